Context: an optimization exercise on an open-source flow, tuned for small area. The choices shown serve that exercise and are no tape-out recipe.
RTL that was checked went through simulation tests only; none was proved equivalent to the original.
The runs stand in the order in which they began. Some may have run side by side, so a run need not build on the results above it, and the first need not be the original design.
Not every run is shown, and edits may drop behaviour that the tests do not exercise.
For run 4, only the layout was checked, not whether the RTL still works. The flow treats the clock pin as an ideal source, which a real chip does not have.

--- run.sh ---
#!/bin/bash
# synth_recipe.tcl (not shown) runs the flow's synth.tcl, then flattens the netlist and writes it again
# the make line also repeats each setting of config.mk as NAME=value (left out here)
make -C /OpenROAD-flow-scripts/flow DESIGN_CONFIG=/design/flow/config.mk WORK_HOME=/design/flow/orfs CLKGATE_MAP_FILE= SYNTH_SCRIPT=/design/flow/synth_recipe.tcl finish
--- config.mk ---
export PLATFORM = sky130hd
export DESIGN_NAME = cnn_top
export DESIGN_NICKNAME = cnn_top
export VERILOG_FILES = /design/flow/design.v
export SDC_FILE = /design/flow/constraint.sdc
export NUM_CORES = 4
export LEC_CHECK = 0
export CAP_MARGIN = 20
export CORE_MARGIN = 2
export CORE_UTILIZATION = 40
export SLEW_MARGIN = 20
--- constraint.sdc ---
create_clock -name core_clock -period 11.0 [get_ports {clk}]
set_input_delay 2.2000 -clock core_clock [delete_from_list [all_inputs] [get_ports {clk}]]
set_output_delay 2.2000 -clock core_clock [all_outputs]
set_load 0.01 [all_outputs]
--- design.v ---
package cnn_pkg;
    localparam int IMG_DIM     = 6;
    localparam int KER_DIM     = 3;
    localparam int NUM_KERNELS = 2;
    localparam int MAP_DIM     = IMG_DIM - KER_DIM + 1;
    localparam int NUM_FEATURES = NUM_KERNELS * (MAP_DIM / 2) * (MAP_DIM / 2);
    localparam int NUM_CLASSES  = 4;
    localparam int CONV_WEIGHTS  = NUM_KERNELS * KER_DIM * KER_DIM;
    localparam int TOTAL_WEIGHTS = CONV_WEIGHTS + NUM_CLASSES * NUM_FEATURES;
    localparam int WADDR_W       = $clog2(TOTAL_WEIGHTS);
    typedef logic signed [7:0]  pixel_t;
    typedef logic signed [31:0] acc_t;
    typedef struct packed {
        logic               valid;
        logic [WADDR_W-1:0] addr;
    } wt_req_t;
    typedef struct packed {
        logic [$clog2(NUM_KERNELS)-1:0] kernel;
        logic [$clog2(MAP_DIM)-1:0]     row;
        logic [$clog2(MAP_DIM)-1:0]     col;
        acc_t                           sum;
    } map_px_t;
    typedef pixel_t [NUM_FEATURES-1:0] feature_vec_t;
    typedef enum logic [1:0] {
        C_IDLE,
        C_LOAD,
        C_COMPUTE,
        C_EMIT
    } conv_state_t;
    typedef enum logic [1:0] {
        F_IDLE,
        F_COMPUTE,
        F_OUTPUT
    } fc_state_t;
endpackage
`timescale 1ns/1ps
module cnn_top
#(
    parameter int RELU_SHIFT = 4
)
(
    input  logic            clk,
    input  logic            resetn,
    input  logic            weight_tvalid,
    output logic            weight_tready,
    input  cnn_pkg::pixel_t weight_tdata,
    input  logic            image_tvalid,
    output logic            image_tready,
    input  cnn_pkg::pixel_t image_tdata,
    output logic            result_tvalid,
    input  logic            result_tready,
    output cnn_pkg::acc_t   result_tdata,
    output logic            result_tlast
);
    localparam logic [2:0] S_IN  = 3'd0;    
    localparam logic [2:0] S_W   = 3'd1;    
    localparam logic [2:0] S_P   = 3'd2;    
    localparam logic [2:0] S_RW  = 3'd3;    
    localparam logic [2:0] S_RT  = 3'd4;    
    localparam logic [2:0] S_PL  = 3'd5;    
    localparam logic [2:0] S_OUT = 3'd6;    
    logic [399:0]       wring;
    logic [119:0]       pring;
    logic [55:0]        fring;
    logic signed [18:0] acc;
    logic [5:0] c;        
    logic [2:0] pf;       
    logic [3:0] pa;       
    logic [5:0] wt;       
    logic       loaded;
    logic [2:0] st;
    logic       fcm;      
    logic       k;
    logic [2:0] p;        
    logic [1:0] j;
    logic [2:0] R, C;     
    logic [2:0] s;        
    logic [7:0] w49, px14;
    logic [6:0] f7;
    assign w49  = wring[399:392];
    assign px14 = pring[119:112];
    assign f7   = fring[55:49];
    logic wfire;
    assign weight_tready = !loaded && (c == wt);
    assign wfire         = weight_tvalid && weight_tready;
    logic [7:0] w_in;
    always_comb
    begin
        if (wfire)
            w_in = weight_tdata;
        else if (st == S_RT)
            w_in = {w49[6:0], w49[7]};
        else
            w_in = w49;
    end
    logic ifire;
    assign image_tready = loaded && (st == S_IN) && (pa == 4'd0);
    assign ifire        = image_tvalid && image_tready;
    logic [2:0] nR, nC;
    always_comb
    begin
        if (C == 3'd5)
        begin
            nC = 3'd0;
            nR = (R == 3'd5) ? 3'd0 : R + 3'd1;
        end
        else
        begin
            nC = C + 3'd1;
            nR = R;
        end
    end
    logic       tap;
    logic [1:0] kr;
    always_comb
    begin
        tap = 1'b0;
        kr  = 2'd0;
        case (pa)
            4'd0, 4'd1, 4'd2:    begin tap = 1'b1; kr = 2'd0; end
            4'd6, 4'd7, 4'd8:    begin tap = 1'b1; kr = 2'd1; end
            4'd12, 4'd13, 4'd14: begin tap = 1'b1; kr = 2'd2; end
            default:             begin tap = 1'b0; kr = 2'd0; end
        endcase
    end
    logic [3:0] sel;
    logic [10:0] tapbits;
    assign sel = {1'b0, s} + ((kr == 2'd1) ? 4'd3 : (kr == 2'd2) ? 4'd6 : 4'd0);
    genvar g;
    generate
        for (g = 0; g < 11; g++)
        begin : g_tap
            assign tapbits[g] = wring[8*g+7];
        end
    endgenerate
    logic wbit;
    assign wbit = fcm ? wring[7] : tapbits[sel];
    logic mac, first, neg, add;
    assign mac   = (st == S_P) && (fcm || tap);
    assign first = (st == S_P) && (fcm ? (pf == 3'd0) : (pa == 4'd0));
    assign neg   = (p == 3'd0);
    assign add   = mac && wbit;
    logic [7:0]  op;
    logic [18:0] opx, tx, base;
    assign op   = fcm ? {1'b0, f7} : px14;
    assign opx  = {{11{op[7]}}, op};
    assign tx   = add ? (neg ? ~opx : opx) : 19'd0;
    assign base = first ? (neg ? 19'd0 : {acc[17:0], 1'b0}) : acc;
    logic [6:0] q;
    always_comb
    begin
        if (acc[18])
            q = 7'd0;
        else if (|acc[17:RELU_SHIFT+7])
            q = 7'd127;
        else
            q = acc[RELU_SHIFT+6:RELU_SHIFT];
    end
    logic [2:0] f;
    logic       pfirst, pwr;
    assign f      = {k, R[2], C[2]};
    assign pfirst = !R[0] && !C[0];
    assign pwr    = (st == S_PL) && (pf == f) && (pfirst || q > f7);
    logic conv_go, fc_go;
    assign conv_go = (pa == 4'd14) && (k ? (c >= 6'd9 && c <= 6'd13) : (c <= 6'd4));
    assign fc_go   = (pf == 3'd7) && (c == 6'd18 + {1'b0, j, 3'b000});
    always_ff @(posedge clk)
    begin
        wring <= {wring[391:0], w_in};
        pring <= {pring[111:0], ifire ? image_tdata : px14};
        fring <= {fring[48:0], pwr ? q : f7};
        acc   <= base + tx + {18'd0, add && neg};
        if (st == S_W && conv_go)
            s <= k ? 3'(c - 6'd9) : c[2:0];
    end
    always_ff @(posedge clk or negedge resetn)
    begin
        if (!resetn)
        begin
            c      <= 6'd0;
            pf     <= 3'd1;
            pa     <= 4'd0;
            wt     <= 6'd0;
            loaded <= 1'b0;
            st     <= S_IN;
            fcm    <= 1'b0;
            k      <= 1'b0;
            p      <= 3'd0;
            j      <= 2'd0;
            R      <= 3'd5;
            C      <= 3'd5;
        end
        else
        begin
            c  <= (c == 6'd49) ? 6'd0 : c + 6'd1;
            pf <= pf + 3'd1;
            pa <= (ifire || pa == 4'd14) ? 4'd0 : pa + 4'd1;
            if (wfire)
            begin
                wt <= wt + 6'd1;
                if (wt == 6'd49)
                    loaded <= 1'b1;
            end
            case (st)
                S_IN:
                begin
                    if (ifire)
                    begin
                        R <= nR;
                        C <= nC;
                        if ((nR >= 3'd2) && (nC >= 3'd2))
                            st <= S_W;
                    end
                end
                S_W:
                begin
                    if (fcm ? fc_go : conv_go)
                        st <= S_P;
                end
                S_P:
                begin
                    if (fcm ? (pf == 3'd7) : (pa == 4'd14))
                    begin
                        p  <= p + 3'd1;
                        st <= S_RW;
                    end
                end
                S_RW:
                begin
                    if (c == 6'd49)
                        st <= S_RT;
                end
                S_RT:
                begin
                    if (c == 6'd49)
                        st <= (p != 3'd0) ? S_W : (fcm ? S_OUT : S_PL);
                end
                S_PL:
                begin
                    if (pf == f)
                    begin
                        k <= !k;
                        if (!k)
                            st <= S_W;
                        else if (R == 3'd5 && C == 3'd5)
                        begin
                            fcm <= 1'b1;
                            st  <= S_W;
                        end
                        else
                            st <= S_IN;
                    end
                end
                S_OUT:
                begin
                    if (result_tready)
                    begin
                        j <= j + 2'd1;
                        if (j == 2'd3)
                        begin
                            fcm <= 1'b0;
                            st  <= S_IN;
                        end
                        else
                            st <= S_W;
                    end
                end
                default:
                    st <= S_IN;
            endcase
        end
    end
    assign result_tvalid = (st == S_OUT);
    assign result_tdata  = {{13{acc[18]}}, acc};
    assign result_tlast  = (j == 2'd3);
endmodule
==> results of run 1 <==
final cells by class:
class / count / share of cell area
Sequential cell: 634 / 0.655
Multi-Input combinational cell: 475 / 0.165
Clock buffer: 81 / 0.0862
Tap cell: 532 / 0.0338
Timing Repair Buffer: 60 / 0.0299
Clock inverter: 27 / 0.0223
Inverter: 42 / 0.00799
stage by stage:
stage | hold slack [ns] | instances | worst slack, ns | utilization
floorplan | 0.310 | 1188 | 6.07 | -
global placement | 0.310 | 1743 | 5.75 | 0.431
detailed placement | 0.312 | 1743 | 5.55 | 0.431
CTS | 0.294 | 1851 | 5.53 | 0.483
global route | 0.314 | 1851 | 5.11 | 0.483
finish | 0.299 | 1851 | 5.52 | 0.483
state kept, by name, summed over array words and instances (netlist names), 4 cells and up:
| name | count |
|---|---|
| c | 6 |
| acc | 19 |
| pring | 120 |
| fring | 56 |
| wring | 400 |
| wt | 6 |
| pa | 4 |
worst max-delay path, stage by stage (launching register included):
cell,delay [ns]
dfrtp_1,0.40
inv_1,0.10
ha_1,0.23
a31o_2,0.26
ha_1,0.33
fa_1,0.62
mux4_2,0.33
a211o_1,0.28
o211ai_1,0.09
a21o_1,0.19
nand2_1,0.08
nand2_1,0.19
nor2_1,0.11
fa_1,0.44
inv_1,0.08
fa_1,0.20
nor2b_1,0.06
o21a_1,0.17
o21ai_0,0.35
a211o_1,0.24
a21oi_1,0.12
o41ai_1,0.40
xnor2_1,0.16
final timing paths:
path / start / end / depth (start not counted)
setup reg to reg: pa[0] / acc[16] / 22
setup / recovery: pa[0] / acc[16] / 22
max in group asynchronous: resetn / pf[0] / 2
hold / removal: fring[16] / fring[23] / 0
hold reg to reg: fring[16] / fring[23] / 0
min in group asynchronous: resetn / wt[3] / 2
logic make-up (layout without fill, tap and decap cells):
family / count (synthesis) / after routing
adders and majority gates: 49 / 49
and+or+nand+nor: 216 / 216
muxes: 28 / 28
xor gates and xnor gates: 51 / 51
buffers and inverters: 79 / 210
AOI/OAI and AO/OA: 131 / 131
DFF: 634 / 634
placed cells by master, fill, tap and decap left out, types with 4 or more instances in the layout:
cell / synthesis / layout
dfxtp_1: 595 / 595
nand2_1: 91 / 91
clkbuf_16: 0 / 59
clkdlybuf4s50_1: 0 / 56
ha_1: 46 / 46
inv_1: 42 / 42
nor2_1: 42 / 42
o21ai_0: 36 / 36
a21oi_1: 36 / 36
xnor2_1: 33 / 33
dfrtp_1: 31 / 31
mux2i_1: 19 / 19
nand3_1: 19 / 19
xor2_1: 18 / 18
a21o_1: 14 / 14
clkbuf_8: 0 / 14
nor3_1: 13 / 13
bufinv_16: 0 / 10
nand2b_1: 8 / 8
nor2b_1: 8 / 8
clkbuf_1: 13 / 8
mux2_2: 7 / 7
clkinv_2: 0 / 7
dfstp_2: 5 / 5
a31oi_1: 5 / 5
nand4_1: 5 / 5
o31ai_1: 5 / 5
o21a_1: 4 / 4
nor3b_1: 4 / 4
inv_6: 0 / 4
buf_4: 13 / 4
per-layer routing:
metal / track usage / up-vias / part of all wire
met1: 0.166 / 3664 / 0.53
met3: 0.0278 / 49 / 0.048
met2: 0.158 / 153 / 0.39
met5: 0 / - / 0
met4: 0.0532 / 0 / 0.031
li1: - / 4065 / -
==> reports/results.tsv, run 1 <==
metric	value	unit
area share of fa/ha/maj cells after synthesis	0.0384	
Cells after Synth	1188	
compound-gate portion of the synthesized area	0.0504	
area of the multi-input gates	0.00326	mm²
RSZ-0062 raised after global routing	no	
Core ar.	0.0408	mm²
Max-slew headroom	0.387	
Initial Util	0.405	
Reg2Reg Setup Slack	5.52	ns
largest net degree at the start of global routing	38	
area share of the largest cell type after synthesis	0.720	
outcome	complete, no violations	
global-route wire length before repair	39.7	mm
Post-Place Cell Area	0.0176	mm²
CP arrival	5.99	ns
initial antenna violation count	0	
main flop type after synthesis	dfxtp_1	
Yosys warning count	1	
Die Height	207	µm
area leader, netlist	dfxtp_1	
hold crit path type	reg2reg	
IO Pins	57	
synthesis-stage register bit count	634	
clock transition at the registers of the reported paths	0.06	ns
drt wl/cell	12.9	µm
Worst-Margin Slew	0.914	ns
vias in the first global route	7855	
register area share after synthesis	0.781	
cts repair resizes	0	
DR vias	7931	
Setup Skew	0.0311	ns
xor-xnor portion of the synthesized cell area	0.0270	
Slew Viols, Final	0	
simple-gate share of the synthesized area	0.0617	
top cells by count, synth	dfxtp_1 (595), nand2_1 (91), ha_1 (46), inv_1 (42), nor2_1 (42)	
Post-synth EDFFs	3	
Finished Cell Area	0.0197	mm²
CTS tree	done	
Synth cell types	64	
critical path required time	11.51	ns
cell with the most instances after synthesis	dfxtp_1	
drt total wl	23.8	mm
H-tree depth	2	
syn_nets	1258	
fmax	182	MHz
Filler cells	3513	
largest family of logic cells by synthesized area	simple AND/OR/NAND/NOR gates	
Setup Fix Bufs, Post-CTS	0	
Final nets	1341	
Final min period	5.48	ns
PortBufs	56	
Layout area overhead	19.2	%
share of post-route cells with drive strength above 1	0.101	
Antenna diodes	0	
worst skew pair latency	0.60	ns
num rows	74	
GR Overflow Total	0	
sequential cell area	0.0129	mm²
GRT Total Usage	0.114	
Crit Path Class	reg2reg	
MaxCap Viol Count	0	
worst-path maximum fanout	7	
drt first-iter violations	275	
drc violations	0	
Hold-fix buffers, CTS	0	
Post-Syn Area per Cell	13.9	µm²
setup TNS	0	ns
clock sinks	634	
part of the cycle the worst path needs	0.498	
mux cell area share after synthesis	0.0190	
Longest Clk Path Bufs	3	
Setup-failing EPs final	0	
ys async rst share	0.0568	
Post-DRT Antenna Nets	0	
DIE AREA	0.0430	mm²
critical path startpoint category	register	
DP Wirelength	14.7	mm
Final Wtd Congestion	0.791	
final hold vios	0	
Via density	4.28	
drt pass-1 iters	4	
CTS buffer count	58	
Post-Syn Area	0.0165	mm²
Area contributors post-synth	dfxtp_1 (72%), dfrtp_1 (4.7%), ha_1 (3.5%), nand2_1 (2.1%), xnor2_1 (1.7%)	
Root Buffer	clkbuf_16	
endpoint class of the critical path	register	
Die Wd	207	µm
Power of run 1 is not shown: the default activity estimate is doubtful for this run.
==> inputs of run 2 (changes only) <==
--- a/config.mk
+++ b/config.mk
@@ -5,7 +5,10 @@
 export SDC_FILE = /design/flow/constraint.sdc
 export NUM_CORES = 4
 export LEC_CHECK = 0
+export ABC_AREA = 1
 export CAP_MARGIN = 20
 export CORE_MARGIN = 2
-export CORE_UTILIZATION = 40
+export CORE_UTILIZATION = 65
+export CTS_BUF_LIST = sky130_fd_sc_hd__clkbuf_8
+export CTS_CLUSTER_SIZE = 20
 export SLEW_MARGIN = 20
==> run 2 against run 1 <==
Wire length is 13% higher. Critical path depth shrank 17. Via count is 10% higher. Die area fell by 37%. Worst setup slack improved by 0.60 ns. Highest routed layer unchanged.
==> reports/results.tsv, run 2 <==
metric	value	unit	change
critical path startpoint category	register		
syn_nets	1399		+11%
Setup Skew	0.0281	ns	-0.00307 ns
critical path required time	8.80	ns	-2.71 ns
commonest non-fill, non-tap cell in the layout	dfxtp_1		
Die Wd	164	µm	-21%
Yosys warning count	1		unchanged
top flop regs	wring: 400 flops, pring: 120 flops, fring: 56 flops		
Antenna diodes	0		unchanged
synthesis-stage register bit count	634		unchanged
largest net degree at the start of global routing	37		-2.6%
outcome	complete, no violations		
Crit Path Class	reg2out		
global-route wire length before repair	43.9	mm	+11%
top cells by count, synth	dfxtp_1 (595), nand2_1 (189), inv_1 (88), nand3_1 (69), nor2_1 (58)		
GRT Total Usage	0.208		+0.0946
Post-Syn Area per Cell	12.6	µm²	-9.5%
Hold-fix buffers, CTS	0		unchanged
cell with the most instances after synthesis	dfxtp_1		
Post-synth EDFFs	3		unchanged
setup TNS	0	ns	unchanged
Final min period	4.88	ns	-0.603 ns
DR vias	8752		+10%
part of the cycle the worst path needs	0.443		-0.0548
Largest register FFs	400		unchanged
drt wl/cell	14.7	µm	+14%
main flop type after synthesis	dfxtp_1		
Slew Viols, Final	0		unchanged
Synth cell types	50		-22%
area share of the largest cell type after synthesis	0.712		-0.00867
Post-Syn Area	0.0167	mm²	+1.2%
PortBufs	56		unchanged
ys async rst share	0.0568		unchanged
vias in the first global route	8767		+12%
Core ar.	0.0253	mm²	-38%
worst-path maximum fanout	12		+5
CTS buffer count	88		+52%
RSZ-0062 raised after global routing	no		
Setup-failing EPs final	0		unchanged
DP Wirelength	15.9	mm	+8.3%
Finished Cell Area	0.0194	mm²	-1.7%
Setup Fix Bufs, Post-CTS	0		unchanged
drt total wl	27.0	mm	+13%
Initial Util	0.663		+0.258
clock transition at the registers of the reported paths	0.06	ns	about the same
CP arrival	2.68	ns	-3.31 ns
final hold vios	0		unchanged
H-tree depth	3		+1
Post-Place Cell Area	0.0175	mm²	-0.25%
DIE AREA	0.0271	mm²	-37%
Max-slew headroom	0.446		+0.0593
cts repair resizes	0		unchanged
CTS tree	done		
Final nets	1515		+13%
fmax	205	MHz	+12%
drt pass-1 iters	5		+1
IO Pins	57		unchanged
worst skew pair latency	0.61	ns	about the same
Area contributors post-synth	dfxtp_1 (71%), dfrtp_1 (4.6%), nand2_1 (4.2%), ha_1 (3.4%), nand3_1 (2.1%)		
drc violations	0		unchanged
most frequent cells in the layout	dfxtp_1 (595), nand2_1 (189), inv_1 (120)		
area leader, netlist	dfxtp_1		
register area share after synthesis	0.771		-0.00939
Die Height	164	µm	-21%
top register by number of flip-flops	wring		
initial antenna violation count	1		+1
endpoint class of the critical path	primary output		
hold crit path type	reg2reg		
drt first-iter violations	434		+58%
Root Buffer	clkbuf_8		
share of post-route cells with drive strength above 1	0.109		+0.00792
Via density	4.76		+11%
Post-DRT Antenna Nets	0		unchanged
GR Overflow Total	0		unchanged
Layout area overhead	15.8	%	
Worst-Margin Slew	0.824	ns	-0.0907 ns
MaxCap Viol Count	0		unchanged
Cells after Synth	1329		+12%
Final Wtd Congestion	0.868		+9.8%
Longest Clk Path Bufs	3		unchanged
clock sinks	634		unchanged
num rows	58		-22%
run 2: worst paths after layout:
kind,start,cells after the start,end,slack [ns]
max,c[0],5,weight_tready,6.12
min in group asynchronous,resetn,2,st[0],2.04
min,wring[103],0,wring[111],0.31
min reg2reg,wring[103],0,wring[111],0.31
max reg2reg,pa[0],28,acc[10],6.43
max in group asynchronous,resetn,2,C[2],8.61
run 2: area by class of cell:
cell class,instances,area [µm²]
Sequential cell,634,12900
Clock buffer,106,1460
Timing Repair Buffer,57,568
Fill cell,1624,5870
Tap cell,330,413
Multi-Input combinational cell,565,3260
Clock inverter,47,385
Inverter,99,385
run 2: metal layers:
layer  track usage  routed length, µm
met1         0.295              13400
met2         0.311              11900
met3        0.0482               1070
met4        0.0866                591
met5             0                  0
run 2: critical path, cell delays in order (launching register included):
cell	delay, ns
dfrtp_1	0.46
inv_1	0.14
nand2_1	0.08
o211ai_1	0.10
nor3_2	0.63
clkdlybuf4s50_1	0.67
run 2: logic make-up (layout without fill, tap and decap cells):
family / count (synthesis) / in the layout / share of synthesized area
compound gates: 111 / 111 / 0.0376
mux: 1 / 1 / 0.000673
fa+ha+maj: 49 / 49 / 0.0380
simple gates: 360 / 360 / 0.0957
xor+xnor: 44 / 44 / 0.0230
flops: 634 / 634 / 0.771
buf+inv: 130 / 309 / 0.0339
run 2: per-stage QoR:
stage / setup slack, ns / util / cells / hold WS (ns)
final: 6.12 / 0.767 / 1838 / 0.307
after global routing: 5.91 / 0.767 / 1838 / 0.306
after CTS: 6.06 / 0.767 / 1838 / 0.298
after detailed placement: 6.45 / 0.694 / 1685 / 0.312
after global placement: 6.62 / 0.694 / 1685 / 0.310
after floorplan: 6.98 / - / 1329 / 0.310
Power of run 2 is not shown: the default activity estimate is doubtful for this run.
==> inputs of run 3 (changes only) <==
--- a/config.mk
+++ b/config.mk
@@ -8,7 +8,7 @@
 export ABC_AREA = 1
 export CAP_MARGIN = 20
 export CORE_MARGIN = 2
-export CORE_UTILIZATION = 65
-export CTS_BUF_LIST = sky130_fd_sc_hd__clkbuf_8
-export CTS_CLUSTER_SIZE = 20
+export CORE_UTILIZATION = 40
+export CTS_BUF_LIST = sky130_fd_sc_hd__clkbuf_4
+export CTS_CLUSTER_SIZE = 30
 export SLEW_MARGIN = 20
==> run 3 against run 2 <==
Worst setup slack got worse by 0.27 ns. Register-to-register slack got worse by 0.07 ns. Via count rose by 5.2%. Die area rose by 61%. Maximum frequency fell by 5.2%. Non-clock buffer count fell by 1. Largest cell class unchanged. Worst hold slack got worse by 0.032 ns. Synthesized area did not move. Utilization fell by 29 points. Final cell count rose by 17%.
==> reports/results.tsv, run 3 <==
metric	value	unit	change
outcome	complete, no violations		
Final min period	5.14	ns	+0.266 ns
drt pass-1 iters	4		-1
Slew Viols, Final	0		unchanged
Largest register FFs	400		unchanged
Root Buffer	clkbuf_4		
top register by number of flip-flops	wring		
setup TNS	0	ns	unchanged
area share of the largest cell type after synthesis	0.712		unchanged
FF-to-FF End	acc[16]		
drt total wl	26.7	mm	-0.81%
Area contributors post-synth	dfxtp_1 (71%), dfrtp_1 (4.6%), nand2_1 (4.2%), ha_1 (3.4%), nand3_1 (2.1%)		
Longest Clk Path Bufs	3		unchanged
FF-to-FF path depth	30		+7.1%
met2 global-route usage	0.183		-0.129
Post-Syn Area per Cell	12.6	µm²	unchanged
Crit Path Class	reg2out		
H-tree depth	4		+1
CTS tree	done		
largest net degree at the start of global routing	37		unchanged
Worst-Margin Slew	0.864	ns	+0.0408 ns
endpoint class of the critical path	primary output		
xor-xnor portion of the synthesized cell area	0.0230		unchanged
synthesis-stage register bit count	634		unchanged
cts repair resizes	0		unchanged
Final Wtd Congestion	0.838		-3.5%
Die Height	209	µm	+27%
fmax	194	MHz	-5.2%
worst r2r src	pa[0]		
global-route wire length before repair	44.8	mm	+2.0%
Post-DRT Antenna Nets	0		unchanged
initial antenna violation count	1		unchanged
final hold vios	0		unchanged
gr busiest metal	met2		
mux cell area share after synthesis	0.000673		unchanged
GR Overflow Total	0		unchanged
num rows	74		+28%
part of the cycle the worst path needs	0.468		+0.0242
area share of fa/ha/maj cells after synthesis	0.0380		unchanged
DP Wirelength	16.7	mm	+4.8%
hold crit path type	reg2reg		
MaxCap Viol Count	0		unchanged
area leader, netlist	dfxtp_1		
clock transition at the registers of the reported paths	0.06	ns	about the same
Final nets	1577		+4.1%
Yosys warning count	1		unchanged
register area share after synthesis	0.771		unchanged
Hold-fix buffers, CTS	0		unchanged
drc violations	0		unchanged
Max-slew headroom	0.424		-0.0226
compound-gate portion of the synthesized area	0.0376		unchanged
Reg2Reg Setup Slack	6.36	ns	-0.07 ns
largest family of logic cells by synthesized area	simple AND/OR/NAND/NOR gates		
most frequent cells in the layout	dfxtp_1 (595), clkbuf_4 (229), nand2_1 (189)		
worst skew pair latency	0.85	ns	+0.24 ns
RSZ-0062 raised after global routing	no		
Post-Syn Area	0.0167	mm²	unchanged
Core ar.	0.0411	mm²	+63%
Via density	4.27		-10%
simple-gate share of the synthesized area	0.0957		unchanged
Synth cell types	50		unchanged
critical path required time	8.80	ns	about the same
Post-synth EDFFs	3		unchanged
share of post-route cells with drive strength above 1	0.180		+0.0716
clock sinks	634		unchanged
GRT Total Usage	0.129		-0.0795
IO Pins	57		unchanged
Setup Fix Bufs, Post-CTS	0		unchanged
vias in the first global route	9569		+9.1%
main flop type after synthesis	dfxtp_1		
top cells by count, synth	dfxtp_1 (595), nand2_1 (189), inv_1 (88), nand3_1 (69), nor2_1 (58)		
DR vias	9209		+5.2%
Setup-failing EPs final	0		unchanged
cell with the most instances after synthesis	dfxtp_1		
CTS buffer count	151		+72%
top flop regs	wring: 400 flops, pring: 120 flops, fring: 56 flops		
M3 GR Usage	0.0512		+0.00295
critical path startpoint category	register		
Filler cells	3772		+130%
Cells after Synth	1329		unchanged
Die Wd	209	µm	+27%
Layout area overhead	18.3	%	
CP arrival	2.94	ns	+0.26 ns
Initial Util	0.407		-0.256
drt first-iter violations	348		-20%
launch point of the worst path	c[0]		
DIE AREA	0.0435	mm²	+61%
worst-path maximum fanout	12		unchanged
syn_nets	1399		unchanged
GR Util met1	0.169		-0.126
PortBufs	56		unchanged
ys async rst share	0.0568		unchanged
commonest non-fill, non-tap cell in the layout	dfxtp_1		
Setup Skew	0.0518	ns	+0.0238 ns
drt wl/cell	12.4	µm	-16%
CP endpoint	weight_tready		
[run 3: cell count changes in the layout (fill, tap and decap cells not counted), sizes merged]
cell,previous run,this run
clkbuf,106,229
inv,132,103
clkinv,6,32
bufinv,6,3
clkdlybuf4s50,56,55
clkinvlp,2,3
diode,0,1
[run 3: how the worst min path moves through the flow]
| stage | from | end | slack (ns) | cells past startpoint |
|---|---|---|---|---|
| after global routing | pring[9] | pring[17] | 0.28 | 0 |
| after CTS | pring[9] | pring[17] | 0.27 | 0 |
| final | pring[9] | pring[17] | 0.27 | 0 |
| after detailed placement | pring[108] | pring[116] | 0.31 | 0 |
| after floorplan | fring[3] | fring[10] | 0.31 | 0 |
| after global placement | wring[112] | wring[120] | 0.31 | 0 |
[run 3: layer usage]
| layer | share of wire | vias up | routed length, µm |
|---|---|---|---|
| met3 | 0.061 | 52 | 1640 |
| met1 | 0.50 | 4270 | 13300 |
| met2 | 0.42 | 203 | 11200 |
| met4 | 0.021 | 0 | 550 |
| li1 | - | 4684 | - |
| met5 | 0 | - | 0 |
[run 3: area by class of cell]
cell class                 count  area [µm²]  share of cell area
antenna                        1        2.50            0.000126
inverter                      99         385              0.0195
tap                          532         666              0.0336
sequential                   634       12900               0.652
timing repair buffer          56         556              0.0281
clock inverter                42         299              0.0151
multi-input combinational    565        3260               0.165
clock buffer                 229        1720              0.0868
[run 3: cell families after synthesis]
family,after synthesis
flops,634
mux,1
xor+xnor,44
compound gates,111
simple gates,360
fa+ha+maj,49
buf+inv,130
[run 3: stage by stage]
step	setup WS [ns]	hold WS, ns	instance area, µm²	util	instances
6_report	5.86	0.274	19800	0.482	2158
3_5_place_dp	6.42	0.312	17800	0.432	1886
5_1_grt	5.55	0.278	19800	0.482	2158
4_1_cts	5.72	0.268	19800	0.482	2157
3_3_place_gp	6.57	0.310	17800	0.432	1886
2_1_floorplan	6.98	0.310	16700	-	1329
[run 3: worst max-delay path, stage by stage (launching register included)]
cell and delay [ns]:
dfrtp_1 0.46, inv_1 0.15, nand2_1 0.08, o211ai_1 0.09
nor3_2 0.65, clkdlybuf4s50_1 0.68
Power of run 3 is not shown: the default activity estimate is doubtful for this run.
==> inputs of run 4 (changes only) <==
--- a/design.v
+++ b/design.v
@@ -75,6 +75,7 @@
     logic [1:0] j;
     logic [2:0] R, C;     
     logic [2:0] s;        
+    assign wt = {k, j, p};
     logic [7:0] w49, px14;
     logic [6:0] f7;
     assign w49  = wring[399:392];
@@ -162,8 +163,8 @@
     assign pfirst = !R[0] && !C[0];
     assign pwr    = (st == S_PL) && (pf == f) && (pfirst || q > f7);
     logic conv_go, fc_go;
-    assign conv_go = (pa == 4'd14) && (k ? (c >= 6'd9 && c <= 6'd13) : (c <= 6'd4));
-    assign fc_go   = (pf == 3'd7) && (c == 6'd18 + {1'b0, j, 3'b000});
+    assign conv_go = (pa == 4'd14) && (k ? (c >= 6'd23 && c <= 6'd27) : (c >= 6'd14 && c <= 6'd18));
+    assign fc_go   = (pf == 3'd7) && (c == {1'b1, j, 3'b000});
     always_ff @(posedge clk)
     begin
         wring <= {wring[391:0], w_in};
@@ -171,34 +172,33 @@
         fring <= {fring[48:0], pwr ? q : f7};
         acc   <= base + tx + {18'd0, add && neg};
         if (st == S_W && conv_go)
-            s <= k ? 3'(c - 6'd9) : c[2:0];
+            s <= c[2:0] + (k ? 3'd1 : 3'd2);
     end
     always_ff @(posedge clk or negedge resetn)
     begin
         if (!resetn)
         begin
-            c      <= 6'd0;
+            c      <= 6'd14;
             pf     <= 3'd1;
             pa     <= 4'd0;
-            wt     <= 6'd0;
             loaded <= 1'b0;
             st     <= S_IN;
             fcm    <= 1'b0;
             k      <= 1'b0;
-            p      <= 3'd0;
-            j      <= 2'd0;
+            j      <= 2'd1;
+            p      <= 3'd6;
             R      <= 3'd5;
             C      <= 3'd5;
         end
         else
         begin
-            c  <= (c == 6'd49) ? 6'd0 : c + 6'd1;
+            c  <= (&c) ? 6'd14 : c + 6'd1;
             pf <= pf + 3'd1;
             pa <= (ifire || pa == 4'd14) ? 4'd0 : pa + 4'd1;
             if (wfire)
             begin
-                wt <= wt + 6'd1;
-                if (wt == 6'd49)
+                {k, j, p} <= wt + 6'd1;
+                if (&wt)
                     loaded <= 1'b1;
             end
             case (st)
@@ -227,12 +227,12 @@
                 end
                 S_RW:
                 begin
-                    if (c == 6'd49)
+                    if (&c)
                         st <= S_RT;
                 end
                 S_RT:
                 begin
-                    if (c == 6'd49)
+                    if (&c)
                         st <= (p != 3'd0) ? S_W : (fcm ? S_OUT : S_PL);
                 end
                 S_PL:
==> config.mk (replaced) <==
export PLATFORM = sky130hd
export DESIGN_NAME = cnn_top
export DESIGN_NICKNAME = cnn_top
export VERILOG_FILES = /design/flow/design.v
export SDC_FILE = /design/flow/constraint.sdc
export NUM_CORES = 4
export LEC_CHECK = 0
export CAP_MARGIN = 20
export CORE_MARGIN = 2
export CORE_UTILIZATION = 65
export CTS_BUF_LIST = sky130_fd_sc_hd__clkbuf_8 sky130_fd_sc_hd__clkbuf_16
export CTS_CLUSTER_DIAMETER = 100
export CTS_CLUSTER_SIZE = 30
export SLEW_MARGIN = 20
==> run 4 against run 3 <==
Sequential share of layout area up 7.1 points. Utilization up 24 points. Highest routed layer unchanged. Critical endpoint is now acc[18]. Largest cell class unchanged. Wire length down 14%. Final cell count down 29%. Via count down 19%. Maximum frequency down 6.0%. Global-route usage up 5.3 points. First-iteration DRC count up 52%. Clock skew down 0.036 ns. Die area down 40%.
==> reports/results.tsv, run 4 <==
metric	value	unit	change
outcome	complete, no violations		
final hold vios	0		unchanged
clock sinks	628		-0.95%
area of the multi-input gates	0.00310	mm²	-4.9%
CTS buffer count	24		-84%
Final min period	5.47	ns	+0.327 ns
Hold Crit Start	wring[253]		
register area share after synthesis	0.785		+0.0139
launch point of the worst path	pa[0]		
Layout area overhead	8.66	%	
Setup Skew	0.0157	ns	-0.0361 ns
num rows	57		-23%
drt first-iter violations	530		+52%
Longest Clk Path Bufs	3		unchanged
GRT Total Usage	0.182		+0.0528
top register by number of flip-flops	wring		
CTS tree	done		
sequential cell area	0.0128	mm²	-1.1%
Final WS setup	5.53	ns	-0.327 ns
Root Buffer	clkbuf_16		
commonest non-fill, non-tap cell in the layout	dfxtp_1		
ys async rst share	0.0478		-0.00901
Post-Syn Area per Cell	14.1	µm²	+12%
Largest register FFs	400		unchanged
IO Pins	57		unchanged
Core ar.	0.0245	mm²	-40%
Yosys warning count	1		unchanged
RSZ-0062 raised after global routing	no		
fmax	183	MHz	-6.0%
Worst-Margin Slew	0.826	ns	-0.0385 ns
endpoint class of the critical path	register		
cts repair resizes	0		unchanged
worst skew pair latency	0.56	ns	-0.29 ns
critical path startpoint category	register		
vias in the first global route	7431		-22%
share of post-route cells with drive strength above 1	0.0532		-0.127
PortBufs	56		unchanged
top flop regs	wring: 400 flops, pring: 120 flops, fring: 56 flops		
Crit Path Class	reg2reg		
drt total wl	23.1	mm	-14%
Die Wd	162	µm	-22%
Die Height	162	µm	-22%
drt pass-1 iters	4		unchanged
Final Wtd Congestion	0.850		+1.5%
Max-slew headroom	0.449		+0.0256
drt wl/cell	15.1	µm	+22%
cell with the most instances after synthesis	dfxtp_1		
Synth cell types	67		+34%
DP Wirelength	14.4	mm	-14%
Area contributors post-synth	dfxtp_1 (73%), ha_1 (3.3%), dfrtp_1 (2.9%), nand2_1 (2.2%), dfstp_2 (1.8%)		
Initial Util	0.665		+0.258
MaxCap Viol Count	0		unchanged
top cells by count, synth	dfxtp_1 (595), nand2_1 (95), ha_1 (43), o21ai_0 (43), inv_1 (42)		
syn_nets	1219		-13%
synthesis-stage register bit count	628		-0.95%
Post-Syn Area	0.0163	mm²	-2.9%
critical path required time	11.44	ns	+2.64 ns
area share of the largest cell type after synthesis	0.733		+0.0209
Final nets	1266		-20%
Post-Place Cell Area	0.0170	mm²	-4.4%
DIE AREA	0.0263	mm²	-40%
Setup-failing EPs final	0		unchanged
worst-path maximum fanout	7		-5
Cells after Synth	1151		-13%
setup TNS	0	ns	unchanged
Via density	4.88		+14%
Finished Cell Area	0.0177	mm²	-11%
initial antenna violation count	1		unchanged
Post-synth EDFFs	3		unchanged
global-route wire length before repair	38.0	mm	-15%
Post-DRT Antenna Nets	0		unchanged
Antenna diodes	0		-1
Setup Fix Bufs, Post-CTS	0		unchanged
clock transition at the registers of the reported paths	0.11	ns	+0.05 ns
main flop type after synthesis	dfxtp_1		
largest net degree at the start of global routing	38		+2.7%
hold crit path type	reg2reg		
Filler cells	1625		-57%
CP arrival	5.91	ns	+2.97 ns
placement-stage worst setup slack	5.58	ns	-0.843 ns
Slew Viols, Final	0		unchanged
GR Overflow Total	0		unchanged
part of the cycle the worst path needs	0.497		+0.0297
worst r2r src	pa[0]		
Hold-fix buffers, CTS	0		unchanged
most frequent cells in the layout	dfxtp_1 (595), nand2_1 (94), clkdlybuf4s50_1 (56)		
H-tree depth	1		-3
DR vias	7463		-19%
drc violations	0		unchanged
area leader, netlist	dfxtp_1		
## run 4: changes by cell type after synthesis, moves of 12 or more
cell / before / now
xor2_1: 27 / 14
inv_1: 88 / 42
nor2_1: 58 / 24
dfrtp_1: 31 / 19
xnor2_1: 17 / 29
nand2_1: 189 / 95
mux2i_1: 0 / 20
nand3_1: 69 / 14
## run 4: final timing paths
check / depth (start not counted) / slack, ns / end
setup / recovery: 22 / 5.53 / acc[18]
max in group asynchronous: 2 / 8.63 / C[0]
hold reg to reg: 0 / 0.32 / wring[261]
hold / removal: 0 / 0.32 / wring[261]
min in group asynchronous: 2 / 2.04 / pa[3]
setup reg to reg: 22 / 5.53 / acc[18]
## run 4: logic make-up (layout without fill, tap and decap cells)
group	count (synthesis)	in the layout	synth area share
DFF	628	628	0.785
and+or+nand+nor	187	187	0.0547
AOI/OAI and AO/OA	138	138	0.0546
buffers and inverters	79	132	0.0245
adders and majority gates	47	47	0.0380
xor gates and xnor gates	43	43	0.0232
muxes	29	29	0.0199
## run 4: per-layer routing
layer | wire [µm] | vias to the layer above | global-route usage | share of wire
li1 | - | 3822 | - | -
met1 | 11800 | 3482 | 0.274 | 0.51
met2 | 9840 | 119 | 0.279 | 0.43
met3 | 887 | 40 | 0.0278 | 0.038
met4 | 513 | 0 | 0.0438 | 0.022
met5 | 0 | - | 0 | 0
## run 4: area by class of cell
cell class	instances	area share
Sequential cell	628	0.723
Multi-Input combinational cell	444	0.176
Clock buffer	26	0.0362
Timing Repair Buffer	58	0.0326
Tap cell	324	0.0229
Inverter	42	0.00892
Clock inverter	6	0.00127
## run 4: per-stage QoR
step           hold WS [ns]  instances   util
2_1_floorplan         0.310       1151      -
5_1_grt               0.329       1528  0.722
6_report              0.325       1528  0.722
3_5_place_dp          0.312       1496  0.695
3_3_place_gp          0.310       1496  0.695
4_1_cts               0.323       1528  0.722
## run 4: worst max-delay path: stages, from the launching register on
cell and delay, ns:
dfrtp_1 0.41, inv_1 0.09, ha_1 0.25, a31o_2 0.27, ha_1 0.33, fa_1 0.62, mux4_2 0.32, a211o_1 0.27
o211ai_1 0.09, a21o_1 0.17, nand2_1 0.07, nand2_1 0.19, nor2_1 0.10, fa_1 0.44, inv_1 0.08, fa_1 0.20
nor2b_1 0.06, o31a_1 0.27, o31ai_1 0.38, o21ai_0 0.24, o21ai_0 0.17, o21ai_0 0.17, xnor2_1 0.15
Power of run 4 is not shown: the default activity estimate is doubtful for this run.
==> inputs of run 5 (changes only) <==
--- a/design.v
+++ b/design.v
@@ -165,12 +165,23 @@
     logic conv_go, fc_go;
     assign conv_go = (pa == 4'd14) && (k ? (c >= 6'd23 && c <= 6'd27) : (c >= 6'd14 && c <= 6'd18));
     assign fc_go   = (pf == 3'd7) && (c == {1'b1, j, 3'b000});
+    logic [18:0] acc_sum;
+    logic [19:0] acc_cy;
+    always_comb
+    begin
+        acc_cy[0] = add && neg;
+        for (int i = 0; i < 19; i++)
+        begin
+            acc_sum[i]  = base[i] ^ tx[i] ^ acc_cy[i];
+            acc_cy[i+1] = (base[i] & tx[i]) | (acc_cy[i] & (base[i] ^ tx[i]));
+        end
+    end
     always_ff @(posedge clk)
     begin
         wring <= {wring[391:0], w_in};
         pring <= {pring[111:0], ifire ? image_tdata : px14};
         fring <= {fring[48:0], pwr ? q : f7};
-        acc   <= base + tx + {18'd0, add && neg};
+        acc   <= acc_sum;
         if (st == S_W && conv_go)
             s <= c[2:0] + (k ? 3'd1 : 3'd2);
     end
==> run 5 against run 4 <==
Worst hold slack got worse by 0.0062 ns. Register-to-register slack got worse by 5.0 ns. Final cell count decreased by 6.3%. Sequential share of layout area increased by 1.4 points. Sequential cell count unchanged. Maximum frequency decreased by 48%. Critical path type unchanged. Critical endpoint unchanged. Largest cell class unchanged.
==> reports/results.tsv, run 5 <==
metric	value	unit	change
WHS Endpoint	fring[53]		
area of the multi-input gates	0.00272	mm²	-12%
syn_nets	1121		-8.0%
CP arrival	10.99	ns	+5.08 ns
global-route wire length before repair	34.5	mm	-9.2%
CP max stage delay	0.49	ns	-0.13 ns
final hold vios	0		unchanged
Crit path top cell by count	fa_1		
Post-synth EDFFs	3		unchanged
register area share after synthesis	0.803		+0.0182
PortBufs	56		unchanged
drt pass-1 iters	5		+1
part of the cycle the worst path needs	0.954		+0.457
worst-path maximum fanout	8		+1
top flop regs	wring: 400 flops, pring: 120 flops, fring: 56 flops		
MaxCap Viol Count	0		unchanged
Hold-fix buffers, CTS	0		unchanged
ys async rst share	0.0478		unchanged
top register by number of flip-flops	wring		
initial antenna violation count	0		-1
Slew Viols, Final	0		unchanged
critical path required time	11.50	ns	+0.06 ns
most frequent cells in the layout	dfxtp_1 (595), inv_1 (59), clkdlybuf4s50_1 (56)		
CTS tree	done		
Core ar.	0.0242	mm²	-1.2%
H-tree depth	1		unchanged
largest net degree at the start of global routing	32		-16%
DIE AREA	0.0257	mm²	-2.2%
drt first-iter violations	415		-22%
Final Wtd Congestion	0.834		-2.0%
Cells after Synth	1054		-8.4%
Initial Util	0.657		-0.00737
DP Wirelength	12.9	mm	-10%
Final min period	10.49	ns	+5.02 ns
drc violations	0		unchanged
drt total wl	21.1	mm	-8.6%
Yosys warning count	1		unchanged
critical path startpoint category	register		
area share of fa/ha/maj cells after synthesis	0.0457		+0.00765
Post-DRT Antenna Nets	0		unchanged
Reg2Reg Setup Slack	0.51	ns	-5.02 ns
top cells by count, synth	dfxtp_1 (595), inv_1 (54), a21oi_1 (36), nor2_1 (30), nand2_1 (29)		
WHS Path Cells	0		unchanged
Setup Skew	0.0176	ns	+0.00191 ns
Die Wd	160	µm	-1.1%
critical path's slowest cell	fa_1		
hold crit path type	reg2reg		
FF-to-FF End	acc[18]		
xor-xnor portion of the synthesized cell area	0.0171		-0.00608
endpoint class of the critical path	register		
FF-to-FF path depth	36		+64%
Post-Syn Area	0.0159	mm²	-2.3%
largest family of logic cells by synthesized area	simple AND/OR/NAND/NOR gates		
area share of the largest cell type after synthesis	0.749		+0.0170
worst skew pair latency	0.55	ns	about the same
commonest non-fill, non-tap cell in the layout	dfxtp_1		
Hold Crit Start	fring[46]		
IO Pins	57		unchanged
fmax	95.3	MHz	-48%
clock transition at the registers of the reported paths	0.12	ns	about the same
Largest register FFs	400		unchanged
Longest Clk Path Bufs	3		unchanged
DR vias	6794		-9.0%
vias in the first global route	6680		-10%
CTS buffer count	24		unchanged
sequential cell area	0.0128	mm²	about the same
outcome	complete, no violations		
GR Overflow Total	0		unchanged
area leader, netlist	dfxtp_1		
synthesis-stage register bit count	628		unchanged
Final nets	1170		-7.6%
Layout area overhead	9.05	%	
RSZ-0062 raised after global routing	no		
simple-gate share of the synthesized area	0.0457		-0.00897
Area contributors post-synth	dfxtp_1 (75%), dfrtp_1 (3.0%), fa_1 (2.5%), ha_1 (2.0%), dfstp_2 (1.8%)		
Setup-failing EPs final	0		unchanged
Crit Path Class	reg2reg		
clock sinks	628		unchanged
Root Buffer	clkbuf_16		
Filler cells	1541		-5.2%
Inst Count DP	1401		-6.4%
Setup Fix Bufs, Post-CTS	0		unchanged
Antenna diodes	0		unchanged
Synth cell types	67		unchanged
share of post-route cells with drive strength above 1	0.0677		+0.0145
worst r2r src	pa[0]		
num rows	57		unchanged
Max-slew headroom	0.277		-0.172
GRT Total Usage	0.168		-0.0139
drt wl/cell	14.7	µm	-2.5%
Via density	4.74		-2.9%
Post-Syn Area per Cell	15.1	µm²	+6.7%
cell with the most instances after synthesis	dfxtp_1		
mux cell area share after synthesis	0.0263		+0.00637
Die Height	160	µm	-1.1%
setup TNS	0	ns	unchanged
main flop type after synthesis	dfxtp_1		
Worst-Margin Slew	1.08	ns	+0.250 ns
Layout Cells excl Fill	1432		-6.3%
compound-gate portion of the synthesized area	0.0356		-0.0190
==> run 5: cell families (layout without fill, tap and decap cells) <==
| logic type | after synthesis | count (layout) |
|---|---|---|
| simple gates | 134 | 134 |
| compound gates | 88 | 88 |
| buf+inv | 91 | 145 |
| fa+ha+maj | 46 | 46 |
| mux | 36 | 36 |
| flops | 628 | 628 |
| xor+xnor | 31 | 31 |
==> run 5: critical path: cells and delay by family, from the launching register on <==
family          cells  cell delay [ns]
simple gates        4             0.65
flops               1             0.43
compound gates      2             0.34
mux                 1             0.29
xor+xnor            2             0.33
fa+ha+maj          23             8.16
buf+inv             4             0.26
==> run 5: timing repair <==
item / 4_1_cts / 5_1_grt
gates resized for setup: 0 / 3
endpoints found under the setup margin: 0 / 1
endpoints found under the hold margin: 0 / 0
==> run 5: how the worst max path moves through the flow <==
stage                          to  cells after the start  startpoint
after floorplan           acc[18]                     36       pa[3]
after global placement    acc[18]                     35       pa[2]
after detailed placement  acc[18]                     36       pa[0]
after CTS                 acc[18]                     36       pa[0]
after global routing      acc[18]                     36       pa[0]
final                     acc[18]                     36       pa[0]
==> run 5: per-layer routing <==
metal | share of wire | wire length (µm) | GRT usage
met5 | 0 | 0 | 0
met2 | 0.42 | 8940 | 0.252
met4 | 0.022 | 468 | 0.0434
met3 | 0.033 | 686 | 0.0271
met1 | 0.52 | 11000 | 0.257
==> run 5: through the flow <==
| stage | util | hold WS (ns) | setup WS [ns] | cell area, µm² |
|---|---|---|---|---|
| global placement | 0.690 | 0.310 | 0.672 | 16700 |
| finish | 0.717 | 0.318 | 0.506 | 17300 |
| floorplan | - | 0.310 | 1.01 | 15900 |
| CTS | 0.717 | 0.323 | 0.415 | 17300 |
| global route | 0.717 | 0.335 | 0.0117 | 17300 |
| detailed placement | 0.690 | 0.312 | 0.453 | 16700 |
==> run 5: area by class of cell <==
| type | count | area share |
|---|---|---|
| Sequential cell | 628 | 0.737 |
| Multi-Input combinational cell | 335 | 0.157 |
| Clock buffer | 25 | 0.0354 |
| Timing Repair Buffer | 59 | 0.0336 |
| Tap cell | 324 | 0.0234 |
| Inverter | 55 | 0.0119 |
| Clock inverter | 6 | 0.00202 |
Power of run 5 is not shown: the default activity estimate is doubtful for this run.
==> inputs of run 6 (changes only) <==
--- a/config.mk
+++ b/config.mk
@@ -7,8 +7,8 @@
 export LEC_CHECK = 0
 export CAP_MARGIN = 20
 export CORE_MARGIN = 2
-export CORE_UTILIZATION = 65
+export CORE_UTILIZATION = 80
 export CTS_BUF_LIST = sky130_fd_sc_hd__clkbuf_8 sky130_fd_sc_hd__clkbuf_16
 export CTS_CLUSTER_DIAMETER = 100
-export CTS_CLUSTER_SIZE = 30
+export CTS_CLUSTER_SIZE = 40
 export SLEW_MARGIN = 20
==> run 6 against run 5 <==
The flow now stops in 5_1_grt. Synthesized cell count stayed put. Synthesized area stayed put.
==> reports/results.tsv, run 6 <==
metric	value	unit	change
Post-synth EDFFs	3		unchanged
Yosys warning count	1		unchanged
top cells by count, synth	dfxtp_1 (595), inv_1 (54), a21oi_1 (36), nor2_1 (30), nand2_1 (29)		
num rows	51		-11%
Hold-fix buffers, CTS	0		unchanged
area share of the largest cell type after synthesis	0.749		unchanged
syn_nets	1121		unchanged
Error	[ERROR DPL-0033] detailed placement checks failed during check placement.		
PortBufs	56		unchanged
Final Wtd Congestion	0.819		-1.8%
Post-Syn Area	0.0159	mm²	unchanged
cell with the most instances after synthesis	dfxtp_1		
DP Wirelength	19.0	mm	+48%
H-tree depth	1		unchanged
Worst EP kind	sequential cell input		
Cells after Synth	1054		unchanged
Longest Clk Path Bufs	3		unchanged
synthesis-stage register bit count	628		unchanged
Worst EP post-GRT repair	acc[18]$_DFF_P_/D		
Synth cell types	67		unchanged
area leader, netlist	dfxtp_1		
IO Pins	57		unchanged
Inst Count DP	1343		-4.1%
register area share after synthesis	0.803		unchanged
ys async rst share	0.0478		unchanged
main flop type after synthesis	dfxtp_1		
Die Height	145	µm	-9.6%
Area contributors post-synth	dfxtp_1 (75%), dfrtp_1 (3.0%), fa_1 (2.5%), ha_1 (2.0%), dfstp_2 (1.8%)		
outcome	aborted with a tool error		
CTS buffer count	19		-21%
Post-Syn Area per Cell	15.1	µm²	unchanged
initial antenna violation count	4		
stopping stage	5_1_grt		
clock sinks	628		unchanged
Root Buffer	clkbuf_16		
Die Wd	145	µm	-9.6%
Initial Util	0.817		+0.159
largest net degree at the start of global routing	42		
[run 6: cell counts after synthesis]
Identical to the previous run, type by type.
[run 6: how the worst max path moves through the flow]
stage               slack, ns  cells after the start      end
CTS                      0.02                     37  acc[18]
detailed placement      -0.04                     35  acc[18]
floorplan                1.01                     36  acc[18]
global placement         0.69                     35  acc[18]
[run 6: kinds of logic after synthesis]
family | synth area share
flops | 0.803
simple gates | 0.0457
buf+inv | 0.0264
compound gates | 0.0356
fa+ha+maj | 0.0457
mux | 0.0263
xor+xnor | 0.0171
[run 6: repair_timing]
action | CTS
pin swaps | 3
setup endpoints to repair | 2
resized for setup | 12
setup buffers | 7
endpoints found under the hold margin | 0
[run 6: stage by stage]
| stage | cell area (µm²) | worst slack [ns] |
|---|---|---|
| 4_1_cts | 17200 | 0.0224 |
| 3_5_place_dp | 16600 | -0.0436 |
| 3_3_place_gp | 16600 | 0.692 |
| 2_1_floorplan | 15900 | 1.01 |
==> inputs of run 7 (changes only) <==
==> flow/run.sh (new file) <==
#!/bin/bash
# The standard layout (standard.sh) with three changes:
#  - synthesis maps logic with an area-oriented ABC script (flow/my_synth.tcl);
#  - port buffers are buf_1 cells;
#  - clock tree synthesis inserts no dummy loads.
set -euo pipefail
here=$PWD
bash standard.sh SYNTH_SCRIPT=$here/flow/my_synth.tcl synth > synth.log 2>&1
export BUFFER_PORTS_ARGS="-buffer_cell sky130_fd_sc_hd__buf_1"
export CTS_ARGS="-sink_clustering_enable -repair_clock_nets -dont_use_dummy_load -sink_clustering_size 30 -sink_clustering_max_diameter 100 -buf_list {sky130_fd_sc_hd__clkbuf_8 sky130_fd_sc_hd__clkbuf_16}"
bash standard.sh > layout.log 2>&1
==> flow/area.abc (new file) <==
strash
 &get -n
 &fraig -x
 &put
 scorr
 dc2
 dretime
 strash
 &get -n
 &dch -f
 &nf -R 1000
 &put
==> flow/my_synth.tcl (new file) <==
# The standard synthesis script (synth_recipe.tcl) with two changes that only
# affect combinational mapping: no full-adder extraction, and an area-oriented
# ABC script (area.abc beside this file) in place of ORFS's speed script.
# Flip-flop mapping, flattening and renaming are unchanged.
set ::area_abc_script [file join [file dirname [file normalize [info script]]] area.abc]
proc abc {args} {
  set i [lsearch -exact $args -script]
  if {$i >= 0} { lset args [expr {$i + 1}] $::area_abc_script }
  yosys abc {*}$args
}
proc extract_fa {args} {}
proc synth {args} { yosys synth -nofsm -noshare {*}$args }
source $::env(SCRIPTS_DIR)/synth.tcl
# left out here: clear keep_hierarchy, flatten, clean up, hide names made inside functions, write 1_2_yosys.v
==> standard.sh (new file) <==
#!/bin/bash
# synth_recipe.tcl (not shown) runs the flow's synth.tcl, then flattens the netlist and writes it again
# the make line also repeats each setting of config.mk as NAME=value (left out here)
make -C /OpenROAD-flow-scripts/flow DESIGN_CONFIG=/design/flow/config.mk WORK_HOME=/design/flow/orfs CLKGATE_MAP_FILE= SYNTH_SCRIPT=/design/flow/synth_recipe.tcl "${@:-finish}"
--- a/config.mk
+++ b/config.mk
@@ -7,8 +7,8 @@
 export LEC_CHECK = 0
 export CAP_MARGIN = 20
 export CORE_MARGIN = 2
-export CORE_UTILIZATION = 80
+export CORE_UTILIZATION = 65
 export CTS_BUF_LIST = sky130_fd_sc_hd__clkbuf_8 sky130_fd_sc_hd__clkbuf_16
 export CTS_CLUSTER_DIAMETER = 100
-export CTS_CLUSTER_SIZE = 40
+export CTS_CLUSTER_SIZE = 30
 export SLEW_MARGIN = 20
removed: run.sh
==> run 7 against run 6 <==
The run now finishes clean. Synthesized cell count increased by 3.3%. Synthesized area decreased by 3.4%.
==> reports/results.tsv, run 7 <==
metric	value	unit	change
Hold-fix buffers, CTS	0		unchanged
ys async rst share	0.0478		unchanged
Post-Syn Area	0.0154	mm²	-3.4%
setup TNS	0	ns	
top cells by count, synth	dfxtp_1 (595), nor2_1 (82), nand2_1 (73), a21oi_1 (62), xnor2_1 (27)		
CP delay by family, top	compound AO/OA/AOI/OAI gates		
Post-synth EDFFs	3		unchanged
Final nets	1184		
Die Wd	158	µm	+8.8%
largest net degree at the start of global routing	38		
commonest non-fill, non-tap cell in the layout	dfxtp_1		
outcome	complete, no violations		
top flop regs	wring: 400 flops, pring: 120 flops, fring: 56 flops		
MaxCap Viol Count	0		
share of post-route cells with drive strength above 1	0.0362		
DP Wirelength	12.6	mm	-34%
Setup Skew	0.0592	ns	
endpoint class of the critical path	register		
PortBufs	56		unchanged
register area share after synthesis	0.831		+0.0280
Root Buffer	clkbuf_16		
Layout area overhead	7.54	%	
critical path required time	11.41	ns	
Synth cell types	42		-37%
area share of the largest cell type after synthesis	0.776		+0.0261
drt wl/cell	14.5	µm	
Setup-failing EPs final	0		
top register by number of flip-flops	wring		
Antenna diodes	0		
critical path startpoint category	register		
CP arrival	7.68	ns	
cell with the most instances after synthesis	dfxtp_1		
Yosys warning count	1		unchanged
num rows	56		+9.8%
Post-DRT Antenna Nets	0		
CTS tree	done		
cts repair resizes	0		-12
drt pass-1 iters	4		
H-tree depth	1		unchanged
fmax	138	MHz	
DR vias	7149		
initial antenna violation count	0		
part of the cycle the worst path needs	0.661		
Final min period	7.27	ns	
Setup Fix Bufs, Post-CTS	0		-7
area leader, netlist	dfxtp_1		
hold crit path type	reg2reg		
Crit Path Class	reg2reg		
main flop type after synthesis	dfxtp_1		
IO Pins	57		unchanged
global-route wire length before repair	34.3	mm	
clock sinks	628		unchanged
Worst-Margin Slew	1.08	ns	
RSZ-0062 raised after global routing	no		
DIE AREA	0.0249	mm²	
final hold vios	0		
CTS buffer count	24		+5
Area contributors post-synth	dfxtp_1 (78%), dfrtp_1 (3.1%), a21oi_1 (2.0%), nor2_1 (2.0%), dfstp_2 (1.9%)		
Slew Viols, Final	0		
Via density	4.83		
Longest Clk Path Bufs	3		unchanged
clock transition at the registers of the reported paths	0.11	ns	
drt first-iter violations	439		
Crit path top cell by count	o21a_1		
Reg2Reg Setup Slack	3.73	ns	
Max-slew headroom	0.275		
Final Wtd Congestion	0.804		-1.8%
Cells after Synth	1089		+3.3%
Initial Util	0.658		-0.158
GR Overflow Total	0		
number of cells on the critical path	33		
FF-to-FF path depth	33		
crit path buf inv count	1		
worst skew pair latency	0.57	ns	
worst-path maximum fanout	36		
WHS Path Cells	0		
drt total wl	21.4	mm	
Die Height	158	µm	+8.8%
drc violations	0		
synthesis-stage register bit count	628		unchanged
GRT Total Usage	0.175		
CP max stage delay	0.46	ns	
Post-Syn Area per Cell	14.1	µm²	-6.5%
syn_nets	1110		-0.98%
most frequent cells in the layout	dfxtp_1 (595), nor2_1 (82), nand2_1 (73)		
Core ar.	0.0233	mm²	
Largest register FFs	400		
vias in the first global route	6748		
critical path's slowest cell	dfrtp_1		
[run 7: area by class of cell]
| cell class | instances | area, µm² |
|---|---|---|
| flip-flops and latches | 628 | 12800 |
| repair buffers | 61 | 248 |
| well taps | 319 | 399 |
| multi-input cells | 435 | 2450 |
| inverters | 13 | 48.8 |
| fillers | 1608 | 6820 |
| clock buffers | 24 | 601 |
[run 7: worst register-to-register path, delay by kind of cell (launching register included)]
kind,cells,cell delay (ns)
AOI/OAI and AO/OA,24,4.86
buffers and inverters,1,0.33
and+or+nand+nor,6,1.02
xor gates and xnor gates,2,0.52
DFF,1,0.46
[run 7: final timing paths]
check	from	end
setup / recovery	pa[1]	acc[18]
hold / removal	wring[387]	wring[395]
setup reg to reg	pa[1]	acc[18]
hold reg to reg	wring[387]	wring[395]
max in group asynchronous	resetn	c[3]
min in group asynchronous	resetn	C[1]
[run 7: kinds of logic (layout without fill, tap and decap cells)]
group | after synthesis | after routing | synth area share
DFF | 628 | 628 | 0.831
and+or+nand+nor | 234 | 234 | 0.0684
AOI/OAI and AO/OA | 137 | 137 | 0.0527
xor gates and xnor gates | 44 | 44 | 0.0251
buffers and inverters | 26 | 98 | 0.00953
muxes | 18 | 18 | 0.0117
adders and majority gates | 2 | 2 | 0.00130
[run 7: metal layers]
metal | track usage | vias to the layer above | wire, µm
li1 | - | 3705 | -
met1 | 0.274 | 3308 | 11100
met2 | 0.261 | 106 | 9110
met3 | 0.0257 | 30 | 800
met4 | 0.0351 | 0 | 389
met5 | 0 | - | 0
[run 7: through the flow]
step | hold slack (ns) | setup slack, ns | instances | utilization | cell area (µm²)
floorplan | 0.310 | 3.72 | 1089 | - | 15400
CTS | 0.279 | 3.77 | 1480 | 0.708 | 16500
finish | 0.293 | 3.73 | 1480 | 0.708 | 16500
global placement | 0.310 | 4.14 | 1456 | 0.682 | 15900
detailed placement | 0.312 | 3.81 | 1456 | 0.682 | 15900
global route | 0.301 | 3.23 | 1480 | 0.708 | 16500
Power of run 7 is not shown: the default activity estimate is doubtful for this run.
==> inputs of run 8 (changes only) <==
==> flow/run.sh (replaced) <==
#!/bin/bash
# The standard layout (standard.sh) with three changes:
#  - synthesis maps logic with an area-oriented ABC script (flow/my_synth.tcl);
#  - port buffers are buf_1 cells;
#  - clock tree synthesis inserts no dummy loads.
set -euo pipefail
here=$PWD
bash standard.sh SYNTH_SCRIPT=$here/flow/my_synth.tcl synth > synth.log 2>&1
export BUFFER_PORTS_ARGS="-buffer_cell sky130_fd_sc_hd__buf_1"
export CTS_ARGS="-sink_clustering_enable -repair_clock_nets -dont_use_dummy_load -sink_clustering_size 36 -sink_clustering_max_diameter 80 -buf_list {sky130_fd_sc_hd__clkbuf_8 sky130_fd_sc_hd__clkbuf_16}"
bash standard.sh > layout.log 2>&1
==> run 8 against run 7 <==
Critical path type unchanged. Die area unchanged. Via count decreased by 0.99%. Synthesized cell count unchanged. Highest routed layer unchanged. Global-route usage fell by 0.77 points. Utilization down 0.32 points. First-iteration DRC count up 6.2%. Worst hold slack improved by 0.014 ns.
==> reports/results.tsv, run 8 <==
metric	value	unit	change
Via density	4.79		-0.79%
CP max stage delay	0.47	ns	about the same
CTS buffer count	21		-13%
Largest register FFs	400		unchanged
syn_nets	1110		unchanged
Cells after Synth	1089		unchanged
Post-Syn Area per Cell	14.1	µm²	unchanged
critical path required time	11.38	ns	-0.03 ns
outcome	complete, no violations		
Setup Skew	0.0627	ns	+0.00348 ns
worst r2r src	pa[1]		
RSZ-0062 raised after global routing	no		
Final Wtd Congestion	0.804		unchanged
FF-to-FF End	acc[18]		
part of the cycle the worst path needs	0.668		+0.00703
Antenna diodes	0		unchanged
MaxCap Viol Count	0		unchanged
largest net degree at the start of global routing	38		unchanged
Filler cells	1619		+0.68%
Max-slew headroom	0.279		+0.00422
share of post-route cells with drive strength above 1	0.0337		-0.00250
synthesis-stage register bit count	628		unchanged
Initial Util	0.658		unchanged
initial antenna violation count	0		unchanged
Post-Syn Area	0.0154	mm²	unchanged
Layout area overhead	7.06	%	
H-tree depth	1		unchanged
drt wl/cell	13.9	µm	-4.1%
DR vias	7078		-0.99%
DP Wirelength	12.6	mm	unchanged
GR Overflow Total	0		unchanged
IO Pins	57		unchanged
drt pass-1 iters	4		unchanged
Synth cell types	42		unchanged
WHS Path Cells	0		unchanged
Final nets	1181		-0.25%
drt total wl	20.5	mm	-4.3%
top cells by count, synth	dfxtp_1 (595), nor2_1 (82), nand2_1 (73), a21oi_1 (62), xnor2_1 (27)		
Worst-Margin Slew	1.08	ns	-0.00630 ns
main flop type after synthesis	dfxtp_1		
DIE AREA	0.0249	mm²	unchanged
top register by number of flip-flops	wring		
FF-to-FF path depth	33		unchanged
ys async rst share	0.0478		unchanged
Slew Viols, Final	0		unchanged
global-route wire length before repair	33.1	mm	-3.6%
GRT Total Usage	0.167		-0.00767
clock transition at the registers of the reported paths	0.12	ns	about the same
setup TNS	0	ns	unchanged
critical path's slowest cell	dfrtp_1		
Setup-failing EPs final	0		unchanged
fmax	136	MHz	-1.1%
hold crit path type	reg2reg		
Crit path top cell by count	o21a_1		
area share of the largest cell type after synthesis	0.776		unchanged
commonest non-fill, non-tap cell in the layout	dfxtp_1		
final hold vios	0		unchanged
Die Wd	158	µm	unchanged
critical path startpoint category	register		
Area contributors post-synth	dfxtp_1 (78%), dfrtp_1 (3.1%), a21oi_1 (2.0%), nor2_1 (2.0%), dfstp_2 (1.9%)		
drt first-iter violations	466		+6.2%
Setup Fix Bufs, Post-CTS	0		unchanged
register area share after synthesis	0.831		unchanged
PortBufs	56		unchanged
num rows	56		unchanged
worst-path maximum fanout	36		unchanged
WHS Endpoint	pring[111]		
Die Height	158	µm	unchanged
clock sinks	628		unchanged
Root Buffer	clkbuf_16		
CP arrival	7.73	ns	+0.05 ns
Longest Clk Path Bufs	3		unchanged
area leader, netlist	dfxtp_1		
vias in the first global route	6665		-1.2%
Hold Crit Start	pring[103]		
Crit Path Class	reg2reg		
worst skew pair latency	0.55	ns	-0.02 ns
Reg2Reg Setup Slack	3.65	ns	-0.08 ns
Final min period	7.35	ns	+0.0773 ns
cell with the most instances after synthesis	dfxtp_1		
Post-synth EDFFs	3		unchanged
Hold-fix buffers, CTS	0		unchanged
cts repair resizes	0		unchanged
Yosys warning count	1		unchanged
endpoint class of the critical path	register		
drc violations	0		unchanged
CTS tree	done		
top flop regs	wring: 400 flops, pring: 120 flops, fring: 56 flops		
most frequent cells in the layout	dfxtp_1 (595), nor2_1 (82), nand2_1 (73)		
Post-DRT Antenna Nets	0		unchanged
Core ar.	0.0233	mm²	unchanged
run 8: final cells by class:
type	count	area (µm²)	area share
Clock buffer	21	526	0.0320
Inverter	13	48.8	0.00297
Multi-Input combinational cell	435	2450	0.149
Sequential cell	628	12800	0.776
Tap cell	319	399	0.0243
Timing Repair Buffer	61	248	0.0151
run 8: cell families after synthesis:
kind of cell / share of synthesized area
adders and majority gates: 0.00130
xor gates and xnor gates: 0.0251
AOI/OAI and AO/OA: 0.0527
and+or+nand+nor: 0.0684
buffers and inverters: 0.00953
DFF: 0.831
muxes: 0.0117
run 8: critical path, delay by kind of cell (launching register included):
| family | cells | cell delay [ns] |
|---|---|---|
| AND/OR/NAND/NOR | 6 | 0.99 |
| XOR/XNOR | 2 | 0.52 |
| flip-flops | 1 | 0.47 |
| AO/OA/AOI/OAI | 24 | 4.85 |
| buffers and inverters | 1 | 0.33 |
run 8: worst max-delay path by stage:
stage	startpoint	to	cells after the start
after global placement	pa[1]	acc[18]	33
after floorplan	pa[1]	acc[18]	32
after CTS	pa[1]	acc[18]	33
after detailed placement	pa[1]	acc[18]	33
after global routing	pa[0]	acc[18]	33
final	pa[1]	acc[18]	33
run 8: routing by layer:
| metal | up-vias | share of wire | track usage |
|---|---|---|---|
| li1 | 3687 | - | - |
| met1 | 3278 | 0.54 | 0.265 |
| met2 | 84 | 0.41 | 0.243 |
| met3 | 29 | 0.032 | 0.0235 |
| met4 | 0 | 0.019 | 0.0424 |
| met5 | - | 0 | 0 |
run 8: stage by stage:
step / worst slack, ns / std cells / utilization / instance area [µm²] / hold slack [ns]
detailed placement: 3.81 / 1456 / 0.682 / 15900 / 0.312
finish: 3.65 / 1477 / 0.705 / 16400 / 0.307
CTS: 3.69 / 1477 / 0.705 / 16400 / 0.306
global route: 3.15 / 1477 / 0.705 / 16400 / 0.304
floorplan: 3.72 / 1089 / - / 15400 / 0.310
global placement: 4.14 / 1456 / 0.682 / 15900 / 0.310
Power of run 8 is not shown: the default activity estimate is doubtful for this run.
==> inputs of run 9 (changes only) <==
==> flow/run.sh (replaced) <==
#!/bin/bash
# The standard layout (standard.sh) with three changes:
#  - synthesis maps logic with an area-oriented ABC script (flow/my_synth.tcl);
#  - port buffers are buf_1 cells;
#  - clock tree synthesis inserts no dummy loads.
set -euo pipefail
here=$PWD
bash standard.sh SYNTH_SCRIPT=$here/flow/my_synth.tcl synth > synth.log 2>&1
export BUFFER_PORTS_ARGS="-buffer_cell sky130_fd_sc_hd__buf_1"
export CTS_ARGS="-sink_clustering_enable -repair_clock_nets -dont_use_dummy_load -sink_clustering_size 18 -sink_clustering_max_diameter 60 -buf_list {sky130_fd_sc_hd__clkbuf_8 sky130_fd_sc_hd__clkbuf_16} -root_buf sky130_fd_sc_hd__clkbuf_16 -sink_clustering_buffer sky130_fd_sc_hd__clkbuf_8"
bash standard.sh > layout.log 2>&1
==> run 9 against run 8 <==
Maximum frequency is 0.50% higher. Critical path depth unchanged. Register-to-register slack gained 0.04 ns. Synthesized cell count unchanged. Final area up 0.66%. Die area unchanged. Sequential share of layout area shrank 0.51 points. Critical path type unchanged.
==> reports/results.tsv, run 9 <==
metric	value	unit	change
outcome	complete, no violations		
Layout Cells excl Fill	1498		+1.4%
global-route wire length before repair	33.4	mm	+0.92%
Yosys warning count	1		unchanged
Worst-Margin Slew	1.05	ns	-0.0248 ns
DP Wirelength	12.6	mm	unchanged
drt total wl	20.5	mm	+0.14%
RSZ-0062 raised after global routing	no		
mux cell area share after synthesis	0.0117		unchanged
clock transition at the registers of the reported paths	0.10	ns	-0.02 ns
fmax	137	MHz	+0.50%
Setup-failing EPs final	0		unchanged
Post-Place Cell Area	0.0159	mm²	unchanged
Final Wtd Congestion	0.804		unchanged
part of the cycle the worst path needs	0.664		-0.00330
DR vias	7211		+1.9%
ys async rst share	0.0478		unchanged
worst-path maximum fanout	36		unchanged
crit path buf inv count	1		unchanged
Setup Skew	0.0717	ns	+0.00902 ns
area leader, netlist	dfxtp_1		
Setup Fix Bufs, Post-CTS	0		unchanged
Final min period	7.31	ns	-0.0363 ns
Area contributors post-synth	dfxtp_1 (78%), dfrtp_1 (3.1%), a21oi_1 (2.0%), nor2_1 (2.0%), dfstp_2 (1.9%)		
Post-Syn Area per Cell	14.1	µm²	unchanged
Layout area overhead	7.76	%	
simple-gate share of the synthesized area	0.0684		unchanged
Hold-fix buffers, CTS	0		unchanged
Finished Cell Area	0.0165	mm²	+0.66%
Post-synth EDFFs	3		unchanged
Initial Util	0.658		unchanged
CP arrival	7.67	ns	-0.06 ns
num rows	56		unchanged
area share of the largest cell type after synthesis	0.776		unchanged
Post-Syn Area	0.0154	mm²	unchanged
Final nets	1202		+1.8%
CTS tree	done		
H-tree depth	2		+1
compound-gate portion of the synthesized area	0.0527		unchanged
drt first-iter violations	380		-18%
endpoint class of the critical path	register		
area share of fa/ha/maj cells after synthesis	0.00130		unchanged
largest net degree at the start of global routing	38		unchanged
hold crit path type	reg2reg		
GRT Total Usage	0.170		+0.00254
CP max stage delay	0.46	ns	about the same
Post-DRT Antenna Nets	0		unchanged
Crit Path Class	reg2reg		
Max-slew headroom	0.296		+0.0166
DIE AREA	0.0249	mm²	unchanged
worst skew pair latency	0.51	ns	-0.04 ns
main flop type after synthesis	dfxtp_1		
xor-xnor portion of the synthesized cell area	0.0251		unchanged
Longest Clk Path Bufs	3		unchanged
PortBufs	56		unchanged
MaxCap Viol Count	0		unchanged
GR Overflow Total	0		unchanged
Via density	4.81		+0.45%
cts repair resizes	0		unchanged
cell with the most instances after synthesis	dfxtp_1		
Die Height	158	µm	unchanged
top flop regs	wring: 400 flops, pring: 120 flops, fring: 56 flops		
CP delay by family, top	compound AO/OA/AOI/OAI gates		
drt wl/cell	13.7	µm	-1.3%
Final Util	0.709		+0.00467
Slew Viols, Final	0		unchanged
drt pass-1 iters	4		unchanged
syn_nets	1110		unchanged
drc violations	0		unchanged
vias in the first global route	6830		+2.5%
Crit path top cell by count	o21a_1		
Antenna diodes	0		unchanged
CTS buffer count	42		+100%
Core ar.	0.0233	mm²	unchanged
Inst Count DP	1456		unchanged
setup TNS	0	ns	unchanged
initial antenna violation count	0		unchanged
critical path startpoint category	register		
register area share after synthesis	0.831		unchanged
most frequent cells in the layout	dfxtp_1 (595), nor2_1 (82), nand2_1 (73)		
top cells by count, synth	dfxtp_1 (595), nor2_1 (82), nand2_1 (73), a21oi_1 (62), xnor2_1 (27)		
Root Buffer	clkbuf_16		
IO Pins	57		unchanged
Synth cell types	42		unchanged
top register by number of flip-flops	wring		
Cells after Synth	1089		unchanged
final hold vios	0		unchanged
share of post-route cells with drive strength above 1	0.0509		+0.0172
synthesis-stage register bit count	628		unchanged
clock sinks	628		unchanged
largest family of logic cells by synthesized area	simple AND/OR/NAND/NOR gates		
Die Wd	158	µm	unchanged
critical path required time	11.36	ns	-0.02 ns
Largest register FFs	400		unchanged
critical path's slowest cell	dfrtp_1		
commonest non-fill, non-tap cell in the layout	dfxtp_1		
-- run 9: cell counts after synthesis --
Identical to the previous run, type by type.
-- run 9: area by class of cell --
type | instances | area (µm²)
inverter | 13 | 48.8
sequential | 628 | 12800
tap | 319 | 399
multi-input combinational | 435 | 2450
clock buffer | 42 | 634
fill | 1608 | 6780
timing repair buffer | 61 | 248
-- run 9: logic make-up (layout without fill, tap and decap cells) --
| family | count (synthesis) | in the layout |
|---|---|---|
| compound gates | 137 | 137 |
| xor+xnor | 44 | 44 |
| fa+ha+maj | 2 | 2 |
| buf+inv | 26 | 116 |
| flops | 628 | 628 |
| mux | 18 | 18 |
| simple gates | 234 | 234 |
-- run 9: final timing paths --
check,to,slack [ns],start,cells after the start
worst max-delay path,acc[18],3.69,pa[1],33
worst min-delay path,wring[375],0.29,wring[367],0
worst max register to register,acc[18],3.69,pa[1],33
worst min register to register,wring[375],0.29,wring[367],0
max in group asynchronous,k,8.98,resetn,2
min in group asynchronous,st[1],1.69,resetn,2
-- run 9: metal layers --
layer / up-vias / global-route usage / wire, µm
met5: - / 0 / 0
met2: 115 / 0.240 / 8240
li1: 3739 / - / -
met3: 36 / 0.0328 / 787
met1: 3321 / 0.263 / 11000
met4: 0 / 0.0580 / 459
-- run 9: metrics by stage --
| step | worst slack [ns] | hold slack, ns |
|---|---|---|
| final | 3.69 | 0.286 |
| after global routing | 3.19 | 0.288 |
| after CTS | 3.74 | 0.279 |
| after detailed placement | 3.81 | 0.312 |
| after global placement | 4.14 | 0.310 |
| after floorplan | 3.72 | 0.310 |
Power of run 9 is not shown: the default activity estimate is doubtful for this run.
==> inputs of run 10 (changes only) <==
--- a/design.v
+++ b/design.v
@@ -88,7 +88,7 @@
     always_comb
     begin
         if (wfire)
-            w_in = weight_tdata;
+            w_in = {weight_tdata[0], weight_tdata[7:1]};
         else if (st == S_RT)
             w_in = {w49[6:0], w49[7]};
         else
@@ -136,17 +136,18 @@
     endgenerate
     logic wbit;
     assign wbit = fcm ? wring[7] : tapbits[sel];
-    logic mac, first, neg, add;
+    logic mac, first, neg, add, dbl;
     assign mac   = (st == S_P) && (fcm || tap);
     assign first = (st == S_P) && (fcm ? (pf == 3'd0) : (pa == 4'd0));
     assign neg   = (p == 3'd0);
     assign add   = mac && wbit;
+    assign dbl   = first || (st == S_RT && neg);
     logic [7:0]  op;
     logic [18:0] opx, tx, base;
     assign op   = fcm ? {1'b0, f7} : px14;
     assign opx  = {{11{op[7]}}, op};
     assign tx   = add ? (neg ? ~opx : opx) : 19'd0;
-    assign base = first ? (neg ? 19'd0 : {acc[17:0], 1'b0}) : acc;
+    assign base = dbl ? {acc[17:0], 1'b0} : acc;
     logic [6:0] q;
     always_comb
     begin
@@ -220,7 +221,7 @@
                         R <= nR;
                         C <= nC;
                         if ((nR >= 3'd2) && (nC >= 3'd2))
-                            st <= S_W;
+                            st <= S_RW;
                     end
                 end
                 S_W:
@@ -233,7 +234,7 @@
                     if (fcm ? (pf == 3'd7) : (pa == 4'd14))
                     begin
                         p  <= p + 3'd1;
-                        st <= S_RW;
+                        st <= (p == 3'd7) ? (fcm ? S_OUT : S_PL) : S_RW;
                     end
                 end
                 S_RW:
@@ -244,7 +245,7 @@
                 S_RT:
                 begin
                     if (&c)
-                        st <= (p != 3'd0) ? S_W : (fcm ? S_OUT : S_PL);
+                        st <= S_W;
                 end
                 S_PL:
                 begin
@@ -252,11 +253,11 @@
                     begin
                         k <= !k;
                         if (!k)
-                            st <= S_W;
+                            st <= S_RW;
                         else if (R == 3'd5 && C == 3'd5)
                         begin
                             fcm <= 1'b1;
-                            st  <= S_W;
+                            st  <= S_RW;
                         end
                         else
                             st <= S_IN;
@@ -273,7 +274,7 @@
                             st  <= S_IN;
                         end
                         else
-                            st <= S_W;
+                            st <= S_RW;
                     end
                 end
                 default:
==> flow/run.sh (replaced) <==
#!/bin/bash
# The standard layout (standard.sh) with three changes:
#  - synthesis maps logic with an area-oriented ABC script (flow/my_synth.tcl);
#  - port buffers are buf_1 cells;
#  - clock tree synthesis inserts no dummy loads.
set -euo pipefail
here=$PWD
bash standard.sh SYNTH_SCRIPT=$here/flow/my_synth.tcl synth > synth.log 2>&1
export BUFFER_PORTS_ARGS="-buffer_cell sky130_fd_sc_hd__buf_1"
export CTS_ARGS="-sink_clustering_enable -repair_clock_nets -dont_use_dummy_load -sink_clustering_size 36 -sink_clustering_max_diameter 80 -buf_list {sky130_fd_sc_hd__clkbuf_8 sky130_fd_sc_hd__clkbuf_16}"
bash standard.sh > layout.log 2>&1
==> flow/area.abc (replaced) <==
strash
 &get -n
 &fraig -x
 &put
 scorr
 dc2
 dretime
 strash
 dch -f
 amap -m -F 8 -A 16
 topo
==> config.mk (replaced) <==
export PLATFORM = sky130hd
export DESIGN_NAME = cnn_top
export DESIGN_NICKNAME = cnn_top
export VERILOG_FILES = /design/flow/design.v
export SDC_FILE = /design/flow/constraint.sdc
export NUM_CORES = 4
export LEC_CHECK = 0
export CAP_MARGIN = 20
export CORE_MARGIN = 2
export CORE_UTILIZATION = 70
export SLEW_MARGIN = 20
==> run 10 against run 9 <==
Still clean on timing, DRC and antenna. Worst hold slack better by 0.021 ns. Global-route usage is 1.4 points higher. Non-clock buffer count fell by 2. Final cell count shrank 6.1%. First-iteration DRC count rose by 11%. Count of clock-buffer cells in the layout fell by 21. Register-to-register slack got worse by 0.04 ns. Synthesized area down 2.2%. Critical path type unchanged. Largest cell class unchanged.
==> reports/results.tsv, run 10 <==
metric	value	unit	change
outcome	complete, no violations		
Crit path top cell by count	nor2_1		
initial antenna violation count	0		unchanged
Post-Syn Area per Cell	14.1	µm²	about the same
hold crit path type	reg2reg		
GR Overflow Total	0		unchanged
Root Buffer	clkbuf_16		
Hold-fix buffers, CTS	0		unchanged
Post-Syn Area	0.0150	mm²	-2.2%
CP delay by family, top	simple AND/OR/NAND/NOR gates		
Die Wd	151	µm	-4.6%
Layout Cells excl Fill	1407		-6.1%
largest net degree at the start of global routing	37		-2.6%
Final min period	7.35	ns	+0.0437 ns
worst r2r src	pa[0]		
Slew Viols, Final	0		unchanged
cell with the most instances after synthesis	dfxtp_1		
crit path buf inv count	4		+3
Post-synth EDFFs	3		unchanged
top register by number of flip-flops	wring		
cts repair resizes	0		unchanged
Final Wtd Congestion	0.839		+4.4%
drc violations	0		unchanged
PortBufs	56		unchanged
commonest non-fill, non-tap cell in the layout	dfxtp_1		
fmax	136	MHz	-0.59%
syn_nets	1086		-2.2%
CTS tree	done		
synthesis-stage register bit count	628		unchanged
Hold Crit Start	fring[0]		
Setup-failing EPs final	0		unchanged
RSZ-0062 raised after global routing	no		
final hold vios	0		unchanged
area leader, netlist	dfxtp_1		
Die Height	151	µm	-4.6%
worst-path maximum fanout	8		-78%
critical path required time	11.40	ns	+0.04 ns
global-route wire length before repair	32.8	mm	-1.9%
Layout area overhead	6.74	%	
clock transition at the registers of the reported paths	0.12	ns	+0.02 ns
ys async rst share	0.0478		unchanged
part of the cycle the worst path needs	0.668		+0.00397
simple-gate share of the synthesized area	0.0460		-0.0224
Post-DRT Antenna Nets	0		unchanged
Core ar.	0.0210	mm²	-9.9%
WHS Endpoint	fring[7]		
main flop type after synthesis	dfxtp_1		
largest family of logic cells by synthesized area	compound AO/OA/AOI/OAI gates		
most frequent cells in the layout	dfxtp_1 (595), nor2_1 (85), nand2_1 (58)		
DP Wirelength	12.7	mm	+1.0%
area share of the largest cell type after synthesis	0.793		+0.0171
critical path's slowest cell	dfrtp_1		
DR vias	7074		-1.9%
Worst-Margin Slew	0.819	ns	-0.233 ns
top flop regs	wring: 400 flops, pring: 120 flops, fring: 56 flops		
drt wl/cell	14.5	µm	+5.9%
Setup Skew	0.0392	ns	-0.0325 ns
Antenna diodes	0		unchanged
drt first-iter violations	422		+11%
CP max stage delay	0.43	ns	-0.03 ns
Yosys warning count	1		unchanged
Longest Clk Path Bufs	3		unchanged
xor-xnor portion of the synthesized cell area	0		-0.0251
Crit Path Class	reg2reg		
mux cell area share after synthesis	0		-0.0117
Initial Util	0.715		+0.0566
Cells after Synth	1065		-2.2%
share of post-route cells with drive strength above 1	0.0318		-0.0191
Reg2Reg Setup Slack	3.65	ns	-0.04 ns
WHS Path Cells	0		unchanged
Filler cells	1271		-21%
Setup Fix Bufs, Post-CTS	0		unchanged
IO Pins	57		unchanged
drt pass-1 iters	5		+1
worst skew pair latency	0.54	ns	+0.03 ns
top cells by count, synth	dfxtp_1 (595), nor2_1 (85), nand2_1 (58), clkinv_1 (51), o21ai_0 (47)		
vias in the first global route	6650		-2.6%
CP arrival	7.75	ns	+0.08 ns
compound-gate portion of the synthesized area	0.0852		+0.0325
area of the multi-input gates	0.00198	mm²	-19%
endpoint class of the critical path	register		
setup TNS	0	ns	unchanged
drt total wl	20.4	mm	-0.57%
DIE AREA	0.0227	mm²	-8.9%
Final nets	1155		-3.9%
FF-to-FF path depth	55		+67%
MaxCap Viol Count	0		unchanged
CTS buffer count	21		-50%
Area contributors post-synth	dfxtp_1 (79%), dfrtp_1 (3.2%), nor2_1 (2.1%), dfstp_2 (1.9%), o22ai_1 (1.8%)		
H-tree depth	1		-1
sequential cell area	0.0128	mm²	unchanged
GRT Total Usage	0.183		+0.0136
FF-to-FF End	acc[18]		
Via density	5.03		+4.4%
Max-slew headroom	0.452		+0.156
critical path startpoint category	register		
Synth cell types	37		-12%
clock sinks	628		unchanged
register area share after synthesis	0.850		+0.0183
Largest register FFs	400		unchanged
Inst Count DP	1386		-4.8%
num rows	53		-5.4%
number of cells on the critical path	55		+67%
area share of fa/ha/maj cells after synthesis	0		-0.00130
[run 10: kinds of logic after synthesis]
kind of cell,Yosys count
compound gates,201
buf+inv,64
flops,628
simple gates,172
[run 10: final cells by class]
type,count,area share
Clock buffer,21,0.0328
Tap cell,275,0.0215
Sequential cell,628,0.796
Multi-Input combinational cell,373,0.123
Timing Repair Buffer,59,0.0145
Inverter,51,0.0119
[run 10: worst reg2reg max path, delay by kind of cell (launching register included)]
kind	cells	cell delay [ns]
compound gates	8	1.50
buf+inv	4	0.68
flops	1	0.43
simple gates	43	4.61
[run 10: per-layer routing]
metal	global-route usage	up-vias	share of wire
met5	0	-	0
met4	0.0439	0	0.020
met3	0.0315	31	0.038
met2	0.280	121	0.43
met1	0.277	3255	0.51
li1	-	3667	-
[run 10: how the worst max path moves through the flow]
| stage | startpoint | slack, ns | endpoint |
|---|---|---|---|
| after global placement | pa[1] | 4.13 | acc[18] |
| after detailed placement | pa[0] | 3.81 | acc[18] |
| after global routing | pa[0] | 2.53 | acc[18] |
| final | pa[0] | 3.65 | acc[18] |
| after CTS | pa[0] | 3.71 | acc[18] |
| after floorplan | pa[1] | 4.61 | acc[18] |
[run 10: stage by stage]
step	worst slack, ns	cell area (µm²)	hold WS, ns	utilization
6_report	3.65	16000	0.307	0.763
5_1_grt	2.53	16000	0.310	0.763
4_1_cts	3.71	16000	0.306	0.763
3_5_place_dp	3.81	15500	0.312	0.738
3_3_place_gp	4.13	15500	0.310	0.738
2_1_floorplan	4.61	15000	0.310	-
Power of run 10 is not shown: the default activity estimate is doubtful for this run.
==> inputs of run 11 (changes only) <==
==> flow/run.sh (replaced) <==
#!/bin/bash
# The standard layout (standard.sh) with three changes:
#  - synthesis maps logic with an area-oriented ABC script (flow/my_synth.tcl);
#  - port buffers are buf_1 cells;
#  - clock tree synthesis inserts no dummy loads.
set -euo pipefail
here=$PWD
bash standard.sh SYNTH_SCRIPT=$here/flow/my_synth.tcl synth > synth.log 2>&1
export BUFFER_PORTS_ARGS="-buffer_cell sky130_fd_sc_hd__buf_1"
export CTS_ARGS="-sink_clustering_enable -repair_clock_nets -dont_use_dummy_load -sink_clustering_size 30 -sink_clustering_max_diameter 60 -buf_list {sky130_fd_sc_hd__clkbuf_8 sky130_fd_sc_hd__clkbuf_16}"
bash standard.sh > layout.log 2>&1
==> run 11 against run 10 <==
Critical path depth unchanged. Sequential cell count unchanged. Final cell count up 0.43%. Non-clock buffer count unchanged. Largest cell class unchanged. Highest routed layer unchanged. Wire length up 4.0%. Clock skew up 0.010 ns. Via count up 0.92%. Count of clock-buffer cells in the layout up 6. Synthesized area unchanged.
==> reports/results.tsv, run 11 <==
metric	value	unit	change
Final Wtd Congestion	0.839		unchanged
drc violations	0		unchanged
Setup-failing EPs final	0		unchanged
drt wl/cell	15.0	µm	+3.5%
Final WS setup	3.67	ns	+0.0262 ns
GRT Total Usage	0.191		+0.00771
CP arrival	7.72	ns	-0.03 ns
register area share after synthesis	0.850		unchanged
clock sinks	628		unchanged
top cells by count, synth	dfxtp_1 (595), nor2_1 (85), nand2_1 (58), clkinv_1 (51), o21ai_0 (47)		
Synth cell types	37		unchanged
Layout area overhead	7.74	%	
Worst-Margin Slew	0.822	ns	+0.00269 ns
Longest Clk Path Bufs	3		unchanged
most frequent cells in the layout	dfxtp_1 (595), nor2_1 (85), nand2_1 (58)		
Area contributors post-synth	dfxtp_1 (79%), dfrtp_1 (3.2%), nor2_1 (2.1%), dfstp_2 (1.9%), o22ai_1 (1.8%)		
Antenna diodes	0		unchanged
drt first-iter violations	328		-22%
commonest non-fill, non-tap cell in the layout	dfxtp_1		
Final nets	1161		+0.52%
launch point of the worst path	pa[0]		
critical path startpoint category	register		
Hold-fix buffers, CTS	0		unchanged
Max-slew headroom	0.451		-0.000772
Die Wd	151	µm	unchanged
Yosys warning count	1		unchanged
synthesis-stage register bit count	628		unchanged
Post-synth EDFFs	3		unchanged
worst-path maximum fanout	8		unchanged
GR Overflow Total	0		unchanged
Filler cells	1237		-2.7%
DP Wirelength	12.7	mm	unchanged
Post-Syn Area	0.0150	mm²	unchanged
CP max stage delay	0.43	ns	about the same
Die Height	151	µm	unchanged
DR vias	7139		+0.92%
Finished Cell Area	0.0162	mm²	+0.94%
Core ar.	0.0210	mm²	unchanged
cts repair resizes	0		unchanged
drt pass-1 iters	5		unchanged
Crit Path Class	reg2reg		
Post-DRT Antenna Nets	0		unchanged
drt total wl	21.2	mm	+4.0%
PortBufs	56		unchanged
cell with the most instances after synthesis	dfxtp_1		
Slew Viols, Final	0		unchanged
top flop regs	wring: 400 flops, pring: 120 flops, fring: 56 flops		
main flop type after synthesis	dfxtp_1		
global-route wire length before repair	34.2	mm	+4.4%
Cells after Synth	1065		unchanged
outcome	complete, no violations		
area share of the largest cell type after synthesis	0.793		unchanged
Final Util	0.770		+0.00714
Hold Crit Start	fring[17]		
placement-stage worst setup slack	3.81	ns	unchanged
final hold vios	0		unchanged
Post-Place Cell Area	0.0155	mm²	unchanged
IO Pins	57		unchanged
share of post-route cells with drive strength above 1	0.0369		+0.00510
worst r2r src	pa[0]		
clock transition at the registers of the reported paths	0.10	ns	-0.02 ns
Via density	5.05		+0.49%
endpoint class of the critical path	register		
worst skew pair latency	0.56	ns	+0.02 ns
num rows	53		unchanged
Final min period	7.33	ns	-0.0262 ns
setup TNS	0	ns	unchanged
top register by number of flip-flops	wring		
Crit path top cell by count	nor2_1		
critical path's slowest cell	dfrtp_1		
ys async rst share	0.0478		unchanged
Setup Skew	0.0496	ns	+0.0104 ns
area leader, netlist	dfxtp_1		
RSZ-0062 raised after global routing	no		
H-tree depth	1		unchanged
Setup Fix Bufs, Post-CTS	0		unchanged
DIE AREA	0.0227	mm²	unchanged
initial antenna violation count	0		unchanged
Post-Syn Area per Cell	14.1	µm²	unchanged
MaxCap Viol Count	0		unchanged
vias in the first global route	6932		+4.2%
fmax	136	MHz	+0.36%
Root Buffer	clkbuf_16		
Initial Util	0.715		unchanged
Largest register FFs	400		unchanged
part of the cycle the worst path needs	0.666		-0.00238
CTS buffer count	27		+29%
critical path required time	11.39	ns	about the same
CTS tree	done		
hold crit path type	reg2reg		
largest net degree at the start of global routing	31		-16%
syn_nets	1086		unchanged
-- run 11: cell count changes in the layout (fill, tap and decap cells not counted), sizes merged --
cell    delta
clkbuf     +6
-- run 11: final timing paths --
path                        endpoint  slack, ns  depth (start not counted)
setup reg to reg             acc[18]       3.67                         55
hold / removal             fring[24]       0.29                          0
min in group asynchronous          k       1.67                          2
max in group asynchronous      pf[0]       8.98                          2
setup / recovery             acc[18]       3.67                         55
hold reg to reg            fring[24]       0.29                          0
-- run 11: metal layers --
layer | wire length (µm) | global-route usage | part of all wire
met1 | 10500 | 0.279 | 0.50
met2 | 9510 | 0.302 | 0.45
met3 | 821 | 0.0315 | 0.039
met4 | 373 | 0.0486 | 0.018
met5 | 0 | 0 | 0
-- run 11: stage by stage --
step / hold slack [ns] / cells
detailed placement: 0.312 / 1386
global route: 0.306 / 1413
floorplan: 0.310 / 1065
finish: 0.293 / 1413
CTS: 0.295 / 1413
global placement: 0.310 / 1386
-- run 11: logic make-up after synthesis --
| logic type | count (synthesis) | synth area share |
|---|---|---|
| buffers and inverters | 64 | 0.0192 |
| AND/OR/NAND/NOR | 172 | 0.0460 |
| flip-flops | 628 | 0.850 |
| AO/OA/AOI/OAI | 201 | 0.0852 |
-- run 11: worst max-delay path, delay by kind of cell (launching register included) --
kind / cells / cell delay [ns]
compound gates: 8 / 1.50
buf+inv: 4 / 0.69
flops: 1 / 0.43
simple gates: 43 / 4.55
-- run 11: final cells by class --
type                       instances  area [µm²]  area share
multi-input combinational        373        1980       0.122
inverter                          51         191      0.0118
clock buffer                      27         676      0.0417
timing repair buffer              59         233      0.0144
tap                              275         344      0.0213
sequential                       628       12800       0.789
Power of run 11 is not shown: the default activity estimate is doubtful for this run.
==> inputs of run 12 (changes only) <==
==> flow/run.sh (replaced) <==
#!/bin/bash
# The standard layout (standard.sh) with three changes:
#  - synthesis maps logic with an area-oriented ABC script (flow/my_synth.tcl);
#  - port buffers are buf_1 cells;
#  - clock tree synthesis inserts no dummy loads.
set -euo pipefail
here=$PWD
bash standard.sh SYNTH_SCRIPT=$here/flow/my_synth.tcl synth > synth.log 2>&1
export BUFFER_PORTS_ARGS="-buffer_cell sky130_fd_sc_hd__buf_1"
export CTS_ARGS="-sink_clustering_enable -repair_clock_nets -dont_use_dummy_load -sink_clustering_size 32 -sink_clustering_max_diameter 80 -buf_list {sky130_fd_sc_hd__clkbuf_8 sky130_fd_sc_hd__clkbuf_16}"
bash standard.sh > layout.log 2>&1
==> run 12 against run 11 <==
Still clean on timing, DRC and antenna. Worst hold slack improved by 0.021 ns. Count of clock-buffer cells in the layout down 4. Die area stayed put. Via count grew 0.32%. Final cell count fell by 0.28%. Critical path type unchanged. Largest cell class unchanged.
==> reports/results.tsv, run 12 <==
metric	value	unit	change
most frequent cells in the layout	dfxtp_1 (595), nor2_1 (85), nand2_1 (58)		
clock sinks	628		unchanged
Setup-failing EPs final	0		unchanged
Area contributors post-synth	dfxtp_1 (79%), dfrtp_1 (3.2%), nor2_1 (2.1%), dfstp_2 (1.9%), o22ai_1 (1.8%)		
Final min period	7.39	ns	+0.0629 ns
Filler cells	1227		-0.81%
vias in the first global route	6823		-1.6%
Hold-fix buffers, CTS	0		unchanged
final hold vios	0		unchanged
Post-Syn Area	0.0150	mm²	unchanged
drc violations	0		unchanged
CP max stage delay	0.43	ns	about the same
part of the cycle the worst path needs	0.672		+0.00572
Die Wd	151	µm	unchanged
critical path's slowest cell	dfrtp_1		
MaxCap Viol Count	0		unchanged
Final nets	1157		-0.34%
Root Buffer	clkbuf_16		
top flop regs	wring: 400 flops, pring: 120 flops, fring: 56 flops		
Cells after Synth	1065		unchanged
area share of the largest cell type after synthesis	0.793		unchanged
Initial Util	0.715		unchanged
cts repair resizes	0		unchanged
GR Overflow Total	0		unchanged
drt first-iter violations	353		+7.6%
cell with the most instances after synthesis	dfxtp_1		
Post-DRT Antenna Nets	0		unchanged
drt wl/cell	15.0	µm	+0.18%
setup TNS	0	ns	unchanged
CTS buffer count	23		-15%
Synth cell types	37		unchanged
Die Height	151	µm	unchanged
H-tree depth	1		unchanged
register area share after synthesis	0.850		unchanged
share of post-route cells with drive strength above 1	0.0335		-0.00340
Post-synth EDFFs	3		unchanged
initial antenna violation count	0		unchanged
ys async rst share	0.0478		unchanged
hold crit path type	reg2reg		
worst-path maximum fanout	8		unchanged
worst skew pair latency	0.54	ns	-0.02 ns
Longest Clk Path Bufs	3		unchanged
Slew Viols, Final	0		unchanged
Max-slew headroom	0.296		-0.155
drt pass-1 iters	5		unchanged
Core ar.	0.0210	mm²	unchanged
Crit Path Class	reg2reg		
Setup Skew	0.0290	ns	-0.0206 ns
Yosys warning count	1		unchanged
Crit path top cell by count	nor2_1		
DR vias	7162		+0.32%
outcome	complete, no violations		
Layout area overhead	7.07	%	
num rows	53		unchanged
sequential cell area	0.0128	mm²	unchanged
main flop type after synthesis	dfxtp_1		
Worst-Margin Slew	1.03	ns	+0.208 ns
Post-Syn Area per Cell	14.1	µm²	unchanged
CTS tree	done		
Via density	5.08		+0.61%
top register by number of flip-flops	wring		
critical path required time	11.40	ns	about the same
critical path startpoint category	register		
DP Wirelength	12.7	mm	unchanged
clock transition at the registers of the reported paths	0.11	ns	about the same
Antenna diodes	0		unchanged
drt total wl	21.2	mm	about the same
largest net degree at the start of global routing	33		+6.5%
area of the multi-input gates	0.00198	mm²	about the same
Final Wtd Congestion	0.839		unchanged
GRT Total Usage	0.189		-0.00164
commonest non-fill, non-tap cell in the layout	dfxtp_1		
DIE AREA	0.0227	mm²	unchanged
RSZ-0062 raised after global routing	no		
CP arrival	7.79	ns	+0.07 ns
global-route wire length before repair	33.9	mm	-0.97%
syn_nets	1086		unchanged
area leader, netlist	dfxtp_1		
IO Pins	57		unchanged
PortBufs	56		unchanged
fmax	135	MHz	-0.85%
Largest register FFs	400		unchanged
top cells by count, synth	dfxtp_1 (595), nor2_1 (85), nand2_1 (58), clkinv_1 (51), o21ai_0 (47)		
endpoint class of the critical path	register		
synthesis-stage register bit count	628		unchanged
Setup Fix Bufs, Post-CTS	0		unchanged
run 12: cell counts after synthesis:
No cell type changed its count.
run 12: area by class of cell:
class,instances,share of cell area
Multi-Input combinational cell,373,0.123
Timing Repair Buffer,59,0.0145
Tap cell,275,0.0214
Inverter,51,0.0119
Sequential cell,628,0.794
Clock buffer,23,0.0358
run 12: path summary, 6_finish.rpt:
path	startpoint	end	slack (ns)	cells past startpoint
min in group asynchronous	resetn	R[1]	1.68	2
worst max-delay path	pa[0]	acc[18]	3.61	55
max in group asynchronous	resetn	p[1]	9.00	2
worst min-delay path	fring[0]	fring[7]	0.31	0
worst min register to register	fring[0]	fring[7]	0.31	0
worst max register to register	pa[0]	acc[18]	3.61	55
run 12: metrics by stage:
| stage | cells | hold WS, ns | area (µm²) | util | setup slack [ns] |
|---|---|---|---|---|---|
| after floorplan | 1065 | 0.310 | 15000 | - | 4.61 |
| after global placement | 1386 | 0.310 | 15500 | 0.738 | 4.13 |
| after detailed placement | 1386 | 0.312 | 15500 | 0.738 | 3.81 |
| after CTS | 1409 | 0.314 | 16100 | 0.765 | 3.72 |
| after global routing | 1409 | 0.317 | 16100 | 0.765 | 2.55 |
| final | 1409 | 0.314 | 16100 | 0.765 | 3.61 |
run 12: critical path, delay by kind of cell, from the launching register on:
family / cells / cell delay, ns
AND/OR/NAND/NOR: 43 / 4.63
AO/OA/AOI/OAI: 8 / 1.52
buffers and inverters: 4 / 0.70
flip-flops: 1 / 0.43
run 12: cells by family after synthesis:
family,Yosys count,synth area share
DFF,628,0.850
buffers and inverters,64,0.0192
AOI/OAI and AO/OA,201,0.0852
and+or+nand+nor,172,0.0460
run 12: layer usage:
metal  vias up  routed length, µm  GRT usage
met5         -                  0          0
met4         0                420     0.0491
met3        38                757     0.0267
met2       128               9490      0.300
met1      3324              10500      0.279
li1       3672                  -          -
Power of run 12 is not shown: the default activity estimate is doubtful for this run.
==> inputs of run 13 (changes only) <==
--- a/config.mk
+++ b/config.mk
@@ -8,4 +8,5 @@
 export CAP_MARGIN = 20
 export CORE_MARGIN = 2
 export CORE_UTILIZATION = 70
+export PLACE_DENSITY = 0.85
 export SLEW_MARGIN = 20
==> run 13 against run 12 <==
Still clean. Worst hold slack got worse by 0.013 ns. Die area unchanged. Sequential cell count did not move. First-iteration DRC count increased by 67%. Register-to-register slack worse by 0.39 ns. Clock skew grew 0.0036 ns. Utilization about the same. Critical path depth is 3 lower. Global-route usage increased by 2.3 points. Via count is 4.4% higher. Wire length is 12% higher. Critical path type unchanged. Largest cell class unchanged.
==> reports/results.tsv, run 13 <==
metric	value	unit	change
drt wl/cell	16.8	µm	+12%
Hold-fix buffers, CTS	0		unchanged
DIE AREA	0.0227	mm²	unchanged
critical path startpoint category	register		
top cells by count, synth	dfxtp_1 (595), nor2_1 (85), nand2_1 (58), clkinv_1 (51), o21ai_0 (47)		
drc violations	0		unchanged
Post-Syn Area per Cell	14.1	µm²	unchanged
CTS buffer count	23		unchanged
GRT Total Usage	0.213		+0.0234
Max-slew headroom	0.355		+0.0597
Crit path top cell by count	nor2_1		
register area share after synthesis	0.850		unchanged
outcome	complete, no violations		
Die Wd	151	µm	unchanged
RSZ-0062 raised after global routing	no		
Setup Skew	0.0326	ns	+0.00358 ns
cts repair resizes	0		unchanged
Antenna diodes	0		unchanged
PortBufs	56		unchanged
critical path required time	11.44	ns	+0.04 ns
IO Pins	57		unchanged
Longest Clk Path Bufs	3		unchanged
global-route wire length before repair	37.6	mm	+11%
Via density	5.31		+4.4%
Root Buffer	clkbuf_16		
Setup Fix Bufs, Post-CTS	0		unchanged
Yosys warning count	1		unchanged
top register by number of flip-flops	wring		
Fin Hold WS	0.301	ns	-0.0133 ns
Final Wtd Congestion	0.853		+1.6%
CP max stage delay	0.49	ns	+0.06 ns
Final nets	1157		unchanged
CTS tree	done		
drt pass-1 iters	5		unchanged
Largest register FFs	400		unchanged
Initial Util	0.715		unchanged
GR Overflow Total	0		unchanged
drt first-iter violations	588		+67%
CP arrival	8.22	ns	+0.43 ns
area leader, netlist	dfxtp_1		
share of post-route cells with drive strength above 1	0.0335		unchanged
cell with the most instances after synthesis	dfxtp_1		
worst-path maximum fanout	8		unchanged
Post-DRT Antenna Nets	0		unchanged
MaxCap Viol Count	0		unchanged
fmax	128	MHz	-5.1%
num rows	53		unchanged
Cells after Synth	1065		unchanged
Final Util	0.765		about the same
largest net degree at the start of global routing	33		unchanged
DP Wirelength	14.9	mm	+17%
Area contributors post-synth	dfxtp_1 (79%), dfrtp_1 (3.2%), nor2_1 (2.1%), dfstp_2 (1.9%), o22ai_1 (1.8%)		
main flop type after synthesis	dfxtp_1		
Crit Path Class	reg2reg		
Post-synth EDFFs	3		unchanged
Core ar.	0.0210	mm²	unchanged
endpoint class of the critical path	register		
H-tree depth	1		unchanged
Worst-Margin Slew	0.943	ns	-0.0872 ns
vias in the first global route	7349		+7.7%
Setup-failing EPs final	0		unchanged
final hold vios	0		unchanged
syn_nets	1086		unchanged
Layout area overhead	7.08	%	about the same
drt total wl	23.7	mm	+12%
hold crit path type	reg2reg		
area share of the largest cell type after synthesis	0.793		unchanged
Slew Viols, Final	0		unchanged
clock sinks	628		unchanged
DR vias	7480		+4.4%
setup TNS	0	ns	unchanged
Synth cell types	37		unchanged
commonest non-fill, non-tap cell in the layout	dfxtp_1		
Final min period	7.78	ns	+0.395 ns
clock transition at the registers of the reported paths	0.12	ns	about the same
top flop regs	wring: 400 flops, pring: 120 flops, fring: 56 flops		
most frequent cells in the layout	dfxtp_1 (595), nor2_1 (85), nand2_1 (58)		
synthesis-stage register bit count	628		unchanged
ys async rst share	0.0478		unchanged
Post-Syn Area	0.0150	mm²	unchanged
critical path's slowest cell	nor3_1		
initial antenna violation count	0		unchanged
worst skew pair latency	0.56	ns	+0.02 ns
Die Height	151	µm	unchanged
part of the cycle the worst path needs	0.708		+0.0359
-- run 13: cell types whose count changed in the layout (fill, tap and decap cells not counted) --
cell | previous run | this run
a2111oi_0 | 2 | 1
a2111oi_1 | 0 | 1
-- run 13: area by class of cell --
cell class                      count  area [µm²]
Multi-Input combinational cell    373        1980
Clock buffer                       23         576
Tap cell                          275         344
Sequential cell                   628       12800
Timing Repair Buffer               59         233
Inverter                           51         191
Fill cell                        1188        4930
-- run 13: through the flow --
step,instances,area [µm²],setup WS (ns)
after floorplan,1065,15000,4.61
after global placement,1386,15500,4.15
after detailed placement,1386,15500,3.59
after CTS,1409,16100,3.40
after global routing,1409,16100,2.16
final,1409,16100,3.22
-- run 13: logic make-up (layout without fill, tap and decap cells) --
| family | after synthesis | in the layout | share of synthesized area |
|---|---|---|---|
| DFF | 628 | 628 | 0.850 |
| AOI/OAI and AO/OA | 201 | 201 | 0.0852 |
| buffers and inverters | 64 | 133 | 0.0192 |
| and+or+nand+nor | 172 | 172 | 0.0460 |
-- run 13: layer usage --
layer	GRT usage	up-vias	share of wire
met3	0.0291	68	0.046
met4	0.0594	0	0.026
met5	0	-	0
li1	-	3662	-
met1	0.289	3520	0.45
met2	0.363	230	0.48
-- run 13: final timing paths --
check                      slack [ns]  depth (start not counted)    endpoint  startpoint
setup / recovery                 3.22                         52     acc[18]       pa[1]
setup reg to reg                 3.22                         52     acc[18]       pa[1]
hold / removal                   0.30                          0  wring[209]  wring[201]
hold reg to reg                  0.30                          0  wring[209]  wring[201]
max in group asynchronous        9.01                          2        c[1]      resetn
min in group asynchronous        1.66                          2        c[5]      resetn
-- run 13: critical path, delay by kind of cell (launching register included) --
kind | cells | cell delay [ns]
AND/OR/NAND/NOR | 41 | 4.75
flip-flops | 1 | 0.44
AO/OA/AOI/OAI | 9 | 1.88
buffers and inverters | 2 | 0.59
Power of run 13 is not shown: the default activity estimate is doubtful for this run.
==> inputs of run 14 (changes only) <==
==> flow/run.sh (replaced) <==
#!/bin/bash
# The standard layout (standard.sh) with three changes:
#  - synthesis maps logic with an area-oriented ABC script (flow/my_synth.tcl);
#  - port buffers are buf_1 cells;
#  - clock tree synthesis inserts no dummy loads.
set -euo pipefail
here=$PWD
bash standard.sh SYNTH_SCRIPT=$here/flow/my_synth.tcl synth > synth.log 2>&1
export BUFFER_PORTS_ARGS="-buffer_cell sky130_fd_sc_hd__buf_1"
export CTS_ARGS="-sink_clustering_enable -repair_clock_nets -dont_use_dummy_load -sink_clustering_size 36 -sink_clustering_max_diameter 80 -buf_list {sky130_fd_sc_hd__clkbuf_8 sky130_fd_sc_hd__clkbuf_16}"
bash standard.sh > layout.log 2>&1
==> run 14 against run 13 <==
Maximum frequency hardly changed. Die area stayed put. Worst hold slack hardly changed. Final area is 0.32% lower. First-iteration DRC count is 3.1% lower. Sequential cell count stayed put.
==> reports/results.tsv, run 14 <==
metric	value	unit	change
fmax	129	MHz	about the same
register area share after synthesis	0.850		unchanged
part of the cycle the worst path needs	0.707		about the same
PortBufs	56		unchanged
Die Wd	151	µm	unchanged
share of post-route cells with drive strength above 1	0.0318		-0.00171
M3 GR Usage	0.0336		+0.00455
worst-path maximum fanout	8		unchanged
Antenna diodes	0		unchanged
DIE AREA	0.0227	mm²	unchanged
Post-DRT Antenna Nets	0		unchanged
Post-Syn Area	0.0150	mm²	unchanged
drt wl/cell	16.5	µm	-1.8%
num rows	53		unchanged
vias in the first global route	7411		+0.84%
ys async rst share	0.0478		unchanged
met2 global-route usage	0.348		-0.0148
Via density	5.32		+0.25%
syn_nets	1086		unchanged
commonest non-fill, non-tap cell in the layout	dfxtp_1		
RSZ-0062 raised after global routing	no		
placement-stage worst setup slack	3.59	ns	unchanged
DR vias	7488		+0.11%
Core ar.	0.0210	mm²	unchanged
Reg2Reg Setup Slack	3.22	ns	about the same
hold crit path type	reg2reg		
top register by number of flip-flops	wring		
H-tree depth	1		unchanged
drc violations	0		unchanged
Setup Skew	0.0450	ns	+0.0124 ns
Largest register FFs	400		unchanged
cts repair resizes	0		unchanged
drt pass-1 iters	5		unchanged
clock transition at the registers of the reported paths	0.12	ns	about the same
top flop regs	wring: 400 flops, pring: 120 flops, fring: 56 flops		
Inst Count DP	1386		unchanged
Final Util	0.763		-0.00244
final hold vios	0		unchanged
area leader, netlist	dfxtp_1		
Setup Fix Bufs, Post-CTS	0		unchanged
Area contributors post-synth	dfxtp_1 (79%), dfrtp_1 (3.2%), nor2_1 (2.1%), dfstp_2 (1.9%), o22ai_1 (1.8%)		
global-route wire length before repair	37.3	mm	-1.0%
Layout Cells excl Fill	1407		-0.14%
Slew Viols, Final	0		unchanged
outcome	complete, no violations		
Post-synth EDFFs	3		unchanged
Yosys warning count	1		unchanged
drt first-iter violations	570		-3.1%
Root Buffer	clkbuf_16		
GR Overflow Total	0		unchanged
initial antenna violation count	0		unchanged
FF-to-FF path depth	52		unchanged
CP arrival	8.21	ns	about the same
CTS tree	done		
GR Util met1	0.287		-0.00235
worst skew pair latency	0.54	ns	-0.02 ns
Post-Syn Area per Cell	14.1	µm²	unchanged
Final min period	7.78	ns	-0.00650 ns
Longest Clk Path Bufs	3		unchanged
critical path required time	11.43	ns	about the same
setup TNS	0	ns	unchanged
DP Wirelength	14.9	mm	unchanged
Synth cell types	37		unchanged
GRT Total Usage	0.209		-0.00350
most frequent cells in the layout	dfxtp_1 (595), nor2_1 (85), nand2_1 (58)		
IO Pins	57		unchanged
Final Wtd Congestion	0.853		unchanged
critical path startpoint category	register		
FF-to-FF End	acc[18]		
Hold-fix buffers, CTS	0		unchanged
Die Height	151	µm	unchanged
CTS buffer count	21		-8.7%
Final WS setup	3.22	ns	+0.00650 ns
Crit path top cell by count	nor2_1		
Initial Util	0.715		unchanged
WHS Endpoint	fring[32]		
cell with the most instances after synthesis	dfxtp_1		
Setup-failing EPs final	0		unchanged
worst r2r src	pa[0]		
largest net degree at the start of global routing	37		+12%
crit path buf inv count	2		unchanged
WHS Path Cells	0		unchanged
Final nets	1155		-0.17%
drt total wl	23.2	mm	-1.9%
synthesis-stage register bit count	628		unchanged
top cells by count, synth	dfxtp_1 (595), nor2_1 (85), nand2_1 (58), clkinv_1 (51), o21ai_0 (47)		
Layout area overhead	6.74	%	
gr busiest metal	met2		
MaxCap Viol Count	0		unchanged
critical path's slowest cell	dfrtp_1		
Max-slew headroom	0.153		-0.202
Crit Path Class	reg2reg		
CP delay by family, top	simple AND/OR/NAND/NOR gates		
Hold Crit Start	fring[25]		
main flop type after synthesis	dfxtp_1		
Worst-Margin Slew	1.24	ns	+0.296 ns
Cells after Synth	1065		unchanged
endpoint class of the critical path	register		
area share of the largest cell type after synthesis	0.793		unchanged
clock sinks	628		unchanged
CP max stage delay	0.46	ns	-0.03 ns
[run 14: cell counts after synthesis]
No cell type changed its count.
[run 14: how the worst max path moves through the flow]
stage / start / to / slack, ns / cells after the start
floorplan: pa[1] / acc[18] / 4.61 / 52
global placement: pa[1] / acc[18] / 4.15 / 52
detailed placement: pa[1] / acc[18] / 3.59 / 52
CTS: pa[0] / acc[18] / 3.47 / 52
global route: pa[0] / acc[18] / 2.26 / 52
finish: pa[0] / acc[18] / 3.22 / 52
[run 14: cells by family after synthesis]
| family | count (synthesis) | synth area share |
|---|---|---|
| AO/OA/AOI/OAI | 201 | 0.0852 |
| buffers and inverters | 64 | 0.0192 |
| flip-flops | 628 | 0.850 |
| AND/OR/NAND/NOR | 172 | 0.0460 |
[run 14: through the flow]
stage / cell area, µm² / hold WS (ns)
2_1_floorplan: 15000 / 0.310
3_3_place_gp: 15500 / 0.310
3_5_place_dp: 15500 / 0.312
4_1_cts: 16000 / 0.303
5_1_grt: 16000 / 0.314
6_report: 16000 / 0.301
[run 14: cell type report]
cell class	count	area, µm²
Clock buffer	21	526
Fill cell	1203	4980
Inverter	51	191
Multi-Input combinational cell	373	1980
Sequential cell	628	12800
Tap cell	275	344
Timing Repair Buffer	59	233
[run 14: layer usage]
layer  vias up  routed length (µm)  share of wire
li1       3664                   -              -
met1      3530               10600           0.46
met2       231               10900           0.47
met3        63                1060          0.046
met4         0                 690          0.030
met5         -                   0              0
Power of run 14 is not shown: the default activity estimate is doubtful for this run.
==> inputs of run 15 (changes only) <==
==> flow/run.sh (replaced) <==
#!/bin/bash
# The standard layout (standard.sh) with three changes:
#  - synthesis maps logic with an area-oriented ABC script (flow/my_synth.tcl);
#  - port buffers are buf_1 cells;
#  - clock tree synthesis inserts no dummy loads.
set -euo pipefail
here=$PWD
bash standard.sh SYNTH_SCRIPT=$here/flow/my_synth.tcl synth > synth.log 2>&1
export BUFFER_PORTS_ARGS="-buffer_cell sky130_fd_sc_hd__buf_1"
export CTS_ARGS="-sink_clustering_enable -repair_clock_nets -dont_use_dummy_load -sink_clustering_size 36 -sink_clustering_max_diameter 50 -buf_list {sky130_fd_sc_hd__clkbuf_8 sky130_fd_sc_hd__clkbuf_16}"
bash standard.sh > layout.log 2>&1
--- a/config.mk
+++ b/config.mk
@@ -8,5 +8,4 @@
 export CAP_MARGIN = 20
 export CORE_MARGIN = 2
 export CORE_UTILIZATION = 70
-export PLACE_DENSITY = 0.85
 export SLEW_MARGIN = 20
==> run 15 against run 14 <==
Clock skew rose by 0.014 ns. Highest routed layer unchanged. Still clean. Final cell count rose by 1.0%. Largest cell class unchanged. Worst setup slack improved by 0.40 ns. Sequential cell count did not move.
==> reports/results.tsv, run 15 <==
metric	value	unit	change
outcome	complete, no violations		
Setup Fix Bufs, Post-CTS	0		unchanged
synthesis-stage register bit count	628		unchanged
Post-synth EDFFs	3		unchanged
largest net degree at the start of global routing	37		unchanged
hold crit path type	reg2reg		
DR vias	7267		-3.0%
Cells after Synth	1065		unchanged
endpoint class of the critical path	register		
drt first-iter violations	543		-4.7%
GRT Total Usage	0.200		-0.00954
Post-Syn Area	0.0150	mm²	unchanged
Yosys warning count	1		unchanged
Core ar.	0.0210	mm²	unchanged
part of the cycle the worst path needs	0.670		-0.0366
worst skew pair latency	0.53	ns	about the same
Layout area overhead	9.07	%	
CP max stage delay	0.41	ns	-0.05 ns
Final nets	1169		+1.2%
Post-Syn Area per Cell	14.1	µm²	unchanged
final hold vios	0		unchanged
main flop type after synthesis	dfxtp_1		
area share of the largest cell type after synthesis	0.793		unchanged
Synth cell types	37		unchanged
DIE AREA	0.0227	mm²	unchanged
Initial Util	0.715		unchanged
sequential cell area	0.0128	mm²	unchanged
top cells by count, synth	dfxtp_1 (595), nor2_1 (85), nand2_1 (58), clkinv_1 (51), o21ai_0 (47)		
critical path required time	11.37	ns	-0.06 ns
worst-path maximum fanout	8		unchanged
cts repair resizes	0		unchanged
DP Wirelength	12.7	mm	-14%
top flop regs	wring: 400 flops, pring: 120 flops, fring: 56 flops		
Antenna diodes	0		unchanged
Setup-failing EPs final	0		unchanged
share of post-route cells with drive strength above 1	0.0436		+0.0118
commonest non-fill, non-tap cell in the layout	dfxtp_1		
critical path's slowest cell	dfrtp_1		
Hold-fix buffers, CTS	0		unchanged
Worst-Margin Slew	1.12	ns	-0.114 ns
Crit Path Class	reg2reg		
cell with the most instances after synthesis	dfxtp_1		
fmax	136	MHz	+5.5%
global-route wire length before repair	35.1	mm	-5.7%
initial antenna violation count	0		unchanged
clock transition at the registers of the reported paths	0.09	ns	-0.03 ns
vias in the first global route	7020		-5.3%
register area share after synthesis	0.850		unchanged
Final min period	7.38	ns	-0.403 ns
Post-DRT Antenna Nets	0		unchanged
area of the multi-input gates	0.00198	mm²	unchanged
RSZ-0062 raised after global routing	no		
area leader, netlist	dfxtp_1		
Max-slew headroom	0.231		+0.0781
drt total wl	22.0	mm	-5.4%
num rows	53		unchanged
setup TNS	0	ns	unchanged
critical path startpoint category	register		
Die Wd	151	µm	unchanged
H-tree depth	2		+1
CTS tree	done		
Final Wtd Congestion	0.839		-1.6%
CTS buffer count	35		+67%
Filler cells	1189		-1.2%
ys async rst share	0.0478		unchanged
drc violations	0		unchanged
Via density	5.11		-3.9%
PortBufs	56		unchanged
Slew Viols, Final	0		unchanged
clock sinks	628		unchanged
IO Pins	57		unchanged
Die Height	151	µm	unchanged
CP arrival	7.74	ns	-0.47 ns
top register by number of flip-flops	wring		
Area contributors post-synth	dfxtp_1 (79%), dfrtp_1 (3.2%), nor2_1 (2.1%), dfstp_2 (1.9%), o22ai_1 (1.8%)		
drt wl/cell	15.5	µm	-6.3%
MaxCap Viol Count	0		unchanged
Root Buffer	clkbuf_16		
Largest register FFs	400		unchanged
GR Overflow Total	0		unchanged
Longest Clk Path Bufs	3		unchanged
drt pass-1 iters	5		unchanged
syn_nets	1086		unchanged
Crit path top cell by count	nor2_1		
most frequent cells in the layout	dfxtp_1 (595), nor2_1 (85), nand2_1 (58)		
Setup Skew	0.0585	ns	+0.0136 ns
==> run 15: cell counts after synthesis <==
Identical to the previous run, type by type.
==> run 15: metrics by stage <==
| stage | cell area [µm²] | util | hold slack [ns] | setup WS [ns] | cells |
|---|---|---|---|---|---|
| after floorplan | 15000 | - | 0.310 | 4.61 | 1065 |
| after global placement | 15500 | 0.738 | 0.310 | 4.13 | 1386 |
| after detailed placement | 15500 | 0.738 | 0.312 | 3.81 | 1386 |
| after CTS | 16400 | 0.780 | 0.258 | 3.73 | 1421 |
| after global routing | 16400 | 0.780 | 0.261 | 2.50 | 1421 |
| final | 16400 | 0.780 | 0.259 | 3.62 | 1421 |
==> run 15: worst paths after layout <==
path / startpoint / end / slack (ns) / cells after the start
setup / recovery: pa[0] / acc[18] / 3.62 / 55
hold / removal: fring[29] / fring[36] / 0.26 / 0
setup reg to reg: pa[0] / acc[18] / 3.62 / 55
hold reg to reg: fring[29] / fring[36] / 0.26 / 0
max in group asynchronous: resetn / p[1] / 8.92 / 2
min in group asynchronous: resetn / C[1] / 1.70 / 2
==> run 15: area by class of cell <==
type / instances / area share
Tap cell: 275 / 0.0210
Multi-Input combinational cell: 373 / 0.121
Sequential cell: 628 / 0.779
Inverter: 51 / 0.0117
Timing Repair Buffer: 59 / 0.0142
Clock buffer: 35 / 0.0534
==> run 15: cell families (layout without fill, tap and decap cells) <==
family,after synthesis,after routing,share of synthesized area
compound gates,201,201,0.0852
buf+inv,64,145,0.0192
simple gates,172,172,0.0460
flops,628,628,0.850
==> run 15: critical path, delay by kind of cell, from the launching register on <==
| kind | cells | cell delay [ns] |
|---|---|---|
| compound gates | 10 | 1.88 |
| buf+inv | 4 | 0.71 |
| simple gates | 41 | 4.26 |
| flops | 1 | 0.41 |
==> run 15: metal layers <==
metal | part of all wire | GRT usage
met4 | 0.024 | 0.0627
met3 | 0.041 | 0.0364
met1 | 0.48 | 0.283
met2 | 0.45 | 0.317
met5 | 0 | 0
Power of run 15 is not shown: the default activity estimate is doubtful for this run.
==> inputs of run 16 (changes only) <==
==> flow/run.sh (replaced) <==
#!/bin/bash
# The standard layout (standard.sh) with three changes:
#  - synthesis maps logic with an area-oriented ABC script (flow/my_synth.tcl);
#  - port buffers are buf_1 cells;
#  - clock tree synthesis inserts no dummy loads.
set -euo pipefail
here=$PWD
bash standard.sh SYNTH_SCRIPT=$here/flow/my_synth.tcl synth > synth.log 2>&1
export BUFFER_PORTS_ARGS="-buffer_cell sky130_fd_sc_hd__buf_1"
export CTS_ARGS="-sink_clustering_enable -repair_clock_nets -dont_use_dummy_load -sink_clustering_size 40 -sink_clustering_max_diameter 50 -buf_list {sky130_fd_sc_hd__clkbuf_8 sky130_fd_sc_hd__clkbuf_16}"
bash standard.sh > layout.log 2>&1
==> run 16 against run 15 <==
Non-clock buffer count stayed put. Critical path depth unchanged. Die area unchanged. Still clean. Largest cell class unchanged. Final area did not move.
==> reports/results.tsv, run 16 <==
metric	value	unit	change
Yosys warning count	1		unchanged
area share of the largest cell type after synthesis	0.793		unchanged
outcome	complete, no violations		
Final Wtd Congestion	0.839		unchanged
area leader, netlist	dfxtp_1		
area of the multi-input gates	0.00198	mm²	unchanged
CP arrival	7.72	ns	-0.02 ns
Root Buffer	clkbuf_16		
Max-slew headroom	0.245		+0.0144
Die Height	151	µm	unchanged
Slew Viols, Final	0		unchanged
top register by number of flip-flops	wring		
Synth cell types	37		unchanged
GR Overflow Total	0		unchanged
launch point of the worst path	pa[0]		
PortBufs	56		unchanged
drc violations	0		unchanged
RSZ-0062 raised after global routing	no		
vias in the first global route	7017		-0.043%
Cells after Synth	1065		unchanged
worst-path maximum fanout	8		unchanged
Die Wd	151	µm	unchanged
worst r2r src	pa[0]		
Worst-Margin Slew	1.10	ns	-0.0211 ns
drt wl/cell	15.5	µm	+0.31%
Antenna diodes	0		unchanged
Initial Util	0.715		unchanged
DR vias	7224		-0.59%
GRT Total Usage	0.200		+0.000305
clock sinks	628		unchanged
Core ar.	0.0210	mm²	unchanged
CP endpoint	acc[18]		
CP max stage delay	0.41	ns	about the same
Final min period	7.35	ns	-0.0211 ns
DP Wirelength	12.7	mm	unchanged
num rows	53		unchanged
Post-Syn Area	0.0150	mm²	unchanged
commonest non-fill, non-tap cell in the layout	dfxtp_1		
top flop regs	wring: 400 flops, pring: 120 flops, fring: 56 flops		
sequential cell area	0.0128	mm²	unchanged
top cells by count, synth	dfxtp_1 (595), nor2_1 (85), nand2_1 (58), clkinv_1 (51), o21ai_0 (47)		
cts repair resizes	0		unchanged
endpoint class of the critical path	register		
cell with the most instances after synthesis	dfxtp_1		
drt pass-1 iters	5		unchanged
Crit path top cell by count	nor2_1		
critical path startpoint category	register		
Largest register FFs	400		unchanged
IO Pins	57		unchanged
Setup Fix Bufs, Post-CTS	0		unchanged
largest net degree at the start of global routing	35		-5.4%
main flop type after synthesis	dfxtp_1		
Crit Path Class	reg2reg		
Final nets	1169		unchanged
Post-synth EDFFs	3		unchanged
hold crit path type	reg2reg		
DIE AREA	0.0227	mm²	unchanged
Setup Skew	0.0572	ns	-0.00135 ns
Hold-fix buffers, CTS	0		unchanged
Hold Crit Start	fring[29]		
ys async rst share	0.0478		unchanged
drt first-iter violations	431		-21%
FF-to-FF End	acc[18]		
Reg2Reg Setup Slack	3.65	ns	+0.02 ns
Longest Clk Path Bufs	3		unchanged
synthesis-stage register bit count	628		unchanged
part of the cycle the worst path needs	0.669		-0.00192
global-route wire length before repair	35.2	mm	about the same
FF-to-FF path depth	55		unchanged
setup TNS	0	ns	unchanged
final hold vios	0		unchanged
drt total wl	22.0	mm	+0.31%
fmax	136	MHz	+0.29%
H-tree depth	2		unchanged
Post-DRT Antenna Nets	0		unchanged
Filler cells	1174		-1.3%
most frequent cells in the layout	dfxtp_1 (595), nor2_1 (85), nand2_1 (58)		
register area share after synthesis	0.850		unchanged
clock transition at the registers of the reported paths	0.09	ns	about the same
Setup-failing EPs final	0		unchanged
critical path's slowest cell	dfrtp_1		
Layout area overhead	9.07	%	unchanged
MaxCap Viol Count	0		unchanged
Area contributors post-synth	dfxtp_1 (79%), dfrtp_1 (3.2%), nor2_1 (2.1%), dfstp_2 (1.9%), o22ai_1 (1.8%)		
Post-Syn Area per Cell	14.1	µm²	unchanged
Via density	5.08		-0.59%
worst skew pair latency	0.53	ns	about the same
critical path required time	11.37	ns	about the same
initial antenna violation count	0		unchanged
CTS buffer count	35		unchanged
share of post-route cells with drive strength above 1	0.0436		unchanged
syn_nets	1086		unchanged
CTS tree	done		
==> run 16: cell counts after synthesis <==
No cell type changed its count.
==> run 16: routing by layer <==
metal / global-route usage / up-vias / share of wire
li1: - / 3706 / -
met1: 0.282 / 3336 / 0.48
met2: 0.317 / 134 / 0.45
met3: 0.0397 / 48 / 0.042
met4: 0.0618 / 0 / 0.025
met5: 0 / - / 0
==> run 16: cell type report <==
| class | count | share of cell area |
|---|---|---|
| Inverter | 51 | 0.0117 |
| Timing Repair Buffer | 59 | 0.0142 |
| Tap cell | 275 | 0.0210 |
| Multi-Input combinational cell | 373 | 0.121 |
| Clock buffer | 35 | 0.0534 |
| Sequential cell | 628 | 0.779 |
==> run 16: metrics by stage <==
step	hold slack (ns)	area (µm²)	utilization	std cells	setup slack (ns)
after floorplan	0.310	15000	-	1065	4.61
after global placement	0.310	15500	0.738	1386	4.13
after detailed placement	0.312	15500	0.738	1386	3.81
after CTS	0.258	16400	0.780	1421	3.73
after global routing	0.260	16400	0.780	1421	2.51
final	0.259	16400	0.780	1421	3.65
==> run 16: cells by family (layout without fill, tap and decap cells) <==
| logic type | Yosys count | after routing | synth area share |
|---|---|---|---|
| buffers and inverters | 64 | 145 | 0.0192 |
| AO/OA/AOI/OAI | 201 | 201 | 0.0852 |
| flip-flops | 628 | 628 | 0.850 |
| AND/OR/NAND/NOR | 172 | 172 | 0.0460 |
==> run 16: worst max-delay path: cells and delay by family (launching register included) <==
family          cells  cell delay (ns)
simple gates       41             4.23
compound gates     10             1.88
buf+inv             4             0.70
flops               1             0.41
==> run 16: worst min path at each step <==
stage / to / slack (ns) / cells past startpoint
after global placement: fring[15] / 0.31 / 0
final: fring[36] / 0.26 / 0
after CTS: fring[36] / 0.26 / 0
after detailed placement: wring[137] / 0.31 / 0
after global routing: fring[36] / 0.26 / 0
after floorplan: fring[10] / 0.31 / 0
Power of run 16 is not shown: the default activity estimate is doubtful for this run.
==> inputs of run 17 (changes only) <==
==> run.sh (new file) <==
#!/bin/bash
# synth_recipe.tcl (not shown) runs the flow's synth.tcl, then flattens the netlist and writes it again
# the make line also repeats each setting of config.mk as NAME=value (left out here)
make -C /OpenROAD-flow-scripts/flow DESIGN_CONFIG=/design/flow/config.mk WORK_HOME=/design/flow/orfs CLKGATE_MAP_FILE= SYNTH_SCRIPT=/design/flow/synth_recipe.tcl finish
--- a/config.mk
+++ b/config.mk
@@ -8,4 +8,7 @@
 export CAP_MARGIN = 20
 export CORE_MARGIN = 2
 export CORE_UTILIZATION = 70
+export CTS_BUF_LIST = sky130_fd_sc_hd__clkbuf_8 sky130_fd_sc_hd__clkbuf_16
+export CTS_CLUSTER_DIAMETER = 100
+export CTS_CLUSTER_SIZE = 30
 export SLEW_MARGIN = 20
removed: flow/run.sh
removed: flow/area.abc
removed: flow/my_synth.tcl
removed: standard.sh
==> run 17 against run 16 <==
Still clean. Count of clock-buffer cells in the layout fell by 10. Sequential share of layout area fell by 4.0 points. Clock skew fell by 0.046 ns. Final cell count fell by 1.4%. Global-route usage fell by 0.95 points. Non-clock buffer count rose by 7. Maximum frequency fell by 31%. Wire length fell by 0.32%. Utilization fell by 0.90 points. Synthesized cell count fell by 0.85%. Via count fell by 5.1%. Final area rose by 5.5%. Critical path type unchanged. Highest routed layer unchanged.
==> reports/results.tsv, run 17 <==
metric	value	unit	change
Post-synth EDFFs	3		unchanged
main flop type after synthesis	dfxtp_1		
IO Pins	57		unchanged
worst-path maximum fanout	9		+1
drt first-iter violations	357		-17%
drt pass-1 iters	4		-1
top register by number of flip-flops	wring		
drc violations	0		unchanged
critical path's slowest cell	fa_2		
critical path startpoint category	register		
Final Wtd Congestion	0.834		-0.64%
drt total wl	22.0	mm	-0.32%
Finished Cell Area	0.0173	mm²	+5.5%
Hold-fix buffers, CTS	0		unchanged
Setup-failing EPs final	0		unchanged
Initial Util	0.707		-0.00775
Area contributors post-synth	dfxtp_1 (75%), dfrtp_1 (3.0%), fa_1 (2.5%), ha_1 (2.1%), mux2i_1 (1.9%)		
top flop regs	wring: 400 flops, pring: 120 flops, fring: 56 flops		
worst skew pair latency	0.55	ns	+0.02 ns
setup TNS	0	ns	unchanged
RSZ-0062 raised after global routing	no		
Antenna diodes	0		unchanged
DP Wirelength	13.2	mm	+4.0%
Slew Viols, Final	0		unchanged
Die Wd	155	µm	+2.7%
Max-slew headroom	0.333		+0.0873
Worst-Margin Slew	0.998	ns	-0.105 ns
endpoint class of the critical path	register		
part of the cycle the worst path needs	0.966		+0.297
critical path required time	11.41	ns	+0.04 ns
CTS buffer count	24		-31%
vias in the first global route	7019		+0.029%
global-route wire length before repair	36.1	mm	+2.6%
top cells by count, synth	dfxtp_1 (595), inv_1 (56), nand2_1 (55), a21oi_1 (32), mux2i_1 (30)		
Synth cell types	62		+68%
hold crit path type	reg2reg		
register area share after synthesis	0.805		-0.0448
CP max stage delay	0.58	ns	+0.17 ns
ys async rst share	0.0478		unchanged
Via density	4.90		-3.7%
GR Overflow Total	0		unchanged
Root Buffer	clkbuf_16		
Post-Syn Area per Cell	15.0	µm²	+6.5%
Post-Syn Area	0.0159	mm²	+5.6%
commonest non-fill, non-tap cell in the layout	dfxtp_1		
DIE AREA	0.0239	mm²	+5.4%
GRT Total Usage	0.191		-0.00950
cell with the most instances after synthesis	dfxtp_1		
drt wl/cell	15.7	µm	+1.1%
CTS tree	done		
Die Height	155	µm	+2.7%
Yosys warning count	1		unchanged
final hold vios	0		unchanged
Post-Place Cell Area	0.0166	mm²	+7.0%
Layout area overhead	8.99	%	about the same
Final Util	0.771		-0.00899
clock sinks	628		unchanged
most frequent cells in the layout	dfxtp_1 (595), inv_1 (60), clkdlybuf4s50_1 (56)		
share of post-route cells with drive strength above 1	0.0645		+0.0209
Post-DRT Antenna Nets	0		unchanged
Crit Path Class	reg2reg		
initial antenna violation count	0		unchanged
fmax	94.1	MHz	-31%
outcome	complete, no violations		
syn_nets	1124		+3.5%
Setup Skew	0.0116	ns	-0.0456 ns
PortBufs	56		unchanged
synthesis-stage register bit count	628		unchanged
Cells after Synth	1056		-0.85%
clock transition at the registers of the reported paths	0.11	ns	+0.02 ns
MaxCap Viol Count	0		unchanged
CP arrival	11.04	ns	+3.32 ns
Filler cells	1333		+14%
Largest register FFs	400		unchanged
num rows	55		+3.8%
H-tree depth	1		-1
largest net degree at the start of global routing	32		-8.6%
DR vias	6859		-5.1%
Final nets	1180		+0.94%
area share of the largest cell type after synthesis	0.751		-0.0418
Crit path top cell by count	fa_1		
Core ar.	0.0224	mm²	+6.7%
Final min period	10.62	ns	+3.27 ns
Longest Clk Path Bufs	3		unchanged
area leader, netlist	dfxtp_1		
==> run 17: stage by stage <==
step                      setup slack, ns  cells  hold WS [ns]
after floorplan                     0.748   1056         0.310
after CTS                          0.0602   1396         0.327
after global routing              0.00551   1401         0.330
after detailed placement            0.104   1366         0.312
final                               0.376   1401         0.327
after global placement              0.381   1366         0.310
==> run 17: logic make-up (layout without fill, tap and decap cells) <==
kind of cell    after synthesis  in the layout  share of synthesized area
fa+ha+maj                    47             47                     0.0465
mux                          41             41                     0.0284
compound gates               80             80                     0.0327
xor+xnor                     30             30                     0.0170
buf+inv                      92            152                     0.0278
simple gates                138            138                     0.0427
flops                       628            628                      0.805
==> run 17: timing repair <==
item                       4_1_cts  5_1_grt
gates resized for setup          0        5
setup buffers                    0        5
setup endpoints to repair        0        2
==> run 17: worst max-delay path, delay by kind of cell, from the launching register on <==
kind            cells  cell delay, ns
xor+xnor            2            0.31
mux                 1            0.20
simple gates        5            0.99
flops               1            0.49
buf+inv             1            0.06
fa+ha+maj          21            8.02
compound gates      2            0.39
==> run 17: area by class of cell <==
class                      instances  area [µm²]  area share
clock inverter                     5        31.3     0.00181
timing repair buffer              66         636      0.0368
multi-input combinational        336        2670       0.155
inverter                          56         210      0.0122
tap                              285         357      0.0206
sequential                       628       12800       0.739
clock buffer                      25         614      0.0355
==> run 17: path summary, 6_finish.rpt <==
path,start,endpoint,slack [ns],cells past startpoint
max in group asynchronous,resetn,C[2],8.64,2
min in group asynchronous,resetn,pa[0],2.04,2
worst min-delay path,pring[99],pring[107],0.33,0
worst max register to register,pa[3],acc[18],0.38,32
worst max-delay path,pa[3],acc[18],0.38,32
worst min register to register,pring[99],pring[107],0.33,0
==> run 17: routing by layer <==
layer	wire, µm	up-vias	global-route usage	part of all wire
li1	-	3448	-	-
met1	10700	3268	0.278	0.49
met2	10000	111	0.304	0.46
met3	778	32	0.0317	0.035
met4	435	0	0.0454	0.020
met5	0	-	0	0
Power of run 17 is not shown: the default activity estimate is doubtful for this run.
==> inputs of run 18 (changes only) <==
==> flow/run.sh (new file) <==
#!/bin/bash
# The standard layout (standard.sh) with three changes:
#  - synthesis maps logic with an area-oriented ABC script (flow/my_synth.tcl);
#  - port buffers are buf_1 cells;
#  - clock tree synthesis inserts no dummy loads.
set -euo pipefail
here=$PWD
bash standard.sh SYNTH_SCRIPT=$here/flow/my_synth.tcl synth > synth.log 2>&1
export BUFFER_PORTS_ARGS="-buffer_cell sky130_fd_sc_hd__buf_1"
export CTS_ARGS="-sink_clustering_enable -repair_clock_nets -dont_use_dummy_load -sink_clustering_size 34 -sink_clustering_max_diameter 80 -buf_list {sky130_fd_sc_hd__clkbuf_8 sky130_fd_sc_hd__clkbuf_16}"
bash standard.sh > layout.log 2>&1
==> flow/area.abc (new file) <==
strash
 &get -n
 &fraig -x
 &put
 scorr
 dc2
 dretime
 strash
 dch -f
 amap -m -F 8 -A 16
 topo
==> flow/my_synth.tcl (new file) <==
# The standard synthesis script (synth_recipe.tcl) with two changes that only
# affect combinational mapping: no full-adder extraction, and an area-oriented
# ABC script (area.abc beside this file) in place of ORFS's speed script.
# Flip-flop mapping, flattening and renaming are unchanged.
set ::area_abc_script [file join [file dirname [file normalize [info script]]] area.abc]
proc abc {args} {
  set i [lsearch -exact $args -script]
  if {$i >= 0} { lset args [expr {$i + 1}] $::area_abc_script }
  yosys abc {*}$args
}
proc extract_fa {args} {}
proc synth {args} { yosys synth -nofsm -noshare {*}$args }
source $::env(SCRIPTS_DIR)/synth.tcl
# left out here: clear keep_hierarchy, flatten, clean up, hide names made inside functions, write 1_2_yosys.v
==> standard.sh (new file) <==
#!/bin/bash
# synth_recipe.tcl (not shown) runs the flow's synth.tcl, then flattens the netlist and writes it again
# the make line also repeats each setting of config.mk as NAME=value (left out here)
make -C /OpenROAD-flow-scripts/flow DESIGN_CONFIG=/design/flow/config.mk WORK_HOME=/design/flow/orfs CLKGATE_MAP_FILE= SYNTH_SCRIPT=/design/flow/synth_recipe.tcl "${@:-finish}"
--- a/config.mk
+++ b/config.mk
@@ -8,7 +8,4 @@
 export CAP_MARGIN = 20
 export CORE_MARGIN = 2
 export CORE_UTILIZATION = 70
-export CTS_BUF_LIST = sky130_fd_sc_hd__clkbuf_8 sky130_fd_sc_hd__clkbuf_16
-export CTS_CLUSTER_DIAMETER = 100
-export CTS_CLUSTER_SIZE = 30
 export SLEW_MARGIN = 20
removed: run.sh
==> run 18 against run 17 <==
Utilization decreased by 0.65 points. Register-to-register slack gained 3.3 ns. Die area fell by 5.1%. Final area fell by 7.1%. Clock skew rose by 0.012 ns. Sequential share of layout area grew 5.6 points. Count of clock-buffer cells in the layout is 3 lower. Worst setup slack improved by 3.3 ns. Sequential cell count did not move. Non-clock buffer count fell by 7. Global-route usage down 0.20 points. Wire length down 4.1%.
==> reports/results.tsv, run 18 <==
metric	value	unit	change
Cells after Synth	1065		+0.85%
CP arrival	7.72	ns	-3.32 ns
clock transition at the registers of the reported paths	0.11	ns	about the same
vias in the first global route	6870		-2.1%
register area share after synthesis	0.850		+0.0448
ys async rst share	0.0478		unchanged
CTS tree	done		
Post-Syn Area	0.0150	mm²	-5.3%
Layout Cells excl Fill	1408		+0.50%
outcome	complete, no violations		
DP Wirelength	12.7	mm	-3.8%
Synth cell types	37		-40%
initial antenna violation count	0		unchanged
Worst-Margin Slew	1.08	ns	+0.0779 ns
Core ar.	0.0210	mm²	-6.3%
H-tree depth	1		unchanged
Crit Path Class	reg2reg		
cell with the most instances after synthesis	dfxtp_1		
Die Wd	151	µm	-2.6%
MaxCap Viol Count	0		unchanged
drt pass-1 iters	8		+4
crit path buf inv count	4		+3
largest net degree at the start of global routing	35		+9.4%
global-route wire length before repair	33.6	mm	-6.9%
worst-path maximum fanout	8		-1
RSZ-0062 raised after global routing	no		
Post-DRT Antenna Nets	0		unchanged
drt total wl	21.1	mm	-4.1%
Hold-fix buffers, CTS	0		unchanged
worst skew pair latency	0.54	ns	about the same
Final Util	0.764		-0.00649
Longest Clk Path Bufs	3		unchanged
share of post-route cells with drive strength above 1	0.0327		-0.0319
most frequent cells in the layout	dfxtp_1 (595), nor2_1 (85), nand2_1 (58)		
area share of the largest cell type after synthesis	0.793		+0.0418
Die Height	151	µm	-2.6%
Root Buffer	clkbuf_16		
Setup Fix Bufs, Post-CTS	0		unchanged
area leader, netlist	dfxtp_1		
top cells by count, synth	dfxtp_1 (595), nor2_1 (85), nand2_1 (58), clkinv_1 (51), o21ai_0 (47)		
Inst Count DP	1386		+1.5%
commonest non-fill, non-tap cell in the layout	dfxtp_1		
final hold vios	0		unchanged
critical path required time	11.43	ns	+0.02 ns
Area contributors post-synth	dfxtp_1 (79%), dfrtp_1 (3.2%), nor2_1 (2.1%), dfstp_2 (1.9%), o22ai_1 (1.8%)		
Setup-failing EPs final	0		unchanged
main flop type after synthesis	dfxtp_1		
drt wl/cell	15.0	µm	-4.6%
part of the cycle the worst path needs	0.663		-0.303
number of cells on the critical path	55		+72%
Antenna diodes	0		unchanged
DR vias	7099		+3.5%
PortBufs	56		unchanged
cts repair resizes	0		unchanged
num rows	53		-3.6%
Crit path top cell by count	nor2_1		
Via density	5.04		+3.0%
Final min period	7.29	ns	-3.34 ns
fmax	137	MHz	+46%
Final nets	1156		-2.0%
syn_nets	1086		-3.4%
GR Overflow Total	0		unchanged
critical path startpoint category	register		
Yosys warning count	1		unchanged
Largest register FFs	400		unchanged
Final Wtd Congestion	0.839		+0.65%
Max-slew headroom	0.264		-0.0686
WHS Path Cells	0		unchanged
CP max stage delay	0.43	ns	-0.15 ns
setup TNS	0	ns	unchanged
Fin Hold WS	0.308	ns	-0.0185 ns
hold crit path type	reg2reg		
Post-synth EDFFs	3		unchanged
clock sinks	628		unchanged
Initial Util	0.715		+0.00775
GRT Total Usage	0.189		-0.00197
critical path's slowest cell	dfrtp_1		
Slew Viols, Final	0		unchanged
CTS buffer count	22		-8.3%
drt first-iter violations	417		+17%
drc violations	0		unchanged
top register by number of flip-flops	wring		
Layout area overhead	6.90	%	
Setup Skew	0.0233	ns	+0.0118 ns
Post-Syn Area per Cell	14.1	µm²	-6.1%
CP delay by family, top	simple AND/OR/NAND/NOR gates		
Filler cells	1250		-6.2%
endpoint class of the critical path	register		
FF-to-FF path depth	55		+72%
top flop regs	wring: 400 flops, pring: 120 flops, fring: 56 flops		
DIE AREA	0.0227	mm²	-5.1%
IO Pins	57		unchanged
synthesis-stage register bit count	628		unchanged
-- run 18: cells by family after synthesis --
| group | count (synthesis) | share of synthesized area |
|---|---|---|
| flops | 628 | 0.850 |
| compound gates | 201 | 0.0852 |
| simple gates | 172 | 0.0460 |
| buf+inv | 64 | 0.0192 |
-- run 18: worst reg2reg max path: cells and delay by family (launching register included) --
family,cells,cell delay [ns]
buf+inv,4,0.69
simple gates,43,4.57
compound gates,8,1.50
flops,1,0.43
-- run 18: routing by layer --
| metal | track usage | up-vias | part of all wire | routed length [µm] |
|---|---|---|---|---|
| li1 | - | 3666 | - | - |
| met1 | 0.275 | 3264 | 0.50 | 10600 |
| met2 | 0.294 | 134 | 0.43 | 9150 |
| met3 | 0.0339 | 35 | 0.041 | 860 |
| met4 | 0.0552 | 0 | 0.021 | 452 |
| met5 | 0 | - | 0 | 0 |
-- run 18: worst paths after layout --
| check | from | to | slack [ns] |
|---|---|---|---|
| worst max-delay path | pa[0] | acc[18] | 3.71 |
| worst min-delay path | wring[98] | wring[106] | 0.31 |
| worst max register to register | pa[0] | acc[18] | 3.71 |
| worst min register to register | wring[98] | wring[106] | 0.31 |
| max in group asynchronous | resetn | c[1] | 8.99 |
| min in group asynchronous | resetn | C[1] | 1.67 |
-- run 18: per-stage QoR --
step           cell area, µm²  worst slack [ns]
2_1_floorplan           15000              4.61
3_3_place_gp            15500              4.13
3_5_place_dp            15500              3.81
4_1_cts                 16100              3.77
5_1_grt                 16100              2.54
6_report                16100              3.71
-- run 18: layout make-up --
type / count / area (µm²) / share of cell area
sequential: 628 / 12800 / 0.795
tap: 275 / 344 / 0.0214
inverter: 51 / 191 / 0.0119
timing repair buffer: 59 / 233 / 0.0145
clock buffer: 22 / 551 / 0.0343
multi-input combinational: 373 / 1980 / 0.123
Power of run 18 is not shown: the default activity estimate is doubtful for this run.
==> inputs of run 19 (changes only) <==
==> flow/run.sh (replaced) <==
#!/bin/bash
# The standard layout (standard.sh) with three changes:
#  - synthesis maps logic with an area-oriented ABC script (flow/my_synth.tcl);
#  - port buffers are buf_1 cells;
#  - clock tree synthesis inserts no dummy loads.
set -euo pipefail
here=$PWD
bash standard.sh SYNTH_SCRIPT=$here/flow/my_synth.tcl synth > synth.log 2>&1
export BUFFER_PORTS_ARGS="-buffer_cell sky130_fd_sc_hd__buf_1"
export CTS_ARGS="-sink_clustering_enable -repair_clock_nets -dont_use_dummy_load -sink_clustering_size 34 -sink_clustering_max_diameter 70 -buf_list {sky130_fd_sc_hd__clkbuf_8 sky130_fd_sc_hd__clkbuf_16}"
bash standard.sh > layout.log 2>&1
==> run 19 against run 18 <==
Non-clock buffer count did not move. Clock skew rose by 0.025 ns. Final area did not move. First-iteration DRC count fell by 8.4%. Sequential share of layout area did not move. Via count fell by 0.41%. Sequential cell count did not move. Still clean. Global-route usage fell by 0.62 points. Die area did not move. Critical endpoint unchanged. Synthesized area did not move. Critical path depth did not move. Final cell count did not move.
==> reports/results.tsv, run 19 <==
metric	value	unit	change
Hold-fix buffers, CTS	0		unchanged
Die Wd	151	µm	unchanged
Via density	5.02		-0.41%
ys async rst share	0.0478		unchanged
GR Overflow Total	0		unchanged
MaxCap Viol Count	0		unchanged
CP arrival	7.75	ns	+0.03 ns
Setup Fix Bufs, Post-CTS	0		unchanged
mux cell area share after synthesis	0		unchanged
fmax	136	MHz	-0.88%
main flop type after synthesis	dfxtp_1		
drt total wl	20.4	mm	-3.3%
clock sinks	628		unchanged
Post-DRT Antenna Nets	0		unchanged
Layout area overhead	6.90	%	unchanged
setup TNS	0	ns	unchanged
CP max stage delay	0.43	ns	about the same
hold crit path type	reg2reg		
area share of fa/ha/maj cells after synthesis	0		unchanged
simple-gate share of the synthesized area	0.0460		unchanged
CTS tree	done		
H-tree depth	1		unchanged
area leader, netlist	dfxtp_1		
register area share after synthesis	0.850		unchanged
vias in the first global route	6656		-3.1%
Die Height	151	µm	unchanged
endpoint class of the critical path	register		
Max-slew headroom	0.293		+0.0284
xor-xnor portion of the synthesized cell area	0		unchanged
syn_nets	1086		unchanged
Final Wtd Congestion	0.839		unchanged
final hold vios	0		unchanged
largest family of logic cells by synthesized area	compound AO/OA/AOI/OAI gates		
Antenna diodes	0		unchanged
num rows	53		unchanged
Worst-Margin Slew	1.03	ns	-0.0416 ns
CTS buffer count	22		unchanged
Setup-failing EPs final	0		unchanged
part of the cycle the worst path needs	0.668		+0.00586
critical path's slowest cell	dfrtp_1		
Initial Util	0.715		unchanged
drt first-iter violations	382		-8.4%
drt wl/cell	14.5	µm	-3.3%
RSZ-0062 raised after global routing	no		
Final min period	7.35	ns	+0.0644 ns
Post-Syn Area per Cell	14.1	µm²	unchanged
DP Wirelength	12.7	mm	unchanged
DR vias	7070		-0.41%
CP delay by family, top	simple AND/OR/NAND/NOR gates		
Longest Clk Path Bufs	3		unchanged
share of post-route cells with drive strength above 1	0.0327		unchanged
most frequent cells in the layout	dfxtp_1 (595), nor2_1 (85), nand2_1 (58)		
Setup Skew	0.0488	ns	+0.0254 ns
synthesis-stage register bit count	628		unchanged
Slew Viols, Final	0		unchanged
Root Buffer	clkbuf_16		
Yosys warning count	1		unchanged
Filler cells	1253		+0.24%
outcome	complete, no violations		
largest net degree at the start of global routing	35		unchanged
Area contributors post-synth	dfxtp_1 (79%), dfrtp_1 (3.2%), nor2_1 (2.1%), dfstp_2 (1.9%), o22ai_1 (1.8%)		
Cells after Synth	1065		unchanged
area share of the largest cell type after synthesis	0.793		unchanged
cts repair resizes	0		unchanged
top flop regs	wring: 400 flops, pring: 120 flops, fring: 56 flops		
Crit path top cell by count	nor2_1		
initial antenna violation count	0		unchanged
global-route wire length before repair	32.7	mm	-2.6%
GRT Total Usage	0.182		-0.00619
drc violations	0		unchanged
Final nets	1156		unchanged
Post-Syn Area	0.0150	mm²	unchanged
critical path startpoint category	register		
Synth cell types	37		unchanged
worst-path maximum fanout	8		unchanged
cell with the most instances after synthesis	dfxtp_1		
drt pass-1 iters	4		-4
critical path required time	11.39	ns	-0.04 ns
top register by number of flip-flops	wring		
DIE AREA	0.0227	mm²	unchanged
worst skew pair latency	0.55	ns	about the same
compound-gate portion of the synthesized area	0.0852		unchanged
Core ar.	0.0210	mm²	unchanged
IO Pins	57		unchanged
commonest non-fill, non-tap cell in the layout	dfxtp_1		
crit path buf inv count	4		unchanged
Crit Path Class	reg2reg		
top cells by count, synth	dfxtp_1 (595), nor2_1 (85), nand2_1 (58), clkinv_1 (51), o21ai_0 (47)		
Largest register FFs	400		unchanged
clock transition at the registers of the reported paths	0.11	ns	about the same
Post-synth EDFFs	3		unchanged
PortBufs	56		unchanged
[run 19: routing by layer]
metal,up-vias,part of all wire,track usage
met5,-,0,0
met4,0,0.022,0.0443
met3,35,0.037,0.0330
met2,127,0.43,0.278
met1,3235,0.51,0.275
li1,3673,-,-
[run 19: cell families after synthesis]
logic type      after synthesis
simple gates                172
compound gates              201
buf+inv                      64
flops                       628
[run 19: area by class of cell]
cell class                      instances  area, µm²  area share
Clock buffer                           22        551      0.0343
Inverter                               51        191      0.0119
Multi-Input combinational cell        373       1980       0.123
Sequential cell                       628      12800       0.795
Tap cell                              275        344      0.0214
Timing Repair Buffer                   59        233      0.0145
[run 19: worst paths after layout]
path | to | depth (start not counted) | from | slack (ns)
min reg2reg | fring[21] | 0 | fring[14] | 0.29
max | acc[18] | 55 | pa[0] | 3.65
min in group asynchronous | c[4] | 2 | resetn | 1.68
max reg2reg | acc[18] | 55 | pa[0] | 3.65
max in group asynchronous | R[2] | 2 | resetn | 8.98
min | fring[21] | 0 | fring[14] | 0.29
[run 19: worst register-to-register path: cells and delay by family, from the launching register on]
family,cells,cell delay [ns]
buffers and inverters,4,0.69
AO/OA/AOI/OAI,8,1.51
flip-flops,1,0.43
AND/OR/NAND/NOR,43,4.56
[run 19: per-stage QoR]
step,util,hold slack [ns],std cells,cell area [µm²],setup slack (ns)
floorplan,-,0.310,1065,15000,4.61
global placement,0.738,0.310,1386,15500,4.13
global route,0.764,0.283,1408,16100,2.52
finish,0.764,0.288,1408,16100,3.65
CTS,0.764,0.289,1408,16100,3.72
detailed placement,0.738,0.312,1386,15500,3.81
Power of run 19 is not shown: the default activity estimate is doubtful for this run.
==> inputs of run 20 (changes only) <==
--- a/config.mk
+++ b/config.mk
@@ -5,7 +5,7 @@
 export SDC_FILE = /design/flow/constraint.sdc
 export NUM_CORES = 4
 export LEC_CHECK = 0
-export CAP_MARGIN = 20
+export CAP_MARGIN = 10
 export CORE_MARGIN = 2
 export CORE_UTILIZATION = 70
-export SLEW_MARGIN = 20
+export SLEW_MARGIN = 10
==> run 20 against run 19 <==
Maximum frequency stayed put. Highest routed layer unchanged. Still clean on timing, DRC and antenna. First-iteration DRC count stayed put. Sequential share of layout area stayed put.
==> reports/results.tsv, run 20 <==
metric	value	unit	change
H-tree depth	1		unchanged
top flop regs	wring: 400 flops, pring: 120 flops, fring: 56 flops		
placement-stage worst setup slack	3.81	ns	unchanged
top register by number of flip-flops	wring		
Core ar.	0.0210	mm²	unchanged
DIE AREA	0.0227	mm²	unchanged
setup TNS	0	ns	unchanged
GRT Total Usage	0.182		unchanged
Final WS setup	3.65	ns	unchanged
part of the cycle the worst path needs	0.668		unchanged
CTS tree	done		
critical path's slowest cell	dfrtp_1		
drc violations	0		unchanged
main flop type after synthesis	dfxtp_1		
endpoint class of the critical path	register		
GR Util met1	0.275		unchanged
largest net degree at the start of global routing	35		unchanged
Longest Clk Path Bufs	3		unchanged
Synth cell types	37		unchanged
Cells after Synth	1065		unchanged
critical path required time	11.39	ns	about the same
Setup Fix Bufs, Post-CTS	0		unchanged
drt total wl	20.4	mm	unchanged
initial antenna violation count	0		unchanged
IO Pins	57		unchanged
CP delay by family, top	simple AND/OR/NAND/NOR gates		
GR Overflow Total	0		unchanged
Final nets	1156		unchanged
Setup Skew	0.0488	ns	unchanged
Filler cells	1253		unchanged
cell with the most instances after synthesis	dfxtp_1		
Slew Viols, Final	0		unchanged
worst-path maximum fanout	8		unchanged
crit path buf inv count	4		unchanged
commonest non-fill, non-tap cell in the layout	dfxtp_1		
Post-Syn Area	0.0150	mm²	unchanged
PortBufs	56		unchanged
outcome	complete, no violations		
ys async rst share	0.0478		unchanged
Final Wtd Congestion	0.839		unchanged
drt wl/cell	14.5	µm	unchanged
drt pass-1 iters	4		unchanged
met2 global-route usage	0.278		unchanged
CP arrival	7.75	ns	about the same
drt first-iter violations	382		unchanged
Crit path top cell by count	nor2_1		
Hold-fix buffers, CTS	0		unchanged
Initial Util	0.715		unchanged
Area contributors post-synth	dfxtp_1 (79%), dfrtp_1 (3.2%), nor2_1 (2.1%), dfstp_2 (1.9%), o22ai_1 (1.8%)		
M3 GR Usage	0.0330		unchanged
Root Buffer	clkbuf_16		
most frequent cells in the layout	dfxtp_1 (595), nor2_1 (85), nand2_1 (58)		
DR vias	7070		unchanged
Antenna diodes	0		unchanged
MaxCap Viol Count	0		unchanged
register area share after synthesis	0.850		unchanged
fmax	136	MHz	unchanged
vias in the first global route	6656		unchanged
final hold vios	0		unchanged
cts repair resizes	0		unchanged
Die Height	151	µm	unchanged
synthesis-stage register bit count	628		unchanged
gr busiest metal	met2		
Worst-Margin Slew	1.03	ns	unchanged
Inst Count DP	1386		unchanged
Post-DRT Antenna Nets	0		unchanged
area leader, netlist	dfxtp_1		
Yosys warning count	1		unchanged
clock transition at the registers of the reported paths	0.11	ns	about the same
syn_nets	1086		unchanged
Crit Path Class	reg2reg		
clock sinks	628		unchanged
global-route wire length before repair	32.7	mm	unchanged
num rows	53		unchanged
Die Wd	151	µm	unchanged
Layout area overhead	6.90	%	unchanged
Post-synth EDFFs	3		unchanged
worst skew pair latency	0.55	ns	about the same
Via density	5.02		unchanged
share of post-route cells with drive strength above 1	0.0327		unchanged
hold crit path type	reg2reg		
RSZ-0062 raised after global routing	no		
DP Wirelength	12.7	mm	unchanged
Layout Cells excl Fill	1408		unchanged
area share of the largest cell type after synthesis	0.793		unchanged
Largest register FFs	400		unchanged
Max-slew headroom	0.293		unchanged
top cells by count, synth	dfxtp_1 (595), nor2_1 (85), nand2_1 (58), clkinv_1 (51), o21ai_0 (47)		
Final min period	7.35	ns	unchanged
Post-Syn Area per Cell	14.1	µm²	unchanged
critical path startpoint category	register		
Setup-failing EPs final	0		unchanged
CP max stage delay	0.43	ns	about the same
CTS buffer count	22		unchanged
-- run 20: cells by family (layout without fill, tap and decap cells) --
logic type             after synthesis  after routing  synth area share
DFF                                628            628             0.850
AOI/OAI and AO/OA                  201            201            0.0852
and+or+nand+nor                    172            172            0.0460
buffers and inverters               64            132            0.0192
-- run 20: through the flow --
step | utilization | instance area, µm² | hold slack (ns)
after floorplan | - | 15000 | 0.310
after global placement | 0.738 | 15500 | 0.310
after detailed placement | 0.738 | 15500 | 0.312
after CTS | 0.764 | 16100 | 0.289
after global routing | 0.764 | 16100 | 0.283
final | 0.764 | 16100 | 0.288
-- run 20: worst paths after layout --
path / to / from / cells after the start / slack [ns]
hold reg to reg: fring[21] / fring[14] / 0 / 0.29
max in group asynchronous: R[2] / resetn / 2 / 8.98
setup / recovery: acc[18] / pa[0] / 55 / 3.65
setup reg to reg: acc[18] / pa[0] / 55 / 3.65
hold / removal: fring[21] / fring[14] / 0 / 0.29
min in group asynchronous: c[4] / resetn / 2 / 1.68
-- run 20: routing by layer --
layer | up-vias | share of wire
met1 | 3235 | 0.51
met4 | 0 | 0.022
li1 | 3673 | -
met3 | 35 | 0.037
met2 | 127 | 0.43
met5 | - | 0
-- run 20: area by class of cell --
type                            count  area [µm²]  share of cell area
Tap cell                          275         344              0.0214
Multi-Input combinational cell    373        1980               0.123
Clock buffer                       22         551              0.0343
Sequential cell                   628       12800               0.795
Timing Repair Buffer               59         233              0.0145
Inverter                           51         191              0.0119
-- run 20: worst reg2reg max path: cells and delay by family, from the launching register on --
kind | cells | cell delay (ns)
buf+inv | 4 | 0.69
compound gates | 8 | 1.51
flops | 1 | 0.43
simple gates | 43 | 4.56
Power of run 20 is not shown: the default activity estimate is doubtful for this run.

[static timing again, ports no longer ideal]
The flow's constraints put no driver on any port. The routed layouts listed below were extracted and timed again, unchanged, in two steps.
Step 1: set_driving_cell puts a clkbuf_16 on clk and a buf_2 on each other input, an assumption about the parent block.
Step 2 also shifts input and output timing later by t, the mid clock arrival at the registers, as if the neighbouring blocks saw the same clock.
a / b / c = ideal ports / drivers / drivers and shift; a / b = the first two.
| run | t, ns | slack for setup (ns) | worst setup path at the end | pins driven straight from the clock port |
|---|---|---|---|---|
| run 1 | 0.635 | 5.519 / 5.519 / 5.519 | register to register | 1 |
| run 2 | 0.646 | 6.123 / 6.079 / 6.428 | register to register | 1 |
| run 3 | 0.871 | 5.857 / 5.811 / 6.361 | register to register | 1 |
| run 4 | 0.595 | 5.530 / 5.530 / 5.530 | register to register | 1 |
| run 5 | 0.589 | 0.506 / 0.506 / 0.506 | register to register | 1 |
| run 7 | 0.585 | 3.732 / 3.732 / 3.732 | register to register | 1 |
| run 8 | 0.566 | 3.654 / 3.654 / 3.654 | register to register | 1 |
| run 9 | 0.526 | 3.691 / 3.691 / 3.691 | register to register | 1 |
| run 10 | 0.570 | 3.647 / 3.647 / 3.647 | register to register | 1 |
| run 11 | 0.582 | 3.673 / 3.673 / 3.673 | register to register | 1 |
| run 12 | 0.571 | 3.610 / 3.610 / 3.610 | register to register | 1 |
| run 13 | 0.585 | 3.215 / 3.215 / 3.215 | register to register | 1 |
| run 14 | 0.574 | 3.222 / 3.222 / 3.222 | register to register | 1 |
| run 15 | 0.546 | 3.625 / 3.625 / 3.625 | register to register | 1 |
| run 16 | 0.547 | 3.646 / 3.646 / 3.646 | register to register | 1 |
| run 17 | 0.593 | 0.376 / 0.376 / 0.376 | register to register | 1 |
| run 18 | 0.584 | 3.712 / 3.712 / 3.712 | register to register | 1 |
| run 19 | 0.573 | 3.648 / 3.648 / 3.648 | register to register | 1 |
| run 20 | 0.573 | 3.648 / 3.648 / 3.648 | register to register | 1 |
After both steps setup and hold are still met in every run listed.
